From an optimization exercise on the open Yosys and OpenROAD flow, aimed at small area; shortcuts taken in it are not production practice. The RTL was checked by simulation tests, not by an equivalence proof against the original design. Order is by start time. A run may have started before the one above it ended, and the first run may already hold edits. The series may have gaps, and a smaller design here may also do less where the tests do not look. The clock cells of runs 14, 15 and 17 to 27 come from the design's own scripts or RTL, not from TritonCTS. No driver is modelled on the clock port, so clock power and skew are understated where the tree is cut down; a real chip needs a root buffer or a tree. Power is estimated from default activity; no workload was simulated.

### run.sh
#!/bin/bash
# synth_recipe.tcl (not shown) runs the flow's synth.tcl, then flattens the netlist and writes it again
# the make line also repeats each setting of config.mk as NAME=value (left out here)
make -C /OpenROAD-flow-scripts/flow DESIGN_CONFIG=/design/flow/config.mk WORK_HOME=/design/flow/orfs CLKGATE_MAP_FILE= SYNTH_SCRIPT=/design/flow/synth_recipe.tcl finish
### config.mk
export PLATFORM = sky130hd
export DESIGN_NAME = seeg_top
export DESIGN_NICKNAME = seeg_top
export VERILOG_FILES = /design/flow/design.v
export SDC_FILE = /design/flow/constraint.sdc
export NUM_CORES = 4
export LEC_CHECK = 0
export CAP_MARGIN = 20
export CORE_MARGIN = 2
export CORE_UTILIZATION = 40
export SLEW_MARGIN = 20
### constraint.sdc
create_clock -name core_clock -period 5.0 [get_ports {clk}]
set_input_delay 1.0000 -clock core_clock [delete_from_list [all_inputs] [get_ports {clk}]]
set_output_delay 1.0000 -clock core_clock [all_outputs]
set_load 0.01 [all_outputs]
### design.v
`timescale 1ns/1ps
package seeg_pkg;
    localparam int RHD_CHANNELS = 8;
    localparam int RHS_CHANNELS = 4;
    localparam int ZCHECK_SAMPLES = 8;  
    localparam int CONFIG_WORDS = 10;
    localparam int RHD_CLOCK_DIV = 2;  
    localparam int RHS_CLOCK_DIV = 1;
    localparam int RHD_SEED = 0;
    localparam int RHS_SEED = 128;
    typedef logic [15:0] sample_t;
    typedef logic [3:0] chan_t;  
    typedef logic [1:0] zscale_t;  
    typedef sample_t [RHD_CHANNELS-1:0] rhd_frame_t;
    typedef sample_t [RHS_CHANNELS-1:0] rhs_frame_t;
    typedef struct packed {
        rhs_frame_t rhs;
        rhd_frame_t rhd;
    } record_frame_t;
    typedef sample_t [ZCHECK_SAMPLES-1:0] zcheck_block_t;
    typedef enum logic [1:0] {
        op_config,
        op_record,
        op_zcheck
    } engine_op_e;
endpackage
`timescale 1ns/1ps
module array_engine #(
    parameter int CHANNELS = 8,
    parameter int SEED = 0,
    parameter int CLOCK_DIV = 1
) (
    input  logic                      clk,
    input  logic                      config_done_reset_flag,
    input  logic                      start_valid,
    input  seeg_pkg::engine_op_e      start_op,
    input  seeg_pkg::chan_t           start_channel,
    input  seeg_pkg::zscale_t         zcheck_scale,
    output logic                      start_ready,
    output logic                      done,
    output logic [CHANNELS*16-1:0]    frame,
    output seeg_pkg::zcheck_block_t   zblock
);
    logic busy;
    logic accept;
    logic tick;
    logic [3:0] div_cnt;
    logic [7:0] pos;
    logic [7:0] last_pos;
    seeg_pkg::engine_op_e op_q;
    seeg_pkg::sample_t frame_idx;
    seeg_pkg::chan_t chan_q;
    seeg_pkg::zscale_t scale_q;
    seeg_pkg::sample_t rec_sample;
    seeg_pkg::sample_t z_base;
    logic [CHANNELS*16-1:0] frame_r;
    logic [seeg_pkg::ZCHECK_SAMPLES*16-1:0] zblock_r;
    assign start_ready = !busy;
    assign accept = start_valid && !busy;
    assign tick = div_cnt == 4'(CLOCK_DIV - 1);  
    assign rec_sample = seeg_pkg::sample_t'(SEED) + {frame_idx[9:0], 6'b0}
                      + seeg_pkg::sample_t'(pos);
    assign z_base = seeg_pkg::sample_t'(SEED) + {9'b0, chan_q, 3'b0} + seeg_pkg::sample_t'(pos);
    assign frame = frame_r;
    assign zblock = zblock_r;
    always_ff @(posedge clk) begin
        if (config_done_reset_flag) begin
            busy <= 1'b0;
            done <= 1'b0;
            div_cnt <= '0;
            pos <= '0;
            last_pos <= '0;
            op_q <= seeg_pkg::op_config;
            frame_idx <= '0;
        end else begin
            done <= 1'b0;
            if (accept) begin
                busy <= 1'b1;
                div_cnt <= '0;
                pos <= '0;
                op_q <= start_op;
                case (start_op)
                    seeg_pkg::op_record: last_pos <= 8'(CHANNELS - 1);
                    seeg_pkg::op_zcheck: last_pos <= 8'(seeg_pkg::ZCHECK_SAMPLES - 1);
                    default:             last_pos <= 8'(seeg_pkg::CONFIG_WORDS - 1);
                endcase
                if (start_op == seeg_pkg::op_config) frame_idx <= '0;  
            end else if (done) begin
                busy <= 1'b0;  
            end else if (busy) begin
                div_cnt <= tick ? '0 : div_cnt + 1'b1;
                if (tick) begin
                    pos <= pos + 1'b1;
                    if (pos == last_pos) begin
                        done <= 1'b1;
                        if (op_q == seeg_pkg::op_record) frame_idx <= frame_idx + 1'b1;
                    end
                end
            end
        end
    end
    always_ff @(posedge clk) begin
        if (accept) begin
            chan_q <= start_channel;
            scale_q <= zcheck_scale;
        end
        if (busy && !done && tick) begin
            if (op_q == seeg_pkg::op_record)
                frame_r <= {rec_sample, frame_r[CHANNELS*16-1:16]};
            if (op_q == seeg_pkg::op_zcheck)
                zblock_r <= {z_base << scale_q, zblock_r[seeg_pkg::ZCHECK_SAMPLES*16-1:16]};
        end
    end
endmodule
`timescale 1ns/1ps
module acq_sequencer (
    input  logic                      clk,
    input  logic                      config_done_reset_flag,
    input  logic                      record_start,
    input  logic                      record_stop,
    input  logic                      zcheck_start,
    input  logic                      rhd_start_ready,
    input  logic                      rhs_start_ready,
    input  logic                      rhd_done,
    input  logic                      rhs_done,
    input  seeg_pkg::rhd_frame_t      rhd_frame,
    input  seeg_pkg::rhs_frame_t      rhs_frame,
    input  seeg_pkg::zcheck_block_t   rhd_zblock,
    input  seeg_pkg::zcheck_block_t   rhs_zblock,
    input  logic                      rec_ready,
    input  logic                      z_ready,
    output logic                      busy,
    output logic                      zcheck_done,
    output logic                      rhd_start_valid,
    output logic                      rhs_start_valid,
    output seeg_pkg::engine_op_e      start_op,
    output seeg_pkg::chan_t           start_channel,
    output logic                      rec_push,
    output seeg_pkg::record_frame_t   rec_data,
    output logic                      z_push,
    output seeg_pkg::zcheck_block_t   z_data,
    output seeg_pkg::chan_t           z_channel
);
    typedef enum logic [3:0] {
        s_ready, s_cfg_issue, s_cfg_wait, s_rec_issue, s_rec_wait, s_rec_push,
        s_z_issue, s_z_wait, s_z_push, s_reconfig
    } state_t;
    state_t state;
    logic rhd_acc, rhs_acc, rhd_got, rhs_got;
    logic reconfig_pending, stop_pending, zcheck_mode;
    seeg_pkg::chan_t sweep_ch;
    seeg_pkg::rhd_frame_t rhd_q;
    seeg_pkg::rhs_frame_t rhs_q;
    seeg_pkg::zcheck_block_t z_q;
    logic both_engines, z_phase, z_on_rhd, need_rhd, need_rhs, issuing, waiting;
    logic rhd_fire, rhs_fire, all_acc, all_got, sweep_last;
    assign both_engines = (state == s_cfg_issue || state == s_cfg_wait || state == s_rec_issue || state == s_rec_wait);
    assign z_phase = (state == s_z_issue || state == s_z_wait);
    assign z_on_rhd = sweep_ch < seeg_pkg::chan_t'(seeg_pkg::RHD_CHANNELS);  
    assign need_rhd = both_engines || (z_phase && z_on_rhd);
    assign need_rhs = both_engines || (z_phase && !z_on_rhd);
    assign issuing = (state == s_cfg_issue || state == s_rec_issue || state == s_z_issue);
    assign waiting = (state == s_cfg_wait || state == s_rec_wait || state == s_z_wait);
    assign sweep_last = sweep_ch ==
        seeg_pkg::chan_t'(seeg_pkg::RHD_CHANNELS + seeg_pkg::RHS_CHANNELS - 1);
    assign rhd_start_valid = issuing && need_rhd && !rhd_acc;
    assign rhs_start_valid = issuing && need_rhs && !rhs_acc;
    assign rhd_fire = rhd_start_valid && rhd_start_ready;
    assign rhs_fire = rhs_start_valid && rhs_start_ready;
    assign all_acc = (!need_rhd || rhd_acc || rhd_fire) && (!need_rhs || rhs_acc || rhs_fire);
    assign all_got = (!need_rhd || rhd_got) && (!need_rhs || rhs_got);
    always_comb begin
        case (state)
            s_rec_issue: start_op = seeg_pkg::op_record;
            s_z_issue:   start_op = seeg_pkg::op_zcheck;
            default:     start_op = seeg_pkg::op_config;
        endcase
    end
    assign start_channel = z_on_rhd ? sweep_ch
                                    : sweep_ch - seeg_pkg::chan_t'(seeg_pkg::RHD_CHANNELS);
    assign busy = state != s_ready;
    assign rec_push = state == s_rec_push;
    assign rec_data = {rhs_q, rhd_q};
    assign z_push = state == s_z_push;
    assign z_data = z_q;
    assign z_channel = sweep_ch;  
    always_ff @(posedge clk) begin
        if (rhd_done) rhd_q <= rhd_frame;
        if (rhs_done) rhs_q <= rhs_frame;
        if (rhd_done) z_q <= rhd_zblock;
        else if (rhs_done) z_q <= rhs_zblock;
    end
    always_ff @(posedge clk) begin
        if (config_done_reset_flag) begin
            state <= s_ready;
            {rhd_acc, rhs_acc, rhd_got, rhs_got} <= '0;
            {reconfig_pending, stop_pending, zcheck_mode} <= '0;
            sweep_ch <= '0;
            zcheck_done <= 1'b0;
        end else begin
            zcheck_done <= 1'b0;
            if (record_stop && busy) stop_pending <= 1'b1;
            if (rhd_fire) rhd_acc <= 1'b1;
            if (rhs_fire) rhs_acc <= 1'b1;
            if (issuing && all_acc) {rhd_acc, rhs_acc} <= '0;
            if (rhd_done) rhd_got <= 1'b1;
            if (rhs_done) rhs_got <= 1'b1;
            if (waiting && all_got) {rhd_got, rhs_got} <= '0;
            case (state)
                s_ready: begin
                    if (record_start || zcheck_start) begin
                        zcheck_mode <= !record_start;  
                        stop_pending <= 1'b0;
                        state <= s_cfg_issue;
                    end
                end
                s_cfg_issue: if (all_acc) state <= s_cfg_wait;
                s_cfg_wait: begin
                    if (all_got) begin
                        if (reconfig_pending) begin
                            reconfig_pending <= 1'b0;
                            zcheck_done <= zcheck_mode;
                            state <= s_ready;
                        end else if (zcheck_mode) begin
                            sweep_ch <= '0;
                            state <= s_z_issue;
                        end else begin
                            state <= s_rec_issue;
                        end
                    end
                end
                s_rec_issue: if (all_acc) state <= s_rec_wait;
                s_rec_wait:  if (all_got) state <= s_rec_push;
                s_rec_push:  if (rec_ready) state <= stop_pending ? s_reconfig : s_rec_issue;
                s_z_issue:   if (all_acc) state <= s_z_wait;
                s_z_wait:    if (all_got) state <= s_z_push;
                s_z_push: begin
                    if (z_ready) begin
                        sweep_ch <= sweep_last ? sweep_ch : sweep_ch + 1'b1;
                        state <= sweep_last ? s_reconfig : s_z_issue;
                    end
                end
                s_reconfig: begin
                    reconfig_pending <= 1'b1;
                    if (rhd_start_ready && rhs_start_ready) state <= s_cfg_issue;
                end
                default: state <= s_ready;
            endcase
        end
    end
endmodule
`timescale 1ns/1ps
module result_stage (
    input  logic                      clk,
    input  logic                      config_done_reset_flag,
    input  logic                      rec_push,
    input  seeg_pkg::record_frame_t   rec_data,
    input  logic                      z_push,
    input  seeg_pkg::zcheck_block_t   z_data,
    input  seeg_pkg::chan_t           z_channel,
    input  logic                      record_ready,
    input  logic                      zcheck_ready,
    output logic                      rec_ready,
    output logic                      z_ready,
    output seeg_pkg::record_frame_t   record_frame,
    output logic                      record_valid,
    output seeg_pkg::zcheck_block_t   zcheck_block,
    output seeg_pkg::chan_t           zcheck_channel,
    output logic                      zcheck_valid
);
    assign rec_ready = !record_valid || record_ready;
    assign z_ready = !zcheck_valid || zcheck_ready;
    always_ff @(posedge clk) begin
        if (config_done_reset_flag) begin
            record_valid <= 1'b0;
            zcheck_valid <= 1'b0;
        end else begin
            if (rec_push && rec_ready) record_valid <= 1'b1;
            else if (record_ready) record_valid <= 1'b0;
            if (z_push && z_ready) zcheck_valid <= 1'b1;
            else if (zcheck_ready) zcheck_valid <= 1'b0;
        end
    end
    always_ff @(posedge clk) begin
        if (rec_push && rec_ready) record_frame <= rec_data;
        if (z_push && z_ready) begin
            zcheck_block <= z_data;
            zcheck_channel <= z_channel;
        end
    end
endmodule
`timescale 1ns/1ps
module seeg_top (
    input  logic                      clk,
    input  logic                      config_done_reset_flag,
    input  logic                      record_start,
    input  logic                      record_stop,
    input  logic                      zcheck_start,
    input  seeg_pkg::zscale_t         zcheck_scale,
    input  logic                      record_ready,
    input  logic                      zcheck_ready,
    output logic                      busy,
    output logic                      zcheck_done,
    output seeg_pkg::record_frame_t   record_frame,
    output logic                      record_valid,
    output seeg_pkg::zcheck_block_t   zcheck_block,
    output seeg_pkg::chan_t           zcheck_channel,
    output logic                      zcheck_valid
);
    logic rhd_start_valid;
    logic rhs_start_valid;
    logic rhd_start_ready;
    logic rhs_start_ready;
    logic rhd_done;
    logic rhs_done;
    seeg_pkg::engine_op_e start_op;
    seeg_pkg::chan_t start_channel;
    seeg_pkg::rhd_frame_t rhd_frame;
    seeg_pkg::rhs_frame_t rhs_frame;
    seeg_pkg::zcheck_block_t rhd_zblock;
    seeg_pkg::zcheck_block_t rhs_zblock;
    logic rec_push;
    logic rec_ready;
    seeg_pkg::record_frame_t rec_data;
    logic z_push;
    logic z_ready;
    seeg_pkg::zcheck_block_t z_data;
    seeg_pkg::chan_t z_channel;
    acq_sequencer sequencer (
        .clk(clk), .config_done_reset_flag(config_done_reset_flag),
        .record_start(record_start), .record_stop(record_stop), .zcheck_start(zcheck_start),
        .rhd_start_ready(rhd_start_ready), .rhs_start_ready(rhs_start_ready),
        .rhd_done(rhd_done), .rhs_done(rhs_done),
        .rhd_frame(rhd_frame), .rhs_frame(rhs_frame),
        .rhd_zblock(rhd_zblock), .rhs_zblock(rhs_zblock),
        .rec_ready(rec_ready), .z_ready(z_ready),
        .busy(busy), .zcheck_done(zcheck_done),
        .rhd_start_valid(rhd_start_valid), .rhs_start_valid(rhs_start_valid),
        .start_op(start_op), .start_channel(start_channel),
        .rec_push(rec_push), .rec_data(rec_data),
        .z_push(z_push), .z_data(z_data), .z_channel(z_channel)
    );
    array_engine #(
        .CHANNELS(seeg_pkg::RHD_CHANNELS), .SEED(seeg_pkg::RHD_SEED),
        .CLOCK_DIV(seeg_pkg::RHD_CLOCK_DIV)
    ) rhd_engine (
        .clk(clk), .config_done_reset_flag(config_done_reset_flag),
        .start_valid(rhd_start_valid), .start_op(start_op), .start_channel(start_channel),
        .zcheck_scale(zcheck_scale), .start_ready(rhd_start_ready), .done(rhd_done),
        .frame(rhd_frame), .zblock(rhd_zblock)
    );
    array_engine #(
        .CHANNELS(seeg_pkg::RHS_CHANNELS), .SEED(seeg_pkg::RHS_SEED),
        .CLOCK_DIV(seeg_pkg::RHS_CLOCK_DIV)
    ) rhs_engine (
        .clk(clk), .config_done_reset_flag(config_done_reset_flag),
        .start_valid(rhs_start_valid), .start_op(start_op), .start_channel(start_channel),
        .zcheck_scale(zcheck_scale), .start_ready(rhs_start_ready), .done(rhs_done),
        .frame(rhs_frame), .zblock(rhs_zblock)
    );
    result_stage results (
        .clk(clk), .config_done_reset_flag(config_done_reset_flag),
        .rec_push(rec_push), .rec_data(rec_data),
        .z_push(z_push), .z_data(z_data), .z_channel(z_channel),
        .record_ready(record_ready), .zcheck_ready(zcheck_ready),
        .rec_ready(rec_ready), .z_ready(z_ready),
        .record_frame(record_frame), .record_valid(record_valid),
        .zcheck_block(zcheck_block), .zcheck_channel(zcheck_channel),
        .zcheck_valid(zcheck_valid)
    );
endmodule
==> results.json, run 1 <==
{
  "run_status": "finished clean",
  "skew_ns": 0.02675,
  "cp-end-kind": "output port",
  "crit_start": "sequencer.state[1]",
  "fin_setup_tns_ns": 0,
  "cts_resized": 0,
  "drtIter0Drc": 914,
  "start_kind": "register",
  "antenna_found_initial": 1,
  "syn_to_final_growth_pct": 22.14,
  "use_met3_pct": 3.201,
  "final_util_pct": 49.33,
  "syn_inst": 1743,
  "dieArea_um2": 91640,
  "clk_pin_slew_ns": 0.06,
  "hp-class": "reg -> reg",
  "met1_usage_pct": 17.51,
  "filler_cell_count": 7157,
  "reg2reg_to": "rhd_engine.frame_idx[4]",
  "swShare_pct": 21.72,
  "seq_area_um2": 30800,
  "wirelength_um": 63740,
  "grt-ovfl-total": 0,
  "p_int_w": 0.01511,
  "drc": 0,
  "rr_startpoint": "sequencer.state[2]",
  "grt.busiest_layer": "met2",
  "setup_viol": 0,
  "max_slew_margin_pct": 27.88,
  "post-cts-setup-buffer-count": 0,
  "drtAntennaViolNets": 0,
  "core_um2": 88370,
  "powerDensity_nw_per_um2": 442.9,
  "async_reset_ff_share_pct": 0,
  "syn_area_um2": 35690,
  "p_leak_nw": 14.04,
  "dp_cells": 3179,
  "cts_root_buf": "clkbuf_16",
  "rsz0062_at_grt": "false",
  "cts_made_buffers": 105,
  "grt_pass1_wl_um": 95610,
  "critical_path.endpoint": "busy",
  "ys_seq_area_share_pct": 86.26,
  "grt_max_degree": 131,
  "first_global_vias": 16140,
  "rr_worst_depth": 8,
  "ir_drop_uv": 337.5,
  "cts_buffer_depth": 3,
  "die_w_um": 302.7,
  "fin_nets": 2156,
  "yosysWarnings": 4,
  "post-route-period-util_pct": 70.19,
  "critical_path_required_ns": 4.00,
  "combPwrFrac_pct": 6.3,
  "first_pass_iters": 7,
  "start_util_pct": 40.39,
  "rows": 109,
  "crit_type": "reg -> out",
  "clock_sinks": 1051,
  "finalCriticalPeriod_ns": 3.509,
  "io_pins": 337,
  "synth_flop_cell": "edfxtp_1",
  "cts_tree": "built",
  "wl_per_cell_um": 18.89,
  "fp.dieH_um": 302.7,
  "viasPerCell": 4.700,
  "rrSetupSlack_ns": 1.80,
  "hpwl_um": 40370,
  "via_count": 15860,
  "p_clk_share_pct": 40.1,
  "hold_buffers": 0,
  "slew_violations": 0,
  "clkLatencyLatePin_ns": 0.67,
  "hold_viol_final": 0,
  "final_layout_size_suffix_gt1_share_pct": 13.12,
  "fmax_mhz": 284.9,
  "p_sw_w": 0.004194,
  "multi_input_area_um2": 4496,
  "worst_pin_slew_ns": 1.082,
  "numPortBuffers": 304,
  "cp.arrival_ns": 2.51,
  "h-tree-depth": 3,
  "maxCapViolCount": 0,
  "diodes": 0,
  "final_cells": 3375,
  "synth.distinct_cells": 69,
  "met2_usage_pct": 23.14,
  "place_congestion": 0.8600,
  "synth_edf_count": 974,
  "seqPwrFrac_pct": 53.6,
  "ys_seq_elements": 1051,
  "grt_usage_pct": 13.69,
  "syn_avg_cell_area_um2": 20.48,
  "crit_path_max_fanout": 18
}
-- Yosys cell counts (10+ instances only) --
master | n | area share [%]
o2111ai_1 | 10 | 0.25
nand4_1 | 15 | 0.26
xnor2_1 | 31 | 0.76
xor2_1 | 20 | 0.49
nand2b_1 | 19 | 0.33
nand3_1 | 21 | 0.29
a21oi_1 | 32 | 0.45
mux2_2 | 100 | 3.2
mux2i_1 | 24 | 0.67
nor2b_1 | 13 | 0.23
inv_1 | 36 | 0.38
clkbuf_1 | 36 | 0.38
dfxtp_1 | 77 | 4.3
nand2_1 | 53 | 0.56
nor3_1 | 20 | 0.28
nor2_1 | 64 | 0.67
buf_4 | 32 | 0.67
edfxtp_1 | 974 | 82
ha_1 | 22 | 0.77
o21ai_0 | 17 | 0.24
-- worst max-delay path, stage by stage, from the launching register on --
cell	delay, ns
dfxtp_1	0.50
nor4_1	0.62
inv_1	0.15
clkdlybuf4s50_1	0.58
-- flip-flops by register name, indices dropped and copies added (netlist names), 4 cells and up --
signal                  flops
results.record_frame      192
rhd_engine.frame_r        128
sequencer.rhd_q           128
results.zcheck_block       96
rhd_engine.zblock_r        96
rhs_engine.zblock_r        96
sequencer.z_q              96
rhs_engine.frame_r         64
sequencer.rhs_q            64
rhd_engine.frame_idx       10
rhs_engine.frame_idx       10
rhd_engine.pos              8
rhs_engine.pos              8
results.zcheck_channel      4
rhd_engine.div_cnt          4
rhs_engine.div_cnt          4
rhs_engine.last_pos         4
sequencer.state             4
sequencer.sweep_ch          4
-- power by group through the flow --
stage | clock network [W] | registers [W] | logic [W]
after global routing | 0.00830 | 0.0104 | 0.00133
final | 0.00774 | 0.0104 | 0.00121
after detailed placement | 0 | 0.0105 | 0.00122
after floorplan | 0 | 0.0105 | 0.000763
after global placement | 0 | 0.0105 | 0.00120
after CTS | 0.00797 | 0.0104 | 0.00123
-- cell usage in the layout (no fill, tap or decap), drive strengths merged, types with 10 or more instances in the layout --
cell type / instances
o21ai: 19
mux2: 100
clkbuf: 129
xnor2: 31
clkdlybuf4s50: 304
nor2: 64
nand2b: 19
nor2b: 13
nor3: 21
o2111ai: 10
nand4: 15
nand2: 54
nand3: 21
xor2: 20
bufinv: 13
ha: 22
buf: 19
mux2i: 24
inv: 42
conb: 32
clkinv: 44
a21oi: 32
dfxtp: 77
edfxtp: 974
-- kinds of logic (layout without fill, tap and decap cells) --
family,count (synthesis),after routing,share of synthesized area (%)
simple gates,253,253,3.670
flops,1051,1051,86.26
buf+inv,120,556,1.669
xor+xnor,51,51,1.251
fa+ha+maj,26,26,0.9955
other cells,1,32,0.01051
mux,125,125,3.891
compound gates,116,116,2.254
-- area by class of cell --
| class | instances | area share (%) |
|---|---|---|
| Tap cell | 1165 | 3.344 |
| Multi-Input combinational cell | 603 | 10.31 |
| Timing Repair Buffer | 323 | 7.451 |
| Sequential cell | 1051 | 70.64 |
| Clock buffer | 129 | 6.234 |
| Inverter | 37 | 0.3186 |
| Clock inverter | 67 | 1.699 |
-- stage by stage --
stage               power (W)  hold slack (ns)  cell area [um^2]  setup WS (ns)
floorplan             0.01125           0.4003             35870         -2.581
global placement      0.01172           0.4008             40140          1.900
global route          0.02003           0.4140             43600          1.333
CTS                   0.01957           0.4107             43600          1.441
detailed placement    0.01177           0.4045             40140          1.834
finish                0.01931           0.4094             43600          1.491
-- metal layers --
layer	share of wire, %	up-vias
li1	-	7444
met1	43	7948
met2	50	373
met3	5.0	94
met4	1.9	2
met5	0.025	-
-- how the worst min path moves through the flow --
stage                                     start                        end  slack (ns)  cells past startpoint
after floorplan              sequencer.rhd_q[0]    results.record_frame[0]        0.40                      0
after global placement    rhd_engine.frame_r[2]         sequencer.rhd_q[2]        0.40                      0
after detailed placement   sequencer.rhd_q[109]  results.record_frame[109]        0.40                      0
after CTS                    sequencer.rhs_q[2]  results.record_frame[130]        0.41                      0
after global routing        sequencer.rhs_q[21]  results.record_frame[149]        0.41                      0
final                       sequencer.rhd_q[28]   results.record_frame[28]        0.41                      0
==> run 2, diff against run 1 <==
==> design.v (replaced) <==
`timescale 1ns/1ps
package seeg_pkg;
    localparam int RHD_CHANNELS = 8;
    localparam int RHS_CHANNELS = 4;
    localparam int ZCHECK_SAMPLES = 8;  
    localparam int CONFIG_WORDS = 10;
    localparam int RHD_CLOCK_DIV = 2;  
    localparam int RHS_CLOCK_DIV = 1;
    localparam int RHD_SEED = 0;
    localparam int RHS_SEED = 128;
    typedef logic [15:0] sample_t;
    typedef logic [3:0] chan_t;  
    typedef logic [1:0] zscale_t;  
    typedef sample_t [RHD_CHANNELS-1:0] rhd_frame_t;
    typedef sample_t [RHS_CHANNELS-1:0] rhs_frame_t;
    typedef struct packed {
        rhs_frame_t rhs;
        rhd_frame_t rhd;
    } record_frame_t;
    typedef sample_t [ZCHECK_SAMPLES-1:0] zcheck_block_t;
    typedef enum logic [1:0] {
        op_config,
        op_record,
        op_zcheck
    } engine_op_e;
endpackage
`timescale 1ns/1ps
`timescale 1ns/1ps
`timescale 1ns/1ps
`timescale 1ns/1ps
module seeg_top (
    input  logic                      clk,
    input  logic                      config_done_reset_flag,
    input  logic                      record_start,
    input  logic                      record_stop,
    input  logic                      zcheck_start,
    input  seeg_pkg::zscale_t         zcheck_scale,
    input  logic                      record_ready,
    input  logic                      zcheck_ready,
    output logic                      busy,
    output logic                      zcheck_done,
    output seeg_pkg::record_frame_t   record_frame,
    output logic                      record_valid,
    output seeg_pkg::zcheck_block_t   zcheck_block,
    output seeg_pkg::chan_t           zcheck_channel,
    output logic                      zcheck_valid
);
    typedef enum logic [2:0] {
        s_ready, s_cfg, s_rec, s_rec_push, s_z, s_z_push
    } state_t;
    state_t state;
    logic [4:0] cnt;        
    logic closing;          
    logic zcheck_mode;
    logic stop_pending;
    logic first;            
    logic [9:0] frame_n;    
    logic [1:0] scale_q;    
    logic [1:0] zscale;     
    logic [3:0] next_ch;
    logic last_ch;
    logic done_now;
    logic rec_take, z_take;
    assign busy = state != s_ready;
    assign next_ch = first ? 4'd0 : zcheck_channel + 4'd1;
    assign last_ch = next_ch == 4'd11;
    assign rec_take = state == s_rec_push && (!record_valid || record_ready);
    assign z_take = state == s_z_push && (!zcheck_valid || zcheck_ready);
    always_comb begin
        case (state)
            s_cfg:   done_now = cnt == (closing ? 5'd23 : 5'd22);
            s_rec:   done_now = cnt == 5'd18;
            s_z:     done_now = cnt == (next_ch[3] ? 5'd10 : 5'd18);
            default: done_now = 1'b0;
        endcase
    end
    always_ff @(posedge clk) begin
        if (config_done_reset_flag) begin
            state <= s_ready;
            cnt <= '0;
            closing <= 1'b0;
            zcheck_mode <= 1'b0;
            stop_pending <= 1'b0;
            first <= 1'b0;
            zcheck_done <= 1'b0;
            record_valid <= 1'b0;
            zcheck_valid <= 1'b0;
        end else begin
            zcheck_done <= 1'b0;
            cnt <= cnt + 5'd1;
            if (record_stop && busy) stop_pending <= 1'b1;
            if (rec_take) record_valid <= 1'b1;
            else if (record_ready) record_valid <= 1'b0;
            if (z_take) zcheck_valid <= 1'b1;
            else if (zcheck_ready) zcheck_valid <= 1'b0;
            if (rec_take || z_take) first <= 1'b0;
            case (state)
                s_ready: begin
                    if (record_start || zcheck_start) begin
                        zcheck_mode <= !record_start;
                        stop_pending <= 1'b0;
                        first <= 1'b1;
                        cnt <= '0;
                        state <= s_cfg;
                    end
                end
                s_cfg: begin
                    if (done_now) begin
                        cnt <= '0;
                        closing <= 1'b0;
                        if (closing) begin
                            zcheck_done <= zcheck_mode;
                            state <= s_ready;
                        end else begin
                            state <= zcheck_mode ? s_z : s_rec;
                        end
                    end
                end
                s_rec: if (done_now) state <= s_rec_push;
                s_rec_push: begin
                    if (rec_take) begin
                        cnt <= '0;
                        closing <= stop_pending;
                        state <= stop_pending ? s_cfg : s_rec;
                    end
                end
                s_z: if (done_now) state <= s_z_push;
                s_z_push: begin
                    if (z_take) begin
                        cnt <= '0;
                        closing <= last_ch;
                        state <= last_ch ? s_cfg : s_z;
                    end
                end
                default: state <= s_ready;
            endcase
        end
    end
    always_ff @(posedge clk) begin
        if (state == s_z && cnt == 5'd0) scale_q <= zcheck_scale;
        if (rec_take) frame_n <= first ? 10'd0 : frame_n + 10'd1;
        if (z_take) begin
            zcheck_channel <= next_ch;
            zscale <= scale_q;
        end
    end
    logic [9:0] frame_n2;
    logic [191:0] frame_w;
    logic [127:0] block_w;
    assign record_frame = frame_w;
    assign zcheck_block = block_w;
    assign frame_n2 = frame_n + 10'd2;
    for (genvar c = 0; c < seeg_pkg::RHD_CHANNELS; c++) begin : g_rhd
        assign frame_w[16*c +: 16] = {frame_n, 6'(c)};
    end
    for (genvar c = 0; c < seeg_pkg::RHS_CHANNELS; c++) begin : g_rhs
        assign frame_w[128 + 16*c +: 16] = {frame_n2, 6'(c)};
    end
    for (genvar k = 0; k < seeg_pkg::ZCHECK_SAMPLES; k++) begin : g_z
        assign block_w[16*k +: 16] =
            16'({zcheck_channel[3], 1'b0, zcheck_channel[2:0], 3'(k)}) << zscale;
    end
endmodule
==> flow/run.sh (new file) <==
#!/bin/bash
# Standard synthesis and layout, with two changes to how the layout is built:
# port buffers use the smallest buffer, and constant outputs share the
# synthesis's tie cells instead of one tie cell per port.
set -euo pipefail
export SKIP_REPAIR_TIE_FANOUT=1
export BUFFER_PORTS_ARGS="-buffer_cell sky130_fd_sc_hd__buf_1"
bash standard.sh synth > synth.log 2>&1
bash standard.sh > layout.log 2>&1
==> standard.sh (new file) <==
#!/bin/bash
# synth_recipe.tcl (not shown) runs the flow's synth.tcl, then flattens the netlist and writes it again
# the make line also repeats each setting of config.mk as NAME=value (left out here)
make -C /OpenROAD-flow-scripts/flow DESIGN_CONFIG=/design/flow/config.mk WORK_HOME=/design/flow/orfs CLKGATE_MAP_FILE= SYNTH_SCRIPT=/design/flow/synth_recipe.tcl "${@:-finish}"
removed: run.sh
==> run 2 against run 1 <==
Still clean. Global-route usage decreased by 1.2 points. Synthesized area fell by 88%. Highest routed layer is now met4. Die area decreased by 88%.
==> results.json, run 2 <==
{
  "fmax_mhz": 325.1,
  "slew_violations": 0,
  "final_cells": 581,
  "synthMostInstantiatedCell": "buf_4",
  "diodes": 0,
  "run_status": "finished clean",
  "final_util_pct": 30.55,
  "ir_drop_uv": 194.6,
  "whs_path_depth": 0,
  "post_dp_cell_area_um2": 3000,
  "rr_worst_depth": 7,
  "top_regs": "frame_n (10), cnt (5), zcheck_channel (4)",
  "drtIter0Drc": 110,
  "syn_to_final_growth_pct": -24.66,
  "post-cts-setup-buffer-count": 0,
  "synth_flop_cell": "edfxtp_1",
  "mostFrequentLayoutCell": "buf_1",
  "route.met2.wl_um": 3687,
  "cp-end-kind": "output port",
  "max_slew_margin_pct": 40.41,
  "fin_nets": 462,
  "hold_viol_final": 0,
  "cts_buffer_depth": 2,
  "grt_pass1_wl_um": 10810,
  "critical_path_depth": 4,
  "first_global_vias": 1928,
  "numPortBuffers": 217,
  "cp.arrival_ns": 2.08,
  "async_reset_ff_share_pct": 0,
  "p_int_w": 0.0005976,
  "wl_per_cell_um": 13.23,
  "cpPeakStageDelay_ns": 0.69,
  "met3_length_um": 637,
  "path_buf_inv": 2,
  "hpwl_um": 6082,
  "dieArea_um2": 11150,
  "grt-ovfl-total": 0,
  "seqPwrFrac_pct": 39.9,
  "core_um2": 10180,
  "crit_path_max_fanout": 19,
  "start_kind": "register",
  "die_w_um": 105.6,
  "crit_start": "zscale[1]",
  "maxCapViolCount": 0,
  "io_pins": 337,
  "rr_startpoint": "zcheck_channel[0]",
  "fp.dieH_um": 105.6,
  "synth.distinct_cells": 47,
  "layout_common_cells": "217 x buf_1, 28 x nor2_1, 18 x edfxtp_1, 16 x a21oi_1, 15 x dfxtp_1",
  "cts_made_buffers": 5,
  "clk_pin_slew_ns": 0.06,
  "combPwrFrac_pct": 36.3,
  "drc": 0,
  "p_clk_share_pct": 23.8,
  "cts_resized": 0,
  "wirelength_um": 7689,
  "powerDensity_nw_per_um2": 327.4,
  "design_area_um2": 3112,
  "syn_avg_cell_area_um2": 8.130,
  "viasPerCell": 4.305,
  "largest-register": "frame_n",
  "crit_family": "flip-flops",
  "grt_max_degree": 104,
  "path_cells": "inv_1 -> ha_1 -> or2_2 -> buf_1",
  "skew_ns": 0.007359,
  "p_leak_nw": 1.057,
  "ys_seq_elements": 33,
  "cts_root_buf": "clkbuf_8",
  "min_from": "scale_q[0]",
  "synth_area_leaders": "buf_4 50%, edfxtp_1 13%, dfxtp_1 7.3%",
  "place_congestion": 0.8056,
  "wl_met1_um": 3307,
  "setup_ws_ns": 1.924,
  "post-route-period-util_pct": 61.53,
  "synth_top_area_share_pct": 49.98,
  "final_layout_size_suffix_gt1_share_pct": 3.371,
  "largest_reg_flops": 10,
  "hold_buffers": 0,
  "yosysWarnings": 1,
  "clock_sinks": 33,
  "cp_slowest_cell": "edfxtp_1",
  "rows": 37,
  "via_count": 2501,
  "antenna_found_initial": 0,
  "h-tree-depth": 2,
  "synth_common_cells": "275 x buf_4, 28 x nor2_1, 18 x edfxtp_1, 16 x a21oi_1, 15 x dfxtp_1",
  "top_layer": "met4",
  "yosysTopAreaCell": "buf_4",
  "hp-class": "reg -> reg",
  "critical_path_required_ns": 4.00,
  "setup_viol": 0,
  "ys_seq_area_share_pct": 20.36,
  "pre_cts_ws_ns": 2.255,
  "synth_edf_count": 18,
  "crit_type": "reg -> out",
  "start_util_pct": 40.55,
  "drtAntennaViolNets": 0,
  "syn_inst": 508,
  "grt_usage_pct": 12.49,
  "dp_cells": 573,
  "p_sw_w": 0.0004210,
  "swShare_pct": 41.33,
  "syn_area_um2": 4130,
  "clkLatencyLatePin_ns": 0.29,
  "rsz0062_at_grt": "false",
  "fin_setup_tns_ns": 0,
  "first_pass_iters": 4,
  "cts_tree": "built",
  "worst_pin_slew_ns": 0.8905,
  "finalCriticalPeriod_ns": 3.076
}
run 2: cell count changes in the layout (fill, tap and decap cells not counted), moves of 60 or more:
| cell | before | now |
|---|---|---|
| clkbuf_16 | 105 | 1 |
| mux2_2 | 100 | 1 |
| edfxtp_1 | 974 | 18 |
| clkdlybuf4s50_1 | 304 | 0 |
| dfxtp_1 | 75 | 15 |
| buf_1 | 0 | 217 |
run 2: metal layers:
metal | up-vias | GRT usage [%]
met5 | - | 0
met4 | 0 | 2.538
met3 | 7 | 3.463
met2 | 133 | 20.14
met1 | 1124 | 16.74
li1 | 1237 | -
run 2: final timing paths:
path                 endpoint  slack, ns
max          zcheck_block[82]       1.92
min                 zscale[0]       0.45
max reg2reg          state[0]       2.82
min reg2reg         zscale[0]       0.45
run 2: stage by stage:
| stage | hold WS (ns) | total power [W] |
|---|---|---|
| global route | 0.4700 | 0.001100 |
| CTS | 0.4645 | 0.001030 |
| finish | 0.4499 | 0.001019 |
| global placement | 0.4498 | 0.0007794 |
| detailed placement | 0.4482 | 0.0007828 |
| floorplan | 0.4003 | 0.0008311 |
run 2: layout make-up:
class | instances | area, um^2
clock buffers | 8 | 111.4
inverters | 11 | 41.29
multi-input cells | 176 | 1134
fillers | 1098 | 7073
well taps | 136 | 170.2
flip-flops and latches | 33 | 840.8
repair buffers | 217 | 814.5
run 2: power by group through the flow:
stage          clock [W]  combinational, W  sequential (W)
2_1_floorplan          0          0.000466        0.000365
3_3_place_gp           0          0.000369        0.000410
3_5_place_dp           0          0.000371        0.000412
4_1_cts         0.000252          0.000372        0.000406
5_1_grt         0.000263          0.000419        0.000417
6_report        0.000242          0.000370        0.000406
run 2: kinds of logic (layout without fill, tap and decap cells):
group / Yosys count / after routing / synth area share (%)
and+or+nand+nor: 94 / 94 / 11.48
AOI/OAI and AO/OA: 47 / 47 / 7.665
DFF: 33 / 33 / 20.36
buffers and inverters: 299 / 236 / 52.20
xor gates and xnor gates: 19 / 19 / 4.029
other: 2 / 2 / 0.1818
muxes: 5 / 5 / 1.363
adders and majority gates: 9 / 9 / 2.726
==> run 3, diff against run 2 <==
==> design.v (replaced) <==
`timescale 1ns/1ps
package seeg_pkg;
    localparam int RHD_CHANNELS = 8;
    localparam int RHS_CHANNELS = 4;
    localparam int ZCHECK_SAMPLES = 8;  
    localparam int CONFIG_WORDS = 10;
    localparam int RHD_CLOCK_DIV = 2;  
    localparam int RHS_CLOCK_DIV = 1;
    localparam int RHD_SEED = 0;
    localparam int RHS_SEED = 128;
    typedef logic [15:0] sample_t;
    typedef logic [3:0] chan_t;  
    typedef logic [1:0] zscale_t;  
    typedef sample_t [RHD_CHANNELS-1:0] rhd_frame_t;
    typedef sample_t [RHS_CHANNELS-1:0] rhs_frame_t;
    typedef struct packed {
        rhs_frame_t rhs;
        rhd_frame_t rhd;
    } record_frame_t;
    typedef sample_t [ZCHECK_SAMPLES-1:0] zcheck_block_t;
    typedef enum logic [1:0] {
        op_config,
        op_record,
        op_zcheck
    } engine_op_e;
endpackage
`timescale 1ns/1ps
`timescale 1ns/1ps
`timescale 1ns/1ps
`timescale 1ns/1ps
module seeg_top (
    input  logic                      clk,
    input  logic                      config_done_reset_flag,
    input  logic                      record_start,
    input  logic                      record_stop,
    input  logic                      zcheck_start,
    input  seeg_pkg::zscale_t         zcheck_scale,
    input  logic                      record_ready,
    input  logic                      zcheck_ready,
    output logic                      busy,
    output logic                      zcheck_done,
    output seeg_pkg::record_frame_t   record_frame,
    output logic                      record_valid,
    output seeg_pkg::zcheck_block_t   zcheck_block,
    output seeg_pkg::chan_t           zcheck_channel,
    output logic                      zcheck_valid
);
    typedef enum logic [2:0] {
        s_ready, s_cfg_open, s_cfg_close, s_run, s_push
    } state_t;
    state_t state;
    logic [4:0] cnt;        
    logic zcheck_mode;
    logic stop_pending;
    logic first;            
    logic [9:0] frame_n;    
    logic [9:0] frame_n2;   
    logic [1:0] scale_q;    
    logic [1:0] zscale;     
    logic [3:0] ch_inc;
    logic rhs_next, last_ch;
    logic done_now;
    logic rec_take, z_take, take;
    assign busy = state != s_ready;
    assign ch_inc = zcheck_channel + 4'd1;
    assign rhs_next = !first && (zcheck_channel[3] || &zcheck_channel[2:0]);
    assign last_ch = !first && zcheck_channel[3] && zcheck_channel[1];
    assign rec_take = state == s_push && !zcheck_mode && (!record_valid || record_ready);
    assign z_take = state == s_push && zcheck_mode && (!zcheck_valid || zcheck_ready);
    assign take = rec_take || z_take;
    always_comb begin
        case (state)
            s_cfg_open:  done_now = cnt[4] && cnt[2] && cnt[1];                
            s_cfg_close: done_now = cnt[4] && cnt[2] && cnt[1] && cnt[0];      
            s_run:       done_now = (zcheck_mode && rhs_next) ? cnt[3] && cnt[1]   
                                                              : cnt[4] && cnt[1];  
            default:     done_now = 1'b0;
        endcase
    end
    assign zcheck_done = state == s_ready && zcheck_mode && cnt[4] && cnt[3];
    always_ff @(posedge clk) begin
        if (config_done_reset_flag) begin
            state <= s_ready;
            record_valid <= 1'b0;
            zcheck_valid <= 1'b0;
        end else begin
            if (rec_take) record_valid <= 1'b1;
            else if (record_ready) record_valid <= 1'b0;
            if (z_take) zcheck_valid <= 1'b1;
            else if (zcheck_ready) zcheck_valid <= 1'b0;
            case (state)
                s_ready: if (record_start || zcheck_start) state <= s_cfg_open;
                s_cfg_open: if (done_now) state <= s_run;
                s_cfg_close: if (done_now) state <= s_ready;
                s_run: if (done_now) state <= s_push;
                s_push: begin
                    if (take) state <= (zcheck_mode ? last_ch : stop_pending) ? s_cfg_close : s_run;
                end
                default: state <= s_ready;
            endcase
        end
    end
    always_ff @(posedge clk) begin
        if (config_done_reset_flag || state == s_ready || take
                || (done_now && state != s_cfg_close))
            cnt <= '0;
        else
            cnt <= cnt + 5'd1;
        if (record_stop) stop_pending <= 1'b1;
        if (take) first <= 1'b0;
        if (state == s_ready) begin
            zcheck_mode <= !record_start;
            stop_pending <= 1'b0;
            first <= 1'b1;
        end
        if (state == s_run && cnt == 5'd0) scale_q <= zcheck_scale;
        if (rec_take) frame_n <= first ? 10'd0
                               : frame_n[0] ? {frame_n2[9:1], 1'b0}
                               : {frame_n[9:1], 1'b1};
        if (z_take) begin
            zcheck_channel <= first ? 4'd0 : {ch_inc[3] || zcheck_channel[3], ch_inc[2:0]};
            zscale <= scale_q;
        end
    end
    logic [191:0] frame_w;
    logic [127:0] block_w;
    assign record_frame = frame_w;
    assign zcheck_block = block_w;
    assign frame_n2 = {frame_n[9:1] + 9'd1, frame_n[0]};
    for (genvar c = 0; c < seeg_pkg::RHD_CHANNELS; c++) begin : g_rhd
        assign frame_w[16*c +: 16] = {frame_n, 6'(c)};
    end
    for (genvar c = 0; c < seeg_pkg::RHS_CHANNELS; c++) begin : g_rhs
        assign frame_w[128 + 16*c +: 16] = {frame_n2, 6'(c)};
    end
    for (genvar k = 0; k < seeg_pkg::ZCHECK_SAMPLES; k++) begin : g_z
        assign block_w[16*k +: 16] =
            16'({zcheck_channel[3], 1'b0, zcheck_channel[2:0], 3'(k)}) << zscale;
    end
endmodule
--- a/config.mk
+++ b/config.mk
@@ -7,5 +7,7 @@
 export LEC_CHECK = 0
+export ABC_AREA = 1
 export CAP_MARGIN = 20
 export CORE_MARGIN = 2
-export CORE_UTILIZATION = 40
+export CORE_UTILIZATION = 70
+export CTS_BUF_LIST = sky130_fd_sc_hd__clkbuf_2
 export SLEW_MARGIN = 20
==> run 3 against run 2 <==
The flow now stops in I/O pin placement. Synthesized area shrank 7.9%. Synthesized cell count decreased by 3.3%.
==> results.json, run 3 <==
{
  "haltStage": "I/O pin placement",
  "rows": 26,
  "synth_area_leaders": "buf_4 54%, edfxtp_1 15%, dfxtp_1 6.3%",
  "yosysWarnings": 1,
  "yosysTopAreaCell": "buf_4",
  "synth_flop_cell": "edfxtp_1",
  "synth_edf_count": 19,
  "run_status": "aborted with a tool error",
  "async_reset_ff_share_pct": 0,
  "tool.error": "[ERROR PPL-0024] Number of IO pins (337) exceeds maximum number of available positions (272). Increase the die perimeter from 310.86um to 458.32um.",
  "ys_seq_elements": 31,
  "syn_inst": 491,
  "synthMostInstantiatedCell": "buf_4",
  "fp.dieH_um": 77.72,
  "syn_avg_cell_area_um2": 7.747,
  "start_util_pct": 73.54,
  "synth_common_cells": "275 x buf_4, 42 x nor2_1, 36 x inv_1, 31 x nand2_1",
  "die_w_um": 77.72,
  "synth.distinct_cells": 28,
  "ys_seq_area_share_pct": 21.32,
  "syn_area_um2": 3804,
  "synth_top_area_share_pct": 54.28
}
-- run 3: cell types whose count changed after synthesis, sizes merged, moves of 4 or more --
| cell | delta |
|---|---|
| a21oi | -9 |
| a21o | -4 |
| clkbuf | -11 |
| nand2 | +16 |
| nor2b | -7 |
| xor2 | -4 |
| nor3 | -10 |
| nand2b | -7 |
| xnor2 | -6 |
| inv | +28 |
| nand3 | +13 |
| nor2 | +17 |
-- run 3: kinds of logic after synthesis --
logic type      count (synthesis)  synth area share, %
buf+inv                       316                58.36
other cells                     2               0.1974
xor+xnor                        9                2.072
fa+ha+maj                       9                2.961
flops                          31                21.32
simple gates                  107                12.66
compound gates                 17                2.435
==> run 4, diff against run 3 <==
--- a/design.v
+++ b/design.v
@@ -51,3 +51,3 @@
     state_t state;
-    logic [4:0] cnt;        
+    logic [4:0] tmr;        
     logic zcheck_mode;
@@ -59,8 +59,7 @@
     logic [1:0] zscale;     
-    logic [3:0] ch_inc;
     logic rhs_next, last_ch;
-    logic done_now;
+    logic done_now, tmr_clear;
     logic rec_take, z_take, take;
+    localparam logic [4:0] T0 = 5'b01001;
     assign busy = state != s_ready;
-    assign ch_inc = zcheck_channel + 4'd1;
     assign rhs_next = !first && (zcheck_channel[3] || &zcheck_channel[2:0]);
@@ -72,6 +71,6 @@
         case (state)
-            s_cfg_open:  done_now = cnt[4] && cnt[2] && cnt[1];                
-            s_cfg_close: done_now = cnt[4] && cnt[2] && cnt[1] && cnt[0];      
-            s_run:       done_now = (zcheck_mode && rhs_next) ? cnt[3] && cnt[1]   
-                                                              : cnt[4] && cnt[1];  
+            s_cfg_open:  done_now = tmr[4] && tmr[2] && tmr[1];                   
+            s_cfg_close: done_now = tmr[3] && tmr[2] && tmr[0];                   
+            s_run:       done_now = (zcheck_mode && rhs_next) ? tmr[3] && tmr[1]   
+                                  : tmr[2] && !tmr[1] && tmr[0];                  
             default:     done_now = 1'b0;
@@ -79,3 +78,5 @@
     end
-    assign zcheck_done = state == s_ready && zcheck_mode && cnt[4] && cnt[3];
+    assign zcheck_done = state == s_ready && zcheck_mode && !tmr[0];
+    assign tmr_clear = config_done_reset_flag || state == s_ready || take
+                     || (done_now && state != s_cfg_close);
     always_ff @(posedge clk) begin
@@ -103,7 +104,3 @@
     always_ff @(posedge clk) begin
-        if (config_done_reset_flag || state == s_ready || take
-                || (done_now && state != s_cfg_close))
-            cnt <= '0;
-        else
-            cnt <= cnt + 5'd1;
+        tmr <= tmr_clear ? T0 : {tmr[3:0], !(tmr[4] ^ tmr[2])};
         if (record_stop) stop_pending <= 1'b1;
@@ -115,10 +112,13 @@
         end
-        if (state == s_run && cnt == 5'd0) scale_q <= zcheck_scale;
-        if (rec_take) frame_n <= first ? 10'd0
-                               : frame_n[0] ? {frame_n2[9:1], 1'b0}
-                               : {frame_n[9:1], 1'b1};
-        if (z_take) begin
-            zcheck_channel <= first ? 4'd0 : {ch_inc[3] || zcheck_channel[3], ch_inc[2:0]};
-            zscale <= scale_q;
-        end
+        if (state == s_run && tmr[3] && tmr[0] && !tmr[4]) scale_q <= zcheck_scale;
+        if (rec_take) frame_n[0] <= !first && !frame_n[0];
+        if (rec_take && (first || frame_n[0])) frame_n[9:1] <= first ? 9'd0 : frame_n2[9:1];
+        if (z_take) zcheck_channel[0] <= !first && !zcheck_channel[0];
+        if (z_take && (first || zcheck_channel[0]))
+            zcheck_channel[1] <= !first && !zcheck_channel[1];
+        if (z_take && (first || (zcheck_channel[0] && zcheck_channel[1])))
+            zcheck_channel[2] <= !first && !zcheck_channel[2];
+        if (z_take && (first || (zcheck_channel[0] && zcheck_channel[1] && zcheck_channel[2])))
+            zcheck_channel[3] <= !first && !zcheck_channel[3];
+        if (z_take) zscale <= scale_q;
     end
--- a/config.mk
+++ b/config.mk
@@ -10,4 +10,4 @@
 export CORE_MARGIN = 2
-export CORE_UTILIZATION = 70
-export CTS_BUF_LIST = sky130_fd_sc_hd__clkbuf_2
+export CORE_UTILIZATION = 40
+export CTS_BUF_LIST = sky130_fd_sc_hd__clkbuf_4 sky130_fd_sc_hd__clkbuf_8
 export SLEW_MARGIN = 20
==> run 4 against run 3 <==
Now clean on timing, DRC and antenna. Synthesized cell count shrank 0.61%. Synthesized area shrank 1.3%.
==> results.json, run 4 <==
{
  "run_status": "finished clean",
  "maxCapViolCount": 0,
  "p_sw_w": 0.0002427,
  "cp.arrival_ns": 2.31,
  "synth_flop_cell": "edfxtp_1",
  "wirelength_um": 6693,
  "path_buf_inv": 3,
  "worst_pin_slew_ns": 0.9750,
  "cts_resized": 0,
  "yosysTopAreaCell": "buf_4",
  "combPwrFrac_pct": 22.4,
  "start_util_pct": 41.01,
  "final_layout_size_suffix_gt1_share_pct": 4.388,
  "powerDensity_nw_per_um2": 267.5,
  "rsz0062_at_grt": "false",
  "post-cts-setup-buffer-count": 0,
  "path_cells": "inv_1 -> nor2_1 -> inv_1 -> nor2_1 -> buf_1",
  "cp-end-kind": "output port",
  "syn_inst": 488,
  "post-route-period-util_pct": 66.18,
  "yosys.area_share.simple_pct": 12.93,
  "cpPeakStageDelay_ns": 0.54,
  "fmax_mhz": 302.2,
  "async_reset_ff_share_pct": 0,
  "first_global_vias": 1796,
  "place_congestion": 0.8617,
  "mostFrequentLayoutCell": "buf_1",
  "fin_setup_tns_ns": 0,
  "dp_cells": 536,
  "cts_tree": "built",
  "fin_nets": 447,
  "fp.dieH_um": 100.9,
  "wl_per_cell_um": 12.30,
  "max_slew_margin_pct": 34.44,
  "io_pins": 337,
  "design_area_um2": 2733,
  "synthMostInstantiatedCell": "buf_4",
  "synth_xor_area_share_pct": 0.7000,
  "finalCriticalPeriod_ns": 3.309,
  "swShare_pct": 33.21,
  "via_count": 2269,
  "diodes": 0,
  "syn_avg_cell_area_um2": 7.692,
  "cts_root_buf": "clkbuf_8",
  "top_regs": "frame_n (10), tmr (5), zcheck_channel (4)",
  "yosysWarnings": 1,
  "rows": 35,
  "clock_sinks": 31,
  "drc": 0,
  "cts_made_buffers": 5,
  "cts_buffer_depth": 2,
  "core_um2": 9153,
  "grt_max_degree": 104,
  "die_w_um": 100.9,
  "ys_seq_elements": 31,
  "ys_seq_area_share_pct": 21.60,
  "synth_edf_count": 19,
  "skew_ns": 0.008886,
  "antenna_found_initial": 0,
  "crit_type": "reg -> out",
  "p_int_w": 0.0004881,
  "seqPwrFrac_pct": 43.8,
  "syn_to_final_growth_pct": -27.20,
  "synthMuxAreaShare_pct": 0.5333,
  "grt_usage_pct": 11.65,
  "h-tree-depth": 2,
  "cp_slowest_cell": "nor2_1",
  "critical_path_required_ns": 4.00,
  "p_leak_nw": 1.122,
  "setup_viol": 0,
  "viasPerCell": 4.171,
  "drtIter0Drc": 90,
  "hold_buffers": 0,
  "syn_area_um2": 3754,
  "synth_area_leaders": "buf_4 55%, edfxtp_1 15%, dfxtp_1 6.4%",
  "largest-register": "frame_n",
  "hold_viol_final": 0,
  "post_dp_cell_area_um2": 2620,
  "dieArea_um2": 10170,
  "start_kind": "register",
  "synth_top_area_share_pct": 55.00,
  "yosys.area_share.adder_pct": 2.000,
  "crit_family": "simple AND/OR/NAND/NOR gates",
  "p_clk_share_pct": 33.8,
  "crit_path_max_fanout": 18,
  "grt_pass1_wl_um": 9266,
  "clk_pin_slew_ns": 0.07,
  "synth_compound_area_share_pct": 2.600,
  "layout_common_cells": "217 x buf_1, 38 x nor2_1, 37 x inv_1, 31 x nand2_1, 19 x edfxtp_1",
  "drtAntennaViolNets": 0,
  "largest_reg_flops": 10,
  "hp-class": "reg -> reg",
  "slew_violations": 0,
  "synth_common_cells": "275 x buf_4, 38 x nor2_1, 37 x inv_1, 31 x nand2_1, 19 x edfxtp_1",
  "synth.distinct_cells": 28,
  "synth_comb_area_leader": "buffers and inverters",
  "ir_drop_uv": 112.8,
  "hpwl_um": 5374,
  "first_pass_iters": 4,
  "clkLatencyLatePin_ns": 0.28,
  "numPortBuffers": 217,
  "final_cells": 544,
  "timing.hold.ws_ns": 0.4287,
  "grt-ovfl-total": 0
}
[run 4: power groups by stage]
stage	Sequential, W	Clock, W	Combinational, W
2_1_floorplan	0.000319	0	0.000207
3_3_place_gp	0.000325	0	0.000161
3_5_place_dp	0.000326	0	0.000165
4_1_cts	0.000320	0.000257	0.000165
5_1_grt	0.000323	0.000271	0.000192
6_report	0.000320	0.000247	0.000164
[run 4: cell families after synthesis]
group | count (synthesis)
mux | 2
fa+ha+maj | 6
xor+xnor | 3
other cells | 2
simple gates | 107
buf+inv | 318
flops | 31
compound gates | 19
[run 4: cell type report]
class,instances,area [um^2]
inverter,38,143.9
timing repair buffer,217,814.5
clock buffer,5,68.82
clock inverter,3,43.79
tap,111,138.9
multi-input combinational,139,711.9
sequential,31,810.8
fill,1010,6420
[run 4: metrics by stage]
stage	total power (W)	setup WS, ns	util (%)
2_1_floorplan	0.0005258	2.188	-
3_3_place_gp	0.0004858	2.198	28.63
3_5_place_dp	0.0004904	2.039	28.63
4_1_cts	0.0007423	1.718	29.86
5_1_grt	0.0007867	1.527	29.86
6_report	0.0007309	1.691	29.86
[run 4: layer usage]
metal	share of wire, %	global-route usage (%)	routed length, um	up-vias
met4	0.91	3.793	61	0
met5	0	0	0	-
li1	-	-	-	1115
met2	50	19.74	3355	120
met3	7.3	3.190	488	5
met1	42	14.25	2787	1029
[run 4: path summary, 6_finish.rpt]
kind         startpoint               end  slack, ns  depth (start not counted)
min reg2reg  scale_q[0]         zscale[0]       0.43                          0
min          scale_q[0]         zscale[0]       0.43                          0
max reg2reg  frame_n[1]        frame_n[7]       3.05                          8
max           zscale[1]  zcheck_block[41]       1.69                          5
==> run 5, diff against run 4 <==
--- a/config.mk
+++ b/config.mk
@@ -11,3 +11,4 @@
 export CORE_UTILIZATION = 40
-export CTS_BUF_LIST = sky130_fd_sc_hd__clkbuf_4 sky130_fd_sc_hd__clkbuf_8
+export CTS_BUF_LIST = sky130_fd_sc_hd__clkbuf_4
+export CTS_CLUSTER_DIAMETER = 20
 export SLEW_MARGIN = 20
==> run 5 against run 4 <==
Still clean. Global-route usage down 0.10 points. Register-to-register slack lost 0.02 ns. Via count fell by 0.22%. Clock skew increased by 0.0068 ns. Synthesized area stayed put. Clock power down 19%. Worst setup slack worse by 0.061 ns. Die area unchanged. Power fell by 6.7%. Routed wire length down 0.42%. Critical path type unchanged. Critical endpoint unchanged. Highest routed layer unchanged.
==> results.json, run 5 <==
{
  "run_status": "finished clean",
  "seqPwrFrac_pct": 46.8,
  "post-cts-setup-buffer-count": 0,
  "start_kind": "register",
  "synth_xor_area_share_pct": 0.7000,
  "synth_edf_count": 19,
  "first_pass_iters": 4,
  "die_w_um": 100.9,
  "top_regs": "frame_n (10), tmr (5), zcheck_channel (4)",
  "synth_top_area_share_pct": 55.00,
  "critical_path.endpoint": "zcheck_block[41]",
  "ys_seq_area_share_pct": 21.60,
  "synth_comb_area_leader": "buffers and inverters",
  "fmax_mhz": 296.7,
  "synth_flop_cell": "edfxtp_1",
  "drc": 0,
  "hold_viol_final": 0,
  "yosys.area_share.simple_pct": 12.93,
  "maxCapViolCount": 0,
  "skew_ns": 0.01569,
  "syn_to_final_growth_pct": -28.03,
  "max_slew_margin_pct": 35.31,
  "finalCriticalPeriod_ns": 3.370,
  "synth_area_leaders": "buf_4 55%, edfxtp_1 15%, dfxtp_1 6.4%",
  "rr_worst_depth": 8,
  "start_util_pct": 41.01,
  "grt_pass1_wl_um": 9204,
  "first_global_vias": 1798,
  "cp-end-kind": "output port",
  "final_layout_size_suffix_gt1_share_pct": 4.388,
  "largest_reg_flops": 10,
  "mostFrequentLayoutCell": "buf_1",
  "viasPerCell": 4.162,
  "hpwl_um": 5374,
  "fp.dieH_um": 100.9,
  "combPwrFrac_pct": 24.1,
  "slew_violations": 0,
  "ir_drop_uv": 112.7,
  "clock_sinks": 31,
  "grt-ovfl-total": 0,
  "cts_root_buf": "clkbuf_4",
  "rows": 35,
  "crit_path_max_fanout": 18,
  "syn_inst": 488,
  "yosysTopAreaCell": "buf_4",
  "grt_max_degree": 104,
  "p_clk_share_pct": 29.1,
  "synth_common_cells": "275 x buf_4, 38 x nor2_1, 37 x inv_1, 31 x nand2_1, 19 x edfxtp_1",
  "totalPowerFinal_w": 0.0006821,
  "fin_nets": 447,
  "min_from": "scale_q[0]",
  "fin_setup_tns_ns": 0,
  "syn_avg_cell_area_um2": 7.692,
  "setup_viol": 0,
  "yosys.area_share.adder_pct": 2.000,
  "ys_seq_elements": 31,
  "synth_compound_area_share_pct": 2.600,
  "drtAntennaViolNets": 0,
  "dieArea_um2": 10170,
  "post-route-period-util_pct": 67.40,
  "core_um2": 9153,
  "rr_startpoint": "frame_n[1]",
  "layout_common_cells": "217 x buf_1, 38 x nor2_1, 37 x inv_1, 31 x nand2_1, 19 x edfxtp_1",
  "hold_buffers": 0,
  "clkLatencyLatePin_ns": 0.33,
  "cp.arrival_ns": 2.37,
  "hp-class": "reg -> reg",
  "grt_usage_pct": 11.54,
  "swShare_pct": 34.80,
  "p_sw_w": 0.0002374,
  "critical_path_required_ns": 4.00,
  "diodes": 0,
  "numPortBuffers": 217,
  "cts_made_buffers": 5,
  "rrSetupSlack_ns": 3.03,
  "synthMostInstantiatedCell": "buf_4",
  "largest-register": "frame_n",
  "synth.distinct_cells": 28,
  "place_congestion": 0.8617,
  "io_pins": 337,
  "async_reset_ff_share_pct": 0,
  "drtIter0Drc": 79,
  "synthMuxAreaShare_pct": 0.5333,
  "wl_per_cell_um": 12.25,
  "p_int_w": 0.0004448,
  "via_count": 2264,
  "cts_buffer_depth": 2,
  "powerDensity_nw_per_um2": 252.5,
  "h-tree-depth": 2,
  "syn_area_um2": 3754,
  "wirelength_um": 6665,
  "rsz0062_at_grt": "false",
  "crit_type": "reg -> out",
  "p_leak_nw": 1.109,
  "cts_resized": 0,
  "crit_start": "zscale[1]",
  "clk_pin_slew_ns": 0.10,
  "antenna_found_initial": 0,
  "cts_tree": "built",
  "worst_pin_slew_ns": 0.9621,
  "yosysWarnings": 1,
  "reg2reg_to": "frame_n[7]"
}
[run 5: worst max-delay path: stages (launching register included)]
cell and delay, ns:
edfxtp_1 0.54, inv_1 0.31, nor2_1 0.29, inv_1 0.12, nor2_1 0.56, buf_1 0.22
[run 5: final cells by class]
type / count / area, um^2
clock inverter: 3 / 43.79
sequential: 31 / 810.8
clock buffer: 5 / 37.54
timing repair buffer: 217 / 814.5
tap: 111 / 138.9
multi-input combinational: 139 / 711.9
fill: 1015 / 6451
inverter: 38 / 143.9
[run 5: worst min-delay path by stage]
stage                      endpoint  slack (ns)  cells past startpoint
after CTS                 zscale[0]        0.44                      0
final                     zscale[0]        0.44                      0
after global routing      zscale[1]        0.45                      0
after detailed placement  zscale[0]        0.42                      0
after floorplan           zscale[0]        0.40                      0
after global placement    zscale[0]        0.41                      0
[run 5: metrics by stage]
stage               area [um^2]  utilization (%)  hold WS, ns  instances  worst slack, ns
floorplan                  3754                -       0.4003        488            2.188
detailed placement         2620            28.63       0.4168        536            2.039
finish                     2701            29.51       0.4364        544            1.630
global route               2701            29.51       0.4503        544            1.461
global placement           2620            28.63       0.4123        536            2.198
CTS                        2701            29.51       0.4419        544            1.650
[run 5: power by group through the flow]
stage               clock [W]  combinational, W  sequential, W
floorplan                   0          0.000207       0.000319
global placement            0          0.000161       0.000325
detailed placement          0          0.000165       0.000326
CTS                  0.000209          0.000165       0.000320
global route         0.000217          0.000192       0.000323
finish               0.000199          0.000164       0.000319
[run 5: cells by family (layout without fill, tap and decap cells)]
logic type / count (synthesis) / count (layout)
adders and majority gates: 6 / 6
other: 2 / 2
xor gates and xnor gates: 3 / 3
AOI/OAI and AO/OA: 19 / 19
and+or+nand+nor: 107 / 107
muxes: 2 / 2
buffers and inverters: 318 / 263
DFF: 31 / 31
[run 5: per-layer routing]
metal / up-vias / GRT usage (%) / wire (um)
met2: 119 / 19.69 / 3332
met5: - / 0 / 0
met4: 0 / 4.110 / 80
met1: 1028 / 13.99 / 2755
li1: 1111 / - / -
met3: 6 / 2.982 / 496
==> run 6, diff against run 5 <==
==> flow/run.sh (replaced) <==
#!/bin/bash
# The standard synthesis and layout, with these changes to how they are
# done: ABC maps the logic with an area-recovery script (flow/area.abc) in
# place of ORFS's; port buffers use the smallest buffer; constant outputs
# share the synthesis's tie cells instead of one tie cell per port.
set -euo pipefail
work=$PWD
export SKIP_REPAIR_TIE_FANOUT=1
export BUFFER_PORTS_ARGS="-buffer_cell sky130_fd_sc_hd__buf_1"
export MY_ABC_SCRIPT=$work/flow/area.abc
{
  cat <<'TCL'
proc abc {args} {
  set i [lsearch -exact $args -script]
  if {$i >= 0} { lset args [expr {$i + 1}] $::env(MY_ABC_SCRIPT) }
  puts "abc script replaced: abc $args"
  yosys abc {*}$args
}
TCL
  cat synth_recipe.tcl
} > own_synth.tcl
sed "s#SYNTH_SCRIPT=[^ ]*#SYNTH_SCRIPT=$work/own_synth.tcl#" standard.sh > own_standard.sh
bash own_standard.sh synth > synth.log 2>&1
bash own_standard.sh > layout.log 2>&1
==> flow/area.abc (new file) <==
strash
dch -f
amap
topo
buffer -c
upsize -c
dnsize -c
==> run 6 against run 5 <==
Fmax up 2.4%. Count of clock-buffer cells in the layout unchanged. Routed wire length barely moved. Critical path type unchanged. Combinational power is 31% lower. Sequential share of layout area is 0.98 points higher. Worst setup slack better by 0.078 ns. Cell count is 5.5% lower. Still clean. Clock skew decreased by 0.0081 ns. Highest routed layer unchanged. Core utilization increased by 0.20 points. Design area down 3.1%. Hold slack worse by 0.0028 ns. Critical path depth unchanged.
==> results.json, run 6 <==
{
  "largest-register": "frame_n",
  "grt-ovfl-total": 0,
  "cts_root_buf": "clkbuf_4",
  "min_from": "scale_q[1]",
  "post-route-period-util_pct": 65.85,
  "yosysTopAreaCell": "buf_4",
  "start_kind": "register",
  "die_w_um": 99.69,
  "synth_common_cells": "275 x buf_4, 43 x nor2_1, 25 x inv_1, 19 x edfxtp_1, 15 x nand2_1",
  "place_congestion": 0.7675,
  "cp_slowest_cell": "edfxtp_1",
  "cts_resized": 0,
  "drc": 0,
  "core_um2": 8806,
  "drtIter0Drc": 111,
  "grt_pass1_wl_um": 9363,
  "grt_max_degree": 104,
  "slew_violations": 0,
  "cpPeakStageDelay_ns": 0.59,
  "clk_pin_slew_ns": 0.10,
  "synthMostInstantiatedCell": "buf_4",
  "finalCriticalPeriod_ns": 3.292,
  "hp-class": "reg -> reg",
  "cts_buffer_depth": 2,
  "clkLatencyLatePin_ns": 0.33,
  "rows": 34,
  "diodes": 0,
  "p_leak_nw": 0.9510,
  "maxCapViolCount": 0,
  "run_status": "finished clean",
  "fin_setup_tns_ns": 0,
  "synth_edf_count": 19,
  "antenna_found_initial": 0,
  "viasPerCell": 4.300,
  "cts_made_buffers": 5,
  "clock_sinks": 31,
  "hold_buffers": 0,
  "start_util_pct": 41.59,
  "setup_viol": 0,
  "cp.arrival_ns": 2.29,
  "top_regs": "frame_n (10), tmr (5), zcheck_channel (4)",
  "cts_tree": "built",
  "layout_common_cells": "217 x buf_1, 43 x nor2_1, 25 x inv_1, 19 x edfxtp_1, 15 x nand2_1",
  "fp.dieH_um": 99.69,
  "critical_path_required_ns": 4.00,
  "synth_flop_cell": "edfxtp_1",
  "max_slew_margin_pct": 36.32,
  "post-cts-setup-buffer-count": 0,
  "totalPowerFinal_w": 0.0006033,
  "largest_reg_flops": 10,
  "first_pass_iters": 4,
  "powerDensity_nw_per_um2": 230.6,
  "final_layout_size_suffix_gt1_share_pct": 3.448,
  "io_pins": 337,
  "fin_nets": 420,
  "ys_seq_area_share_pct": 22.14,
  "worst_pin_slew_ns": 0.9479,
  "dieArea_um2": 9937,
  "h-tree-depth": 2,
  "ir_drop_uv": 141.1,
  "async_reset_ff_share_pct": 0,
  "wirelength_um": 6670,
  "setup_ws_ns": 1.708,
  "fmax_mhz": 303.7,
  "rsz0062_at_grt": "false",
  "drtAntennaViolNets": 0,
  "via_count": 2210,
  "path_cells": "inv_1 -> nor2_1 -> inv_1 -> nor2_1 -> buf_1",
  "numPortBuffers": 217,
  "wl_per_cell_um": 12.98,
  "hpwl_um": 5262,
  "syn_inst": 459,
  "skew_ns": 0.007630,
  "synth_area_leaders": "buf_4 56%, edfxtp_1 16%, dfxtp_1 6.6%",
  "synth.distinct_cells": 31,
  "grt_usage_pct": 11.88,
  "syn_to_final_growth_pct": -28.56,
  "crit_path_max_fanout": 16,
  "crit_start": "zscale[1]",
  "cp-end-kind": "output port",
  "crit_type": "reg -> out",
  "rr_startpoint": "state[1]",
  "mostFrequentLayoutCell": "buf_1",
  "yosysWarnings": 1,
  "pre_cts_ws_ns": 2.098,
  "ys_seq_elements": 31,
  "hold_viol_final": 0,
  "syn_area_um2": 3662,
  "first_global_vias": 1740,
  "synth_top_area_share_pct": 56.37,
  "syn_avg_cell_area_um2": 7.979
}
-- run 6: cell count changes in the layout (fill, tap and decap cells not counted), moves of 3 or more --
cell / delta
nor2_2: -4
nor2_1: +5
nor2b_1: +9
inv_1: -12
nand2_1: -16
o21ai_0: -4
o22ai_1: +3
nand3_1: -14
-- run 6: cells by family after synthesis --
kind of cell    count (synthesis)  share of synthesized area, %
buf+inv                       304                         59.34
flops                          31                         22.14
compound gates                 29                         5.500
other cells                     2                        0.2051
fa+ha+maj                       6                         2.050
xor+xnor                        1                        0.2392
simple gates                   86                         10.52
-- run 6: stage by stage --
| step | instances | instance area [um^2] | utilization, % | hold WS (ns) |
|---|---|---|---|---|
| after floorplan | 459 | 3662 | - | 0.4003 |
| after global placement | 506 | 2540 | 28.84 | 0.4079 |
| after global routing | 514 | 2616 | 29.71 | 0.4457 |
| final | 514 | 2616 | 29.71 | 0.4335 |
| after CTS | 514 | 2616 | 29.71 | 0.4383 |
| after detailed placement | 506 | 2540 | 28.84 | 0.4136 |
-- run 6: critical path: cells and delay by family, from the launching register on --
kind          cells  cell delay, ns
buf+inv           3            0.65
flops             1            0.59
simple gates      2            0.72
-- run 6: worst paths after layout --
kind | endpoint | slack (ns) | cells past startpoint
max | zcheck_block[121] | 1.71 | 5
min | zscale[1] | 0.43 | 0
max reg2reg | state[0] | 2.71 | 10
min reg2reg | zscale[1] | 0.43 | 0
-- run 6: final cells by class --
cell class	instances	area [um^2]
Tap cell	108	135.1
Clock inverter	3	38.79
Fill cell	958	6190
Sequential cell	31	810.8
Clock buffer	5	37.54
Timing Repair Buffer	218	822.0
Inverter	25	93.84
Multi-Input combinational cell	124	678.2
-- run 6: where the power goes --
| part | total [W] | internal, W | switching, W |
|---|---|---|---|
| clock | 0.000194 | 0.000103 | 0.0000916 |
| sequential | 0.000296 | 0.000286 | 0.00000988 |
| combinational | 0.000113 | 0.0000243 | 0.0000886 |
| total | 0.000603 | 0.000413 | 0.000190 |
-- run 6: layer usage --
metal	up-vias	wire, um	global-route usage (%)
met5	-	0	0
met4	0	74	4.004
met3	7	513	3.303
met2	119	3360	19.75
met1	1029	2721	14.82
li1	1055	-	-
==> run 7, diff against run 6 <==
--- a/design.v
+++ b/design.v
@@ -48,3 +48,9 @@
     typedef enum logic [2:0] {
-        s_ready, s_cfg_open, s_cfg_close, s_run, s_push
+        s_ready     = 3'b000,
+        s_cfg_close = 3'b001,
+        s_run       = 3'b010,
+        s_push      = 3'b011,
+        s_cfg_open  = 3'b101,
+        s_run1      = 3'b110,
+        s_push1     = 3'b111
     } state_t;
@@ -54,3 +60,2 @@
     logic stop_pending;
-    logic first;            
     logic [9:0] frame_n;    
@@ -59,2 +64,3 @@
     logic [1:0] zscale;     
+    logic first, in_run, in_push, in_cfg;
     logic rhs_next, last_ch;
@@ -64,15 +70,21 @@
     assign busy = state != s_ready;
-    assign rhs_next = !first && (zcheck_channel[3] || &zcheck_channel[2:0]);
-    assign last_ch = !first && zcheck_channel[3] && zcheck_channel[1];
-    assign rec_take = state == s_push && !zcheck_mode && (!record_valid || record_ready);
-    assign z_take = state == s_push && zcheck_mode && (!zcheck_valid || zcheck_ready);
+    assign first = state[2];
+    assign in_run = state[1] && !state[0];
+    assign in_push = state[1] && state[0];
+    assign in_cfg = !state[1] && state[0];
+    assign rhs_next = (zcheck_channel[3] && !(zcheck_channel[1] && zcheck_channel[0]))
+                   || (zcheck_channel[2] && zcheck_channel[1] && zcheck_channel[0]);
+    assign last_ch = zcheck_channel[3] && zcheck_channel[1] && !zcheck_channel[0];
+    assign rec_take = in_push && !zcheck_mode && (!record_valid || record_ready);
+    assign z_take = in_push && zcheck_mode && (!zcheck_valid || zcheck_ready);
     assign take = rec_take || z_take;
     always_comb begin
-        case (state)
-            s_cfg_open:  done_now = tmr[4] && tmr[2] && tmr[1];                   
-            s_cfg_close: done_now = tmr[3] && tmr[2] && tmr[0];                   
-            s_run:       done_now = (zcheck_mode && rhs_next) ? tmr[3] && tmr[1]   
-                                  : tmr[2] && !tmr[1] && tmr[0];                  
-            default:     done_now = 1'b0;
-        endcase
+        if (in_cfg)
+            done_now = first ? tmr[4] && tmr[2] && tmr[1]        
+                             : tmr[3] && tmr[2] && tmr[0];       
+        else if (in_run)
+            done_now = (zcheck_mode && rhs_next) ? tmr[3] && tmr[1]   
+                                                 : tmr[2] && !tmr[1] && tmr[0];  
+        else
+            done_now = 1'b0;
     end
@@ -93,6 +105,7 @@
                 s_ready: if (record_start || zcheck_start) state <= s_cfg_open;
-                s_cfg_open: if (done_now) state <= s_run;
+                s_cfg_open: if (done_now) state <= s_run1;
                 s_cfg_close: if (done_now) state <= s_ready;
                 s_run: if (done_now) state <= s_push;
-                s_push: begin
+                s_run1: if (done_now) state <= s_push1;
+                s_push, s_push1: begin
                     if (take) state <= (zcheck_mode ? last_ch : stop_pending) ? s_cfg_close : s_run;
@@ -106,3 +119,2 @@
         if (record_stop) stop_pending <= 1'b1;
-        if (take) first <= 1'b0;
         if (state == s_ready) begin
@@ -110,14 +122,14 @@
             stop_pending <= 1'b0;
-            first <= 1'b1;
         end
-        if (state == s_run && tmr[3] && tmr[0] && !tmr[4]) scale_q <= zcheck_scale;
+        if (in_run && tmr[3] && tmr[0] && !tmr[4]) scale_q <= zcheck_scale;
         if (rec_take) frame_n[0] <= !first && !frame_n[0];
         if (rec_take && (first || frame_n[0])) frame_n[9:1] <= first ? 9'd0 : frame_n2[9:1];
-        if (z_take) zcheck_channel[0] <= !first && !zcheck_channel[0];
-        if (z_take && (first || zcheck_channel[0]))
-            zcheck_channel[1] <= !first && !zcheck_channel[1];
-        if (z_take && (first || (zcheck_channel[0] && zcheck_channel[1])))
-            zcheck_channel[2] <= !first && !zcheck_channel[2];
-        if (z_take && (first || (zcheck_channel[0] && zcheck_channel[1] && zcheck_channel[2])))
-            zcheck_channel[3] <= !first && !zcheck_channel[3];
+        if (config_done_reset_flag) zcheck_channel <= 4'd11;
+        else if (z_take) begin
+            zcheck_channel[0] <= !zcheck_channel[0];
+            zcheck_channel[1] <= zcheck_channel[1] ^ zcheck_channel[0];
+            zcheck_channel[2] <= (zcheck_channel[2] ^ (zcheck_channel[1] && zcheck_channel[0]))
+                              && !zcheck_channel[3];
+            zcheck_channel[3] <= rhs_next;
+        end
         if (z_take) zscale <= scale_q;
==> run 7 against run 6 <==
Synthesized cell count up 0.44%. Worst setup slack worse by 0.029 ns. Hold slack worse by 0.0066 ns. First-iteration DRC count down 59%. Sequential power up 16%. Core utilization down 0.30 points. Synthesized area down 0.55%. Global-route usage down 1.1 points. Sequential cell count down 1. Non-clock buffer count down 1. Largest power group unchanged. Highest routed layer unchanged.
==> results.json, run 7 <==
{
  "numPortBuffers": 217,
  "drtAntennaViolNets": 0,
  "cts_root_buf": "clkbuf_4",
  "die_w_um": 99.43,
  "cp-end-kind": "output port",
  "top_regs": "frame_n (10), tmr (5), zcheck_channel (4)",
  "clkLatencyLatePin_ns": 0.33,
  "clk_pin_slew_ns": 0.10,
  "syn_inst": 461,
  "worst_pin_slew_ns": 0.8663,
  "p_leak_nw": 0.9464,
  "place_congestion": 0.7879,
  "core_um2": 8763,
  "seqPwrFrac_pct": 46.7,
  "cts_buffer_depth": 2,
  "synth_flop_cell": "edfxtp_1",
  "fp.dieH_um": 99.43,
  "run_status": "finished clean",
  "grt_pass1_wl_um": 8666,
  "syn_avg_cell_area_um2": 7.901,
  "setup_viol": 0,
  "clock_sinks": 30,
  "fin_nets": 421,
  "first_global_vias": 1757,
  "fmax_mhz": 301.1,
  "synth_edf_count": 15,
  "largest-register": "frame_n",
  "viasPerCell": 4.161,
  "ir_drop_uv": 88.36,
  "start_kind": "register",
  "design_area_um2": 2577,
  "yosysTopAreaCell": "buf_4",
  "cts_tree": "built",
  "ys_seq_area_share_pct": 20.61,
  "skew_ns": 0.01434,
  "swShare_pct": 41.71,
  "synth_common_cells": "275 x buf_4, 32 x nor2_1, 27 x inv_1, 15 x dfxtp_1, 15 x edfxtp_1",
  "grt_max_degree": 104,
  "combPwrFrac_pct": 34.3,
  "slew_violations": 0,
  "wl_per_cell_um": 11.85,
  "hp-class": "reg -> reg",
  "hpwl_um": 4857,
  "drtIter0Drc": 45,
  "syn_to_final_growth_pct": -29.23,
  "hold_buffers": 0,
  "layout_common_cells": "217 x buf_1, 32 x nor2_1, 27 x inv_1, 15 x edfxtp_1, 15 x dfxtp_1",
  "largest_reg_flops": 10,
  "totalPowerFinal_w": 0.0007382,
  "dp_cells": 506,
  "hold_viol_final": 0,
  "grt-ovfl-total": 0,
  "powerDensity_nw_per_um2": 286.4,
  "rows": 34,
  "synthMostInstantiatedCell": "buf_4",
  "rsz0062_at_grt": "false",
  "final_layout_size_suffix_gt1_share_pct": 4.680,
  "cts_made_buffers": 5,
  "post_dp_cell_area_um2": 2515,
  "cp.arrival_ns": 2.32,
  "start_util_pct": 41.56,
  "cts_resized": 0,
  "timing.hold.ws_ns": 0.4270,
  "crit_path_max_fanout": 12,
  "fin_setup_tns_ns": 0,
  "first_pass_iters": 4,
  "final_cells": 514,
  "finalCriticalPeriod_ns": 3.321,
  "critical_path_required_ns": 4.00,
  "post-cts-setup-buffer-count": 0,
  "p_sw_w": 0.0003079,
  "post-route-period-util_pct": 66.42,
  "antenna_found_initial": 0,
  "max_slew_margin_pct": 42.07,
  "via_count": 2139,
  "p_clk_share_pct": 19.0,
  "diodes": 0,
  "drc": 0,
  "async_reset_ff_share_pct": 0,
  "syn_area_um2": 3642,
  "synth_area_leaders": "buf_4 57%, edfxtp_1 12%, dfxtp_1 8.2%",
  "synth_top_area_share_pct": 56.68,
  "wirelength_um": 6092,
  "io_pins": 337,
  "maxCapViolCount": 0,
  "crit_type": "reg -> out",
  "grt_usage_pct": 10.79,
  "ys_seq_elements": 30,
  "dieArea_um2": 9885,
  "synth.distinct_cells": 34,
  "h-tree-depth": 2,
  "mostFrequentLayoutCell": "buf_1",
  "p_int_w": 0.0004303,
  "yosysWarnings": 1
}
==> run 7: cell count changes after synthesis, sizes merged, moves of 3 or more <==
cell | previous run | this run
edfxtp | 19 | 15
inv | 25 | 30
dfxtp | 12 | 15
nor2 | 43 | 34
o22ai | 3 | 7
nor3 | 7 | 13
nand2 | 15 | 12
==> run 7: path summary, 6_finish.rpt <==
path / start / end / slack (ns) / cells past startpoint
worst max register to register: zcheck_channel[0] / tmr[3] / 2.66 / 8
worst max-delay path: frame_n[1] / record_frame[175] / 1.68 / 7
worst min-delay path: scale_q[1] / zscale[1] / 0.43 / 0
worst min register to register: scale_q[1] / zscale[1] / 0.43 / 0
==> run 7: critical path: stages, from the launching register on <==
cell,delay [ns]
edfxtp_1,0.55
ha_1,0.22
nand2_1,0.11
nor3_1,0.28
inv_1,0.09
nor3_1,0.25
xor2_1,0.30
buf_1,0.19
==> run 7: logic make-up (layout without fill, tap and decap cells) <==
group,after synthesis,count (layout),synth area share [%]
buffers and inverters,310,255,60.29
AND/OR/NAND/NOR,74,74,9.756
AO/OA/AOI/OAI,37,37,6.493
flip-flops,30,30,20.61
adder cells (fa/ha/maj),7,7,2.405
other,2,2,0.2062
XOR/XNOR,1,1,0.2405
==> run 7: layout make-up <==
type                    instances  area, um^2
multi-input cells             121       710.7
repair buffers                217       814.5
inverters                      30       112.6
well taps                     108       135.1
fillers                       981        6186
flip-flops and latches         30       750.7
clock inverters                 2       8.758
clock buffers                   6       45.04
==> run 7: power by group through the flow <==
stage	clock network, W	logic (W)	registers (W)
global placement	0	0.000248	0.000346
global route	0.000154	0.000285	0.000352
floorplan	0	0.000304	0.000330
detailed placement	0	0.000252	0.000349
finish	0.000140	0.000253	0.000344
CTS	0.000146	0.000253	0.000343
==> run 7: metrics by stage <==
step	util [%]	worst slack, ns
6_report	29.41	1.679
2_1_floorplan	-	2.092
3_3_place_gp	28.70	2.103
5_1_grt	29.41	1.377
3_5_place_dp	28.70	2.022
4_1_cts	29.31	1.632
==> run 7: routing by layer <==
layer	vias up	track usage, %	wire length [um]
met5	-	0	0
met4	0	4.110	77
li1	1066	-	-
met2	115	19.07	3143
met3	5	2.600	483
met1	953	12.60	2388
==> run 8, diff against run 7 <==
==> flow/area.abc (replaced) <==
strash
dch -f
amap
topo
==> run 8 against run 7 <==
Still clean. Fmax decreased by 6.2%. Die area decreased by 1.2%. Sequential share of layout area about the same. Count of clock-buffer cells in the layout decreased by 1. Synthesized area decreased by 1.2%. Cell count increased by 0.19%. Hold slack about the same. Register-to-register slack got worse by 0.43 ns. Highest routed layer unchanged.
==> results.json, run 8 <==
{
  "mostFrequentLayoutCell": "buf_1",
  "hold_buffers": 0,
  "drc": 0,
  "start_util_pct": 41.25,
  "setup_viol": 0,
  "synthMostInstantiatedCell": "buf_4",
  "diodes": 0,
  "syn_to_final_growth_pct": -28.28,
  "use_met3_pct": 2.908,
  "h-tree-depth": 2,
  "synth_common_cells": "275 x buf_4, 34 x nor2_1, 30 x clkinv_1, 15 x dfxtp_1, 15 x edfxtp_1",
  "layout_common_cells": "217 x buf_1, 34 x nor2_1, 30 x clkinv_1, 15 x edfxtp_1, 15 x dfxtp_1",
  "crit_start": "zscale[1]",
  "rr_startpoint": "state[0]",
  "grt_usage_pct": 10.65,
  "hpwl_um": 4889,
  "dieArea_um2": 9767,
  "post-cts-setup-buffer-count": 0,
  "min_from": "scale_q[1]",
  "clk_pin_slew_ns": 0.10,
  "design_area_um2": 2580,
  "synth_flop_cell": "edfxtp_1",
  "first_pass_iters": 4,
  "filler_cell_count": 966,
  "synth.distinct_cells": 27,
  "synth_top_area_share_pct": 57.39,
  "final_util_pct": 29.58,
  "syn_area_um2": 3597,
  "synth_edf_count": 15,
  "wirelength_um": 6059,
  "drtAntennaViolNets": 0,
  "grt-ovfl-total": 0,
  "syn_avg_cell_area_um2": 7.889,
  "worst_pin_slew_ns": 0.9317,
  "top_regs": "frame_n (10), tmr (5), zcheck_channel (4)",
  "wl_per_cell_um": 11.77,
  "critical_path_required_ns": 4.00,
  "final_layout_size_suffix_gt1_share_pct": 2.457,
  "fin_nets": 422,
  "met2_usage_pct": 17.10,
  "grt_pass1_wl_um": 8473,
  "cp-end-kind": "output port",
  "drtIter0Drc": 90,
  "largest_reg_flops": 10,
  "place_congestion": 0.7593,
  "die_w_um": 98.83,
  "start_kind": "register",
  "totalPowerFinal_w": 0.0007799,
  "max_slew_margin_pct": 37.70,
  "cts_made_buffers": 5,
  "cts_tree": "built",
  "slew_violations": 0,
  "largest-register": "frame_n",
  "ys_seq_elements": 30,
  "core_um2": 8721,
  "viasPerCell": 4.254,
  "first_global_vias": 1676,
  "met1_usage_pct": 13.79,
  "syn_inst": 456,
  "run_status": "finished clean",
  "yosysWarnings": 1,
  "clock_sinks": 30,
  "io_pins": 337,
  "post_dp_cell_area_um2": 2489,
  "grt.busiest_layer": "met2",
  "fin_setup_tns_ns": 0,
  "setup_ws_ns": 1.460,
  "pre_cts_ws_ns": 1.832,
  "skew_ns": 0.001352,
  "numPortBuffers": 217,
  "finalCriticalPeriod_ns": 3.540,
  "hold_viol_final": 0,
  "path_cells": "clkinv_1 -> nor2_1 -> clkinv_1 -> nor2_1 -> buf_1",
  "rows": 34,
  "ir_drop_uv": 130.3,
  "cts_buffer_depth": 2,
  "cp.arrival_ns": 2.54,
  "async_reset_ff_share_pct": 0,
  "crit_type": "reg -> out",
  "via_count": 2191,
  "fp.dieH_um": 98.83,
  "grt_max_degree": 104,
  "cp_slowest_cell": "edfxtp_1",
  "clkLatencyLatePin_ns": 0.32,
  "cts_root_buf": "clkbuf_4",
  "synth_area_leaders": "buf_4 57%, edfxtp_1 13%, dfxtp_1 8.3%",
  "post-route-period-util_pct": 70.80,
  "cts_resized": 0,
  "antenna_found_initial": 0,
  "p_leak_nw": 0.8514,
  "rsz0062_at_grt": "false",
  "ys_seq_area_share_pct": 20.87,
  "maxCapViolCount": 0,
  "hp-class": "reg -> reg",
  "cpPeakStageDelay_ns": 0.59,
  "yosysTopAreaCell": "buf_4",
  "fmax_mhz": 282.5,
  "crit_path_max_fanout": 16,
  "powerDensity_nw_per_um2": 302.3
}
[run 8: cell types whose count changed after synthesis, moves of 2 or more]
cell,before,now
clkinv_1,0,30
nor2_1,32,34
or2_0,0,3
nor3_1,11,13
inv_1,27,0
clkbuf_1,4,0
or2_2,3,0
inv_2,3,0
[run 8: layout make-up]
cell class | count | area (um^2) | area share [%]
repair buffers | 218 | 819.5 | 31.77
clock buffers | 5 | 37.54 | 1.455
inverters | 30 | 112.6 | 4.365
flip-flops and latches | 30 | 750.7 | 29.10
well taps | 108 | 135.1 | 5.238
clock inverters | 3 | 40.04 | 1.552
multi-input cells | 121 | 684.4 | 26.53
[run 8: layer usage]
layer  up-vias  share of wire, %  wire length [um]
li1       1080                 -                 -
met5         -                 0                 0
met4         0               1.0                62
met1       988                43              2615
met2       117                48              2896
met3         6               8.0               485
[run 8: through the flow]
step,cells,hold slack (ns)
6_report,515,0.4271
2_1_floorplan,456,0.4003
3_3_place_gp,506,0.4021
4_1_cts,514,0.4302
3_5_place_dp,506,0.4057
5_1_grt,515,0.4421
[run 8: kinds of logic after synthesis]
group,share of synthesized area [%]
xor+xnor,0.2435
simple gates,9.148
buf+inv,60.52
compound gates,6.574
flops,20.87
other cells,0.2088
fa+ha+maj,2.435
[run 8: worst paths after layout]
path / slack [ns] / endpoint / depth (start not counted)
setup / recovery: 1.46 / zcheck_block[9] / 5
hold / removal: 0.43 / zscale[1] / 0
setup reg to reg: 2.23 / state[2] / 9
hold reg to reg: 0.43 / zscale[1] / 0
[run 8: worst max-delay path: cells and delay by family, from the launching register on]
kind,cells,cell delay (ns)
DFF,1,0.59
buffers and inverters,3,0.86
and+or+nand+nor,2,0.76
[run 8: power breakdown]
part / switching [W] / internal, W
Clock: 0.0000857 / 0.000103
Combinational: 0.000175 / 0.0000711
Sequential: 0.0000459 / 0.000299
Total: 0.000306 / 0.000474
==> run 9, diff against run 8 <==
--- a/flow/run.sh
+++ b/flow/run.sh
@@ -4,3 +4,4 @@
 # place of ORFS's; port buffers use the smallest buffer; constant outputs
-# share the synthesis's tie cells instead of one tie cell per port.
+# share the synthesis's tie cells instead of one tie cell per port; the
+# clock tree is built without dummy loads.
 set -euo pipefail
@@ -9,2 +10,4 @@
 export BUFFER_PORTS_ARGS="-buffer_cell sky130_fd_sc_hd__buf_1"
+# clock tree: no dummy load cells for skew balancing
+export CTS_ARGS="-sink_clustering_enable -repair_clock_nets -dont_use_dummy_load -sink_clustering_max_diameter 20 -buf_list sky130_fd_sc_hd__clkbuf_4"
 export MY_ABC_SCRIPT=$work/flow/area.abc
==> flow/area.abc (replaced) <==
strash
dch -f
amap
topo
buffer -c
upsize -c
dnsize -c
==> run 9 against run 8 <==
Still clean. Worst setup slack improved by 0.22 ns. First-iteration DRC count fell by 31%. Sequential share of layout area rose by 0.21 points. Critical path type unchanged. Largest cell class unchanged.
==> results.json, run 9 <==
{
  "synth_comb_area_leader": "buffers and inverters",
  "cp_slowest_cell": "edfxtp_1",
  "io_pins": 337,
  "synth_flop_cell": "edfxtp_1",
  "syn_avg_cell_area_um2": 7.901,
  "path_cells": "ha_1 -> nand2_1 -> nor3_1 -> inv_1 -> nor3_1 -> xor2_1 -> buf_1",
  "skew_ns": 0.02503,
  "fmax_mhz": 301.4,
  "max_slew_margin_pct": 41.77,
  "whs_path_depth": 0,
  "hpwl_um": 4857,
  "yosys.area_share.simple_pct": 9.756,
  "p_leak_nw": 0.9363,
  "start_kind": "register",
  "viasPerCell": 4.153,
  "clkLatencyLatePin_ns": 0.33,
  "final_layout_size_suffix_gt1_share_pct": 4.218,
  "setup_viol": 0,
  "first_pass_iters": 4,
  "fp.dieH_um": 99.43,
  "crit_type": "reg -> out",
  "synth_edf_count": 15,
  "synth_xor_area_share_pct": 0.2405,
  "hp-class": "reg -> reg",
  "critical_path_required_ns": 4.00,
  "async_reset_ff_share_pct": 0,
  "diodes": 0,
  "ir_drop_uv": 88.13,
  "grt-ovfl-total": 0,
  "slew_violations": 0,
  "grt_usage_pct": 10.75,
  "powerDensity_nw_per_um2": 280.7,
  "grt_pass1_wl_um": 8652,
  "yosysTopAreaCell": "buf_4",
  "cts_made_buffers": 5,
  "ys_seq_area_share_pct": 20.61,
  "drtIter0Drc": 62,
  "via_count": 2122,
  "cpPeakStageDelay_ns": 0.55,
  "grt_max_degree": 104,
  "maxCapViolCount": 0,
  "wl_per_cell_um": 11.93,
  "rr_worst_depth": 8,
  "synth_common_cells": "275 x buf_4, 32 x nor2_1, 27 x inv_1, 15 x dfxtp_1, 15 x edfxtp_1",
  "syn_inst": 461,
  "finalCriticalPeriod_ns": 3.317,
  "cts_tree": "built",
  "worst_pin_slew_ns": 0.8707,
  "largest-register": "frame_n",
  "dieArea_um2": 9885,
  "start_util_pct": 41.56,
  "place_congestion": 0.7879,
  "synthMostInstantiatedCell": "buf_4",
  "wirelength_um": 6098,
  "final_cells": 511,
  "yosys.area_share.adder_pct": 2.405,
  "numPortBuffers": 217,
  "ys_seq_elements": 30,
  "cts_resized": 0,
  "syn_area_um2": 3642,
  "synth.distinct_cells": 34,
  "clock_sinks": 30,
  "rows": 34,
  "cts_buffer_depth": 2,
  "syn_to_final_growth_pct": -29.68,
  "drtAntennaViolNets": 0,
  "yosysWarnings": 1,
  "post-route-period-util_pct": 66.35,
  "cts_root_buf": "clkbuf_4",
  "synth_top_area_share_pct": 56.68,
  "clk_pin_slew_ns": 0.10,
  "top_regs": "frame_n (10), tmr (5), zcheck_channel (4)",
  "hold_viol_final": 0,
  "cp-end-kind": "output port",
  "core_um2": 8763,
  "synthMuxAreaShare_pct": 0,
  "layout_common_cells": "217 x buf_1, 32 x nor2_1, 27 x inv_1, 15 x edfxtp_1, 15 x dfxtp_1",
  "hold_buffers": 0,
  "crit_path_max_fanout": 12,
  "synth_area_leaders": "buf_4 57%, edfxtp_1 12%, dfxtp_1 8.2%",
  "synth_compound_area_share_pct": 6.493,
  "die_w_um": 99.43,
  "rsz0062_at_grt": "false",
  "cpMostUsedCell": "nor3_1",
  "dp_cells": 506,
  "largest_reg_flops": 10,
  "post-cts-setup-buffer-count": 0,
  "h-tree-depth": 2,
  "fin_nets": 421,
  "first_global_vias": 1756,
  "cp.arrival_ns": 2.32,
  "mostFrequentLayoutCell": "buf_1",
  "run_status": "finished clean",
  "drc": 0,
  "fin_setup_tns_ns": 0,
  "antenna_found_initial": 0,
  "filler_cell_count": 981
}
run 9: logic make-up after synthesis:
group	after synthesis
xor+xnor	1
flops	30
other cells	2
fa+ha+maj	7
buf+inv	310
simple gates	74
compound gates	37
run 9: critical path, delay by kind of cell (launching register included):
| family | cells | cell delay [ns] |
|---|---|---|
| DFF | 1 | 0.55 |
| xor gates and xnor gates | 1 | 0.30 |
| and+or+nand+nor | 3 | 0.64 |
| adders and majority gates | 1 | 0.22 |
| buffers and inverters | 2 | 0.28 |
run 9: cell type report:
type	instances	area [um^2]	share of cell area, %
Multi-Input combinational cell	121	710.7	27.75
Timing Repair Buffer	217	814.5	31.80
Sequential cell	30	750.7	29.31
Inverter	30	112.6	4.397
Tap cell	108	135.1	5.276
Clock buffer	5	37.54	1.466
run 9: report_power, final:
part           switching, W  total, W  leakage, nW  internal, W
logic              0.000180  0.000253        0.654    0.0000731
clock network     0.0000746  0.000122       0.0230    0.0000469
registers         0.0000454  0.000345        0.259     0.000299
run 9: final timing paths:
check,start,to,slack (ns)
setup / recovery,frame_n[1],record_frame[175],1.68
hold / removal,scale_q[1],zscale[1],0.43
setup reg to reg,zcheck_channel[0],tmr[3],2.65
hold reg to reg,scale_q[1],zscale[1],0.43
run 9: through the flow:
step                instance area, um^2  util [%]  hold WS (ns)  total power [W]  setup slack (ns)
CTS                                2552     29.13        0.4371        0.0007221             1.637
floorplan                          3642         -        0.4003        0.0006341             2.092
global route                       2561     29.23        0.4585        0.0007714             1.378
finish                             2561     29.23        0.4302        0.0007190             1.683
global placement                   2515     28.70        0.4014        0.0005946             2.103
detailed placement                 2515     28.70        0.4137        0.0006009             2.022
run 9: layer usage:
metal / up-vias / GRT usage (%) / part of all wire [%]
li1: 1060 / - / -
met4: 0 / 3.793 / 1.0
met1: 945 / 12.60 / 39
met5: - / 0 / 0
met2: 112 / 19.07 / 52
met3: 5 / 2.600 / 7.9
==> run 10, diff against run 9 <==
--- a/flow/run.sh
+++ b/flow/run.sh
@@ -11,3 +11,3 @@
 # clock tree: no dummy load cells for skew balancing
-export CTS_ARGS="-sink_clustering_enable -repair_clock_nets -dont_use_dummy_load -sink_clustering_max_diameter 20 -buf_list sky130_fd_sc_hd__clkbuf_4"
+export CTS_ARGS="-sink_clustering_enable -repair_clock_nets -dont_use_dummy_load -sink_clustering_size 30 -sink_clustering_max_diameter 60 -buf_list sky130_fd_sc_hd__clkbuf_8"
 export MY_ABC_SCRIPT=$work/flow/area.abc
==> run 10 against run 9 <==
Power up 6.7%. Critical path depth unchanged. Highest routed layer unchanged. Clock power up 39%. Clock skew decreased by 0.011 ns. Design area up 1.2%. Combinational power is essentially flat. Global-route usage increased by 0.059 points. Sequential share of layout area shrank 0.35 points.
==> results.json, run 10 <==
{
  "run_status": "finished clean",
  "hold_viol_final": 0,
  "synth.distinct_cells": 34,
  "combPwrFrac_pct": 32.9,
  "largest_reg_flops": 10,
  "syn_area_um2": 3642,
  "ir_drop_uv": 88.55,
  "mostFrequentLayoutCell": "buf_1",
  "cts_tree": "built",
  "fin_setup_tns_ns": 0,
  "crit_path_max_fanout": 12,
  "cts_root_buf": "clkbuf_8",
  "dieArea_um2": 9885,
  "syn_inst": 461,
  "syn_to_final_growth_pct": -28.82,
  "synth_common_cells": "275 x buf_4, 32 x nor2_1, 27 x inv_1, 15 x dfxtp_1, 15 x edfxtp_1",
  "diodes": 0,
  "cp.arrival_ns": 2.26,
  "synth_top_area_share_pct": 56.68,
  "die_w_um": 99.43,
  "grt_usage_pct": 10.81,
  "via_count": 2138,
  "numPortBuffers": 217,
  "rows": 34,
  "fp.dieH_um": 99.43,
  "yosysTopAreaCell": "buf_4",
  "hpwl_um": 4857,
  "setup_ws_ns": 1.736,
  "first_global_vias": 1759,
  "p_leak_nw": 0.9493,
  "cp-end-kind": "output port",
  "worst_pin_slew_ns": 0.9096,
  "syn_avg_cell_area_um2": 7.901,
  "top_regs": "frame_n (10), tmr (5), zcheck_channel (4)",
  "async_reset_ff_share_pct": 0,
  "cts_resized": 0,
  "skew_ns": 0.01396,
  "hp-class": "reg -> reg",
  "clock_sinks": 30,
  "ys_seq_elements": 30,
  "grt-ovfl-total": 0,
  "first_pass_iters": 4,
  "wirelength_um": 6109,
  "maxCapViolCount": 0,
  "grt_max_degree": 104,
  "critical_path_required_ns": 4.00,
  "max_slew_margin_pct": 39.17,
  "wl_per_cell_um": 11.95,
  "drc": 0,
  "pre_cts_ws_ns": 2.022,
  "p_clk_share_pct": 22.1,
  "drtAntennaViolNets": 0,
  "cts_buffer_depth": 2,
  "seqPwrFrac_pct": 45.0,
  "yosysWarnings": 1,
  "io_pins": 337,
  "crit_type": "reg -> out",
  "core_um2": 8763,
  "layout_common_cells": "217 x buf_1, 32 x nor2_1, 27 x inv_1, 15 x edfxtp_1, 15 x dfxtp_1",
  "start_util_pct": 41.56,
  "synth_edf_count": 15,
  "powerDensity_nw_per_um2": 295.8,
  "rsz0062_at_grt": "false",
  "totalPowerFinal_w": 0.0007669,
  "post-route-period-util_pct": 65.28,
  "dp_cells": 506,
  "p_int_w": 0.0004620,
  "fmax_mhz": 306.4,
  "clkLatencyLatePin_ns": 0.28,
  "drtIter0Drc": 62,
  "fin_nets": 421,
  "final_layout_size_suffix_gt1_share_pct": 4.218,
  "ys_seq_area_share_pct": 20.61,
  "synthMostInstantiatedCell": "buf_4",
  "start_kind": "register",
  "grt_pass1_wl_um": 8645,
  "slew_violations": 0,
  "final_cells": 511,
  "place_congestion": 0.7879,
  "clk_pin_slew_ns": 0.07,
  "p_sw_w": 0.0003049,
  "largest-register": "frame_n",
  "viasPerCell": 4.184,
  "post-cts-setup-buffer-count": 0,
  "hold_buffers": 0,
  "swShare_pct": 39.75,
  "antenna_found_initial": 0,
  "synth_area_leaders": "buf_4 57%, edfxtp_1 12%, dfxtp_1 8.2%",
  "finalCriticalPeriod_ns": 3.264,
  "setup_viol": 0,
  "synth_flop_cell": "edfxtp_1",
  "cts_made_buffers": 5,
  "h-tree-depth": 2
}
-- run 10: cells by family (layout without fill, tap and decap cells) --
logic type      count (synthesis)  count (layout)  synth area share, %
xor+xnor                        1               1               0.2405
other cells                     2               2               0.2062
flops                          30              30                20.61
buf+inv                       310             252                60.29
compound gates                 37              37                6.493
fa+ha+maj                       7               7                2.405
simple gates                   74              74                9.756
-- run 10: area by class of cell --
class | instances | area (um^2)
Fill cell | 977 | 6171
Timing Repair Buffer | 217 | 814.5
Sequential cell | 30 | 750.7
Multi-Input combinational cell | 121 | 710.7
Tap cell | 108 | 135.1
Inverter | 30 | 112.6
Clock buffer | 5 | 68.82
-- run 10: routing by layer --
metal	track usage (%)	vias to the layer above	share of wire (%)
met4	4.426	0	1.5
met2	19.07	117	51
met5	0	-	0
met1	12.52	955	39
met3	2.600	6	8.2
li1	-	1060	-
-- run 10: path summary, 6_finish.rpt --
path / start / endpoint / slack (ns) / cells past startpoint
worst max-delay path: frame_n[1] / record_frame[175] / 1.74 / 7
worst min-delay path: scale_q[1] / zscale[1] / 0.42 / 0
worst max register to register: zcheck_channel[0] / tmr[3] / 2.67 / 8
worst min register to register: scale_q[1] / zscale[1] / 0.42 / 0
-- run 10: through the flow --
step / utilization (%) / hold slack [ns] / cell area [um^2]
6_report: 29.58 / 0.4238 / 2592
5_1_grt: 29.58 / 0.4497 / 2592
4_1_cts: 29.48 / 0.4290 / 2584
3_5_place_dp: 28.70 / 0.4137 / 2515
3_3_place_gp: 28.70 / 0.4014 / 2515
2_1_floorplan: - / 0.4003 / 3642
-- run 10: worst max-delay path, cell delays in order (launching register included) --
cell and delay [ns]:
edfxtp_1 0.54, ha_1 0.22, nand2_1 0.11, nor3_1 0.28, inv_1 0.09, nor3_1 0.25, xor2_1 0.30, buf_1 0.19
-- run 10: power by group through the flow --
stage / sequential (W) / clock (W) / combinational, W
after floorplan: 0.000330 / 0 / 0.000304
after global placement: 0.000346 / 0 / 0.000248
after detailed placement: 0.000349 / 0 / 0.000252
after CTS: 0.000344 / 0.000176 / 0.000253
after global routing: 0.000352 / 0.000182 / 0.000285
final: 0.000345 / 0.000170 / 0.000252
==> run 11, diff against run 10 <==
--- a/design.v
+++ b/design.v
@@ -59,3 +59,3 @@
     logic zcheck_mode;
-    logic stop_pending;
+    logic stop_pending;     
     logic [9:0] frame_n;    
@@ -63,2 +63,4 @@
     logic [1:0] scale_q;    
+    logic mode_bit;         
+    logic capture;
     logic [1:0] zscale;     
@@ -70,2 +72,5 @@
     assign busy = state != s_ready;
+    assign stop_pending = mode_bit;
+    assign scale_q[0] = mode_bit;
+    assign capture = in_run && tmr[3] && tmr[0] && !tmr[4];
     assign first = state[2];
@@ -118,8 +123,7 @@
         tmr <= tmr_clear ? T0 : {tmr[3:0], !(tmr[4] ^ tmr[2])};
-        if (record_stop) stop_pending <= 1'b1;
-        if (state == s_ready) begin
-            zcheck_mode <= !record_start;
-            stop_pending <= 1'b0;
-        end
-        if (in_run && tmr[3] && tmr[0] && !tmr[4]) scale_q <= zcheck_scale;
+        if (state == s_ready) zcheck_mode <= !record_start;
+        if (state == s_ready) mode_bit <= 1'b0;
+        else if (!zcheck_mode) mode_bit <= mode_bit || record_stop;
+        else if (capture) mode_bit <= zcheck_scale[0];
+        if (capture) scale_q[1] <= zcheck_scale[1];
         if (rec_take) frame_n[0] <= !first && !frame_n[0];
--- a/flow/run.sh
+++ b/flow/run.sh
@@ -11,3 +11,3 @@
 # clock tree: no dummy load cells for skew balancing
-export CTS_ARGS="-sink_clustering_enable -repair_clock_nets -dont_use_dummy_load -sink_clustering_size 30 -sink_clustering_max_diameter 60 -buf_list sky130_fd_sc_hd__clkbuf_8"
+export CTS_ARGS="-sink_clustering_enable -repair_clock_nets -dont_use_dummy_load -sink_clustering_max_diameter 20 -buf_list sky130_fd_sc_hd__clkbuf_4"
 export MY_ABC_SCRIPT=$work/flow/area.abc
==> run 11 against run 10 <==
Count of clock-buffer cells in the layout stayed put. Combinational power shrank 2%. Cell count rose by 0.39%. Design area shrank 1.4%. Sequential power down 3%. Via count rose by 1.1%. Critical path depth grew 2. Highest routed layer unchanged.
==> results.json, run 11 <==
{
  "run_status": "finished clean",
  "maxCapViolCount": 0,
  "start_kind": "register",
  "cp-end-kind": "output port",
  "fin_nets": 423,
  "async_reset_ff_share_pct": 0,
  "rr_startpoint": "frame_n[1]",
  "cts_tree": "built",
  "grt_pass1_wl_um": 8997,
  "reg2reg_to": "frame_n[9]",
  "drtIter0Drc": 78,
  "setup_ws_ns": 1.459,
  "multi_input_area_um2": 714.4,
  "post-route-period-util_pct": 70.82,
  "slew_violations": 0,
  "hp-class": "reg -> reg",
  "wirelength_um": 6194,
  "max_slew_margin_pct": 50.41,
  "synth_area_leaders": "buf_4 57%, edfxtp_1 12%, dfxtp_1 8.3%",
  "crit_type": "reg -> out",
  "syn_avg_cell_area_um2": 7.876,
  "cts_resized": 0,
  "skew_ns": 0.01783,
  "cts_root_buf": "clkbuf_4",
  "rrSetupSlack_ns": 2.70,
  "io_pins": 337,
  "top_regs": "frame_n (10), tmr (5), zcheck_channel (4)",
  "mostFrequentLayoutCell": "buf_1",
  "syn_area_um2": 3631,
  "whs_path_depth": 0,
  "fp.dieH_um": 99.28,
  "powerDensity_nw_per_um2": 274.4,
  "syn_inst": 461,
  "diodes": 0,
  "synth.distinct_cells": 35,
  "yosysWarnings": 1,
  "clock_sinks": 29,
  "crit_path_max_fanout": 12,
  "largest_reg_flops": 10,
  "antenna_found_initial": 0,
  "hold_buffers": 0,
  "rsz0062_at_grt": "false",
  "p_leak_nw": 0.9487,
  "ir_drop_uv": 82.63,
  "yosysTopAreaCell": "buf_4",
  "synth_edf_count": 14,
  "die_w_um": 99.28,
  "grt_usage_pct": 11.18,
  "wl_per_cell_um": 12.07,
  "clkLatencyLatePin_ns": 0.33,
  "dieArea_um2": 9856,
  "synth_top_area_share_pct": 56.86,
  "ys_seq_area_share_pct": 19.85,
  "layout_common_cells": "217 x buf_1, 33 x inv_1, 33 x nor2_1, 15 x dfxtp_1, 14 x edfxtp_1",
  "core_um2": 8763,
  "viasPerCell": 4.212,
  "hpwl_um": 4949,
  "cts_buffer_depth": 2,
  "fin_setup_tns_ns": 0,
  "ys_seq_elements": 29,
  "totalPowerFinal_w": 0.0007017,
  "whs_endpoint": "zscale[1]",
  "drtAntennaViolNets": 0,
  "synth_common_cells": "275 x buf_4, 33 x inv_1, 33 x nor2_1, 15 x dfxtp_1, 14 x edfxtp_1",
  "fmax_mhz": 282.4,
  "finalCriticalPeriod_ns": 3.541,
  "grt_max_degree": 104,
  "pre_cts_ws_ns": 1.771,
  "clk_pin_slew_ns": 0.10,
  "seq_area_um2": 720.7,
  "hold_viol_final": 0,
  "rows": 34,
  "worst_pin_slew_ns": 0.7415,
  "h-tree-depth": 2,
  "design_area_um2": 2557,
  "rr_worst_depth": 9,
  "first_pass_iters": 4,
  "place_congestion": 0.7803,
  "critical_path_required_ns": 4.00,
  "first_global_vias": 1737,
  "cts_made_buffers": 5,
  "syn_to_final_growth_pct": -29.57,
  "drc": 0,
  "cp.arrival_ns": 2.54,
  "grt-ovfl-total": 0,
  "synth_flop_cell": "dfxtp_1",
  "setup_viol": 0,
  "filler_cell_count": 953,
  "final_layout_size_suffix_gt1_share_pct": 4.198,
  "start_util_pct": 41.43,
  "numPortBuffers": 217,
  "post-cts-setup-buffer-count": 0,
  "synthMostInstantiatedCell": "buf_4",
  "post_dp_cell_area_um2": 2520,
  "largest-register": "frame_n",
  "via_count": 2161,
  "min_from": "scale_q[1]"
}
[run 11: changes by cell type in the layout (fill, tap and decap cells not counted), sizes merged, moves of 2 or more]
cell   delta
nand2     -3
nor3      -3
inv       +6
nor2b     -2
nand3     +2
[run 11: power breakdown]
group	total, W	internal, W	switching (W)
combinational	0.000247	0.0000722	0.000175
clock	0.000121	0.0000468	0.0000737
sequential	0.000334	0.000288	0.0000463
[run 11: worst max path at each step]
stage,startpoint,to,slack [ns]
3_3_place_gp,frame_n[1],record_frame[159],1.83
6_report,frame_n[1],record_frame[159],1.46
3_5_place_dp,frame_n[1],record_frame[159],1.77
2_1_floorplan,frame_n[1],record_frame[159],1.97
4_1_cts,frame_n[1],record_frame[159],1.42
5_1_grt,frame_n[1],record_frame[159],1.15
[run 11: logic make-up after synthesis]
kind of cell	share of synthesized area, %
flops	19.85
simple gates	9.166
compound gates	7.237
buf+inv	60.89
fa+ha+maj	2.412
xor+xnor	0.2413
other cells	0.2068
[run 11: stage by stage]
stage	hold WS (ns)	instances	utilization, %
after floorplan	0.4003	461	-
after global placement	0.4120	508	28.66
after detailed placement	0.4079	508	28.75
after CTS	0.4307	513	29.18
after global routing	0.4550	513	29.18
final	0.4336	513	29.18
[run 11: metal layers]
layer | part of all wire (%) | global-route usage (%) | vias up
li1 | - | - | 1072
met1 | 43 | 14.81 | 984
met2 | 48 | 17.88 | 98
met3 | 7.9 | 2.952 | 7
met4 | 1.2 | 3.372 | 0
met5 | 0 | 0 | -
[run 11: critical path: stages (launching register included)]
cell and delay, ns:
edfxtp_1 0.53, ha_1 0.24, inv_1 0.06, nor3_1 0.28, nand2_1 0.11, nor2_1 0.13
inv_1 0.07, nor3_1 0.26, xor2_1 0.32, buf_1 0.23
[run 11: layout make-up]
type                    instances  share of cell area, %
well taps                     108                  5.284
clock buffers                   5                  1.468
repair buffers                217                  31.85
inverters                      36                  5.284
flip-flops and latches         29                  28.18
multi-input cells             118                  27.94
==> run 12, diff against run 11 <==
==> flow/area.abc (replaced) <==
strash
dch -f
amap
topo
dnsize -c
==> run 12 against run 11 <==
Critical endpoint is now record_frame[191]. Power down 0.55%. Still clean on timing, DRC and antenna. Combinational power decreased by 2%. Fmax shrank 1.1%. Sequential share of layout area rose by 0.21 points. Sequential power about the same. Sequential cell count unchanged. First-iteration DRC count fell by 12%. Global-route usage grew 0.051 points. Cell count is 0.19% higher.
==> results.json, run 12 <==
{
  "run_status": "finished clean",
  "skew_ns": 0.02351,
  "cts_root_buf": "clkbuf_4",
  "grt_usage_pct": 11.23,
  "wirelength_um": 6075,
  "via_count": 2162,
  "crit_path_max_fanout": 12,
  "synth_top_area_share_pct": 57.45,
  "largest_reg_flops": 10,
  "place_congestion": 0.8150,
  "p_sw_w": 0.0002929,
  "cp-end-kind": "output port",
  "cts_resized": 0,
  "io_pins": 337,
  "die_w_um": 98.78,
  "top_regs": "frame_n (10), tmr (5), zcheck_channel (4)",
  "mostFrequentLayoutCell": "buf_1",
  "ys_seq_elements": 29,
  "drc": 0,
  "ir_drop_uv": 88.84,
  "dp_cells": 509,
  "numPortBuffers": 217,
  "combPwrFrac_pct": 34.5,
  "crit_type": "reg -> out",
  "fin_nets": 424,
  "largest-register": "frame_n",
  "start_kind": "register",
  "worst_pin_slew_ns": 0.7566,
  "antenna_found_initial": 0,
  "setup_viol": 0,
  "clkLatencyLatePin_ns": 0.32,
  "path_cells": "ha_1 -> clkinv_1 -> nor3_1 -> nand2_1 -> nor2_1 -> clkinv_1 -> nor3_1 -> xor2_1 -> buf_1",
  "layout_common_cells": "217 x buf_1, 36 x clkinv_1, 34 x nor2_1, 15 x dfxtp_1, 14 x edfxtp_1",
  "synth_edf_count": 14,
  "powerDensity_nw_per_um2": 274.9,
  "cts_made_buffers": 5,
  "maxCapViolCount": 0,
  "rsz0062_at_grt": "false",
  "synth_common_cells": "275 x buf_4, 36 x clkinv_1, 34 x nor2_1, 15 x dfxtp_1, 14 x edfxtp_1",
  "cp.arrival_ns": 2.58,
  "cts_tree": "built",
  "p_clk_share_pct": 17.7,
  "viasPerCell": 4.206,
  "core_um2": 8721,
  "hold_viol_final": 0,
  "first_global_vias": 1747,
  "synthMostInstantiatedCell": "buf_4",
  "syn_area_um2": 3593,
  "critical_path_required_ns": 4.00,
  "cpPeakStageDelay_ns": 0.54,
  "hp-class": "reg -> reg",
  "syn_to_final_growth_pct": -29.35,
  "yosysTopAreaCell": "buf_4",
  "post_dp_cell_area_um2": 2492,
  "grt_max_degree": 104,
  "yosysWarnings": 1,
  "p_int_w": 0.0004050,
  "synth_flop_cell": "dfxtp_1",
  "hold_buffers": 0,
  "final_cells": 514,
  "fmax_mhz": 279.4,
  "synth.distinct_cells": 28,
  "hpwl_um": 4894,
  "post-cts-setup-buffer-count": 0,
  "start_util_pct": 41.21,
  "fp.dieH_um": 98.78,
  "first_pass_iters": 4,
  "max_slew_margin_pct": 49.41,
  "filler_cell_count": 975,
  "seqPwrFrac_pct": 47.7,
  "fin_setup_tns_ns": 0,
  "synth_area_leaders": "buf_4 57%, edfxtp_1 12%, dfxtp_1 8.4%",
  "timing.hold.ws_ns": 0.4274,
  "syn_avg_cell_area_um2": 7.846,
  "post-route-period-util_pct": 71.58,
  "final_layout_size_suffix_gt1_share_pct": 1.724,
  "wl_per_cell_um": 11.82,
  "ys_seq_area_share_pct": 20.06,
  "clk_pin_slew_ns": 0.10,
  "swShare_pct": 41.97,
  "syn_inst": 458,
  "h-tree-depth": 2,
  "drtIter0Drc": 69,
  "grt-ovfl-total": 0,
  "clock_sinks": 29,
  "drtAntennaViolNets": 0,
  "p_leak_nw": 0.8210,
  "totalPowerFinal_w": 0.0006979,
  "slew_violations": 0,
  "async_reset_ff_share_pct": 0,
  "diodes": 0,
  "dieArea_um2": 9757,
  "finalCriticalPeriod_ns": 3.579,
  "cts_buffer_depth": 2,
  "cp_slowest_cell": "edfxtp_1",
  "grt_pass1_wl_um": 8901,
  "rows": 34,
  "design_area_um2": 2539
}
-- run 12: cell count changes in the layout (fill, tap and decap cells not counted), sizes merged --
cell,change
clkinv,+36
inv,-36
and2b,-1
buf,+1
nor2b,+1
-- run 12: worst max-delay path: cells and delay by family (launching register included) --
kind / cells / cell delay, ns
and+or+nand+nor: 4 / 0.77
DFF: 1 / 0.54
buffers and inverters: 3 / 0.41
xor gates and xnor gates: 1 / 0.31
adders and majority gates: 1 / 0.24
-- run 12: routing by layer --
layer  track usage (%)  vias to the layer above  part of all wire (%)
met4             3.899                        0                  0.67
li1                  -                     1083                     -
met3             3.617                        2                   9.0
met2             18.66                      105                    49
met1             13.67                      972                    41
met5                 0                        -                     0
-- run 12: cell type report --
cell class / count / area (um^2) / share of cell area (%)
clock buffers: 5 / 37.54 / 1.479
inverters: 36 / 135.1 / 5.323
multi-input cells: 118 / 688.2 / 27.11
flip-flops and latches: 29 / 720.7 / 28.39
well taps: 108 / 135.1 / 5.323
repair buffers: 218 / 822.0 / 32.38
-- run 12: power groups by stage --
stage	sequential [W]	clock [W]	combinational [W]
floorplan	0.000325	0	0.000281
global placement	0.000337	0	0.000237
detailed placement	0.000338	0	0.000241
CTS	0.000332	0.000135	0.000242
global route	0.000339	0.000139	0.000276
finish	0.000333	0.000124	0.000241
-- run 12: path summary, 6_finish.rpt --
path                            startpoint                end  slack (ns)  depth (start not counted)
worst max-delay path            frame_n[1]  record_frame[191]        1.42                          9
worst min-delay path            scale_q[1]          zscale[1]        0.43                          0
worst max register to register  frame_n[1]         frame_n[9]        2.67                          9
worst min register to register  scale_q[1]          zscale[1]        0.43                          0
-- run 12: through the flow --
stage               util, %  setup slack (ns)
detailed placement    28.58             1.667
finish                29.11             1.421
global placement      28.58             1.744
CTS                   29.01             1.323
global route          29.11             1.001
floorplan                 -             1.888
-- run 12: cell families after synthesis --
group           synth area share (%)
simple gates                   8.531
compound gates                 7.312
other cells                   0.2090
fa+ha+maj                      2.437
xor+xnor                      0.2438
buf+inv                        61.21
flops                          20.06
==> run 13, diff against run 12 <==
==> flow/area.abc (replaced) <==
strash
dch -f
amap
topo
buffer -c
upsize -c
dnsize -c
--- a/config.mk
+++ b/config.mk
@@ -13,2 +13,3 @@
 export CTS_CLUSTER_DIAMETER = 20
+export PLACE_DENSITY = 0.85
 export SLEW_MARGIN = 20
==> run 13 against run 12 <==
Still clean on timing, DRC and antenna. Power grew 1.4%. Worst setup slack got worse by 0.020 ns. First-iteration DRC count is 110% higher. Sequential cell count unchanged. Sequential power about the same. Core utilization is 0.073 points higher. Die area increased by 1.0%. Fmax fell by 0.56%. Via count increased by 2.0%. Cell count shrank 0.19%. Register-to-register slack worse by 0.07 ns. Critical path type unchanged. Largest cell class unchanged. Highest routed layer unchanged.
==> results.json, run 13 <==
{
  "dp_cells": 508,
  "path_cells": "ha_1 -> inv_1 -> nor3_1 -> nand2_1 -> nor2_1 -> inv_1 -> nor3_1 -> xor2_1 -> buf_1",
  "synthMuxAreaShare_pct": 0,
  "rr_startpoint": "frame_n[1]",
  "rows": 34,
  "cpPeakStageDelay_ns": 0.54,
  "fin_nets": 423,
  "fp.dieH_um": 99.28,
  "viasPerCell": 4.298,
  "powerDensity_nw_per_um2": 276.8,
  "hold_buffers": 0,
  "synth_edf_count": 14,
  "fmax_mhz": 277.9,
  "critical_path_required_ns": 4.00,
  "setup_viol": 0,
  "timing.hold.ws_ns": 0.4539,
  "cts_resized": 0,
  "syn_avg_cell_area_um2": 7.876,
  "h-tree-depth": 2,
  "crit_type": "reg -> out",
  "synth_common_cells": "275 x buf_4, 33 x inv_1, 33 x nor2_1, 15 x dfxtp_1, 14 x edfxtp_1",
  "wirelength_um": 6515,
  "rsz0062_at_grt": "false",
  "yosysTopAreaCell": "buf_4",
  "cts_tree": "built",
  "path_buf_inv": 3,
  "clock_sinks": 29,
  "ys_seq_area_share_pct": 19.85,
  "syn_to_final_growth_pct": -29.57,
  "first_pass_iters": 4,
  "io_pins": 337,
  "grt_max_degree": 104,
  "met3_length_um": 631,
  "rrSetupSlack_ns": 2.60,
  "crit_start": "frame_n[1]",
  "place_congestion": 0.9271,
  "drtAntennaViolNets": 0,
  "synth.distinct_cells": 35,
  "top_regs": "frame_n (10), tmr (5), zcheck_channel (4)",
  "p_leak_nw": 0.9487,
  "yosys.area_share.simple_pct": 9.166,
  "largest_reg_flops": 10,
  "hp-class": "reg -> reg",
  "rr_worst_depth": 9,
  "worst_pin_slew_ns": 0.9649,
  "crit_family": "simple AND/OR/NAND/NOR gates",
  "layout_common_cells": "217 x buf_1, 33 x inv_1, 33 x nor2_1, 15 x dfxtp_1, 14 x edfxtp_1",
  "antenna_found_initial": 0,
  "numPortBuffers": 217,
  "grt_usage_pct": 11.40,
  "synth_xor_area_share_pct": 0.2412,
  "fin_setup_tns_ns": 0,
  "grt_pass1_wl_um": 8880,
  "ys_seq_elements": 29,
  "wl_per_cell_um": 12.70,
  "crit_path_max_fanout": 12,
  "max_slew_margin_pct": 35.47,
  "synth_top_area_share_pct": 56.86,
  "grt-ovfl-total": 0,
  "diodes": 0,
  "slew_violations": 0,
  "die_w_um": 99.28,
  "maxCapViolCount": 0,
  "critical_path.endpoint": "record_frame[175]",
  "pre_cts_ws_ns": 1.741,
  "route.met2.wl_um": 3062,
  "post-route-period-util_pct": 71.98,
  "clk_pin_slew_ns": 0.10,
  "syn_inst": 461,
  "via_count": 2205,
  "dieArea_um2": 9856,
  "synth_comb_area_leader": "buffers and inverters",
  "start_util_pct": 41.43,
  "yosysWarnings": 1,
  "critical_path_depth": 9,
  "synth_compound_area_share_pct": 7.236,
  "final_layout_size_suffix_gt1_share_pct": 4.198,
  "clkLatencyLatePin_ns": 0.33,
  "cp.arrival_ns": 2.60,
  "synth_flop_cell": "dfxtp_1",
  "final_cells": 513,
  "run_status": "finished clean",
  "ir_drop_uv": 81.63,
  "drtIter0Drc": 148,
  "reg2reg_to": "frame_n[9]",
  "mostFrequentLayoutCell": "buf_1",
  "skew_ns": 0.01636,
  "setup_ws_ns": 1.401,
  "post-cts-setup-buffer-count": 0,
  "finalCriticalPeriod_ns": 3.599,
  "drc": 0,
  "filler_cell_count": 944,
  "core_um2": 8763,
  "first_global_vias": 1647,
  "hpwl_um": 5311,
  "yosys.area_share.adder_pct": 2.412,
  "top_layer": "met4",
  "synthMostInstantiatedCell": "buf_4",
  "cp-end-kind": "output port",
  "cts_buffer_depth": 2,
  "synth_area_leaders": "buf_4 57%, edfxtp_1 12%, dfxtp_1 8.3%",
  "start_kind": "register",
  "wl_met1_um": 2744,
  "syn_area_um2": 3631,
  "hold_viol_final": 0,
  "final_util_pct": 29.18,
  "cts_made_buffers": 5,
  "cts_root_buf": "clkbuf_4",
  "cp_slowest_cell": "edfxtp_1",
  "largest-register": "frame_n",
  "async_reset_ff_share_pct": 0
}
==> run 13: tightest hold or removal path: cells and delay by family (launching register included) <==
kind          cells  cell delay (ns)
simple gates      1             0.04
flops             1             0.32
buf+inv           1             0.06
==> run 13: cells by family (layout without fill, tap and decap cells) <==
family | after synthesis | in the layout
other cells | 2 | 2
xor+xnor | 1 | 1
buf+inv | 314 | 258
fa+ha+maj | 7 | 7
simple gates | 69 | 69
compound gates | 39 | 39
flops | 29 | 29
==> run 13: per-layer routing <==
metal  global-route usage, %  up-vias
met1                   15.83     1004
met3                   2.389        6
li1                        -     1075
met4                   3.583        0
met2                   17.72      120
met5                       0        -
==> run 13: per-stage QoR <==
stage | power, W | cell area, um^2
after global routing | 0.0007639 | 2557
after floorplan | 0.0006162 | 3631
final | 0.0007079 | 2557
after detailed placement | 0.0005861 | 2511
after CTS | 0.0007136 | 2549
after global placement | 0.0005829 | 2511
==> run 13: worst min-delay path by stage <==
stage | cells past startpoint | to | startpoint
6_report | 2 | tmr[4] | tmr[3]
5_1_grt | 0 | zscale[1] | scale_q[1]
4_1_cts | 2 | tmr[4] | tmr[3]
3_5_place_dp | 0 | zscale[1] | scale_q[1]
3_3_place_gp | 0 | zscale[1] | scale_q[1]
2_1_floorplan | 0 | zscale[1] | scale_q[1]
==> run 13: layout make-up <==
type | count | area (um^2) | share of cell area, %
repair buffers | 217 | 814.5 | 31.85
well taps | 108 | 135.1 | 5.284
inverters | 36 | 135.1 | 5.284
flip-flops and latches | 29 | 720.7 | 28.18
clock buffers | 5 | 37.54 | 1.468
multi-input cells | 118 | 714.4 | 27.94
==> run 13: where the power goes <==
part	total [W]	switching, W	internal, W	leakage, nW
Sequential	0.000333	0.0000447	0.000288	0.250
Clock	0.000123	0.0000764	0.0000469	0.0230
Combinational	0.000252	0.000179	0.0000726	0.675
Total	0.000708	0.000301	0.000407	0.949
==> run 14, diff against run 13 <==
--- a/flow/run.sh
+++ b/flow/run.sh
@@ -5,3 +5,3 @@
 # share the synthesis's tie cells instead of one tie cell per port; the
-# clock tree is built without dummy loads.
+# clock tree is one level of buffers.
 set -euo pipefail
@@ -10,4 +10,6 @@
 export BUFFER_PORTS_ARGS="-buffer_cell sky130_fd_sc_hd__buf_1"
-# clock tree: no dummy load cells for skew balancing
-export CTS_ARGS="-sink_clustering_enable -repair_clock_nets -dont_use_dummy_load -sink_clustering_max_diameter 20 -buf_list sky130_fd_sc_hd__clkbuf_4"
+# clock tree: the clock port drives a few buffers, each driving a cluster
+# of registers (flow/simple_cts.tcl replaces ORFS's clock_tree_synthesis)
+export PRE_CTS_TCL=$work/flow/simple_cts.tcl
+export SIMPLE_CTS_PORT=clk SIMPLE_CTS_N=4 SIMPLE_CTS_BUF=sky130_fd_sc_hd__clkbuf_4
 export MY_ABC_SCRIPT=$work/flow/area.abc
==> flow/simple_cts.tcl (new file) <==
# Replaces clock_tree_synthesis with a one-level clock tree: the clock port
# drives $::env(SIMPLE_CTS_N) buffers of type $::env(SIMPLE_CTS_BUF), each
# placed at the centre of a k-means cluster of the clock sinks it drives.
rename clock_tree_synthesis orfs_clock_tree_synthesis
proc clock_tree_synthesis {args} {
  set nbuf $::env(SIMPLE_CTS_N)
  set block [ord::get_db_block]
  set db [ord::get_db]
  set master [$db findMaster $::env(SIMPLE_CTS_BUF)]
  set clknet [[$block findBTerm $::env(SIMPLE_CTS_PORT)] getNet]
  set sinks {}
  foreach it [$clknet getITerms] {
    if {[$it isInputSignal]} { lappend sinks $it }
  }
  set n [llength $sinks]
  puts "simple_cts: [llength $sinks] sinks, $nbuf x $::env(SIMPLE_CTS_BUF)"
  # sink locations
  set xs {}; set ys {}
  foreach it $sinks {
    set box [[$it getInst] getBBox]
    lappend xs [expr {([$box xMin] + [$box xMax]) / 2}]
    lappend ys [expr {([$box yMin] + [$box yMax]) / 2}]
  }
  # k-means, seeded with sinks spread along the sorted x order
  set order [lsort -integer -indices $xs]
  set cx {}; set cy {}
  for {set k 0} {$k < $nbuf} {incr k} {
    set i [lindex $order [expr {int(($k + 0.5) * $n / $nbuf)}]]
    lappend cx [lindex $xs $i]; lappend cy [lindex $ys $i]
  }
  for {set iter 0} {$iter < 50} {incr iter} {
    set assign {}
    for {set i 0} {$i < $n} {incr i} {
      set best 0; set bd 1e30
      for {set k 0} {$k < $nbuf} {incr k} {
        set d [expr {abs([lindex $xs $i] - [lindex $cx $k]) + abs([lindex $ys $i] - [lindex $cy $k])}]
        if {$d < $bd} { set bd $d; set best $k }
      }
      lappend assign $best
    }
    for {set k 0} {$k < $nbuf} {incr k} {
      set sx 0; set sy 0; set c 0
      for {set i 0} {$i < $n} {incr i} {
        if {[lindex $assign $i] == $k} { incr c; incr sx [lindex $xs $i]; incr sy [lindex $ys $i] }
      }
      if {$c > 0} { lset cx $k [expr {$sx / $c}]; lset cy $k [expr {$sy / $c}] }
    }
  }
  for {set k 0} {$k < $nbuf} {incr k} {
    set inst [odb::dbInst_create $block $master "clkbuf_simple_$k"]
    set net [odb::dbNet_create $block "clknet_simple_$k"]
    $net setSigType CLOCK
    [$inst findITerm A] connect $clknet
    [$inst findITerm X] connect $net
    $inst setLocation [lindex $cx $k] [lindex $cy $k]
    $inst setPlacementStatus PLACED
    set c 0
    for {set i 0} {$i < $n} {incr i} {
      if {[lindex $assign $i] == $k} {
        set it [lindex $sinks $i]
        $it disconnect
        $it connect $net
        incr c
      }
    }
    puts "simple_cts: clkbuf_simple_$k drives $c sinks at ([lindex $cx $k], [lindex $cy $k])"
  }
  $clknet setSigType CLOCK
}
--- a/config.mk
+++ b/config.mk
@@ -11,4 +11,2 @@
 export CORE_UTILIZATION = 40
-export CTS_BUF_LIST = sky130_fd_sc_hd__clkbuf_4
-export CTS_CLUSTER_DIAMETER = 20
 export PLACE_DENSITY = 0.85
==> run 14 against run 13 <==
Still clean on timing, DRC and antenna. Sequential cell count is the same. Sequential power is essentially flat. Synthesized area is the same. Cell count shrank 0.19%. Via count shrank 0.77%. Core utilization shrank 0.086 points. Worst setup slack gained 0.21 ns. Fmax grew 6.1%. Hold slack lost 0.021 ns. Largest cell class unchanged.
==> results.json, run 14 <==
{
  "drtIter0Drc": 146,
  "filler_cell_count": 945,
  "place_congestion": 0.9271,
  "clkLatencyLatePin_ns": 0.16,
  "yosysTopAreaCell": "buf_4",
  "start_kind": "register",
  "cpPeakStageDelay_ns": 0.53,
  "yosys.area_share.simple_pct": 9.166,
  "post-route-period-util_pct": 67.82,
  "final_layout_size_suffix_gt1_share_pct": 3.960,
  "clk_pin_slew_ns": 0.10,
  "antenna_found_initial": 0,
  "route.met2.wl_um": 3057,
  "synth_edf_count": 14,
  "whs_path_depth": 0,
  "rows": 34,
  "diodes": 0,
  "fp.dieH_um": 99.28,
  "hp-class": "reg -> reg",
  "path_cells": "ha_1 -> inv_1 -> nor3_1 -> nand2_1 -> nor2_1 -> inv_1 -> nor3_1 -> xor2_1 -> buf_1",
  "p_leak_nw": 0.9441,
  "synth_top_area_share_pct": 56.86,
  "die_w_um": 99.28,
  "post-cts-setup-buffer-count": 0,
  "synth.distinct_cells": 35,
  "ys_seq_elements": 29,
  "timing.hold.ws_ns": 0.4327,
  "setup_viol": 0,
  "run_status": "finished clean",
  "worst_pin_slew_ns": 0.9807,
  "first_global_vias": 1637,
  "synthMostInstantiatedCell": "buf_4",
  "layout_common_cells": "217 x buf_1, 33 x inv_1, 33 x nor2_1, 15 x dfxtp_1, 14 x edfxtp_1",
  "slew_violations": 0,
  "synthMuxAreaShare_pct": 0,
  "totalPowerFinal_w": 0.0006811,
  "wl_met1_um": 2719,
  "core_um2": 8763,
  "yosysWarnings": 1,
  "largest_reg_flops": 10,
  "met3_length_um": 621,
  "dieArea_um2": 9856,
  "cp-end-kind": "output port",
  "hold_buffers": 0,
  "crit_type": "reg -> out",
  "cp.arrival_ns": 2.39,
  "first_pass_iters": 5,
  "synth_compound_area_share_pct": 7.236,
  "drc": 0,
  "synth_flop_cell": "dfxtp_1",
  "grt_max_degree": 104,
  "io_pins": 337,
  "grt_usage_pct": 10.69,
  "maxCapViolCount": 0,
  "syn_area_um2": 3631,
  "ys_seq_area_share_pct": 19.85,
  "top_layer": "met4",
  "synth_xor_area_share_pct": 0.2412,
  "syn_avg_cell_area_um2": 7.876,
  "grt-ovfl-total": 0,
  "syn_to_final_growth_pct": -29.77,
  "cts_resized": 0,
  "mostFrequentLayoutCell": "buf_1",
  "post_dp_cell_area_um2": 2511,
  "crit_path_max_fanout": 12,
  "synth_area_leaders": "buf_4 57%, edfxtp_1 12%, dfxtp_1 8.3%",
  "hold_viol_final": 0,
  "wl_per_cell_um": 12.62,
  "via_count": 2188,
  "synth_common_cells": "275 x buf_4, 33 x inv_1, 33 x nor2_1, 15 x dfxtp_1, 14 x edfxtp_1",
  "rr_worst_depth": 9,
  "ir_drop_uv": 86.19,
  "hpwl_um": 5311,
  "rsz0062_at_grt": "false",
  "max_slew_margin_pct": 34.42,
  "async_reset_ff_share_pct": 0,
  "cp_slowest_cell": "edfxtp_1",
  "critical_path_required_ns": 4.00,
  "viasPerCell": 4.273,
  "finalCriticalPeriod_ns": 3.391,
  "fin_nets": 422,
  "largest-register": "frame_n",
  "numPortBuffers": 217,
  "grt_pass1_wl_um": 8790,
  "start_util_pct": 41.43,
  "design_area_um2": 2550,
  "wirelength_um": 6459,
  "yosys.area_share.adder_pct": 2.412,
  "top_regs": "frame_n (10), tmr (5), zcheck_channel (4)",
  "synth_comb_area_leader": "buffers and inverters",
  "final_util_pct": 29.10,
  "fmax_mhz": 294.9,
  "drtAntennaViolNets": 0,
  "powerDensity_nw_per_um2": 267.1,
  "fin_setup_tns_ns": 0,
  "syn_inst": 461,
  "skew_ns": 0.04799
}
## run 14: cell counts after synthesis
Identical to the previous run, type by type.
## run 14: report_power, final
group / switching (W) / internal (W)
clock network: 0.0000586 / 0.0000379
logic: 0.000179 / 0.0000725
registers: 0.0000446 / 0.000288
total: 0.000283 / 0.000398
## run 14: worst paths after layout
kind / from / end / slack (ns)
setup / recovery: frame_n[1] / record_frame[175] / 1.61
hold / removal: scale_q[1] / zscale[1] / 0.43
setup reg to reg: frame_n[1] / frame_n[9] / 2.63
hold reg to reg: scale_q[1] / zscale[1] / 0.43
## run 14: kinds of logic (layout without fill, tap and decap cells)
group	count (synthesis)	count (layout)
AO/OA/AOI/OAI	39	39
XOR/XNOR	1	1
adder cells (fa/ha/maj)	7	7
buffers and inverters	314	257
flip-flops	29	29
other	2	2
AND/OR/NAND/NOR	69	69
## run 14: through the flow
step,worst slack (ns),std cells
global route,1.402,512
CTS,1.739,512
detailed placement,1.741,508
global placement,1.815,508
finish,1.609,512
floorplan,1.973,461
## run 14: metal layers
layer | GRT usage [%] | vias up
li1 | - | 1074
met1 | 15.70 | 990
met2 | 17.26 | 121
met3 | 1.335 | 3
met4 | 1.370 | 0
met5 | 0 | -
## run 14: worst max-delay path: cells and delay by family, from the launching register on
| kind | cells | cell delay [ns] |
|---|---|---|
| AND/OR/NAND/NOR | 4 | 0.78 |
| flip-flops | 1 | 0.53 |
| XOR/XNOR | 1 | 0.39 |
| buffers and inverters | 3 | 0.33 |
| adder cells (fa/ha/maj) | 1 | 0.24 |
## run 14: final cells by class
type / instances / area, um^2 / area share [%]
repair buffers: 217 / 814.5 / 31.94
flip-flops and latches: 29 / 720.7 / 28.26
well taps: 108 / 135.1 / 5.299
multi-input cells: 118 / 714.4 / 28.02
plain buffers: 4 / 30.03 / 1.178
inverters: 36 / 135.1 / 5.299
==> run 15, diff against run 14 <==
--- a/flow/run.sh
+++ b/flow/run.sh
@@ -13,3 +13,3 @@
 export PRE_CTS_TCL=$work/flow/simple_cts.tcl
-export SIMPLE_CTS_PORT=clk SIMPLE_CTS_N=4 SIMPLE_CTS_BUF=sky130_fd_sc_hd__clkbuf_4
+export SIMPLE_CTS_PORT=clk SIMPLE_CTS_N=2 SIMPLE_CTS_BUF=sky130_fd_sc_hd__clkbuf_8
 export MY_ABC_SCRIPT=$work/flow/area.abc
==> flow/area.abc (replaced) <==
strash
&get -n
&st
&synch2
&put
dch -f
amap -m -F 4 -A 8
topo
dnsize -c
--- a/config.mk
+++ b/config.mk
@@ -11,3 +11,2 @@
 export CORE_UTILIZATION = 40
-export PLACE_DENSITY = 0.85
 export SLEW_MARGIN = 20
==> run 15 against run 14 <==
Worst setup slack gained 0.095 ns. Die area down 1.7%. Clock skew down 0.0094 ns. Global-route usage about the same. Hold slack improved by 0.020 ns. Register-to-register slack improved by 0.11 ns. Power shrank 28%. Routed wire length down 3.7%. Critical endpoint is now zcheck_block[5]. Clock power is 1% higher.
==> results.json, run 15 <==
{
  "run_status": "finished clean",
  "grt-ovfl-total": 0,
  "fmax_mhz": 303.4,
  "top_regs": "frame_n (10), tmr (5), zcheck_channel (4)",
  "drtAntennaViolNets": 0,
  "wirelength_um": 6218,
  "async_reset_ff_share_pct": 0,
  "largest_reg_flops": 10,
  "crit_path_max_fanout": 14,
  "via_count": 2130,
  "start_kind": "register",
  "p_leak_nw": 0.8116,
  "combPwrFrac_pct": 21.7,
  "setup_viol": 0,
  "synthMostInstantiatedCell": "buf_4",
  "grt_pass1_wl_um": 8894,
  "maxCapViolCount": 0,
  "hold_viol_final": 0,
  "start_util_pct": 41.10,
  "crit_type": "reg -> out",
  "first_pass_iters": 4,
  "cts_resized": 0,
  "wl_per_cell_um": 12.24,
  "cpMostUsedCell": "clkinv_1",
  "drc": 0,
  "rows": 34,
  "die_w_um": 98.44,
  "synth_edf_count": 14,
  "yosysTopAreaCell": "buf_4",
  "antenna_found_initial": 0,
  "diodes": 0,
  "syn_to_final_growth_pct": -30.27,
  "grt_usage_pct": 10.69,
  "cpPeakStageDelay_ns": 0.57,
  "layout_common_cells": "217 x buf_1, 31 x nor2_1, 28 x clkinv_1, 15 x nand2_1, 15 x dfxtp_1",
  "p_int_w": 0.0003284,
  "numPortBuffers": 217,
  "rsz0062_at_grt": "false",
  "syn_inst": 455,
  "hold_buffers": 0,
  "syn_avg_cell_area_um2": 7.840,
  "dp_cells": 506,
  "largest-register": "frame_n",
  "post-cts-setup-buffer-count": 0,
  "path_cells": "clkinv_1 -> nor2_1 -> clkinv_1 -> o22ai_1 -> buf_1",
  "first_global_vias": 1738,
  "hpwl_um": 5035,
  "hp-class": "reg -> reg",
  "synth_area_leaders": "buf_4 58%, edfxtp_1 12%, dfxtp_1 8.4%",
  "mostFrequentLayoutCell": "buf_1",
  "post_dp_cell_area_um2": 2460,
  "synth_common_cells": "275 x buf_4, 31 x nor2_1, 28 x clkinv_1, 15 x dfxtp_1, 15 x nand2_1",
  "powerDensity_nw_per_um2": 197.7,
  "core_um2": 8678,
  "synth_top_area_share_pct": 57.87,
  "p_clk_share_pct": 19.9,
  "ys_seq_area_share_pct": 20.20,
  "fp.dieH_um": 98.44,
  "slew_violations": 0,
  "io_pins": 337,
  "totalPowerFinal_w": 0.0004917,
  "ir_drop_uv": 103.2,
  "swShare_pct": 33.20,
  "max_slew_margin_pct": 35.73,
  "skew_ns": 0.03857,
  "cp_slowest_cell": "edfxtp_1",
  "syn_area_um2": 3567,
  "final_cells": 508,
  "p_sw_w": 0.0001632,
  "clk_pin_slew_ns": 0.12,
  "path_buf_inv": 3,
  "grt_max_degree": 104,
  "critical_path_required_ns": 4.00,
  "fin_nets": 418,
  "ys_seq_elements": 29,
  "synth_flop_cell": "dfxtp_1",
  "cp.arrival_ns": 2.30,
  "seqPwrFrac_pct": 58.5,
  "yosysWarnings": 1,
  "finalCriticalPeriod_ns": 3.296,
  "dieArea_um2": 9689,
  "cp-end-kind": "output port",
  "crit_family": "buffers and inverters",
  "fin_setup_tns_ns": 0,
  "worst_pin_slew_ns": 0.9567,
  "final_layout_size_suffix_gt1_share_pct": 0.7500,
  "viasPerCell": 4.193,
  "design_area_um2": 2487,
  "clkLatencyLatePin_ns": 0.17,
  "drtIter0Drc": 50,
  "post-route-period-util_pct": 65.91,
  "place_congestion": 0.7950,
  "synth.distinct_cells": 29
}
==> run 15: cell count changes in the layout (fill, tap and decap cells not counted), moves of 4 or more <==
cell      change
clkbuf_4      -4
nand2_1       +6
inv_1        -33
a211oi_1      -4
clkinv_1     +28
==> run 15: layer usage <==
metal  part of all wire (%)  vias up  wire length (um)  GRT usage (%)
met2                     52       96              3218          20.36
met3                    7.7        5               481          1.348
li1                       -     1063                 -              -
met5                      0        -                 0              0
met1                     39      966              2439          13.16
met4                    1.3        0                80          1.370
==> run 15: power by group through the flow <==
stage / Clock, W / Combinational (W) / Sequential (W)
final: 0.0000976 / 0.000107 / 0.000288
after global routing: 0.000111 / 0.000121 / 0.000292
after CTS: 0.0000710 / 0.000106 / 0.000294
after detailed placement: 0 / 0.000106 / 0.000294
after global placement: 0 / 0.000105 / 0.000293
after floorplan: 0 / 0.000160 / 0.000286
==> run 15: cells by family after synthesis <==
kind of cell	after synthesis	share of synthesized area, %
buf+inv	303	60.82
flops	29	20.20
other cells	2	0.2105
simple gates	76	9.751
compound gates	38	6.560
fa+ha+maj	7	2.455
==> run 15: through the flow <==
stage / hold WS, ns / util, % / worst slack [ns]
after floorplan: 0.4003 / - / 2.106
after global placement: 0.4227 / 28.34 / 1.950
after detailed placement: 0.4229 / 28.34 / 1.858
after CTS: 0.4229 / 28.66 / 1.856
after global routing: 0.4557 / 28.66 / 1.463
final: 0.4530 / 28.66 / 1.704
==> run 15: final cells by class <==
| type | instances | area (um^2) |
|---|---|---|
| repair buffers | 218 | 822.0 |
| inverters | 28 | 105.1 |
| plain buffers | 2 | 27.53 |
| fillers | 952 | 6191 |
| flip-flops and latches | 29 | 720.7 |
| multi-input cells | 123 | 676.9 |
| well taps | 108 | 135.1 |
==> run 15: final timing paths <==
path,slack (ns),cells past startpoint,end,start
setup / recovery,1.70,5,zcheck_block[5],zscale[1]
hold / removal,0.45,0,zscale[1],scale_q[1]
setup reg to reg,2.74,6,tmr[0],state[0]
hold reg to reg,0.45,0,zscale[1],scale_q[1]
==> run 15: worst register-to-register path, delay by kind of cell, from the launching register on <==
| kind | cells | cell delay [ns] |
|---|---|---|
| flip-flops | 1 | 0.44 |
| AND/OR/NAND/NOR | 5 | 1.44 |
| buffers and inverters | 1 | 0.33 |
==> run 16, diff against run 15 <==
--- a/config.mk
+++ b/config.mk
@@ -10,3 +10,3 @@
 export CORE_MARGIN = 2
-export CORE_UTILIZATION = 40
+export CORE_UTILIZATION = 50
 export SLEW_MARGIN = 20
==> run 16 against run 15 <==
The run now fails in I/O pin placement. Synthesized cell count unchanged. Synthesized area stayed put.
==> results.json, run 16 <==
{
  "syn_area_um2": 3567,
  "synth_edf_count": 14,
  "run_status": "aborted with a tool error",
  "ys_seq_elements": 29,
  "synthMostInstantiatedCell": "buf_4",
  "die_w_um": 88.47,
  "yosysTopAreaCell": "buf_4",
  "yosysWarnings": 1,
  "ys_seq_area_share_pct": 20.20,
  "async_reset_ff_share_pct": 0,
  "syn_inst": 455,
  "haltStage": "I/O pin placement",
  "syn_avg_cell_area_um2": 7.840,
  "synth_flop_cell": "dfxtp_1",
  "start_util_pct": 52.22,
  "synth_common_cells": "275 x buf_4, 31 x nor2_1, 28 x clkinv_1, 15 x dfxtp_1, 15 x nand2_1",
  "synth.distinct_cells": 29,
  "synth_top_area_share_pct": 57.87,
  "synth_area_leaders": "buf_4 58%, edfxtp_1 12%, dfxtp_1 8.4%",
  "tool.error": "[ERROR PPL-0024] Number of IO pins (337) exceeds maximum number of available positions (310). Increase the die perimeter from 353.86um to 458.32um.",
  "rows": 30,
  "fp.dieH_um": 88.47
}
-- run 16: cell counts after synthesis --
Identical to the previous run, type by type.
-- run 16: cells by family after synthesis --
family	after synthesis	synth area share, %
other cells	2	0.2105
fa+ha+maj	7	2.455
compound gates	38	6.560
flops	29	20.20
buf+inv	303	60.82
simple gates	76	9.751
==> run 17, diff against run 16 <==
--- a/design.v
+++ b/design.v
@@ -144,3 +144,8 @@
     assign zcheck_block = block_w;
-    assign frame_n2 = {frame_n[9:1] + 9'd1, frame_n[0]};
+    logic [9:1] carry2;
+    assign carry2[1] = 1'b1;
+    for (genvar i = 2; i <= 9; i++) begin : g_carry
+        assign carry2[i] = carry2[i-1] && frame_n[i-1];
+    end
+    assign frame_n2 = {frame_n[9:1] ^ carry2, frame_n[0]};
     for (genvar c = 0; c < seeg_pkg::RHD_CHANNELS; c++) begin : g_rhd
--- a/config.mk
+++ b/config.mk
@@ -10,3 +10,3 @@
 export CORE_MARGIN = 2
-export CORE_UTILIZATION = 50
+export CORE_UTILIZATION = 40
 export SLEW_MARGIN = 20
==> run 17 against run 16 <==
Synthesized cell count shrank 4.2%. Synthesized area fell by 0.74%. Now clean on timing, DRC and antenna.
==> results.json, run 17 <==
{
  "rows": 34,
  "final_layout_size_suffix_gt1_share_pct": 0.5263,
  "grt_usage_pct": 10.66,
  "grt_max_degree": 104,
  "via_count": 2039,
  "cp.arrival_ns": 2.55,
  "ys_seq_area_share_pct": 20.35,
  "syn_to_final_growth_pct": -30.71,
  "io_pins": 337,
  "crit_path_max_fanout": 11,
  "rsz0062_at_grt": "false",
  "first_pass_iters": 4,
  "drc": 0,
  "die_w_um": 98.09,
  "p_leak_nw": 0.8183,
  "reg2reg_to": "frame_n[9]",
  "synth_top_area_share_pct": 58.30,
  "synth_edf_count": 14,
  "largest-register": "frame_n",
  "worst_pin_slew_ns": 0.9472,
  "path_buf_inv": 1,
  "post_dp_cell_area_um2": 2426,
  "clk_pin_slew_ns": 0.12,
  "whs_endpoint": "zscale[1]",
  "powerDensity_nw_per_um2": 263.7,
  "cp_slowest_cell": "edfxtp_1",
  "min_from": "scale_q[1]",
  "cp-end-kind": "output port",
  "rr_worst_depth": 10,
  "fin_setup_tns_ns": 0,
  "synth_flop_cell": "dfxtp_1",
  "core_um2": 8636,
  "max_slew_margin_pct": 36.86,
  "syn_area_um2": 3541,
  "async_reset_ff_share_pct": 0,
  "largest_reg_flops": 10,
  "synthMostInstantiatedCell": "buf_4",
  "critical_path_required_ns": 4.00,
  "ir_drop_uv": 150.3,
  "viasPerCell": 4.178,
  "drtIter0Drc": 34,
  "grt-ovfl-total": 0,
  "layout_common_cells": "217 x buf_1, 26 x nor2_1, 23 x clkinv_1, 15 x dfxtp_1, 14 x edfxtp_1",
  "maxCapViolCount": 0,
  "clkLatencyLatePin_ns": 0.18,
  "filler_cell_count": 978,
  "skew_ns": 0.04549,
  "ys_seq_elements": 29,
  "fmax_mhz": 281.7,
  "timing.hold.ws_ns": 0.4427,
  "syn_inst": 436,
  "syn_avg_cell_area_um2": 8.121,
  "synth_area_leaders": "buf_4 58%, edfxtp_1 12%, dfxtp_1 8.5%",
  "fin_nets": 404,
  "grt_pass1_wl_um": 8845,
  "drtAntennaViolNets": 0,
  "post-cts-setup-buffer-count": 0,
  "cpMostUsedCell": "ha_1",
  "whs_path_depth": 0,
  "design_area_um2": 2454,
  "rrSetupSlack_ns": 2.46,
  "post-route-period-util_pct": 70.99,
  "hold_buffers": 0,
  "hp-class": "reg -> reg",
  "first_global_vias": 1681,
  "numPortBuffers": 217,
  "yosysTopAreaCell": "buf_4",
  "yosysWarnings": 1,
  "rr_startpoint": "frame_n[1]",
  "slew_violations": 0,
  "diodes": 0,
  "path_cells": "ha_1 -> ha_1 -> ha_1 -> ha_1 -> ha_1 -> ha_1 -> ha_1 -> a21oi_1 -> buf_1",
  "top_regs": "frame_n (10), tmr (5), zcheck_channel (4)",
  "synth.distinct_cells": 29,
  "crit_type": "reg -> out",
  "wl_per_cell_um": 12.17,
  "setup_viol": 0,
  "hpwl_um": 4787,
  "start_util_pct": 41.00,
  "hold_viol_final": 0,
  "fp.dieH_um": 98.09,
  "cpPeakStageDelay_ns": 0.52,
  "cts_resized": 0,
  "place_congestion": 0.7979,
  "synth_common_cells": "275 x buf_4, 26 x nor2_1, 23 x clkinv_1, 15 x dfxtp_1, 14 x edfxtp_1",
  "crit_family": "adder cells",
  "finalCriticalPeriod_ns": 3.549,
  "dieArea_um2": 9621,
  "start_kind": "register",
  "antenna_found_initial": 0,
  "wirelength_um": 5938,
  "mostFrequentLayoutCell": "buf_1",
  "run_status": "finished clean"
}
-- run 17: how the worst max path moves through the flow --
stage	from	end	slack, ns	depth (start not counted)
after floorplan	frame_n[1]	record_frame[159]	1.64	9
after global placement	frame_n[1]	record_frame[175]	1.61	9
after detailed placement	frame_n[1]	record_frame[143]	1.57	9
after CTS	frame_n[1]	record_frame[143]	1.57	9
after global routing	frame_n[1]	record_frame[191]	1.23	9
final	frame_n[1]	record_frame[175]	1.45	9
-- run 17: where the power goes --
| group | switching (W) | leakage [nW] | internal, W |
|---|---|---|---|
| logic | 0.000157 | 0.554 | 0.0000593 |
| clock network | 0.0000627 | 0.0144 | 0.0000371 |
| registers | 0.0000444 | 0.250 | 0.000287 |
-- run 17: stage by stage --
step | setup slack, ns | power (W) | std cells | util (%)
global route | 1.233 | 0.0006951 | 488 | 28.41
detailed placement | 1.571 | 0.0005513 | 486 | 28.09
floorplan | 1.639 | 0.0005861 | 436 | -
CTS | 1.566 | 0.0006233 | 488 | 28.41
finish | 1.451 | 0.0006470 | 488 | 28.41
global placement | 1.611 | 0.0005461 | 486 | 28.09
-- run 17: cell families after synthesis --
| family | Yosys count | share of synthesized area (%) |
|---|---|---|
| AOI/OAI and AO/OA | 33 | 6.114 |
| other | 2 | 0.2121 |
| buffers and inverters | 298 | 60.74 |
| DFF | 29 | 20.35 |
| adders and majority gates | 13 | 4.594 |
| and+or+nand+nor | 61 | 7.986 |
-- run 17: metal layers --
| layer | global-route usage (%) | vias to the layer above | part of all wire, % |
|---|---|---|---|
| li1 | - | 1006 | - |
| met2 | 19.28 | 108 | 50 |
| met1 | 13.89 | 919 | 41 |
| met3 | 1.503 | 6 | 8.2 |
| met4 | 1.175 | 0 | 0.81 |
| met5 | 0 | - | 0 |
-- run 17: layout make-up --
cell class              count  area [um^2]  area share (%)
plain buffers               2        27.53           1.122
inverters                  23        86.33           3.519
multi-input cells         109        669.4           27.28
flip-flops and latches     29        720.7           29.37
well taps                 108        135.1           5.507
repair buffers            217        814.5           33.20
-- run 17: worst register-to-register path: cells and delay by family (launching register included) --
family	cells	cell delay [ns]
AOI/OAI and AO/OA	1	0.10
DFF	1	0.52
adders and majority gates	7	1.39
and+or+nand+nor	2	0.26
==> run 18, diff against run 17 <==
--- a/flow/run.sh
+++ b/flow/run.sh
@@ -2,4 +2,4 @@
 # The standard synthesis and layout, with these changes to how they are
-# done: ABC maps the logic with an area-recovery script (flow/area.abc) in
-# place of ORFS's; port buffers use the smallest buffer; constant outputs
+# done: ABC maps the logic, adders included, with an area-recovery script
+# (flow/area.abc) in place of ORFS's; port buffers use the smallest buffer; constant outputs
 # share the synthesis's tie cells instead of one tie cell per port; the
@@ -23,2 +23,4 @@
 }
+# leave adders to ABC instead of mapping them to half/full adder cells
+proc extract_fa {args} { puts "extract_fa skipped" }
 TCL
==> run 18 against run 17 <==
Register-to-register slack better by 0.20 ns. Clock power down 6.2%. Core utilization down 0.20 points. Synthesized area down 0.71%. Die area down 0.67%. Global-route usage up 0.098 points. Worst setup slack better by 0.23 ns.
==> results.json, run 18 <==
{
  "rows": 34,
  "crit_start": "frame_n[1]",
  "yosysWarnings": 1,
  "hpwl_um": 5084,
  "worst_pin_slew_ns": 0.8020,
  "mostFrequentLayoutCell": "buf_1",
  "rsz0062_at_grt": "false",
  "final_util_pct": 28.21,
  "hold_viol_final": 0,
  "swShare_pct": 39.82,
  "synth_common_cells": "275 x buf_4, 46 x nor2_1, 40 x clkinv_1, 20 x nand2_1, 16 x o21ai_0",
  "dp_cells": 519,
  "p_leak_nw": 0.7977,
  "yosysTopAreaCell": "buf_4",
  "ir_drop_uv": 80.45,
  "fin_setup_tns_ns": 0,
  "wl_per_cell_um": 11.80,
  "cp-end-kind": "output port",
  "synth_flop_cell": "dfxtp_1",
  "setup_viol": 0,
  "wirelength_um": 6148,
  "slew_violations": 0,
  "diodes": 0,
  "synth_edf_count": 14,
  "drtAntennaViolNets": 0,
  "rr_worst_depth": 10,
  "ys_seq_area_share_pct": 20.50,
  "synth_top_area_share_pct": 58.72,
  "ys_seq_elements": 29,
  "clk_pin_slew_ns": 0.09,
  "powerDensity_nw_per_um2": 258.2,
  "top_regs": "frame_n (10), tmr (5), zcheck_channel (4)",
  "grt_pass1_wl_um": 8694,
  "place_congestion": 0.8425,
  "grt_max_degree": 104,
  "path_cells": "nand2_1 -> clkinv_1 -> nand2_1 -> clkinv_1 -> nand2_1 -> clkinv_1 -> nand2_1 -> clkinv_1 -> nand2_1 -> clkinv_1 -> nand2_1 -> clkinv_1 -> nand2_1 -> o21ai_0 -> buf_1",
  "final_cells": 521,
  "syn_area_um2": 3516,
  "antenna_found_initial": 0,
  "critical_path.endpoint": "record_frame[175]",
  "layout_common_cells": "217 x buf_1, 46 x nor2_1, 40 x clkinv_1, 20 x nand2_1, 16 x o21ai_0",
  "start_util_pct": 40.71,
  "core_um2": 8636,
  "cp.arrival_ns": 2.32,
  "cts_resized": 0,
  "drtIter0Drc": 53,
  "p_int_w": 0.0003786,
  "largest_reg_flops": 10,
  "critical_path_depth": 15,
  "die_w_um": 97.76,
  "combPwrFrac_pct": 33.8,
  "crit_path_max_fanout": 12,
  "skew_ns": 0.008870,
  "cpMostUsedCell": "nand2_1",
  "viasPerCell": 4.098,
  "p_clk_share_pct": 14.9,
  "crit_family": "buffers and inverters",
  "synthMostInstantiatedCell": "buf_4",
  "maxCapViolCount": 0,
  "syn_to_final_growth_pct": -30.71,
  "synth_area_leaders": "buf_4 59%, edfxtp_1 12%, dfxtp_1 8.5%",
  "dieArea_um2": 9556,
  "hold_buffers": 0,
  "rr_startpoint": "zcheck_channel[0]",
  "first_global_vias": 1711,
  "via_count": 2135,
  "rrSetupSlack_ns": 2.66,
  "fp.dieH_um": 97.76,
  "grt_usage_pct": 10.75,
  "totalPowerFinal_w": 0.0006291,
  "critical_path_required_ns": 4.00,
  "grt-ovfl-total": 0,
  "synth.distinct_cells": 20,
  "numPortBuffers": 217,
  "run_status": "finished clean",
  "async_reset_ff_share_pct": 0,
  "start_kind": "register",
  "fmax_mhz": 301.3,
  "clkLatencyLatePin_ns": 0.15,
  "first_pass_iters": 4,
  "seqPwrFrac_pct": 51.3,
  "fin_nets": 424,
  "syn_inst": 468,
  "max_slew_margin_pct": 46.34,
  "drc": 0,
  "final_layout_size_suffix_gt1_share_pct": 0.7264,
  "crit_type": "reg -> out",
  "reg2reg_to": "tmr[1]",
  "p_sw_w": 0.0002505,
  "post-cts-setup-buffer-count": 0,
  "largest-register": "frame_n",
  "cpPeakStageDelay_ns": 0.54,
  "syn_avg_cell_area_um2": 7.513,
  "post-route-period-util_pct": 66.39,
  "hp-class": "reg -> reg",
  "cp_slowest_cell": "edfxtp_1",
  "io_pins": 337,
  "path_buf_inv": 7,
  "finalCriticalPeriod_ns": 3.319
}
==> run 18: cell count changes after synthesis, moves of 2 or more <==
cell / previous run / this run
a221oi_1: 2 / 0
a31oi_1: 3 / 0
clkinv_1: 23 / 40
ha_1: 13 / 0
nand2_1: 9 / 20
nand4_1: 2 / 0
nor2_1: 26 / 46
nor2b_1: 9 / 3
nor3_1: 6 / 8
o21ai_0: 6 / 16
o22ai_1: 3 / 6
==> run 18: metrics by stage <==
step                instance area (um^2)  hold WS (ns)  worst slack (ns)
global placement                    2409        0.4323             1.885
CTS                                 2436        0.4357             1.799
detailed placement                  2409        0.4357             1.806
global route                        2436        0.4666             1.354
finish                              2436        0.4454             1.681
floorplan                           3516        0.4003             1.923
==> run 18: cell type report <==
| cell class | instances | area (um^2) |
|---|---|---|
| tap | 108 | 135.1 |
| fill | 985 | 6200 |
| sequential | 29 | 720.7 |
| inverter | 40 | 150.1 |
| multi-input combinational | 124 | 580.6 |
| timing repair buffer | 218 | 822.0 |
| buffer | 2 | 27.53 |
==> run 18: logic make-up after synthesis <==
family	after synthesis	share of synthesized area (%)
flops	29	20.50
simple gates	82	9.538
buf+inv	315	62.99
other cells	2	0.2136
compound gates	40	6.762
==> run 18: worst min path at each step <==
stage | startpoint | to | slack [ns] | cells after the start
2_1_floorplan | scale_q[1] | zscale[1] | 0.40 | 0
5_1_grt | scale_q[1] | zscale[1] | 0.47 | 0
4_1_cts | scale_q[1] | zscale[1] | 0.44 | 0
3_5_place_dp | scale_q[1] | zscale[1] | 0.44 | 0
6_report | scale_q[1] | zscale[1] | 0.45 | 0
3_3_place_gp | scale_q[1] | zscale[1] | 0.43 | 0
==> run 18: layer usage <==
layer | global-route usage [%] | vias up | part of all wire, %
met2 | 19.58 | 104 | 52
met1 | 13.91 | 951 | 40
met5 | 0 | - | 0
li1 | - | 1075 | -
met4 | 1.816 | 0 | 1.4
met3 | 1.217 | 5 | 7.1
==> run 18: worst register-to-register path, stage by stage, from the launching register on <==
cell and delay (ns):
dfxtp_1 0.46, clkinv_1 0.22, nor2_1 0.25, clkinv_1 0.14, o221ai_1 0.22, a21oi_1 0.13, a31o_1 0.21, o21a_1 0.10
nor3_1 0.27, clkinv_1 0.16, nor2b_1 0.12
==> run 18: power groups by stage <==
| stage | registers, W | clock network [W] | logic [W] |
|---|---|---|---|
| 3_3_place_gp | 0.000327 | 0 | 0.000212 |
| 6_report | 0.000323 | 0.0000936 | 0.000213 |
| 4_1_cts | 0.000329 | 0.0000712 | 0.000214 |
| 5_1_grt | 0.000330 | 0.000109 | 0.000243 |
| 3_5_place_dp | 0.000329 | 0 | 0.000213 |
| 2_1_floorplan | 0.000317 | 0 | 0.000260 |
==> run 19, diff against run 18 <==
==> flow/run.sh (replaced) <==
#!/bin/bash
# The standard synthesis and layout, with these changes to how they are
# done:
# - ABC maps the logic, adders included, with each of the area-recovery
#   scripts in flow/abc/ and the smallest mapping is kept (flow/best_abc.tcl),
#   in place of ORFS's one script; the registers are not touched;
# - port buffers use the smallest buffer;
# - constant outputs share the synthesis's tie cells instead of one tie cell
#   per port;
# - the clock tree is one level of buffers driven by the clock port
#   (flow/simple_cts.tcl).
# Each tool's full output is in synth.log and layout.log here, and ORFS's
# step logs under orfs/logs/.
set -euo pipefail
work=$PWD
export SKIP_REPAIR_TIE_FANOUT=1
export BUFFER_PORTS_ARGS="-buffer_cell sky130_fd_sc_hd__buf_1"
export PRE_CTS_TCL=$work/flow/simple_cts.tcl
export SIMPLE_CTS_PORT=clk SIMPLE_CTS_N=2 SIMPLE_CTS_BUF=sky130_fd_sc_hd__clkbuf_8 SIMPLE_CTS_MAX_SLEW=0.110
export MY_ABC_DIR=$work/flow/abc
mkdir -p $work/abc_stats
export MY_ABC_TMP=$work/abc_stats
{ cat flow/best_abc.tcl; cat synth_recipe.tcl; } > own_synth.tcl
sed "s#SYNTH_SCRIPT=[^ ]*#SYNTH_SCRIPT=$work/own_synth.tcl#" standard.sh > own_standard.sh
bash own_standard.sh synth > synth.log 2>&1
bash own_standard.sh > layout.log 2>&1
==> flow/abc/a01.abc (new file) <==
strash
dch -f
amap -m -F 4 -A 8
topo
dnsize -c
==> flow/abc/a02.abc (new file) <==
strash
&get -n
&st
&dch -f
&put
amap -m -F 4 -A 8
topo
dnsize -c
==> flow/abc/a05.abc (new file) <==
strash
&get -n
&st
&synch2
&put
dch -f
amap -m -F 4 -A 8
topo
dnsize -c
==> flow/abc/a06.abc (new file) <==
strash
&get -n
&st
&dc2
&put
dch -f
amap -m -F 4 -A 8
topo
dnsize -c
==> flow/abc/a07.abc (new file) <==
strash
dch -f
amap -m -F 4 -A 8
strash
dch -f
amap -m -F 4 -A 8
topo
dnsize -c
==> flow/abc/a09.abc (new file) <==
strash
dch -f
amap -m -x -F 4 -A 8
topo
dnsize -c
==> flow/abc/a10.abc (new file) <==
strash
fraig
dch -f
amap -m -F 4 -A 8
topo
dnsize -c
==> flow/abc/a12.abc (new file) <==
strash
&get -n
&st
&syn3
&put
dch -f
amap -m -F 4 -A 8
topo
dnsize -c
==> flow/best_abc.tcl (new file) <==
# ABC maps the logic once with each script in $::env(MY_ABC_DIR)/*.abc,
# from the same starting netlist, and the mapping with the least cell area
# is kept.
proc abc {args} {
  set i [lsearch -exact $args -script]
  if {$i < 0} { yosys abc {*}$args; return }
  set libs {}
  for {set j 0} {$j < [llength $args] - 1} {incr j} {
    if {[lindex $args $j] eq "-liberty"} { lappend libs -liberty [lindex $args [expr {$j + 1}]] }
  }
  yosys design -save before_own_abc
  set best_area 1e30
  set best_script ""
  foreach script [lsort [glob $::env(MY_ABC_DIR)/*.abc]] {
    yosys design -load before_own_abc
    lset args [expr {$i + 1}] $script
    puts "own abc: abc $args"
    yosys abc {*}$args
    set stat_file $::env(MY_ABC_TMP)/[file rootname [file tail $script]].stat
    yosys tee -q -o $stat_file stat {*}$libs
    set f [open $stat_file r]
    set text [read $f]
    close $f
    if {![regexp {Chip area for module '[^']*': ([0-9.eE+-]+)} $text -> area]} { error "no area in $stat_file" }
    puts "own abc: $script area $area"
    if {$area < $best_area} {
      set best_area $area
      set best_script $script
      yosys design -save best_own_abc
    }
  }
  yosys design -load best_own_abc
  puts "own abc: kept $best_script, area $best_area"
}
proc extract_fa {args} { puts "extract_fa skipped" }
--- a/flow/simple_cts.tcl
+++ b/flow/simple_cts.tcl
@@ -1,18 +1,6 @@
-# Replaces clock_tree_synthesis with a one-level clock tree: the clock port
-# drives $::env(SIMPLE_CTS_N) buffers of type $::env(SIMPLE_CTS_BUF), each
-# placed at the centre of a k-means cluster of the clock sinks it drives.
 rename clock_tree_synthesis orfs_clock_tree_synthesis
-proc clock_tree_synthesis {args} {
-  set nbuf $::env(SIMPLE_CTS_N)
+
+proc simple_cts_build {clknet sinks nbuf master} {
   set block [ord::get_db_block]
-  set db [ord::get_db]
-  set master [$db findMaster $::env(SIMPLE_CTS_BUF)]
-  set clknet [[$block findBTerm $::env(SIMPLE_CTS_PORT)] getNet]
-  set sinks {}
-  foreach it [$clknet getITerms] {
-    if {[$it isInputSignal]} { lappend sinks $it }
-  }
   set n [llength $sinks]
-  puts "simple_cts: [llength $sinks] sinks, $nbuf x $::env(SIMPLE_CTS_BUF)"
-  # sink locations
   set xs {}; set ys {}
@@ -48,2 +36,3 @@
   }
+  set made {}
   for {set k 0} {$k < $nbuf} {incr k} {
@@ -66,4 +55,49 @@
     puts "simple_cts: clkbuf_simple_$k drives $c sinks at ([lindex $cx $k], [lindex $cy $k])"
+    lappend made $inst $net
   }
-  $clknet setSigType CLOCK
+  return $made
 }
+
+proc simple_cts_undo {clknet sinks made} {
+  foreach it $sinks { $it disconnect; $it connect $clknet }
+  foreach {inst net} $made {
+    odb::dbInst_destroy $inst
+    odb::dbNet_destroy $net
+  }
+}
+
+proc simple_cts_worst_slew {sinks} {
+  estimate_parasitics -placement
+  set worst 0
+  foreach it $sinks {
+    set pin [get_pins [[$it getInst] getName]/[[$it getMTerm] getName]]
+    foreach p {slew_max_rise slew_max_fall} {
+      set s [get_property $pin $p]
+      if {$s > $worst} { set worst $s }
+    }
+  }
+  return $worst
+}
+
+proc clock_tree_synthesis {args} {
+  set block [ord::get_db_block]
+  set master [[ord::get_db] findMaster $::env(SIMPLE_CTS_BUF)]
+  set clknet [[$block findBTerm $::env(SIMPLE_CTS_PORT)] getNet]
+  set sinks {}
+  foreach it [$clknet getITerms] {
+    if {[$it isInputSignal]} { lappend sinks $it }
+  }
+  set_propagated_clock [all_clocks]
+  for {set nbuf $::env(SIMPLE_CTS_N)} {$nbuf <= 4} {incr nbuf} {
+    set made [simple_cts_build $clknet $sinks $nbuf $master]
+    set worst [simple_cts_worst_slew $sinks]
+    puts "simple_cts: $nbuf x $::env(SIMPLE_CTS_BUF) for [llength $sinks] sinks, worst estimated slew $worst"
+    if {$worst <= $::env(SIMPLE_CTS_MAX_SLEW)} {
+      $clknet setSigType CLOCK
+      return
+    }
+    simple_cts_undo $clknet $sinks $made
+  }
+  puts "simple_cts: falling back to clock_tree_synthesis $args"
+  orfs_clock_tree_synthesis {*}$args
+}
removed: flow/area.abc
==> run 19 against run 18 <==
Largest cell class unchanged. Clock skew fell by 0.0050 ns. Via count fell by 1.7%. Critical endpoint unchanged. Largest power group is now combinational logic. Register-to-register slack got worse by 0.81 ns. Cell count fell by 2.9%. Power rose by 34%. Combinational power rose by 78%. Routed wire length fell by 3.4%.
==> results.json, run 19 <==
{
  "start_util_pct": 40.62,
  "dieArea_um2": 9491,
  "powerDensity_nw_per_um2": 347.5,
  "crit_path_max_fanout": 12,
  "synth.distinct_cells": 29,
  "hold_buffers": 0,
  "hp-class": "reg -> reg",
  "max_slew_margin_pct": 37.13,
  "hpwl_um": 4841,
  "syn_avg_cell_area_um2": 7.689,
  "first_global_vias": 1715,
  "ys_seq_area_share_pct": 20.65,
  "largest_reg_flops": 10,
  "drtAntennaViolNets": 0,
  "mostFrequentLayoutCell": "buf_1",
  "final_util_pct": 28.14,
  "antenna_found_initial": 0,
  "ys_seq_elements": 29,
  "synth_flop_cell": "dfxtp_1",
  "rr_worst_depth": 8,
  "min_from": "scale_q[1]",
  "yosysTopAreaCell": "buf_4",
  "multi_input_area_um2": 578.1,
  "crit_type": "reg -> out",
  "rrSetupSlack_ns": 1.85,
  "finalCriticalPeriod_ns": 3.334,
  "synth_edf_count": 14,
  "wl_per_cell_um": 11.74,
  "maxCapViolCount": 0,
  "syn_to_final_growth_pct": -30.72,
  "cp.arrival_ns": 2.33,
  "syn_area_um2": 3491,
  "synthMostInstantiatedCell": "buf_4",
  "fp.dieH_um": 97.42,
  "cp-end-kind": "output port",
  "rows": 34,
  "slew_violations": 0,
  "async_reset_ff_share_pct": 0,
  "reg2reg_to": "state[0]",
  "ir_drop_uv": 96.97,
  "via_count": 2098,
  "clk_pin_slew_ns": 0.09,
  "largest-register": "frame_n",
  "whs_path_depth": 0,
  "fin_nets": 409,
  "layout_common_cells": "217 x buf_1, 38 x clkinv_1, 37 x nor2_1, 19 x nand2_1, 15 x dfxtp_1",
  "fin_setup_tns_ns": 0,
  "syn_inst": 454,
  "filler_cell_count": 949,
  "skew_ns": 0.003853,
  "grt_max_degree": 104,
  "post-cts-setup-buffer-count": 0,
  "final_layout_size_suffix_gt1_share_pct": 0.7538,
  "fmax_mhz": 299.9,
  "rsz0062_at_grt": "false",
  "worst_pin_slew_ns": 0.9332,
  "diodes": 0,
  "wirelength_um": 5939,
  "p_leak_nw": 0.7793,
  "core_um2": 8593,
  "die_w_um": 97.42,
  "drtIter0Drc": 116,
  "drc": 0,
  "setup_viol": 0,
  "synth_top_area_share_pct": 59.14,
  "yosysWarnings": 1,
  "synth_common_cells": "275 x buf_4, 38 x clkinv_1, 37 x nor2_1, 19 x nand2_1, 15 x dfxtp_1",
  "grt_usage_pct": 10.92,
  "whs_endpoint": "zscale[1]",
  "numPortBuffers": 217,
  "grt_pass1_wl_um": 8901,
  "pre_cts_ws_ns": 1.802,
  "rr_startpoint": "state[1]",
  "clkLatencyLatePin_ns": 0.15,
  "synth_area_leaders": "buf_4 59%, edfxtp_1 12%, dfxtp_1 8.6%",
  "first_pass_iters": 4,
  "io_pins": 337,
  "setup_ws_ns": 1.666,
  "critical_path_required_ns": 4.00,
  "hold_viol_final": 0,
  "start_kind": "register",
  "seq_area_um2": 720.7,
  "grt-ovfl-total": 0,
  "timing.hold.ws_ns": 0.4330,
  "place_congestion": 0.8705,
  "viasPerCell": 4.146,
  "post-route-period-util_pct": 66.68,
  "top_regs": "frame_n (10), tmr (5), zcheck_channel (4)",
  "cts_resized": 0,
  "totalPowerFinal_w": 0.0008406,
  "run_status": "finished clean"
}
## run 19: cell types whose count changed after synthesis, moves of 2 or more
cell	previous run	this run
nor2_1	46	37
o21ai_0	16	13
a221oi_1	0	3
o32ai_1	2	0
clkinv_1	40	38
nor3_1	8	5
a21oi_1	9	5
a31oi_1	0	2
## run 19: cell type report
class / instances / share of cell area (%)
flip-flops and latches: 29 / 29.80
repair buffers: 217 / 33.68
plain buffers: 2 / 1.138
inverters: 38 / 5.898
well taps: 108 / 5.587
multi-input cells: 112 / 23.90
## run 19: power by group
group	total, W	internal (W)	leakage [nW]	switching (W)
registers	0.000363	0.000301	0.251	0.0000623
clock network	0.0000972	0.0000370	0.0144	0.0000602
logic	0.000380	0.000110	0.514	0.000270
## run 19: worst max-delay path by stage
stage	slack, ns	to	from	depth (start not counted)
floorplan	1.92	record_frame[159]	frame_n[1]	17
global placement	1.89	record_frame[175]	frame_n[1]	17
detailed placement	1.80	state[0]	zcheck_ready	7
CTS	1.62	record_frame[175]	frame_n[1]	17
global route	1.29	record_frame[175]	frame_n[1]	17
finish	1.67	record_frame[175]	frame_n[1]	17
## run 19: cells by family (layout without fill, tap and decap cells)
kind of cell    Yosys count  count (layout)  share of synthesized area (%)
simple gates             69              69                          8.136
flops                    29              29                          20.65
buf+inv                 313             257                          63.23
other cells               2               2                         0.2151
compound gates           41              41                          7.778
## run 19: per-stage QoR
step / instances / area, um^2
2_1_floorplan: 454 / 3491
3_3_place_gp: 504 / 2382
3_5_place_dp: 504 / 2391
4_1_cts: 506 / 2419
5_1_grt: 506 / 2419
6_report: 506 / 2419
## run 19: worst max-delay path, cell delays in order (launching register included)
cell	delay (ns)
edfxtp_1	0.54
nand2_1	0.14
clkinv_1	0.08
nand2_1	0.08
clkinv_1	0.07
nand2_1	0.08
clkinv_1	0.08
nand2_1	0.08
clkinv_1	0.07
nand2_1	0.08
clkinv_1	0.08
nand2_1	0.09
clkinv_1	0.08
nand2_1	0.10
nor2_1	0.05
a21oi_1	0.18
clkinv_1	0.14
buf_1	0.16
## run 19: per-layer routing
| metal | vias up | routed length [um] | track usage, % |
|---|---|---|---|
| met3 | 3 | 545 | 2.014 |
| met2 | 108 | 2875 | 17.98 |
| met4 | 0 | 62 | 2.030 |
| li1 | 1047 | - | - |
| met5 | - | 0 | 0 |
| met1 | 940 | 2455 | 15.08 |
==> run 20, diff against run 19 <==
--- a/config.mk
+++ b/config.mk
@@ -8,5 +8,5 @@
 export ABC_AREA = 1
-export CAP_MARGIN = 20
+export CAP_MARGIN = 5
 export CORE_MARGIN = 2
 export CORE_UTILIZATION = 40
-export SLEW_MARGIN = 20
+export SLEW_MARGIN = 5
==> run 20 against run 19 <==
Core utilization is 0.10 points lower. Synthesized cell count unchanged. Cell count unchanged. Fmax is 0.21% higher. Combinational power is essentially flat. Sequential cell count unchanged. Critical path depth is the same. Hold slack gained 0.010 ns. Power increased by 0.33%. Die area stayed put. Worst setup slack gained 0.0070 ns. Routed wire length up 0.29%. Largest power group unchanged. Highest routed layer unchanged.
==> results.json, run 20 <==
{
  "worst_pin_slew_ns": 1.140,
  "p_leak_nw": 0.7790,
  "reg2reg_to": "state[2]",
  "syn_avg_cell_area_um2": 7.689,
  "synth_area_leaders": "buf_4 59%, edfxtp_1 12%, dfxtp_1 8.6%",
  "min_from": "scale_q[1]",
  "syn_to_final_growth_pct": -30.97,
  "async_reset_ff_share_pct": 0,
  "start_util_pct": 40.62,
  "critical_path_required_ns": 4.00,
  "rr_worst_depth": 8,
  "synth_top_area_share_pct": 59.14,
  "synth_common_cells": "275 x buf_4, 38 x clkinv_1, 37 x nor2_1, 19 x nand2_1, 15 x dfxtp_1",
  "cp_slowest_cell": "edfxtp_1",
  "filler_cell_count": 958,
  "post_dp_cell_area_um2": 2382,
  "layout_common_cells": "217 x buf_1, 38 x clkinv_1, 37 x nor2_1, 19 x nand2_1, 15 x dfxtp_1",
  "post-cts-setup-buffer-count": 0,
  "drtIter0Drc": 90,
  "core_um2": 8593,
  "whs_endpoint": "zscale[1]",
  "path_cells": "nand2_1 -> clkinv_1 -> nand2_1 -> clkinv_1 -> nand2_1 -> clkinv_1 -> nand2_1 -> clkinv_1 -> nand2_1 -> clkinv_1 -> nand2_1 -> clkinv_1 -> nand2_1 -> nor2_1 -> a21oi_1 -> clkinv_1 -> buf_1",
  "crit_type": "reg -> out",
  "cts_resized": 0,
  "final_layout_size_suffix_gt1_share_pct": 0.7538,
  "top_regs": "frame_n (10), tmr (5), zcheck_channel (4)",
  "io_pins": 337,
  "antenna_found_initial": 0,
  "viasPerCell": 4.213,
  "cpPeakStageDelay_ns": 0.54,
  "via_count": 2132,
  "grt_usage_pct": 10.65,
  "crit_family": "buffers and inverters",
  "largest-register": "frame_n",
  "fp.dieH_um": 97.42,
  "powerDensity_nw_per_um2": 349.9,
  "place_congestion": 0.8705,
  "wirelength_um": 5956,
  "hpwl_um": 4812,
  "drc": 0,
  "fin_setup_tns_ns": 0,
  "grt_pass1_wl_um": 8749,
  "first_pass_iters": 4,
  "syn_inst": 454,
  "rr_startpoint": "state[1]",
  "synth_edf_count": 14,
  "hold_buffers": 0,
  "fin_nets": 409,
  "synth_flop_cell": "dfxtp_1",
  "numPortBuffers": 217,
  "clkLatencyLatePin_ns": 0.15,
  "setup_viol": 0,
  "slew_violations": 0,
  "max_slew_margin_pct": 23.34,
  "drtAntennaViolNets": 0,
  "cp-end-kind": "output port",
  "skew_ns": 0.001816,
  "wl_per_cell_um": 11.77,
  "grt-ovfl-total": 0,
  "yosysWarnings": 1,
  "rsz0062_at_grt": "false",
  "syn_area_um2": 3491,
  "clk_pin_slew_ns": 0.10,
  "finalCriticalPeriod_ns": 3.327,
  "rrSetupSlack_ns": 1.82,
  "ir_drop_uv": 158.4,
  "dieArea_um2": 9491,
  "cp.arrival_ns": 2.33,
  "rows": 34,
  "grt_max_degree": 104,
  "die_w_um": 97.42,
  "start_kind": "register",
  "mostFrequentLayoutCell": "buf_1",
  "hold_viol_final": 0,
  "ys_seq_elements": 29,
  "yosysTopAreaCell": "buf_4",
  "run_status": "finished clean",
  "hp-class": "reg -> reg",
  "ys_seq_area_share_pct": 20.65,
  "whs_path_depth": 0,
  "maxCapViolCount": 0,
  "first_global_vias": 1689,
  "post-route-period-util_pct": 66.54,
  "path_buf_inv": 8,
  "diodes": 0,
  "design_area_um2": 2410,
  "synthMostInstantiatedCell": "buf_4",
  "crit_path_max_fanout": 12,
  "largest_reg_flops": 10,
  "synth.distinct_cells": 29,
  "fmax_mhz": 300.6
}
run 20: cell counts after synthesis:
Identical to the previous run, type by type.
run 20: power breakdown:
group | switching [W] | leakage [nW] | internal (W)
registers | 0.0000605 | 0.251 | 0.000301
clock network | 0.0000627 | 0.0144 | 0.0000371
logic | 0.000272 | 0.514 | 0.000109
run 20: logic make-up after synthesis:
logic type             after synthesis  synth area share, %
and+or+nand+nor                     69                8.136
other                                2               0.2151
buffers and inverters              313                63.23
DFF                                 29                20.65
AOI/OAI and AO/OA                   41                7.778
run 20: metrics by stage:
| step | util, % | std cells | hold slack, ns | setup slack (ns) | total power (W) |
|---|---|---|---|---|---|
| final | 28.04 | 506 | 0.4432 | 1.673 | 0.0008433 |
| after global routing | 28.04 | 506 | 0.4393 | 1.290 | 0.0009081 |
| after CTS | 28.04 | 506 | 0.4391 | 1.627 | 0.0008458 |
| after detailed placement | 27.72 | 504 | 0.4158 | 1.781 | 0.0007466 |
| after global placement | 27.72 | 504 | 0.4071 | 1.885 | 0.0007386 |
| after floorplan | - | 454 | 0.4003 | 1.921 | 0.0007742 |
run 20: layout make-up:
class	instances	area (um^2)	area share [%]
sequential	29	720.7	29.91
multi-input combinational	112	569.3	23.62
buffer	2	27.53	1.142
timing repair buffer	217	814.5	33.80
inverter	38	142.6	5.919
tap	108	135.1	5.607
run 20: how the worst max path moves through the flow:
stage	slack [ns]	depth (start not counted)	start	end
final	1.67	17	frame_n[1]	record_frame[175]
after global routing	1.29	17	frame_n[1]	record_frame[175]
after CTS	1.63	17	frame_n[1]	record_frame[175]
after detailed placement	1.78	7	zcheck_ready	state[0]
after global placement	1.89	17	frame_n[1]	record_frame[175]
after floorplan	1.92	17	frame_n[1]	record_frame[159]
run 20: worst register-to-register path: cells and delay by family, from the launching register on:
| kind | cells | cell delay, ns |
|---|---|---|
| AND/OR/NAND/NOR | 3 | 1.12 |
| flip-flops | 1 | 0.45 |
| buffers and inverters | 3 | 0.52 |
| AO/OA/AOI/OAI | 2 | 1.01 |
run 20: metal layers:
metal	up-vias	global-route usage (%)	wire (um)
li1	1055	-	-
met1	954	14.73	2506
met2	118	17.35	2775
met3	5	2.086	585
met4	0	2.137	89
met5	-	0	0
==> run 21, diff against run 20 <==
--- a/config.mk
+++ b/config.mk
@@ -8,5 +8,5 @@
 export ABC_AREA = 1
-export CAP_MARGIN = 5
+export CAP_MARGIN = 0
 export CORE_MARGIN = 2
 export CORE_UTILIZATION = 40
-export SLEW_MARGIN = 5
+export SLEW_MARGIN = 0
==> run 21 against run 20 <==
Power unchanged. Still clean. Routed wire length stayed put. Global-route usage is the same. Register-to-register slack barely moved. Critical path type unchanged. Largest cell class unchanged. Critical path depth unchanged. Worst setup slack unchanged. Cell count unchanged. Sequential power about the same. Synthesized cell count is the same.
==> results.json, run 21 <==
{
  "run_status": "finished clean",
  "first_global_vias": 1689,
  "hold_viol_final": 0,
  "synthMostInstantiatedCell": "buf_4",
  "cts_resized": 0,
  "finalCriticalPeriod_ns": 3.327,
  "mostFrequentLayoutCell": "buf_1",
  "clk_pin_slew_ns": 0.10,
  "synth_xor_area_share_pct": 0,
  "syn_to_final_growth_pct": -30.97,
  "seq_area_um2": 720.7,
  "grt_max_degree": 104,
  "final_cells": 506,
  "async_reset_ff_share_pct": 0,
  "ys_seq_area_share_pct": 20.65,
  "whs_path_depth": 0,
  "grt_pass1_wl_um": 8749,
  "antenna_found_initial": 0,
  "synth_flop_cell": "dfxtp_1",
  "fmax_mhz": 300.6,
  "synth.distinct_cells": 29,
  "synth_top_area_share_pct": 59.14,
  "largest_reg_flops": 10,
  "die_w_um": 97.42,
  "yosys.area_share.simple_pct": 8.136,
  "hp-class": "reg -> reg",
  "totalPowerFinal_w": 0.0008433,
  "post-cts-setup-buffer-count": 0,
  "fin_nets": 409,
  "yosysWarnings": 1,
  "grt_usage_pct": 10.65,
  "clkLatencyLatePin_ns": 0.15,
  "drtAntennaViolNets": 0,
  "setup_viol": 0,
  "start_kind": "register",
  "via_count": 2132,
  "first_pass_iters": 4,
  "syn_avg_cell_area_um2": 7.689,
  "hpwl_um": 4812,
  "rows": 34,
  "multi_input_area_um2": 569.3,
  "filler_cell_count": 958,
  "start_util_pct": 40.62,
  "ir_drop_uv": 158.4,
  "p_leak_nw": 0.7790,
  "hold_buffers": 0,
  "wirelength_um": 5956,
  "place_congestion": 0.8705,
  "numPortBuffers": 217,
  "largest-register": "frame_n",
  "final_layout_size_suffix_gt1_share_pct": 0.7538,
  "synthMuxAreaShare_pct": 0,
  "post-route-period-util_pct": 66.54,
  "synth_area_leaders": "buf_4 59%, edfxtp_1 12%, dfxtp_1 8.6%",
  "post_dp_cell_area_um2": 2382,
  "crit_type": "reg -> out",
  "design_area_um2": 2410,
  "diodes": 0,
  "crit_path_max_fanout": 12,
  "synth_compound_area_share_pct": 7.778,
  "top_regs": "frame_n (10), tmr (5), zcheck_channel (4)",
  "critical_path_required_ns": 4.00,
  "io_pins": 337,
  "viasPerCell": 4.213,
  "synth_edf_count": 14,
  "fin_setup_tns_ns": 0,
  "dieArea_um2": 9491,
  "drc": 0,
  "skew_ns": 0.001816,
  "yosysTopAreaCell": "buf_4",
  "drtIter0Drc": 90,
  "yosys.area_share.adder_pct": 0,
  "grt-ovfl-total": 0,
  "rr_worst_depth": 8,
  "max_slew_margin_pct": 23.34,
  "layout_common_cells": "217 x buf_1, 38 x clkinv_1, 37 x nor2_1, 19 x nand2_1, 15 x dfxtp_1",
  "syn_area_um2": 3491,
  "synth_comb_area_leader": "buffers and inverters",
  "synth_common_cells": "275 x buf_4, 38 x clkinv_1, 37 x nor2_1, 19 x nand2_1, 15 x dfxtp_1",
  "dp_cells": 504,
  "powerDensity_nw_per_um2": 349.9,
  "syn_inst": 454,
  "fp.dieH_um": 97.42,
  "maxCapViolCount": 0,
  "cp-end-kind": "output port",
  "core_um2": 8593,
  "rsz0062_at_grt": "false",
  "cp.arrival_ns": 2.33,
  "wl_per_cell_um": 11.77,
  "worst_pin_slew_ns": 1.140,
  "ys_seq_elements": 29,
  "slew_violations": 0
}
-- run 21: cell counts in the layout (fill, tap and decap cells not counted) --
No cell type changed its count.
-- run 21: cell families after synthesis --
| group | count (synthesis) |
|---|---|
| buffers and inverters | 313 |
| AOI/OAI and AO/OA | 41 |
| and+or+nand+nor | 69 |
| DFF | 29 |
| other | 2 |
-- run 21: worst paths after layout --
path	start	end	slack (ns)
worst max-delay path	frame_n[1]	record_frame[175]	1.67
worst min-delay path	scale_q[1]	zscale[1]	0.44
worst max register to register	state[1]	state[2]	1.82
worst min register to register	scale_q[1]	zscale[1]	0.44
-- run 21: layout make-up --
class	instances	area share, %
Multi-Input combinational cell	112	23.62
Timing Repair Buffer	217	33.80
Buffer	2	1.142
Inverter	38	5.919
Tap cell	108	5.607
Sequential cell	29	29.91
-- run 21: where the power goes --
part	switching, W	internal, W
registers	0.0000605	0.000301
logic	0.000272	0.000109
clock network	0.0000627	0.0000371
-- run 21: per-layer routing --
layer	routed length (um)	track usage [%]
met5	0	0
met4	89	2.137
met3	585	2.086
met2	2775	17.35
met1	2506	14.73
-- run 21: critical path, stage by stage, from the launching register on --
cell and delay [ns]:
edfxtp_1 0.54, nand2_1 0.13, clkinv_1 0.07, nand2_1 0.08
clkinv_1 0.07, nand2_1 0.09, clkinv_1 0.07, nand2_1 0.08
clkinv_1 0.07, nand2_1 0.08, clkinv_1 0.08, nand2_1 0.09
clkinv_1 0.08, nand2_1 0.10, nor2_1 0.05, a21oi_1 0.18
clkinv_1 0.14, buf_1 0.16
-- run 21: per-stage QoR --
step	setup WS (ns)	util [%]	hold WS [ns]
floorplan	1.921	-	0.4003
global placement	1.885	27.72	0.4071
detailed placement	1.781	27.72	0.4158
CTS	1.627	28.04	0.4391
global route	1.290	28.04	0.4393
finish	1.673	28.04	0.4432
==> run 22, diff against run 21 <==
==> flow/abc/f01.abc (new file) <==
strash
fraig
dch -f
amap -m -F 8 -A 16 -C 2000
topo
dnsize -c
==> flow/abc/f05.abc (new file) <==
strash
fraig
dch -f
amap -m -F 4 -A 8
strash
fraig
dch -f
amap -m -F 4 -A 8
topo
dnsize -c
==> flow/abc/f06.abc (new file) <==
strash
fraig
scorr
dch -f
amap -m -F 4 -A 8
topo
dnsize -c
--- a/config.mk
+++ b/config.mk
@@ -8,5 +8,5 @@
 export ABC_AREA = 1
-export CAP_MARGIN = 0
+export CAP_MARGIN = 5
 export CORE_MARGIN = 2
 export CORE_UTILIZATION = 40
-export SLEW_MARGIN = 0
+export SLEW_MARGIN = 5
==> run 22 against run 21 <==
Still clean on timing, DRC and antenna. Core utilization up 0.087 points. Cell count up 0.79%. Combinational power down 1%. Fmax up 0.17%. Sequential share of layout area down 0.093 points. Power up 0.93%. Worst setup slack better by 0.0055 ns. Clock power up 14%. Die area down 0.17%. Via count down 0.23%. Synthesized area down 0.18%. Largest cell class unchanged.
==> results.json, run 22 <==
{
  "powerDensity_nw_per_um2": 352.1,
  "rsz0062_at_grt": "false",
  "synth_top_area_share_pct": 59.25,
  "synth_edf_count": 14,
  "ir_drop_uv": 163.2,
  "syn_avg_cell_area_um2": 7.625,
  "synthMuxAreaShare_pct": 0,
  "syn_area_um2": 3485,
  "start_kind": "register",
  "fin_nets": 413,
  "fp.dieH_um": 97.34,
  "drtAntennaViolNets": 0,
  "largest_reg_flops": 10,
  "syn_to_final_growth_pct": -30.63,
  "combPwrFrac_pct": 44.3,
  "async_reset_ff_share_pct": 0,
  "setup_viol": 0,
  "syn_inst": 457,
  "yosysWarnings": 1,
  "viasPerCell": 4.171,
  "antenna_found_initial": 0,
  "numPortBuffers": 217,
  "ys_seq_elements": 29,
  "synth_flop_cell": "dfxtp_1",
  "yosys.area_share.simple_pct": 8.223,
  "grt_max_degree": 104,
  "p_sw_w": 0.0003873,
  "clk_pin_slew_ns": 0.07,
  "totalPowerFinal_w": 0.0008512,
  "cpPeakStageDelay_ns": 0.54,
  "die_w_um": 97.34,
  "synth.distinct_cells": 23,
  "yosys.area_share.adder_pct": 0,
  "finalCriticalPeriod_ns": 3.322,
  "cp.arrival_ns": 2.32,
  "crit_type": "reg -> out",
  "first_pass_iters": 4,
  "diodes": 0,
  "drtIter0Drc": 65,
  "ys_seq_area_share_pct": 20.68,
  "synth_comb_area_leader": "buffers and inverters",
  "worst_pin_slew_ns": 1.153,
  "post-route-period-util_pct": 66.43,
  "place_congestion": 0.7794,
  "cp_slowest_cell": "edfxtp_1",
  "critical_path_required_ns": 4.00,
  "post-cts-setup-buffer-count": 0,
  "grt-ovfl-total": 0,
  "fin_setup_tns_ns": 0,
  "hp-class": "reg -> reg",
  "p_leak_nw": 0.7775,
  "grt_pass1_wl_um": 8652,
  "rrSetupSlack_ns": 1.97,
  "via_count": 2127,
  "p_int_w": 0.0004639,
  "largest-register": "frame_n",
  "wl_per_cell_um": 11.34,
  "yosysTopAreaCell": "buf_4",
  "io_pins": 337,
  "reg2reg_to": "state[2]",
  "path_cells": "nand2_1 -> clkinv_1 -> nand2_1 -> clkinv_1 -> nand2_1 -> clkinv_1 -> nand2_1 -> clkinv_1 -> nand2_1 -> clkinv_1 -> nand2_1 -> clkinv_1 -> nand2_1 -> nor2_1 -> a21oi_1 -> clkinv_1 -> buf_1",
  "synth_common_cells": "275 x buf_4, 37 x clkinv_1, 37 x nor2_1, 18 x nand2_1, 17 x o21ai_0",
  "grt_usage_pct": 10.54,
  "slew_violations": 0,
  "layout_common_cells": "217 x buf_1, 37 x clkinv_1, 37 x nor2_1, 18 x nand2_1, 17 x o21ai_0",
  "rr_startpoint": "state[1]",
  "first_global_vias": 1698,
  "synth_xor_area_share_pct": 0,
  "p_clk_share_pct": 13.4,
  "fmax_mhz": 301.1,
  "rows": 34,
  "hold_buffers": 0,
  "final_layout_size_suffix_gt1_share_pct": 0.9950,
  "run_status": "finished clean",
  "seqPwrFrac_pct": 42.3,
  "max_slew_margin_pct": 22.50,
  "crit_start": "frame_n[1]",
  "clkLatencyLatePin_ns": 0.13,
  "mostFrequentLayoutCell": "buf_1",
  "start_util_pct": 40.55,
  "core_um2": 8593,
  "crit_path_max_fanout": 12,
  "rr_worst_depth": 9,
  "final_util_pct": 28.13,
  "dieArea_um2": 9474,
  "skew_ns": 0.001809,
  "synth_area_leaders": "buf_4 59%, edfxtp_1 12%, dfxtp_1 8.6%",
  "cp-end-kind": "output port",
  "synth_compound_area_share_pct": 7.648,
  "timing.hold.ws_ns": 0.4184,
  "wirelength_um": 5785,
  "maxCapViolCount": 0,
  "hpwl_um": 4641,
  "top_regs": "frame_n (10), tmr (5), zcheck_channel (4)",
  "critical_path.endpoint": "record_frame[159]",
  "cts_resized": 0,
  "drc": 0,
  "hold_viol_final": 0,
  "synthMostInstantiatedCell": "buf_4",
  "swShare_pct": 45.50
}
## run 22: changes by cell type after synthesis, sizes merged, moves of 2 or more
cell | previous run | this run
a31oi | 2 | 4
a221oi | 3 | 0
nor4 | 2 | 4
a21oi | 5 | 8
o21ai | 13 | 17
o22ai | 7 | 9
## run 22: metal layers
layer | wire length (um) | global-route usage, %
met4 | 146 | 2.564
met3 | 534 | 1.583
met2 | 2847 | 18.38
met5 | 0 | 0
met1 | 2256 | 13.73
## run 22: metrics by stage
stage | cells | cell area, um^2 | setup WS, ns
after global routing | 510 | 2417 | 1.294
after floorplan | 457 | 3485 | 1.921
after detailed placement | 507 | 2376 | 1.821
final | 510 | 2417 | 1.678
after CTS | 510 | 2417 | 1.655
after global placement | 507 | 2376 | 1.908
## run 22: cell type report
cell class / count / area [um^2]
plain buffers: 3 / 41.29
inverters: 37 / 138.9
multi-input cells: 116 / 566.8
fillers: 967 / 6176
flip-flops and latches: 29 / 720.7
well taps: 108 / 135.1
repair buffers: 217 / 814.5
## run 22: power by group through the flow
| stage | logic, W | clock network (W) | registers [W] |
|---|---|---|---|
| after floorplan | 0.000421 | 0 | 0.000351 |
| after global placement | 0.000372 | 0 | 0.000364 |
| after detailed placement | 0.000377 | 0 | 0.000364 |
| after CTS | 0.000378 | 0.000121 | 0.000360 |
| after global routing | 0.000423 | 0.000132 | 0.000370 |
| final | 0.000377 | 0.000114 | 0.000360 |
## run 22: worst min path at each step
| stage | from | to | slack [ns] | depth (start not counted) |
|---|---|---|---|---|
| 2_1_floorplan | scale_q[1] | zscale[1] | 0.40 | 0 |
| 3_3_place_gp | scale_q[1] | zscale[1] | 0.41 | 0 |
| 3_5_place_dp | scale_q[1] | zscale[1] | 0.41 | 0 |
| 4_1_cts | scale_q[1] | zscale[1] | 0.42 | 0 |
| 5_1_grt | scale_q[1] | zscale[1] | 0.43 | 0 |
| 6_report | scale_q[1] | zscale[1] | 0.42 | 0 |
## run 22: critical path, delay by kind of cell (launching register included)
kind | cells | cell delay [ns]
and+or+nand+nor | 8 | 0.72
DFF | 1 | 0.54
AOI/OAI and AO/OA | 1 | 0.20
buffers and inverters | 8 | 0.74
## run 22: logic make-up (layout without fill, tap and decap cells)
group / Yosys count / after routing
AND/OR/NAND/NOR: 69 / 69
flip-flops: 29 / 29
AO/OA/AOI/OAI: 45 / 45
buffers and inverters: 312 / 257
other: 2 / 2
==> run 23, diff against run 22 <==
--- a/flow/run.sh
+++ b/flow/run.sh
@@ -18,3 +18,4 @@
 export PRE_CTS_TCL=$work/flow/simple_cts.tcl
-export SIMPLE_CTS_PORT=clk SIMPLE_CTS_N=2 SIMPLE_CTS_BUF=sky130_fd_sc_hd__clkbuf_8 SIMPLE_CTS_MAX_SLEW=0.110
+export SIMPLE_CTS_PORT=clk SIMPLE_CTS_MAX_SLEW=0.115
+export SIMPLE_CTS_OPTIONS="3:sky130_fd_sc_hd__clkbuf_4 1:sky130_fd_sc_hd__clkbuf_16 2:sky130_fd_sc_hd__clkbuf_8 4:sky130_fd_sc_hd__clkbuf_4 3:sky130_fd_sc_hd__clkbuf_8 4:sky130_fd_sc_hd__clkbuf_8"
 export MY_ABC_DIR=$work/flow/abc
--- a/flow/simple_cts.tcl
+++ b/flow/simple_cts.tcl
@@ -83,3 +83,2 @@
   set block [ord::get_db_block]
-  set master [[ord::get_db] findMaster $::env(SIMPLE_CTS_BUF)]
   set clknet [[$block findBTerm $::env(SIMPLE_CTS_PORT)] getNet]
@@ -90,6 +89,8 @@
   set_propagated_clock [all_clocks]
-  for {set nbuf $::env(SIMPLE_CTS_N)} {$nbuf <= 4} {incr nbuf} {
+  foreach option $::env(SIMPLE_CTS_OPTIONS) {
+    lassign [split $option :] nbuf cell
+    set master [[ord::get_db] findMaster $cell]
     set made [simple_cts_build $clknet $sinks $nbuf $master]
     set worst [simple_cts_worst_slew $sinks]
-    puts "simple_cts: $nbuf x $::env(SIMPLE_CTS_BUF) for [llength $sinks] sinks, worst estimated slew $worst"
+    puts "simple_cts: $nbuf x $cell for [llength $sinks] sinks, worst estimated slew $worst"
     if {$worst <= $::env(SIMPLE_CTS_MAX_SLEW)} {
==> run 23 against run 22 <==
Sequential share of layout area increased by 0.17 points. Via count decreased by 0.14%. Power decreased by 1.8%. Worst setup slack got worse by 0.015 ns. Clock skew increased by 0.014 ns. Highest routed layer unchanged. Still clean. Cell count decreased by 0.20%. Synthesized area unchanged. Combinational power about the same. Fmax decreased by 0.46%. Critical path type unchanged. Sequential power about the same.
==> results.json, run 23 <==
{
  "synth.distinct_cells": 23,
  "ir_drop_uv": 162.5,
  "worst_pin_slew_ns": 1.172,
  "layout_common_cells": "217 x buf_1, 37 x clkinv_1, 37 x nor2_1, 18 x nand2_1, 17 x o21ai_0",
  "cp_slowest_cell": "edfxtp_1",
  "largest_reg_flops": 10,
  "first_pass_iters": 4,
  "post-cts-setup-buffer-count": 0,
  "wl_per_cell_um": 11.29,
  "hold_buffers": 0,
  "diodes": 0,
  "antenna_found_initial": 0,
  "grt_pass1_wl_um": 8576,
  "hpwl_um": 4641,
  "grt_max_degree": 104,
  "slew_violations": 0,
  "wirelength_um": 5748,
  "powerDensity_nw_per_um2": 347.9,
  "cts_resized": 0,
  "syn_inst": 457,
  "crit_type": "reg -> out",
  "clkLatencyLatePin_ns": 0.16,
  "synthMostInstantiatedCell": "buf_4",
  "hp-class": "reg -> reg",
  "critical_path_required_ns": 4.00,
  "synth_edf_count": 14,
  "path_buf_inv": 8,
  "die_w_um": 97.34,
  "io_pins": 337,
  "core_um2": 8593,
  "cp-end-kind": "output port",
  "mostFrequentLayoutCell": "buf_1",
  "fin_nets": 412,
  "top_regs": "frame_n (10), tmr (5), zcheck_channel (4)",
  "crit_family": "buffers and inverters",
  "grt_usage_pct": 10.44,
  "drc": 0,
  "final_layout_size_suffix_gt1_share_pct": 0.7481,
  "hold_viol_final": 0,
  "numPortBuffers": 217,
  "rows": 34,
  "yosysWarnings": 1,
  "dieArea_um2": 9474,
  "skew_ns": 0.01533,
  "max_slew_margin_pct": 21.22,
  "finalCriticalPeriod_ns": 3.337,
  "syn_area_um2": 3485,
  "viasPerCell": 4.173,
  "clk_pin_slew_ns": 0.10,
  "yosysTopAreaCell": "buf_4",
  "post-route-period-util_pct": 66.74,
  "final_cells": 509,
  "first_global_vias": 1682,
  "fmax_mhz": 299.7,
  "via_count": 2124,
  "ys_seq_area_share_pct": 20.68,
  "run_status": "finished clean",
  "p_leak_nw": 0.7703,
  "synth_area_leaders": "buf_4 59%, edfxtp_1 12%, dfxtp_1 8.6%",
  "setup_viol": 0,
  "cp.arrival_ns": 2.34,
  "grt-ovfl-total": 0,
  "syn_avg_cell_area_um2": 7.625,
  "synth_common_cells": "275 x buf_4, 37 x clkinv_1, 37 x nor2_1, 18 x nand2_1, 17 x o21ai_0",
  "final_util_pct": 27.97,
  "async_reset_ff_share_pct": 0,
  "largest-register": "frame_n",
  "synth_flop_cell": "dfxtp_1",
  "syn_to_final_growth_pct": -31.02,
  "start_kind": "register",
  "fp.dieH_um": 97.34,
  "drtAntennaViolNets": 0,
  "drtIter0Drc": 49,
  "rsz0062_at_grt": "false",
  "cpPeakStageDelay_ns": 0.55,
  "dp_cells": 507,
  "place_congestion": 0.7794,
  "path_cells": "nand2_1 -> clkinv_1 -> nand2_1 -> clkinv_1 -> nand2_1 -> clkinv_1 -> nand2_1 -> clkinv_1 -> nand2_1 -> clkinv_1 -> nand2_1 -> clkinv_1 -> nand2_1 -> nor2_1 -> a21oi_1 -> clkinv_1 -> buf_1",
  "maxCapViolCount": 0,
  "fin_setup_tns_ns": 0,
  "ys_seq_elements": 29,
  "synth_top_area_share_pct": 59.25,
  "crit_path_max_fanout": 12,
  "start_util_pct": 40.55
}
## run 23: changes by cell type in the layout (fill, tap and decap cells not counted)
cell / change
clkbuf_8: -1
## run 23: area by class of cell
cell class	count	area, um^2
multi-input cells	116	566.8
inverters	37	138.9
fillers	969	6190
well taps	108	135.1
flip-flops and latches	29	720.7
repair buffers	217	814.5
plain buffers	2	27.53
## run 23: stage by stage
stage	power, W	area, um^2	worst slack [ns]	hold slack, ns
4_1_cts	0.0008433	2404	1.633	0.4131
3_5_place_dp	0.0007413	2376	1.821	0.4063
5_1_grt	0.0009078	2404	1.271	0.4203
6_report	0.0008363	2404	1.663	0.4128
2_1_floorplan	0.0007725	3485	1.921	0.4003
3_3_place_gp	0.0007362	2376	1.908	0.4127
## run 23: path summary, 6_finish.rpt
path | from | cells past startpoint | end | slack (ns)
setup / recovery | frame_n[1] | 17 | record_frame[159] | 1.66
hold / removal | scale_q[1] | 0 | zscale[1] | 0.41
hold reg to reg | scale_q[1] | 0 | zscale[1] | 0.41
setup reg to reg | state[1] | 9 | state[2] | 1.96
## run 23: cell families after synthesis
group                  after synthesis  synth area share, %
flip-flops                          29                20.68
other                                2               0.2155
AO/OA/AOI/OAI                       45                7.648
buffers and inverters              312                63.23
AND/OR/NAND/NOR                     69                8.222
## run 23: layer usage
metal  vias to the layer above  global-route usage (%)  wire (um)
met1                       948                   13.46       2247
met2                       113                   18.59       2877
li1                       1055                       -          -
met4                         0                   2.350        120
met3                         8                   1.367        502
met5                         -                       0          0
## run 23: worst reg2reg max path: cells and delay by family (launching register included)
family                 cells  cell delay [ns]
AOI/OAI and AO/OA          3             1.04
buffers and inverters      2             0.33
DFF                        1             0.45
and+or+nand+nor            4             1.10
## run 23: power by group
part | total (W) | switching [W] | internal (W)
Sequential | 0.000360 | 0.0000589 | 0.000301
Combinational | 0.000378 | 0.000270 | 0.000108
Clock | 0.0000987 | 0.0000617 | 0.0000370
Total | 0.000836 | 0.000390 | 0.000446
==> run 24, diff against run 23 <==
--- a/config.mk
+++ b/config.mk
@@ -11,2 +11,3 @@
 export CORE_UTILIZATION = 40
+export PLACE_DENSITY = 0.9
 export SLEW_MARGIN = 5
==> run 24 against run 23 <==
Still clean. Clock power decreased by 3.5%. First-iteration DRC count rose by 86%. Register-to-register slack better by 0.02 ns. Sequential share of layout area is essentially flat. Clock skew fell by 0.0055 ns. Worst setup slack improved by 0.023 ns. Core utilization about the same. Critical path type unchanged. Largest power group unchanged.
==> results.json, run 24 <==
{
  "run_status": "finished clean",
  "powerDensity_nw_per_um2": 346.4,
  "hold_viol_final": 0,
  "cp_slowest_cell": "edfxtp_1",
  "max_slew_margin_pct": 27.46,
  "grt_pass1_wl_um": 8625,
  "syn_inst": 457,
  "post-route-period-util_pct": 66.28,
  "antenna_found_initial": 0,
  "rsz0062_at_grt": "false",
  "cp-end-kind": "output port",
  "yosysWarnings": 1,
  "first_pass_iters": 4,
  "path_buf_inv": 8,
  "async_reset_ff_share_pct": 0,
  "fmax_mhz": 301.7,
  "layout_common_cells": "217 x buf_1, 37 x clkinv_1, 37 x nor2_1, 18 x nand2_1, 17 x o21ai_0",
  "cpPeakStageDelay_ns": 0.53,
  "syn_to_final_growth_pct": -30.95,
  "diodes": 0,
  "dieArea_um2": 9474,
  "ys_seq_area_share_pct": 20.68,
  "hpwl_um": 4876,
  "drc": 0,
  "top_regs": "frame_n (10), tmr (5), zcheck_channel (4)",
  "synth_area_leaders": "buf_4 59%, edfxtp_1 12%, dfxtp_1 8.6%",
  "hp-class": "reg -> reg",
  "largest-register": "frame_n",
  "synth_flop_cell": "dfxtp_1",
  "grt-ovfl-total": 0,
  "grt_usage_pct": 10.77,
  "post-cts-setup-buffer-count": 0,
  "cp.arrival_ns": 2.31,
  "p_leak_nw": 0.7744,
  "yosysTopAreaCell": "buf_4",
  "die_w_um": 97.34,
  "hold_buffers": 0,
  "wirelength_um": 5927,
  "filler_cell_count": 943,
  "io_pins": 337,
  "via_count": 2161,
  "ys_seq_elements": 29,
  "seq_area_um2": 720.7,
  "fp.dieH_um": 97.34,
  "numPortBuffers": 217,
  "grt_max_degree": 104,
  "start_util_pct": 40.55,
  "maxCapViolCount": 0,
  "largest_reg_flops": 10,
  "setup_viol": 0,
  "fin_nets": 414,
  "skew_ns": 0.009824,
  "place_congestion": 0.9156,
  "synth.distinct_cells": 23,
  "path_cells": "nand2_1 -> clkinv_1 -> nand2_1 -> clkinv_1 -> nand2_1 -> clkinv_1 -> nand2_1 -> clkinv_1 -> nand2_1 -> clkinv_1 -> nand2_1 -> clkinv_1 -> nand2_1 -> nor2_1 -> a21oi_1 -> clkinv_1 -> buf_1",
  "ir_drop_uv": 117.5,
  "drtAntennaViolNets": 0,
  "crit_family": "buffers and inverters",
  "finalCriticalPeriod_ns": 3.314,
  "synth_edf_count": 14,
  "synth_top_area_share_pct": 59.25,
  "pre_cts_ws_ns": 1.807,
  "start_kind": "register",
  "core_um2": 8593,
  "clkLatencyLatePin_ns": 0.15,
  "wl_per_cell_um": 11.60,
  "crit_path_max_fanout": 12,
  "rows": 34,
  "clk_pin_slew_ns": 0.09,
  "worst_pin_slew_ns": 1.079,
  "slew_violations": 0,
  "final_layout_size_suffix_gt1_share_pct": 1.241,
  "syn_area_um2": 3485,
  "setup_ws_ns": 1.686,
  "first_global_vias": 1609,
  "final_util_pct": 28.00,
  "cts_resized": 0,
  "critical_path_required_ns": 4.00,
  "viasPerCell": 4.229,
  "rrSetupSlack_ns": 1.98,
  "multi_input_area_um2": 566.8,
  "drtIter0Drc": 91,
  "mostFrequentLayoutCell": "buf_1",
  "syn_avg_cell_area_um2": 7.625,
  "fin_setup_tns_ns": 0,
  "synth_common_cells": "275 x buf_4, 37 x clkinv_1, 37 x nor2_1, 18 x nand2_1, 17 x o21ai_0",
  "synthMostInstantiatedCell": "buf_4",
  "crit_type": "reg -> out"
}
run 24: path summary, 6_finish.rpt:
| kind | startpoint | endpoint | cells after the start |
|---|---|---|---|
| worst max-delay path | frame_n[1] | record_frame[191] | 17 |
| worst min-delay path | scale_q[1] | zscale[1] | 0 |
| worst max register to register | state[1] | state[2] | 9 |
| worst min register to register | scale_q[1] | zscale[1] | 0 |
run 24: report_power, final:
part           switching, W  leakage [nW]  internal [W]   total, W
clock network     0.0000571        0.0184     0.0000382  0.0000952
logic              0.000269         0.505      0.000108   0.000378
registers         0.0000597         0.251      0.000301   0.000361
run 24: final cells by class:
class / count / area share [%]
buffer: 4 / 1.248
inverter: 37 / 5.772
multi-input combinational: 116 / 23.56
sequential: 29 / 29.95
tap: 108 / 5.616
timing repair buffer: 217 / 33.85
run 24: kinds of logic after synthesis:
group,synth area share [%]
other,0.2155
buffers and inverters,63.23
AOI/OAI and AO/OA,7.648
DFF,20.68
and+or+nand+nor,8.222
run 24: metrics by stage:
step / hold WS [ns] / power, W / cells / area, um^2
5_1_grt: 0.4365 / 0.0009019 / 511 / 2406
6_report: 0.4307 / 0.0008334 / 511 / 2406
3_3_place_gp: 0.4071 / 0.0007353 / 507 / 2376
3_5_place_dp: 0.4062 / 0.0007418 / 507 / 2376
2_1_floorplan: 0.4003 / 0.0007725 / 457 / 3485
4_1_cts: 0.4267 / 0.0008368 / 511 / 2406
run 24: per-layer routing:
metal	wire length [um]	global-route usage (%)	up-vias
met2	2661	16.93	131
met1	2527	16.16	957
met4	75	1.389	0
met3	662	1.439	5
met5	0	0	-
li1	-	-	1068
run 24: worst reg2reg max path, delay by kind of cell, from the launching register on:
family / cells / cell delay [ns]
flops: 1 / 0.44
buf+inv: 2 / 0.35
simple gates: 4 / 1.09
compound gates: 3 / 1.04
==> run 25, diff against run 24 <==
--- a/config.mk
+++ b/config.mk
@@ -9,2 +9,4 @@
 export CAP_MARGIN = 5
+export CELL_PAD_IN_SITES_DETAIL_PLACEMENT = 0
+export CELL_PAD_IN_SITES_GLOBAL_PLACEMENT = 0
 export CORE_MARGIN = 2
==> run 25 against run 24 <==
Still clean on timing, DRC and antenna. Clock power about the same. Synthesized cell count unchanged. Routed wire length unchanged. Worst setup slack unchanged. Critical path depth unchanged. Clock skew unchanged. Sequential power about the same. Sequential cell count unchanged. First-iteration DRC count unchanged. Hold slack unchanged. Via count unchanged. Global-route usage unchanged. Highest routed layer unchanged.
==> results.json, run 25 <==
{
  "powerDensity_nw_per_um2": 346.4,
  "setup_viol": 0,
  "whs_path_depth": 0,
  "numPortBuffers": 217,
  "maxCapViolCount": 0,
  "syn_to_final_growth_pct": -30.95,
  "antenna_found_initial": 0,
  "largest-register": "frame_n",
  "syn_inst": 457,
  "wl_per_cell_um": 11.60,
  "dieArea_um2": 9474,
  "layout_common_cells": "217 x buf_1, 37 x clkinv_1, 37 x nor2_1, 18 x nand2_1, 17 x o21ai_0",
  "rr_startpoint": "state[1]",
  "rr_worst_depth": 9,
  "core_um2": 8593,
  "cts_resized": 0,
  "run_status": "finished clean",
  "start_kind": "register",
  "fmax_mhz": 301.7,
  "drtIter0Drc": 91,
  "start_util_pct": 40.55,
  "first_global_vias": 1609,
  "ys_seq_area_share_pct": 20.68,
  "whs_endpoint": "zscale[1]",
  "ys_seq_elements": 29,
  "die_w_um": 97.34,
  "synthMostInstantiatedCell": "buf_4",
  "skew_ns": 0.009824,
  "post-route-period-util_pct": 66.28,
  "fin_nets": 414,
  "crit_path_max_fanout": 12,
  "wirelength_um": 5927,
  "rsz0062_at_grt": "false",
  "hold_viol_final": 0,
  "synth_area_leaders": "buf_4 59%, edfxtp_1 12%, dfxtp_1 8.6%",
  "swShare_pct": 46.32,
  "timing.hold.ws_ns": 0.4307,
  "top_regs": "frame_n (10), tmr (5), zcheck_channel (4)",
  "viasPerCell": 4.229,
  "yosysTopAreaCell": "buf_4",
  "via_count": 2161,
  "async_reset_ff_share_pct": 0,
  "io_pins": 337,
  "synth_common_cells": "275 x buf_4, 37 x clkinv_1, 37 x nor2_1, 18 x nand2_1, 17 x o21ai_0",
  "setup_ws_ns": 1.686,
  "drtAntennaViolNets": 0,
  "hold_buffers": 0,
  "clkLatencyLatePin_ns": 0.15,
  "p_int_w": 0.0004474,
  "max_slew_margin_pct": 27.46,
  "fp.dieH_um": 97.34,
  "synth.distinct_cells": 23,
  "p_clk_share_pct": 11.4,
  "post-cts-setup-buffer-count": 0,
  "first_pass_iters": 4,
  "filler_cell_count": 943,
  "rrSetupSlack_ns": 1.98,
  "mostFrequentLayoutCell": "buf_1",
  "hpwl_um": 4876,
  "slew_violations": 0,
  "place_congestion": 0.9156,
  "syn_avg_cell_area_um2": 7.625,
  "largest_reg_flops": 10,
  "critical_path_required_ns": 4.00,
  "drc": 0,
  "synth_flop_cell": "dfxtp_1",
  "final_layout_size_suffix_gt1_share_pct": 1.241,
  "grt_max_degree": 104,
  "crit_type": "reg -> out",
  "min_from": "scale_q[1]",
  "worst_pin_slew_ns": 1.079,
  "syn_area_um2": 3485,
  "clk_pin_slew_ns": 0.09,
  "diodes": 0,
  "cp-end-kind": "output port",
  "synth_top_area_share_pct": 59.25,
  "combPwrFrac_pct": 45.3,
  "grt_usage_pct": 10.77,
  "synth_edf_count": 14,
  "pre_cts_ws_ns": 1.807,
  "reg2reg_to": "state[2]",
  "rows": 34,
  "seqPwrFrac_pct": 43.3,
  "p_sw_w": 0.0003861,
  "fin_setup_tns_ns": 0,
  "cp.arrival_ns": 2.31,
  "hp-class": "reg -> reg",
  "p_leak_nw": 0.7744,
  "grt_pass1_wl_um": 8625,
  "yosysWarnings": 1,
  "ir_drop_uv": 117.5,
  "grt-ovfl-total": 0,
  "finalCriticalPeriod_ns": 3.314
}
-- run 25: cell counts after synthesis --
Identical to the previous run, type by type.
-- run 25: final cells by class --
type                            instances  area, um^2  share of cell area (%)
Timing Repair Buffer                  217       814.5                   33.85
Sequential cell                        29       720.7                   29.95
Multi-Input combinational cell        116       566.8                   23.56
Inverter                               37       138.9                   5.772
Tap cell                              108       135.1                   5.616
Buffer                                  4       30.03                   1.248
-- run 25: worst max-delay path: stages (launching register included) --
cell,delay [ns]
edfxtp_1,0.53
nand2_1,0.14
clkinv_1,0.08
nand2_1,0.08
clkinv_1,0.08
nand2_1,0.08
clkinv_1,0.08
nand2_1,0.08
clkinv_1,0.07
nand2_1,0.08
clkinv_1,0.07
nand2_1,0.08
clkinv_1,0.08
nand2_1,0.10
nor2_1,0.05
a21oi_1,0.18
clkinv_1,0.16
buf_1,0.16
-- run 25: cell families after synthesis --
kind of cell,Yosys count,synth area share [%]
buffers and inverters,312,63.23
and+or+nand+nor,69,8.222
AOI/OAI and AO/OA,45,7.648
DFF,29,20.68
other,2,0.2155
-- run 25: worst max path at each step --
| stage | endpoint | cells past startpoint | startpoint |
|---|---|---|---|
| finish | record_frame[191] | 17 | frame_n[1] |
| global route | record_frame[159] | 17 | frame_n[1] |
| CTS | record_frame[191] | 17 | frame_n[1] |
| detailed placement | record_frame[191] | 17 | frame_n[1] |
| global placement | record_frame[191] | 17 | frame_n[1] |
| floorplan | record_frame[159] | 17 | frame_n[1] |
-- run 25: layer usage --
metal,track usage (%),up-vias,wire length (um)
met4,1.389,0,75
li1,-,1068,-
met1,16.16,957,2527
met5,0,-,0
met2,16.93,131,2661
met3,1.439,5,662
-- run 25: stage by stage --
| stage | power (W) | area (um^2) | std cells | util, % |
|---|---|---|---|---|
| floorplan | 0.0007725 | 3485 | 457 | - |
| global placement | 0.0007353 | 2376 | 507 | 27.65 |
| detailed placement | 0.0007418 | 2376 | 507 | 27.65 |
| CTS | 0.0008368 | 2406 | 511 | 28.00 |
| global route | 0.0009019 | 2406 | 511 | 28.00 |
| finish | 0.0008334 | 2406 | 511 | 28.00 |
-- run 25: power by group through the flow --
stage               Clock (W)  Sequential [W]  Combinational, W
CTS                 0.0000991        0.000361          0.000377
detailed placement          0        0.000366          0.000376
finish              0.0000952        0.000361          0.000378
global route         0.000108        0.000370          0.000424
floorplan                   0        0.000351          0.000421
global placement            0        0.000364          0.000371
==> run 26, diff against run 25 <==
--- a/flow/simple_cts.tcl
+++ b/flow/simple_cts.tcl
@@ -2,3 +2,3 @@
 
-proc simple_cts_build {clknet sinks nbuf master} {
+proc simple_cts_build {clknet sinks nbuf master {seed 0}} {
   set block [ord::get_db_block]
@@ -11,4 +11,14 @@
   }
-  # k-means, seeded with sinks spread along the sorted x order
-  set order [lsort -integer -indices $xs]
+  # k-means, seeded with sinks spread along one of four sort orders
+  set keys {}
+  for {set i 0} {$i < $n} {incr i} {
+    set x [lindex $xs $i]; set y [lindex $ys $i]
+    switch [expr {$seed % 4}] {
+      0 { lappend keys $x }
+      1 { lappend keys $y }
+      2 { lappend keys [expr {$x + $y}] }
+      3 { lappend keys [expr {$x - $y}] }
+    }
+  }
+  set order [lsort -integer -indices $keys]
   set cx {}; set cy {}
@@ -92,6 +102,16 @@
     set master [[ord::get_db] findMaster $cell]
-    set made [simple_cts_build $clknet $sinks $nbuf $master]
-    set worst [simple_cts_worst_slew $sinks]
-    puts "simple_cts: $nbuf x $cell for [llength $sinks] sinks, worst estimated slew $worst"
-    if {$worst <= $::env(SIMPLE_CTS_MAX_SLEW)} {
+    # try each seeding and keep the one with the least worst slew
+    set best_seed -1
+    set best_worst 1e30
+    for {set seed 0} {$seed < 4} {incr seed} {
+      set made [simple_cts_build $clknet $sinks $nbuf $master $seed]
+      set worst [simple_cts_worst_slew $sinks]
+      puts "simple_cts: $nbuf x $cell, seeding $seed, worst estimated slew $worst"
+      simple_cts_undo $clknet $sinks $made
+      if {$worst < $best_worst} { set best_worst $worst; set best_seed $seed }
+    }
+    if {$best_worst <= $::env(SIMPLE_CTS_MAX_SLEW)} {
+      simple_cts_build $clknet $sinks $nbuf $master $best_seed
+      set worst [simple_cts_worst_slew $sinks]
+      puts "simple_cts: kept $nbuf x $cell, seeding $best_seed, worst estimated slew $worst"
       $clknet setSigType CLOCK
@@ -99,3 +119,2 @@
     }
-    simple_cts_undo $clknet $sinks $made
   }
--- a/config.mk
+++ b/config.mk
@@ -9,7 +9,4 @@
 export CAP_MARGIN = 5
-export CELL_PAD_IN_SITES_DETAIL_PLACEMENT = 0
-export CELL_PAD_IN_SITES_GLOBAL_PLACEMENT = 0
 export CORE_MARGIN = 2
 export CORE_UTILIZATION = 40
-export PLACE_DENSITY = 0.9
 export SLEW_MARGIN = 5
==> run 26 against run 25 <==
Still clean. Synthesized area stayed put. Core utilization is essentially flat. Synthesized cell count unchanged. Critical path type unchanged. Largest cell class unchanged.
==> results.json, run 26 <==
{
  "first_global_vias": 1682,
  "mostFrequentLayoutCell": "buf_1",
  "post-route-period-util_pct": 66.75,
  "powerDensity_nw_per_um2": 347.9,
  "drtAntennaViolNets": 0,
  "final_layout_size_suffix_gt1_share_pct": 0.7481,
  "largest-register": "frame_n",
  "hold_buffers": 0,
  "run_status": "finished clean",
  "rrSetupSlack_ns": 1.96,
  "antenna_found_initial": 0,
  "io_pins": 337,
  "diodes": 0,
  "max_slew_margin_pct": 21.40,
  "p_leak_nw": 0.7703,
  "place_congestion": 0.7794,
  "drc": 0,
  "drtIter0Drc": 55,
  "hpwl_um": 4641,
  "core_um2": 8593,
  "cp-end-kind": "output port",
  "wl_met1_um": 2247,
  "met3_length_um": 502,
  "worst_pin_slew_ns": 1.169,
  "wirelength_um": 5747,
  "grt_usage_pct": 10.44,
  "largest_reg_flops": 10,
  "top_layer": "met4",
  "hp-class": "reg -> reg",
  "finalCriticalPeriod_ns": 3.337,
  "die_w_um": 97.34,
  "yosysWarnings": 1,
  "design_area_um2": 2404,
  "ir_drop_uv": 162.5,
  "seqPwrFrac_pct": 43.0,
  "combPwrFrac_pct": 45.2,
  "grt_max_degree": 104,
  "pre_cts_ws_ns": 1.821,
  "rows": 34,
  "fin_setup_tns_ns": 0,
  "ys_seq_elements": 29,
  "setup_ws_ns": 1.663,
  "swShare_pct": 46.67,
  "syn_area_um2": 3485,
  "dieArea_um2": 9474,
  "syn_inst": 457,
  "syn_to_final_growth_pct": -31.02,
  "numPortBuffers": 217,
  "slew_violations": 0,
  "post-cts-setup-buffer-count": 0,
  "critical_path_required_ns": 4.00,
  "fin_nets": 412,
  "syn_avg_cell_area_um2": 7.625,
  "start_util_pct": 40.55,
  "route.met2.wl_um": 2877,
  "fp.dieH_um": 97.34,
  "top_regs": "frame_n (10), tmr (5), zcheck_channel (4)",
  "ys_seq_area_share_pct": 20.68,
  "synth_common_cells": "275 x buf_4, 37 x clkinv_1, 37 x nor2_1, 18 x nand2_1, 17 x o21ai_0",
  "post_dp_cell_area_um2": 2376,
  "multi_input_area_um2": 566.8,
  "crit_type": "reg -> out",
  "synth_flop_cell": "dfxtp_1",
  "p_clk_share_pct": 11.8,
  "synth_edf_count": 14,
  "crit_path_max_fanout": 12,
  "synth.distinct_cells": 23,
  "layout_common_cells": "217 x buf_1, 37 x clkinv_1, 37 x nor2_1, 18 x nand2_1, 17 x o21ai_0",
  "p_int_w": 0.0004460,
  "via_count": 2125,
  "wl_per_cell_um": 11.29,
  "yosysTopAreaCell": "buf_4",
  "seq_area_um2": 720.7,
  "grt_pass1_wl_um": 8576,
  "first_pass_iters": 4,
  "synth_area_leaders": "buf_4 59%, edfxtp_1 12%, dfxtp_1 8.6%",
  "filler_cell_count": 969,
  "synth_top_area_share_pct": 59.25,
  "totalPowerFinal_w": 0.0008362,
  "hold_viol_final": 0,
  "grt-ovfl-total": 0,
  "skew_ns": 0.01523,
  "async_reset_ff_share_pct": 0,
  "fmax_mhz": 299.6,
  "rsz0062_at_grt": "false",
  "clkLatencyLatePin_ns": 0.16,
  "maxCapViolCount": 0,
  "clk_pin_slew_ns": 0.10,
  "setup_viol": 0,
  "final_util_pct": 27.97,
  "cts_resized": 0,
  "synthMostInstantiatedCell": "buf_4",
  "cp.arrival_ns": 2.34,
  "p_sw_w": 0.0003903,
  "viasPerCell": 4.175,
  "start_kind": "register"
}
[run 26: layout make-up]
type / count / share of cell area, %
Buffer: 2 / 1.145
Inverter: 37 / 5.778
Multi-Input combinational cell: 116 / 23.58
Sequential cell: 29 / 29.98
Tap cell: 108 / 5.622
Timing Repair Buffer: 217 / 33.89
[run 26: kinds of logic after synthesis]
logic type	after synthesis	share of synthesized area, %
flip-flops	29	20.68
AND/OR/NAND/NOR	69	8.222
buffers and inverters	312	63.23
other	2	0.2155
AO/OA/AOI/OAI	45	7.648
[run 26: metal layers]
| layer | vias to the layer above | GRT usage, % |
|---|---|---|
| li1 | 1055 | - |
| met4 | 0 | 2.350 |
| met2 | 113 | 18.59 |
| met3 | 8 | 1.367 |
| met5 | - | 0 |
| met1 | 949 | 13.46 |
[run 26: final timing paths]
path               from           endpoint  cells after the start
max          frame_n[1]  record_frame[159]                     17
min          scale_q[1]          zscale[1]                      0
max reg2reg    state[1]           state[2]                      9
min reg2reg  scale_q[1]          zscale[1]                      0
[run 26: critical path, stage by stage, from the launching register on]
cell and delay [ns]:
edfxtp_1 0.55, nand2_1 0.14, clkinv_1 0.08, nand2_1 0.08, clkinv_1 0.07, nand2_1 0.09
clkinv_1 0.08, nand2_1 0.09, clkinv_1 0.07, nand2_1 0.08, clkinv_1 0.07, nand2_1 0.08
clkinv_1 0.07, nand2_1 0.10, nor2_1 0.05, a21oi_1 0.19, clkinv_1 0.14, buf_1 0.15
[run 26: metrics by stage]
step / std cells / hold WS, ns
global placement: 507 / 0.4127
floorplan: 457 / 0.4003
CTS: 509 / 0.4131
global route: 509 / 0.4203
finish: 509 / 0.4131
detailed placement: 507 / 0.4063
[run 26: power groups by stage]
stage          Combinational, W   Clock, W  Sequential [W]
3_3_place_gp           0.000372          0        0.000364
4_1_cts                0.000378   0.000106        0.000359
5_1_grt                0.000423   0.000115        0.000370
2_1_floorplan          0.000421          0        0.000351
3_5_place_dp           0.000377          0        0.000364
6_report               0.000378  0.0000986        0.000360
==> run 27, diff against run 26 <==
--- a/flow/run.sh
+++ b/flow/run.sh
@@ -18,3 +18,3 @@
 export PRE_CTS_TCL=$work/flow/simple_cts.tcl
-export SIMPLE_CTS_PORT=clk SIMPLE_CTS_MAX_SLEW=0.115
+export SIMPLE_CTS_PORT=clk SIMPLE_CTS_MAX_SLEW=0.118
 export SIMPLE_CTS_OPTIONS="3:sky130_fd_sc_hd__clkbuf_4 1:sky130_fd_sc_hd__clkbuf_16 2:sky130_fd_sc_hd__clkbuf_8 4:sky130_fd_sc_hd__clkbuf_4 3:sky130_fd_sc_hd__clkbuf_8 4:sky130_fd_sc_hd__clkbuf_8"
--- a/flow/simple_cts.tcl
+++ b/flow/simple_cts.tcl
@@ -2,3 +2,3 @@
 
-proc simple_cts_build {clknet sinks nbuf master {seed 0}} {
+proc simple_cts_build {clknet sinks nbuf master} {
   set block [ord::get_db_block]
@@ -11,14 +11,4 @@
   }
-  # k-means, seeded with sinks spread along one of four sort orders
-  set keys {}
-  for {set i 0} {$i < $n} {incr i} {
-    set x [lindex $xs $i]; set y [lindex $ys $i]
-    switch [expr {$seed % 4}] {
-      0 { lappend keys $x }
-      1 { lappend keys $y }
-      2 { lappend keys [expr {$x + $y}] }
-      3 { lappend keys [expr {$x - $y}] }
-    }
-  }
-  set order [lsort -integer -indices $keys]
+  # k-means, seeded with sinks spread along the sorted x order
+  set order [lsort -integer -indices $xs]
   set cx {}; set cy {}
@@ -102,16 +92,6 @@
     set master [[ord::get_db] findMaster $cell]
-    # try each seeding and keep the one with the least worst slew
-    set best_seed -1
-    set best_worst 1e30
-    for {set seed 0} {$seed < 4} {incr seed} {
-      set made [simple_cts_build $clknet $sinks $nbuf $master $seed]
-      set worst [simple_cts_worst_slew $sinks]
-      puts "simple_cts: $nbuf x $cell, seeding $seed, worst estimated slew $worst"
-      simple_cts_undo $clknet $sinks $made
-      if {$worst < $best_worst} { set best_worst $worst; set best_seed $seed }
-    }
-    if {$best_worst <= $::env(SIMPLE_CTS_MAX_SLEW)} {
-      simple_cts_build $clknet $sinks $nbuf $master $best_seed
-      set worst [simple_cts_worst_slew $sinks]
-      puts "simple_cts: kept $nbuf x $cell, seeding $best_seed, worst estimated slew $worst"
+    set made [simple_cts_build $clknet $sinks $nbuf $master]
+    set worst [simple_cts_worst_slew $sinks]
+    puts "simple_cts: $nbuf x $cell for [llength $sinks] sinks, worst estimated slew $worst"
+    if {$worst <= $::env(SIMPLE_CTS_MAX_SLEW)} {
       $clknet setSigType CLOCK
@@ -119,2 +99,3 @@
     }
+    simple_cts_undo $clknet $sinks $made
   }
==> run 27 against run 26 <==
Register-to-register slack about the same. Die area unchanged. Clock skew down 0.0079 ns. Hold slack better by 0.013 ns. Synthesized cell count unchanged. Critical path depth unchanged. Routed wire length up 0.96%. Sequential share of layout area up 0.063 points. Sequential cell count unchanged. Combinational power about the same. Via count about the same. Design area down 0.21%. Highest routed layer unchanged.
==> results.json, run 27 <==
{
  "synth_edf_count": 14,
  "whs_path_depth": 0,
  "rr_startpoint": "state[1]",
  "p_leak_nw": 0.7698,
  "dp_cells": 507,
  "timing.hold.ws_ns": 0.4261,
  "rsz0062_at_grt": "false",
  "powerDensity_nw_per_um2": 345.0,
  "crit_family": "buffers and inverters",
  "async_reset_ff_share_pct": 0,
  "start_kind": "register",
  "yosysWarnings": 1,
  "rrSetupSlack_ns": 1.95,
  "synth_flop_cell": "dfxtp_1",
  "max_slew_margin_pct": 21.46,
  "drtIter0Drc": 59,
  "die_w_um": 97.34,
  "worst_pin_slew_ns": 1.168,
  "antenna_found_initial": 0,
  "final_cells": 510,
  "synth_top_area_share_pct": 59.25,
  "cp.arrival_ns": 2.37,
  "place_congestion": 0.7794,
  "rr_worst_depth": 9,
  "synth_common_cells": "275 x buf_4, 37 x clkinv_1, 37 x nor2_1, 18 x nand2_1, 17 x o21ai_0",
  "grt-ovfl-total": 0,
  "reg2reg_to": "state[2]",
  "grt_pass1_wl_um": 8652,
  "path_cells": "nand2_1 -> clkinv_1 -> nand2_1 -> clkinv_1 -> nand2_1 -> clkinv_1 -> nand2_1 -> clkinv_1 -> nand2_1 -> clkinv_1 -> nand2_1 -> clkinv_1 -> nand2_1 -> nor2_1 -> a21oi_1 -> clkinv_1 -> buf_1",
  "path_buf_inv": 8,
  "first_pass_iters": 4,
  "cpPeakStageDelay_ns": 0.56,
  "final_layout_size_suffix_gt1_share_pct": 0.9950,
  "hold_viol_final": 0,
  "synth.distinct_cells": 23,
  "syn_to_final_growth_pct": -31.17,
  "synthMostInstantiatedCell": "buf_4",
  "layout_common_cells": "217 x buf_1, 37 x clkinv_1, 37 x nor2_1, 18 x nand2_1, 17 x o21ai_0",
  "setup_viol": 0,
  "top_regs": "frame_n (10), tmr (5), zcheck_channel (4)",
  "final_util_pct": 27.91,
  "diodes": 0,
  "dieArea_um2": 9474,
  "grt_usage_pct": 10.51,
  "whs_endpoint": "zscale[1]",
  "min_from": "scale_q[1]",
  "fp.dieH_um": 97.34,
  "drtAntennaViolNets": 0,
  "post-route-period-util_pct": 67.50,
  "hp-class": "reg -> reg",
  "finalCriticalPeriod_ns": 3.375,
  "yosysTopAreaCell": "buf_4",
  "critical_path_required_ns": 4.00,
  "post-cts-setup-buffer-count": 0,
  "largest-register": "frame_n",
  "clkLatencyLatePin_ns": 0.17,
  "syn_area_um2": 3485,
  "hold_buffers": 0,
  "totalPowerFinal_w": 0.0008274,
  "clk_pin_slew_ns": 0.11,
  "ys_seq_elements": 29,
  "rows": 34,
  "start_util_pct": 40.55,
  "wirelength_um": 5802,
  "via_count": 2124,
  "drc": 0,
  "largest_reg_flops": 10,
  "cts_resized": 0,
  "maxCapViolCount": 0,
  "ys_seq_area_share_pct": 20.68,
  "core_um2": 8593,
  "ir_drop_uv": 163.1,
  "fin_nets": 413,
  "crit_path_max_fanout": 12,
  "mostFrequentLayoutCell": "buf_1",
  "run_status": "finished clean",
  "syn_inst": 457,
  "hpwl_um": 4641,
  "cp-end-kind": "output port",
  "first_global_vias": 1700,
  "wl_per_cell_um": 11.38,
  "cp_slowest_cell": "edfxtp_1",
  "fin_setup_tns_ns": 0,
  "slew_violations": 0,
  "syn_avg_cell_area_um2": 7.625,
  "io_pins": 337,
  "viasPerCell": 4.165,
  "synth_area_leaders": "buf_4 59%, edfxtp_1 12%, dfxtp_1 8.6%",
  "grt_max_degree": 104,
  "numPortBuffers": 217,
  "crit_type": "reg -> out",
  "fmax_mhz": 296.3,
  "skew_ns": 0.007373
}
-- run 27: report_power, final --
group / switching [W] / leakage [nW] / internal (W)
Clock: 0.0000611 / 0.0138 / 0.0000288
Combinational: 0.000269 / 0.505 / 0.000108
Sequential: 0.0000594 / 0.251 / 0.000301
-- run 27: logic make-up (layout without fill, tap and decap cells) --
logic type             count (synthesis)  in the layout  synth area share, %
AOI/OAI and AO/OA                     45             45                7.648
and+or+nand+nor                       69             69                8.222
other                                  2              2               0.2155
buffers and inverters                312            257                63.23
DFF                                   29             29                20.68
-- run 27: layout make-up --
cell class                 instances  area (um^2)
buffer                             3        22.52
fill                             972         6195
inverter                          37        138.9
multi-input combinational        116        566.8
sequential                        29        720.7
tap                              108        135.1
timing repair buffer             217        814.5
-- run 27: worst register-to-register path: stages, from the launching register on --
cell,delay [ns]
dfxtp_1,0.46
clkinv_1,0.17
nor2_1,0.16
clkinv_1,0.16
nor3_1,0.75
nor2_1,0.16
a222oi_1,0.68
o21ai_0,0.18
o22ai_1,0.18
nor2_1,0.05
-- run 27: metrics by stage --
step | setup slack, ns | cell area, um^2
floorplan | 1.921 | 3485
global placement | 1.908 | 2376
detailed placement | 1.821 | 2376
CTS | 1.604 | 2399
global route | 1.239 | 2399
finish | 1.625 | 2399
-- run 27: worst max path at each step --
| stage | cells past startpoint | from | endpoint |
|---|---|---|---|
| 6_report | 17 | frame_n[1] | record_frame[159] |
| 5_1_grt | 17 | frame_n[1] | record_frame[175] |
| 4_1_cts | 17 | frame_n[1] | record_frame[159] |
| 3_5_place_dp | 17 | frame_n[1] | record_frame[159] |
| 3_3_place_gp | 17 | frame_n[1] | record_frame[175] |
| 2_1_floorplan | 17 | frame_n[1] | record_frame[159] |
-- run 27: per-layer routing --
layer  global-route usage [%]  vias to the layer above  part of all wire, %
li1                         -                     1062                    -
met1                    13.73                      939                   40
met2                    18.22                      114                   49
met3                    1.583                        9                  9.0
met4                    2.671                        0                  2.5
met5                        0                        -                    0

[static timing again, ports no longer ideal]
The flow's constraints put no driver on any port. The routed layouts listed below were extracted and timed again, unchanged, in two steps. Step 1: set_driving_cell puts a clkbuf_16 on clk and a buf_2 on each other input, an assumption about the parent block. Step 2 times the ports against the registers' clock, not the clock port: input delays grow and output delays shrink by t, the midpoint of the rising clock arrivals with the driver on. Slacks: ideal / step 1 / step 2; pairs: ideal / step 1.
run	t, ns	slack for setup (ns)	worst slew at a driven data input, ns
run 1	0.720	1.491 / 1.426 / 1.797	0.09
run 2	0.314	1.924 / 1.894 / 2.208	0.03
run 4	0.306	1.691 / 1.661 / 1.967	0.03
run 5	0.354	1.630 / 1.604 / 1.958	0.03
run 6	0.358	1.708 / 1.678 / 2.036	0.05
run 7	0.351	1.679 / 1.651 / 2.002	0.05
run 8	0.348	1.460 / 1.435 / 1.783	0.05
run 9	0.341	1.683 / 1.655 / 1.996	0.05
run 10	0.305	1.736 / 1.705 / 2.010	0.04
run 11	0.345	1.459 / 1.432 / 1.777	0.04
run 12	0.337	1.421 / 1.391 / 1.728	0.04
run 13	0.346	1.401 / 1.375 / 1.721	0.05
run 14	0.188	1.609 / 1.561 / 1.749	0.05
run 15	0.195	1.704 / 1.661 / 1.856	0.05
run 17	0.193	1.451 / 1.410 / 1.603	0.06
run 18	0.189	1.681 / 1.639 / 1.827	0.06
run 19	0.196	1.666 / 1.620 / 1.791	0.04
run 20	0.194	1.673 / 1.631 / 1.689	0.04
run 21	0.194	1.673 / 1.631 / 1.689	0.04
run 22	0.180	1.678 / 1.628 / 1.808	0.07
run 23	0.195	1.663 / 1.621 / 1.815	0.07
run 24	0.194	1.686 / 1.636 / 1.806	0.05
run 25	0.194	1.686 / 1.636 / 1.806	0.05
run 26	0.195	1.663 / 1.620 / 1.815	0.07
run 27	0.208	1.625 / 1.581 / 1.789	0.07
After both steps setup and hold are still met in every run listed.
